This is an optimization exercise on Yosys and OpenROAD, whose aim is small area, a short achievable clock period and few clock cycles, not a production implementation.
Where RTL was checked, it was by simulation tests only, not by an equivalence proof against the original.
The runs stand in the order in which they began. Some may have run side by side, so a run need not build on the results above it, and the first need not be the original design.
Not every run is shown, and edits may drop behaviour that the tests do not exercise.
Function not checked in runs 2 and 3: the RTL went through the layout flow alone.
Power is estimated from default activity; no workload was simulated.

`design/flow/run.sh`:
```
#!/bin/bash
# synth_recipe.tcl (not shown) runs the flow's synth.tcl, then flattens the netlist and writes it again
# the make line also repeats each setting of config.mk as NAME=value (left out here)
make -C /OpenROAD-flow-scripts/flow DESIGN_CONFIG=/design/flow/config.mk WORK_HOME=/design/flow/orfs CLKGATE_MAP_FILE= SYNTH_SCRIPT=/design/flow/synth_recipe.tcl finish
```
`design/flow/config.mk`:
```
export PLATFORM = sky130hd
export DESIGN_NAME = sha_accel_top
export DESIGN_NICKNAME = sha_accel_top
export VERILOG_FILES = /design/flow/design.v
export SDC_FILE = /design/flow/constraint.sdc
export NUM_CORES = 4
export LEC_CHECK = 0
export CAP_MARGIN = 20
export CORE_MARGIN = 2
export CORE_UTILIZATION = 40
export SLEW_MARGIN = 20
```
`design/flow/constraint.sdc`:
```
create_clock -name core_clock -period 10.0 [get_ports {clk}]
set_input_delay 2.0000 -clock core_clock [delete_from_list [all_inputs] [get_ports {clk}]]
set_output_delay 2.0000 -clock core_clock [all_outputs]
set_load 0.01 [all_outputs]
```
`design/flow/design.v`:
```
package sha_pkg;
    function automatic logic [31:0] bswap32(input logic [31:0] x);
        bswap32 = {x[7:0], x[15:8], x[23:16], x[31:24]};
    endfunction
    function automatic logic [31:0] rotr(input logic [31:0] x, input int n);
        rotr = (x >> n) | (x << (32 - n));
    endfunction
    function automatic logic [31:0] k_const(input logic [5:0] t);
        case (t)
            6'd0:  k_const = 32'h428a2f98; 6'd1:  k_const = 32'h71374491;
            6'd2:  k_const = 32'hb5c0fbcf; 6'd3:  k_const = 32'he9b5dba5;
            6'd4:  k_const = 32'h3956c25b; 6'd5:  k_const = 32'h59f111f1;
            6'd6:  k_const = 32'h923f82a4; 6'd7:  k_const = 32'hab1c5ed5;
            6'd8:  k_const = 32'hd807aa98; 6'd9:  k_const = 32'h12835b01;
            6'd10: k_const = 32'h243185be; 6'd11: k_const = 32'h550c7dc3;
            6'd12: k_const = 32'h72be5d74; 6'd13: k_const = 32'h80deb1fe;
            6'd14: k_const = 32'h9bdc06a7; 6'd15: k_const = 32'hc19bf174;
            6'd16: k_const = 32'he49b69c1; 6'd17: k_const = 32'hefbe4786;
            6'd18: k_const = 32'h0fc19dc6; 6'd19: k_const = 32'h240ca1cc;
            6'd20: k_const = 32'h2de92c6f; 6'd21: k_const = 32'h4a7484aa;
            6'd22: k_const = 32'h5cb0a9dc; 6'd23: k_const = 32'h76f988da;
            6'd24: k_const = 32'h983e5152; 6'd25: k_const = 32'ha831c66d;
            6'd26: k_const = 32'hb00327c8; 6'd27: k_const = 32'hbf597fc7;
            6'd28: k_const = 32'hc6e00bf3; 6'd29: k_const = 32'hd5a79147;
            6'd30: k_const = 32'h06ca6351; 6'd31: k_const = 32'h14292967;
            6'd32: k_const = 32'h27b70a85; 6'd33: k_const = 32'h2e1b2138;
            6'd34: k_const = 32'h4d2c6dfc; 6'd35: k_const = 32'h53380d13;
            6'd36: k_const = 32'h650a7354; 6'd37: k_const = 32'h766a0abb;
            6'd38: k_const = 32'h81c2c92e; 6'd39: k_const = 32'h92722c85;
            6'd40: k_const = 32'ha2bfe8a1; 6'd41: k_const = 32'ha81a664b;
            6'd42: k_const = 32'hc24b8b70; 6'd43: k_const = 32'hc76c51a3;
            6'd44: k_const = 32'hd192e819; 6'd45: k_const = 32'hd6990624;
            6'd46: k_const = 32'hf40e3585; 6'd47: k_const = 32'h106aa070;
            6'd48: k_const = 32'h19a4c116; 6'd49: k_const = 32'h1e376c08;
            6'd50: k_const = 32'h2748774c; 6'd51: k_const = 32'h34b0bcb5;
            6'd52: k_const = 32'h391c0cb3; 6'd53: k_const = 32'h4ed8aa4a;
            6'd54: k_const = 32'h5b9cca4f; 6'd55: k_const = 32'h682e6ff3;
            6'd56: k_const = 32'h748f82ee; 6'd57: k_const = 32'h78a5636f;
            6'd58: k_const = 32'h84c87814; 6'd59: k_const = 32'h8cc70208;
            6'd60: k_const = 32'h90befffa; 6'd61: k_const = 32'ha4506ceb;
            6'd62: k_const = 32'hbef9a3f7; default: k_const = 32'hc67178f2;
        endcase
    endfunction
endpackage
module csr_regs
(
    input  logic         clk,
    input  logic         areset,
    input  logic         csr_read,
    input  logic         csr_write,
    input  logic [3:0]   csr_address,
    input  logic [31:0]  csr_writedata,
    input  logic         data_ready,
    input  logic         done_status,
    input  logic [255:0] digest,
    output logic         start,
    output logic         data_go,
    output logic [25:0]  len_blocks,
    output logic [31:0]  csr_readdata,
    output logic         csr_waitrequest
);
    logic wr_ctrl;
    logic wr_data;
    logic wr_len;
    assign wr_ctrl = csr_write && (csr_address[1:0] == 2'd1);
    assign wr_data = csr_write && (csr_address[1:0] == 2'd2);
    assign wr_len  = csr_write && (csr_address[1:0] == 2'd3);
    assign start   = wr_ctrl && csr_writedata[4];
    assign data_go = wr_data && data_ready;
    always_ff @(posedge clk or posedge areset)
    begin
        if (areset)
            len_blocks <= '0;
        else if (wr_len)
            len_blocks <= csr_writedata[31:6];
    end
    always_comb
    begin
        if (csr_address[3])
            csr_readdata = sha_pkg::bswap32(digest[32*csr_address[2:0] +: 32]);
        else
        begin
            csr_readdata = '0;
            csr_readdata[5] = done_status;
        end
    end
    assign csr_waitrequest = wr_data && !data_ready;
    logic unused;
    assign unused = csr_read;
endmodule
module block_assembler
(
    input  logic        clk,
    input  logic        areset,
    input  logic        start,
    input  logic        data_go,
    input  logic [25:0] len_blocks,
    output logic        data_ready,
    output logic        step_go,
    output logic [5:0]  step_t,
    output logic        use_pad,
    output logic [31:0] pad_word,
    output logic        round_go,
    output logic        fin,
    output logic        done_status
);
    logic        busy;
    logic        ended;
    logic        pad;
    logic        last_blk;
    logic        last_rnd;
    logic [25:0] blk_left;
    logic        can_step;
    logic        msg_phase;
    assign can_step   = busy && (!ended || fin);
    assign msg_phase  = !pad && (step_t[5:4] == 2'd0);
    assign data_ready = can_step && msg_phase;
    assign step_go    = can_step && (msg_phase ? data_go : 1'b1);
    assign use_pad    = pad;
    always_comb
    begin
        case (step_t[3:0])
            4'd0:    pad_word = 32'h8000_0000;
            4'd14:   pad_word = {29'b0, len_blocks[25:23]};
            4'd15:   pad_word = {len_blocks[22:0], 9'b0};
            default: pad_word = '0;
        endcase
    end
    always_ff @(posedge clk or posedge areset)
    begin
        if (areset)
        begin
            busy        <= 1'b0;
            ended       <= 1'b0;
            pad         <= 1'b0;
            last_blk    <= 1'b0;
            last_rnd    <= 1'b0;
            round_go    <= 1'b0;
            fin         <= 1'b0;
            done_status <= 1'b0;
            step_t      <= '0;
            blk_left    <= '0;
        end
        else
        begin
            round_go <= step_go;
            last_rnd <= step_go && (step_t == 6'd63);
            fin      <= last_rnd;
            if (start)
            begin
                busy        <= 1'b1;
                ended       <= 1'b0;
                pad         <= (len_blocks == '0);
                last_blk    <= 1'b0;
                done_status <= 1'b0;
                step_t      <= '0;
                blk_left    <= len_blocks;
            end
            else
            begin
                if (fin)
                begin
                    ended <= 1'b0;
                    if (last_blk)
                        busy <= 1'b0;
                end
                if (last_rnd && last_blk)
                    done_status <= 1'b1;
                if (step_go)
                begin
                    step_t <= step_t + 6'd1;
                    if (step_t == 6'd63)
                    begin
                        ended <= 1'b1;
                        if (pad)
                            last_blk <= 1'b1;
                        else
                        begin
                            blk_left <= blk_left - 26'd1;
                            if (blk_left == 26'd1)
                                pad <= 1'b1;
                        end
                    end
                end
            end
        end
    end
endmodule
module sha256_core
(
    input  logic         clk,
    input  logic         start,
    input  logic         step_go,
    input  logic [5:0]   step_t,
    input  logic         use_pad,
    input  logic [31:0]  pad_word,
    input  logic [31:0]  bus_word,
    input  logic         round_go,
    input  logic         fin,
    output logic [255:0] digest
);
    localparam logic [255:0] IV = {
        32'h5be0cd19, 32'h1f83d9ab, 32'h9b05688c, 32'h510e527f,
        32'ha54ff53a, 32'h3c6ef372, 32'hbb67ae85, 32'h6a09e667
    };
    logic [15:0][31:0] w;       
    logic [31:0]       kw;      
    logic [7:0][31:0]  wv;      
    logic [7:0][31:0]  hv;      
    logic [31:0] k_t;
    logic [31:0] in_word;
    logic [31:0] s0w;
    logic [31:0] s1w;
    logic [31:0] sch_s1, sch_c1, sch_s2, sch_c2;
    logic [31:0] sch_word;
    logic [31:0] ks_s1, ks_c1, ks_s2, ks_c2, ks_s3, ks_c3;
    logic [31:0] kw_next;
    logic        early;
    assign k_t     = sha_pkg::k_const(step_t);
    assign early   = (step_t[5:4] == 2'd0);
    assign in_word = use_pad ? pad_word : sha_pkg::bswap32(bus_word);
    assign s0w = sha_pkg::rotr(w[1], 7) ^ sha_pkg::rotr(w[1], 18) ^ (w[1] >> 3);
    assign s1w = sha_pkg::rotr(w[14], 17) ^ sha_pkg::rotr(w[14], 19) ^ (w[14] >> 10);
    assign sch_s1 = w[0] ^ w[9] ^ s0w;
    assign sch_c1 = ((w[0] & w[9]) | (w[0] & s0w) | (w[9] & s0w)) << 1;
    assign sch_s2 = sch_s1 ^ sch_c1 ^ s1w;
    assign sch_c2 = ((sch_s1 & sch_c1) | (sch_s1 & s1w) | (sch_c1 & s1w)) << 1;
    assign sch_word = sch_s2 + sch_c2;
    assign ks_s1 = w[0] ^ w[9] ^ k_t;
    assign ks_c1 = ((w[0] & w[9]) | (w[0] & k_t) | (w[9] & k_t)) << 1;
    assign ks_s2 = ks_s1 ^ ks_c1 ^ s0w;
    assign ks_c2 = ((ks_s1 & ks_c1) | (ks_s1 & s0w) | (ks_c1 & s0w)) << 1;
    assign ks_s3 = ks_s2 ^ ks_c2 ^ s1w;
    assign ks_c3 = ((ks_s2 & ks_c2) | (ks_s2 & s1w) | (ks_c2 & s1w)) << 1;
    assign kw_next = early ? (k_t + in_word) : (ks_s3 + ks_c3);
    always_ff @(posedge clk)
    begin
        if (step_go)
        begin
            w  <= {(early ? in_word : sch_word), w[15:1]};
            kw <= kw_next;
        end
    end
    logic [31:0] a, b, c, d, e, f, g, h;
    logic [31:0] bs0, bs1, ch, maj;
    logic [31:0] r_s1, r_c1, e_s2, e_c2, e_s3, e_c3;
    logic [31:0] a_s2, a_c2, a_s3, a_c3, a_s4, a_c4;
    logic [31:0] a_new, e_new;
    assign {h, g, f, e, d, c, b, a} = wv;
    assign bs0 = sha_pkg::rotr(a, 2) ^ sha_pkg::rotr(a, 13) ^ sha_pkg::rotr(a, 22);
    assign bs1 = sha_pkg::rotr(e, 6) ^ sha_pkg::rotr(e, 11) ^ sha_pkg::rotr(e, 25);
    assign ch  = (e & f) ^ (~e & g);
    assign maj = (a & b) ^ (a & c) ^ (b & c);
    assign r_s1 = h ^ kw ^ ch;
    assign r_c1 = ((h & kw) | (h & ch) | (kw & ch)) << 1;
    assign e_s2 = r_s1 ^ r_c1 ^ d;
    assign e_c2 = ((r_s1 & r_c1) | (r_s1 & d) | (r_c1 & d)) << 1;
    assign e_s3 = e_s2 ^ e_c2 ^ bs1;
    assign e_c3 = ((e_s2 & e_c2) | (e_s2 & bs1) | (e_c2 & bs1)) << 1;
    assign e_new = e_s3 + e_c3;
    assign a_s2 = maj ^ bs0 ^ bs1;
    assign a_c2 = ((maj & bs0) | (maj & bs1) | (bs0 & bs1)) << 1;
    assign a_s3 = r_s1 ^ r_c1 ^ a_s2;
    assign a_c3 = ((r_s1 & r_c1) | (r_s1 & a_s2) | (r_c1 & a_s2)) << 1;
    assign a_s4 = a_s3 ^ a_c3 ^ a_c2;
    assign a_c4 = ((a_s3 & a_c3) | (a_s3 & a_c2) | (a_c3 & a_c2)) << 1;
    assign a_new = a_s4 + a_c4;
    logic [7:0][31:0] sum;
    always_comb
        for (int i = 0; i < 8; i++)
            sum[i] = hv[i] + wv[i];
    always_ff @(posedge clk)
    begin
        if (round_go)
            wv <= {g, f, e, e_new, c, b, a, a_new};
        else if (fin)
            wv <= sum;
        else if (start)
            wv <= IV;
        if (fin)
            hv <= sum;
        else if (start)
            hv <= IV;
    end
    assign digest = hv;
endmodule
module sha_accel_top
(
    input  logic        clk,
    input  logic        areset,
    input  logic        csr_read,
    input  logic        csr_write,
    input  logic [3:0]  csr_address,
    input  logic [31:0] csr_writedata,
    output logic [31:0] csr_readdata,
    output logic        csr_waitrequest
);
    logic         start;
    logic         data_go;
    logic         data_ready;
    logic [25:0]  len_blocks;
    logic         done_status;
    logic [255:0] digest;
    logic         step_go;
    logic [5:0]   step_t;
    logic         use_pad;
    logic [31:0]  pad_word;
    logic         round_go;
    logic         fin;
    csr_regs u_csr (
        .clk             (clk),
        .areset          (areset),
        .csr_read        (csr_read),
        .csr_write       (csr_write),
        .csr_address     (csr_address),
        .csr_writedata   (csr_writedata),
        .data_ready      (data_ready),
        .done_status     (done_status),
        .digest          (digest),
        .start           (start),
        .data_go         (data_go),
        .len_blocks      (len_blocks),
        .csr_readdata    (csr_readdata),
        .csr_waitrequest (csr_waitrequest)
    );
    block_assembler u_asm (
        .clk         (clk),
        .areset      (areset),
        .start       (start),
        .data_go     (data_go),
        .len_blocks  (len_blocks),
        .data_ready  (data_ready),
        .step_go     (step_go),
        .step_t      (step_t),
        .use_pad     (use_pad),
        .pad_word    (pad_word),
        .round_go    (round_go),
        .fin         (fin),
        .done_status (done_status)
    );
    sha256_core u_core (
        .clk      (clk),
        .start    (start),
        .step_go  (step_go),
        .step_t   (step_t),
        .use_pad  (use_pad),
        .pad_word (pad_word),
        .bus_word (csr_writedata),
        .round_go (round_go),
        .fin      (fin),
        .digest   (digest)
    );
endmodule
```
==> flow_summary_export.csv, run 1 <==
group,metric,value,unit
outcome,status,"no timing/DRC/antenna violations",
timing,grt_setup_unrepaired,"no",
critical_path,cp_slowest_cell,"dfrtp_2",
place,port_buffers,71,
clock_network,clk_pin_slew_worst_paths,60,ps
critical_path,path_buf_inv,4,
yosys,ys_seq_area_frac,0.442,
timing,tightest_slew,1270,ps
critical_path,reg2reg_depth,23,
critical_path,setup.worst_path.start_class,"flop",
detailed_routing,post_drt_wl_per_cell,24.5,µm
clock_network,clk_latency,790,ps
global_route,grt_pass1_wl,340000,µm
clock_network,cts_setup_buffers,0,
yosys,syn_inst,6724,
detailed_routing,route.detailed.drc,0,
clock_network,cts.repair.resized,0,
global_route,grt_usage,0.238,
global_route,grt_overflow,0,
floorplan,die_h,438,µm
floorplan,die_x,438,µm
place,placed_area,78900,µm²
yosys,yosys_warnings,3,
clock_network,cts_max_path_buffers,3,
timing,hold_slack,392,ps
clock_network,cts_tree,"built",
detailed_routing,firstDrtPassIters,6,
critical_path,path_max_fanout,35,
critical_path,rr_endpoint,"u_core.kw[31]",
worst_hold_path,min_path_cells,0,
yosys,syn_nets,7541,
timing,drv_slew,0,
floorplan,core,188000,µm²
clock_network,cts_made_buffers,131,
floorplan,io_pins,73,
yosys,syn_avg_cell_area,11.2,µm²
timing,hold_violations,0,
worst_hold_path,hold_start,"u_asm.last_rnd",
timing,fmax,130,MHz
clock_network,clk_root_buffer_cell,"clkbuf_16",
critical_path,critPathKind,"flop to flop",
yosys,synth.distinct_cells,88,
critical_path,critPathCaptureType,"flop",
finish,final_cell_area,83400,µm²
place,dp_slack,2520,ps
floorplan,rows,159,
detailed_routing,drtIter0Drc,4664,
finish,syn_to_final_growth,10.5,%
critical_path,cpMostUsedCell,"fa_1",
detailed_routing,antenna_left,0,
critical_path,r2r_slack,2320,ps
global_route,antenna_found_initial,4,
floorplan,start_util,0.402,
clock_network,clkSinkCount,1122,
floorplan,dieArea,192000,µm²
timing,finalCritPeriodShare,0.768,
place,hpwl,174000,µm
yosys,async_flop_share,0.0588,
yosys,synth_ff_type,"edfxtp_1",
detailed_routing,drt_wl_total,229000,µm
critical_path,cp_slowest_stage_delay,660,ps
flow_run,cap_violations,0,
global_route,grt_max_degree,172,
timing,slew_headroom,0.145,
finish,layout.nets,7554,
critical_path,reg2reg_from,"u_asm.step_t[2]",
timing,final-setup-viol-count,0,
place,place.gp.congestion,1.00,
critical_path,critPathTopFamily,"compound AO/OA/AOI/OAI gates",
yosys,synth_seq_cells,1122,
clock_network,h-tree-depth,4,
yosys,netlist_area,75400,µm²
timing,fin_ws,2320,ps
yosys,synth-edff-count,1056,
clock_network,hold_buffers,0,
critical_path,cp_cell_sequence,"inv_2, buf_4, ha_1, nor2_1, a221oi_1, a21oi_1, o21ai_0, fa_1, inv_1, fa_1, inv_1, fa_1, ha_1, nor2b_1, o31a_1, o211a_1, o2111ai_1, a21oi_1, o211ai_1, nand3_1, a31oi_1, xnor2_1, a211oi_1",
timing,fin_skew,51.8,ps
detailed_routing,via_per_inst,5.67,
detailed_routing,via_count,52998,
worst_hold_path,hold_end,"u_asm.fin",
finish,final_common_cell,"edfxtp_1",
finish,final_cell_mix,"edfxtp_1 (1056), inv_1 (632), nand2_1 (504)",
timing,finalCriticalPeriod,7680,ps
finish,final_layout_size_suffix_gt1_frac,0.0878,
critical_path,arrival,8260,ps
global_route,grt_pass1_vias,52492,
critical_path,worstPathRequired,10580,ps
worst_hold_path,min-delay-path-class,"flop to flop",
final cells by class:
| type | count | area (µm²) |
|---|---|---|
| Multi-Input combinational cell | 4704 | 38700 |
| Antenna cell | 3 | 7.51 |
| Fill cell | 17403 | 104000 |
| Sequential cell | 1122 | 33400 |
| Timing Repair Buffer | 141 | 1300 |
| Inverter | 637 | 2400 |
| Clock buffer | 166 | 3450 |
| Tap cell | 2495 | 3120 |
| Clock inverter | 74 | 963 |
synthesized netlist by cell type, drive strengths merged (188+ instances only):
master | n | area (µm²)
clkbuf | 227 | 852
xnor2 | 407 | 3560
nand2 | 505 | 1900
edfxtp | 1056 | 31700
a21oi | 396 | 1990
inv | 636 | 2390
fa | 347 | 6950
nor2 | 352 | 1320
ha | 430 | 5380
o21ai | 386 | 1940
a21o | 188 | 1410
mux2 | 192 | 2160
xor2 | 201 | 1760
state kept, by name (all words and copies together) (netlist names):
| signal | count |
|---|---|
| u_asm.blk_left | 26 |
| u_asm.busy | 1 |
| u_asm.done_status | 1 |
| u_asm.ended | 1 |
| u_asm.fin | 1 |
| u_asm.last_blk | 1 |
| u_asm.last_rnd | 1 |
| u_asm.pad | 1 |
| u_asm.round_go | 1 |
| u_asm.step_t | 6 |
| u_core.hv | 256 |
| u_core.kw | 32 |
| u_core.w | 512 |
| u_core.wv | 256 |
| u_csr.len_blocks | 26 |
worst register-to-register path: stages, from the launching register on:
cell and delay, ps:
dfrtp_2 660, inv_2 470, buf_4 270, ha_1 460, nor2_1 200, a221oi_1 400, a21oi_1 70, o21ai_0 630
fa_1 540, inv_1 80, fa_1 400, inv_1 70, fa_1 410, ha_1 350, nor2b_1 170, o31a_1 300
o211a_1 290, o2111ai_1 280, a21oi_1 180, o211ai_1 340, nand3_1 130, a31oi_1 390, xnor2_1 110, a211oi_1 290
how the worst max path moves through the flow:
stage	from	depth (start not counted)	endpoint
floorplan	csr_address[0]	7	u_asm.step_t[5]
global placement	u_asm.step_t[2]	23	u_core.kw[29]
detailed placement	u_asm.step_t[0]	26	u_core.kw[31]
CTS	u_asm.step_t[1]	27	u_core.kw[29]
global route	u_asm.step_t[0]	26	u_core.kw[31]
finish	u_asm.step_t[2]	23	u_core.kw[31]
cells by family after synthesis:
family,after synthesis,synth area share
AO/OA/AOI/OAI,1532,0.130
AND/OR/NAND/NOR,1464,0.0912
flip-flops,1122,0.442
buffers and inverters,898,0.0447
adder cells (fa/ha/maj),792,0.165
XOR/XNOR,608,0.0706
multiplexers,308,0.0557
metrics by stage:
step	cells	TNS, ps	utilization
floorplan	6724	-989680	-
global placement	9099	0	0.421
detailed placement	9099	0	0.421
CTS	9339	0	0.444
global route	9341	0	0.444
finish	9342	0	0.444
metal layers:
metal / part of all wire / track usage / vias up
met5: 0 / 0 / -
met4: 0.057 / 0.122 / 0
met1: 0.43 / 0.323 / 26524
li1: - / - / 24136
met2: 0.45 / 0.374 / 1888
met3: 0.057 / 0.0280 / 450
Testbench counts, summed over its fixed seeds: cycles 27,557.
Power of run 1 is left out: the tool's default activity adds up to more than one toggle a clock period on the data nets, which glitch-free logic cannot reach.
==> run 2: changes to the inputs <==
--- a/design/flow/design.v
+++ b/design/flow/design.v
@@ -41,6 +41,74 @@
             6'd62: k_const = 32'hbef9a3f7; default: k_const = 32'hc67178f2;
         endcase
     endfunction
+    function automatic logic [31:0] k_next(input logic [5:0] t);
+        case (t)
+            6'd0: k_next = 32'h71374491;
+            6'd1: k_next = 32'hb5c0fbcf;
+            6'd2: k_next = 32'he9b5dba5;
+            6'd3: k_next = 32'h3956c25b;
+            6'd4: k_next = 32'h59f111f1;
+            6'd5: k_next = 32'h923f82a4;
+            6'd6: k_next = 32'hab1c5ed5;
+            6'd7: k_next = 32'hd807aa98;
+            6'd8: k_next = 32'h12835b01;
+            6'd9: k_next = 32'h243185be;
+            6'd10: k_next = 32'h550c7dc3;
+            6'd11: k_next = 32'h72be5d74;
+            6'd12: k_next = 32'h80deb1fe;
+            6'd13: k_next = 32'h9bdc06a7;
+            6'd14: k_next = 32'hc19bf174;
+            6'd15: k_next = 32'he49b69c1;
+            6'd16: k_next = 32'hefbe4786;
+            6'd17: k_next = 32'h0fc19dc6;
+            6'd18: k_next = 32'h240ca1cc;
+            6'd19: k_next = 32'h2de92c6f;
+            6'd20: k_next = 32'h4a7484aa;
+            6'd21: k_next = 32'h5cb0a9dc;
+            6'd22: k_next = 32'h76f988da;
+            6'd23: k_next = 32'h983e5152;
+            6'd24: k_next = 32'ha831c66d;
+            6'd25: k_next = 32'hb00327c8;
+            6'd26: k_next = 32'hbf597fc7;
+            6'd27: k_next = 32'hc6e00bf3;
+            6'd28: k_next = 32'hd5a79147;
+            6'd29: k_next = 32'h06ca6351;
+            6'd30: k_next = 32'h14292967;
+            6'd31: k_next = 32'h27b70a85;
+            6'd32: k_next = 32'h2e1b2138;
+            6'd33: k_next = 32'h4d2c6dfc;
+            6'd34: k_next = 32'h53380d13;
+            6'd35: k_next = 32'h650a7354;
+            6'd36: k_next = 32'h766a0abb;
+            6'd37: k_next = 32'h81c2c92e;
+            6'd38: k_next = 32'h92722c85;
+            6'd39: k_next = 32'ha2bfe8a1;
+            6'd40: k_next = 32'ha81a664b;
+            6'd41: k_next = 32'hc24b8b70;
+            6'd42: k_next = 32'hc76c51a3;
+            6'd43: k_next = 32'hd192e819;
+            6'd44: k_next = 32'hd6990624;
+            6'd45: k_next = 32'hf40e3585;
+            6'd46: k_next = 32'h106aa070;
+            6'd47: k_next = 32'h19a4c116;
+            6'd48: k_next = 32'h1e376c08;
+            6'd49: k_next = 32'h2748774c;
+            6'd50: k_next = 32'h34b0bcb5;
+            6'd51: k_next = 32'h391c0cb3;
+            6'd52: k_next = 32'h4ed8aa4a;
+            6'd53: k_next = 32'h5b9cca4f;
+            6'd54: k_next = 32'h682e6ff3;
+            6'd55: k_next = 32'h748f82ee;
+            6'd56: k_next = 32'h78a5636f;
+            6'd57: k_next = 32'h84c87814;
+            6'd58: k_next = 32'h8cc70208;
+            6'd59: k_next = 32'h90befffa;
+            6'd60: k_next = 32'ha4506ceb;
+            6'd61: k_next = 32'hbef9a3f7;
+            6'd62: k_next = 32'hc67178f2;
+            default: k_next = 32'h428a2f98;
+        endcase
+    endfunction
 endpackage
 module csr_regs
 (
@@ -101,6 +169,7 @@
     output logic        use_pad,
     output logic [31:0] pad_word,
     output logic        round_go,
+    output logic        chain,
     output logic        fin,
     output logic        done_status
 );
@@ -109,6 +178,7 @@
     logic        pad;
     logic        last_blk;
     logic        last_rnd;
+    logic        chain_rnd;
     logic [25:0] blk_left;
     logic        can_step;
     logic        msg_phase;
@@ -117,6 +187,7 @@
     assign data_ready = can_step && msg_phase;
     assign step_go    = can_step && (msg_phase ? data_go : 1'b1);
     assign use_pad    = pad;
+    assign chain      = chain_rnd || fin;
     always_comb
     begin
         case (step_t[3:0])
@@ -135,6 +206,7 @@
             pad         <= 1'b0;
             last_blk    <= 1'b0;
             last_rnd    <= 1'b0;
+            chain_rnd   <= 1'b0;
             round_go    <= 1'b0;
             fin         <= 1'b0;
             done_status <= 1'b0;
@@ -145,6 +217,7 @@
         begin
             round_go <= step_go;
             last_rnd <= step_go && (step_t == 6'd63);
+            chain_rnd <= step_go && (step_t >= 6'd61);
             fin      <= last_rnd;
             if (start)
             begin
@@ -196,6 +269,7 @@
     input  logic [31:0]  pad_word,
     input  logic [31:0]  bus_word,
     input  logic         round_go,
+    input  logic         chain,
     input  logic         fin,
     output logic [255:0] digest
 );
@@ -203,82 +277,83 @@
         32'h5be0cd19, 32'h1f83d9ab, 32'h9b05688c, 32'h510e527f,
         32'ha54ff53a, 32'h3c6ef372, 32'hbb67ae85, 32'h6a09e667
     };
+    function automatic logic [63:0] csa(input logic [31:0] x, input logic [31:0] y,
+                                        input logic [31:0] z);
+        csa = {((x & y) | (x & z) | (y & z)) << 1, x ^ y ^ z};
+    endfunction
     logic [15:0][31:0] w;       
-    logic [31:0]       kw;      
+    logic [31:0]       kq;      
+    logic [31:0]       hkw;     
     logic [7:0][31:0]  wv;      
     logic [7:0][31:0]  hv;      
-    logic [31:0] k_t;
+    logic [31:0] a, b, c, d, e, f, g, h;
+    assign {h, g, f, e, d, c, b, a} = wv;
     logic [31:0] in_word;
-    logic [31:0] s0w;
-    logic [31:0] s1w;
-    logic [31:0] sch_s1, sch_c1, sch_s2, sch_c2;
+    logic [31:0] s0w, s1w;
+    logic [63:0] sc1, sc2;
+    logic [63:0] kc1, kc2, kc3;
+    logic [63:0] ec1;
     logic [31:0] sch_word;
-    logic [31:0] ks_s1, ks_c1, ks_s2, ks_c2, ks_s3, ks_c3;
-    logic [31:0] kw_next;
+    logic [31:0] h_in;
+    logic [31:0] hkw_late, hkw_early;
     logic        early;
-    assign k_t     = sha_pkg::k_const(step_t);
     assign early   = (step_t[5:4] == 2'd0);
     assign in_word = use_pad ? pad_word : sha_pkg::bswap32(bus_word);
     assign s0w = sha_pkg::rotr(w[1], 7) ^ sha_pkg::rotr(w[1], 18) ^ (w[1] >> 3);
     assign s1w = sha_pkg::rotr(w[14], 17) ^ sha_pkg::rotr(w[14], 19) ^ (w[14] >> 10);
-    assign sch_s1 = w[0] ^ w[9] ^ s0w;
-    assign sch_c1 = ((w[0] & w[9]) | (w[0] & s0w) | (w[9] & s0w)) << 1;
-    assign sch_s2 = sch_s1 ^ sch_c1 ^ s1w;
-    assign sch_c2 = ((sch_s1 & sch_c1) | (sch_s1 & s1w) | (sch_c1 & s1w)) << 1;
-    assign sch_word = sch_s2 + sch_c2;
-    assign ks_s1 = w[0] ^ w[9] ^ k_t;
-    assign ks_c1 = ((w[0] & w[9]) | (w[0] & k_t) | (w[9] & k_t)) << 1;
-    assign ks_s2 = ks_s1 ^ ks_c1 ^ s0w;
-    assign ks_c2 = ((ks_s1 & ks_c1) | (ks_s1 & s0w) | (ks_c1 & s0w)) << 1;
-    assign ks_s3 = ks_s2 ^ ks_c2 ^ s1w;
-    assign ks_c3 = ((ks_s2 & ks_c2) | (ks_s2 & s1w) | (ks_c2 & s1w)) << 1;
-    assign kw_next = early ? (k_t + in_word) : (ks_s3 + ks_c3);
+    assign sc1 = csa(w[0], w[9], s0w);
+    assign sc2 = csa(sc1[31:0], sc1[63:32], s1w);
+    assign sch_word = sc2[31:0] + sc2[63:32];
+    assign kc1 = csa(g, kq, w[9]);
+    assign kc2 = csa(kc1[31:0], kc1[63:32], w[0]);
+    assign kc3 = csa(kc2[31:0], kc2[63:32], s0w);
+    logic [63:0] kc4;
+    assign kc4 = csa(kc3[31:0], kc3[63:32], s1w);
+    assign hkw_late = kc4[31:0] + kc4[63:32];
+    assign h_in = round_go ? g : (fin ? hv[6] : h);
+    assign ec1 = csa(h_in, kq, in_word);
+    assign hkw_early = ec1[31:0] + ec1[63:32];
     always_ff @(posedge clk)
     begin
         if (step_go)
         begin
-            w  <= {(early ? in_word : sch_word), w[15:1]};
-            kw <= kw_next;
+            w   <= {(early ? in_word : sch_word), w[15:1]};
+            hkw <= early ? hkw_early : hkw_late;
         end
+        if (start)
+            kq <= 32'h428a2f98;
+        else if (step_go)
+            kq <= sha_pkg::k_next(step_t);
     end
-    logic [31:0] a, b, c, d, e, f, g, h;
     logic [31:0] bs0, bs1, ch, maj;
-    logic [31:0] r_s1, r_c1, e_s2, e_c2, e_s3, e_c3;
-    logic [31:0] a_s2, a_c2, a_s3, a_c3, a_s4, a_c4;
+    logic [63:0] re1, re2, ra1, ra2, ra3;
     logic [31:0] a_new, e_new;
-    assign {h, g, f, e, d, c, b, a} = wv;
     assign bs0 = sha_pkg::rotr(a, 2) ^ sha_pkg::rotr(a, 13) ^ sha_pkg::rotr(a, 22);
     assign bs1 = sha_pkg::rotr(e, 6) ^ sha_pkg::rotr(e, 11) ^ sha_pkg::rotr(e, 25);
     assign ch  = (e & f) ^ (~e & g);
     assign maj = (a & b) ^ (a & c) ^ (b & c);
-    assign r_s1 = h ^ kw ^ ch;
-    assign r_c1 = ((h & kw) | (h & ch) | (kw & ch)) << 1;
-    assign e_s2 = r_s1 ^ r_c1 ^ d;
-    assign e_c2 = ((r_s1 & r_c1) | (r_s1 & d) | (r_c1 & d)) << 1;
-    assign e_s3 = e_s2 ^ e_c2 ^ bs1;
-    assign e_c3 = ((e_s2 & e_c2) | (e_s2 & bs1) | (e_c2 & bs1)) << 1;
-    assign e_new = e_s3 + e_c3;
-    assign a_s2 = maj ^ bs0 ^ bs1;
-    assign a_c2 = ((maj & bs0) | (maj & bs1) | (bs0 & bs1)) << 1;
-    assign a_s3 = r_s1 ^ r_c1 ^ a_s2;
-    assign a_c3 = ((r_s1 & r_c1) | (r_s1 & a_s2) | (r_c1 & a_s2)) << 1;
-    assign a_s4 = a_s3 ^ a_c3 ^ a_c2;
-    assign a_c4 = ((a_s3 & a_c3) | (a_s3 & a_c2) | (a_c3 & a_c2)) << 1;
-    assign a_new = a_s4 + a_c4;
-    logic [7:0][31:0] sum;
-    always_comb
-        for (int i = 0; i < 8; i++)
-            sum[i] = hv[i] + wv[i];
+    assign re1 = csa(hkw, ch, d);
+    assign re2 = csa(re1[31:0], re1[63:32], bs1);
+    assign e_new = re2[31:0] + re2[63:32];
+    assign ra1 = csa(hkw, ch, maj);
+    assign ra2 = csa(ra1[31:0], ra1[63:32], bs0);
+    assign ra3 = csa(ra2[31:0], ra2[63:32], bs1);
+    assign a_new = ra3[31:0] + ra3[63:32];
+    logic [31:0] ha_sum, he_sum;
+    logic [7:0][31:0] hv_rot;
+    assign ha_sum = hv[3] + a;
+    assign he_sum = hv[7] + e;
+    assign hv_rot = {hv[6], hv[5], hv[4], he_sum, hv[2], hv[1], hv[0], ha_sum};
     always_ff @(posedge clk)
     begin
         if (round_go)
             wv <= {g, f, e, e_new, c, b, a, a_new};
         else if (fin)
-            wv <= sum;
+            wv <= hv_rot;
         else if (start)
             wv <= IV;
-        if (fin)
-            hv <= sum;
+        if (chain)
+            hv <= hv_rot;
         else if (start)
             hv <= IV;
     end
@@ -306,6 +381,7 @@
     logic         use_pad;
     logic [31:0]  pad_word;
     logic         round_go;
+    logic         chain;
     logic         fin;
     csr_regs u_csr (
         .clk             (clk),
@@ -335,6 +411,7 @@
         .use_pad     (use_pad),
         .pad_word    (pad_word),
         .round_go    (round_go),
+        .chain       (chain),
         .fin         (fin),
         .done_status (done_status)
     );
@@ -347,6 +424,7 @@
         .pad_word (pad_word),
         .bus_word (csr_writedata),
         .round_go (round_go),
+        .chain    (chain),
         .fin      (fin),
         .digest   (digest)
     );
==> run 2 against run 1 <==
  * First-iteration DRC count is 2.1% higher
  * Maximum frequency is 13% higher
  * Final area decreased by 9.1%
  * Critical path type unchanged
  * Critical endpoint is now u_core.hkw[27]
  * Highest routed layer unchanged
==> flow_summary_export.csv, run 2 <==
group,metric,value,unit
timing,tightest_slew,1240,ps
timing,slew_headroom,0.177,
critical_path,cp_slowest_stage_delay,1250,ps
clock_network,clk_root_buffer_cell,"clkbuf_16",
finish,final_cell_mix,"edfxtp_1 (1056), inv_1 (517), fa_1 (372)",
global_route,gr-usage-met3,0.0403,
critical_path,critPathCaptureType,"flop",
detailed_routing,drtIter0Drc,4760,
floorplan,die_x,418,µm
global_route,grt_pass1_wl,298000,µm
yosys,ys_seq_area_frac,0.497,
finish,final_layout_size_suffix_gt1_frac,0.0678,
yosys,yosys_warnings,3,
clock_network,cts_made_buffers,131,
clock_network,cts_max_path_buffers,3,
pwr,p_per_area,301,nW/µm²
worst_hold_path,min-delay-path-class,"flop to flop",
pwr,power.total,22.8,mW
global_route,grt_max_degree,217,
floorplan,die_h,418,µm
finish,fillCellCount,15650,
timing,fmax,147,MHz
timing,final-setup-viol-count,0,
critical_path,path_max_fanout,23,
yosys,synth_commonest_cells,"edfxtp_1 (1056), inv_1 (520), fa_1 (372)",
global_route,grt_use_met2,0.369,
finish,largest_reg_flops,512,
yosys,synth-edff-count,1056,
finish,top_register,"u_core.w",
detailed_routing,route.detailed.drc,0,
yosys,synth_ff_type,"edfxtp_1",
finish,post-route-util,0.447,
timing,finalSetupTns,0,ps
yosys,async_flop_share,0.0580,
finish,n_antenna_cell,0,
global_route,grt_pass1_vias,43799,
yosys,yosysTopAreaCell,"edfxtp_1",
detailed_routing,via_count,45411,
place,hpwl,150000,µm
critical_path,arrival,7340,ps
global_route,use_met1,0.330,
pwr,power_leakage,27.4,nW
global_route,grt_overflow,0,
finish,final_common_cell,"edfxtp_1",
timing,grt_setup_unrepaired,"no",
detailed_routing,antenna_left,0,
critical_path,r2r_slack,3180,ps
place,placed_area,71500,µm²
finish,fin_cells,7974,
clock_network,cts_tree,"built",
outcome,status,"no timing/DRC/antenna violations",
detailed_routing,via_per_inst,5.69,
floorplan,start_util,0.404,
global_route,antenna_found_initial,1,
clock_network,h-tree-depth,4,
clock_network,hold_buffers,0,
critical_path,path_buf_inv,1,
timing,hold_violations,0,
floorplan,rows,151,
timing,drv_slew,0,
critical_path,critPathKind,"flop to flop",
yosys,syn_inst,5667,
detailed_routing,drt_wl_total,204000,µm
place,place_inst,7737,
clock_network,cts_setup_buffers,0,
timing,finalCriticalPeriod,6820,ps
yosys,syn_avg_cell_area,12.1,µm²
clock_network,clk_latency,820,ps
critical_path,setup.worst_path.start_class,"flop",
yosys,netlist_area,68500,µm²
timing,fin_skew,47.7,ps
finish,final_cell_area,75800,µm²
timing,finalCritPeriodShare,0.682,
floorplan,dieArea,174000,µm²
global_route,grt_busiest_layer,"met2",
detailed_routing,post_drt_wl_per_cell,25.6,µm
yosys,syn_nets,6321,
clock_network,cts.repair.resized,0,
critical_path,cp_slowest_cell,"o2bb2ai_1",
detailed_routing,firstDrtPassIters,6,
yosys,synth_top_area_share,0.463,
critical_path,critPathTopFamily,"compound AO/OA/AOI/OAI gates",
yosys,yosysMostFrequentCell,"edfxtp_1",
clock_network,clk_pin_slew_worst_paths,60,ps
critical_path,worstPathRequired,10520,ps
yosys,ys_top_cells_by_area,"edfxtp_1 (46%), fa_1 (11%), ha_1 (4.4%)",
yosys,synth.distinct_cells,85,
finish,layout.nets,6308,
yosys,synth_seq_cells,1155,
pwr,ir_worst_vdd,0.264,mV
place,dp_slack,2630,ps
finish,reg_top3,"u_core.w x512, u_core.hv x256, u_core.wv x256",
clock_network,clkSinkCount,1155,
floorplan,core,170000,µm²
critical_path,cp_cell_sequence,"buf_4, ha_1, nand3_1, o2bb2ai_1, fa_1, ha_1, and2_1, o21a_1, o21ai_0, a21oi_1, a31oi_1, o21ai_0, a31oi_1, xor2_1, o22ai_1",
place,port_buffers,71,
floorplan,io_pins,73,
finish,syn_to_final_growth,10.7,%
flow_run,cap_violations,0,
global_route,grt_usage,0.234,
timing,hold_slack,373,ps
place,place.gp.congestion,0.968,
timing,fin_ws,3180,ps
-- run 2: cell types whose count changed after synthesis, sizes merged, moves of 77 or more --
| cell | before | now |
|---|---|---|
| inv | 636 | 522 |
| o21ai | 386 | 248 |
| nand2 | 505 | 307 |
| a21oi | 396 | 315 |
| mux2 | 192 | 28 |
| xor2 | 201 | 121 |
| ha | 430 | 242 |
| xnor2 | 407 | 330 |
-- run 2: area by class of cell --
cell class | instances | area, µm² | share of cell area
Clock buffer | 163 | 3460 | 0.0456
Multi-Input combinational cell | 3712 | 31500 | 0.415
Inverter | 524 | 1980 | 0.0261
Tap cell | 2218 | 2780 | 0.0366
Sequential cell | 1155 | 34000 | 0.449
Clock inverter | 72 | 795 | 0.0105
Timing Repair Buffer | 130 | 1270 | 0.0168
-- run 2: worst paths after layout --
path	from	cells past startpoint	to
worst min-delay path	u_asm.last_rnd	0	u_asm.fin
worst min register to register	u_asm.last_rnd	0	u_asm.fin
min in group asynchronous	areset	3	u_asm.blk_left[12]
worst max-delay path	u_asm.step_t[0]	15	u_core.hkw[27]
worst max register to register	u_asm.step_t[0]	15	u_core.hkw[27]
max in group asynchronous	areset	3	u_asm.round_go
-- run 2: kinds of logic (layout without fill, tap and decap cells) --
kind of cell               count (synthesis)  in the layout  share of synthesized area
AOI/OAI and AO/OA                       1246           1246                      0.120
muxes                                    181            181                     0.0392
and+or+nand+nor                         1210           1210                     0.0875
DFF                                     1155           1155                      0.497
buffers and inverters                    800            889                     0.0442
xor gates and xnor gates                 451            451                     0.0577
adders and majority gates                624            624                      0.154
-- run 2: worst register-to-register path, delay by kind of cell, from the launching register on --
family	cells	cell delay, ps
adders and majority gates	3	1530
and+or+nand+nor	2	980
buffers and inverters	1	320
xor gates and xnor gates	1	200
AOI/OAI and AO/OA	8	3210
DFF	1	320
-- run 2: routing by layer --
metal	up-vias	part of all wire	routed length (µm)
li1	20205	-	-
met1	23226	0.43	88000
met3	254	0.075	15300
met2	1726	0.47	95400
met4	0	0.028	5770
met5	-	0	0
-- run 2: power by group --
group / leakage [nW] / switching (mW) / internal (mW)
logic: 15.2 / 6.99 / 4.82
clock network: 2.06 / 2.07 / 2.77
registers: 10.2 / 0.421 / 5.70
==> run 3: changes to the inputs <==
--- a/design/flow/config.mk
+++ b/design/flow/config.mk
@@ -8,4 +8,5 @@
 export CAP_MARGIN = 20
 export CORE_MARGIN = 2
 export CORE_UTILIZATION = 40
+export SETUP_SLACK_MARGIN = 4.5
 export SLEW_MARGIN = 20
==> run 3 against run 2 <==
  * Clock power shrank 0.8%
  * Highest routed layer unchanged
  * Critical path depth down 8
  * Synthesized cell count did not move
  * Still clean on timing, DRC and antenna
  * Routed wire length grew 1.9%
==> flow_summary_export.csv, run 3 <==
group,metric,value,unit
detailed_routing,post_drt_wl_per_cell,25.9,µm
detailed_routing,firstDrtPassIters,6,
timing,fmax,180,MHz
pwr,netSwitchingFraction,0.417,
yosys,synth.distinct_cells,85,
floorplan,dieArea,174000,µm²
finish,layout.nets,6372,
detailed_routing,route.detailed.drc,0,
place,hpwl,151000,µm
timing,finalCritPeriodShare,0.557,
yosys,synth-edff-count,1056,
critical_path,setup.worst_path.start_class,"primary input",
pwr,p_switching,9.63,mW
pwr,p_clk_frac,0.208,
finish,syn_to_final_growth,12.5,%
critical_path,r2r_slack,4550,ps
yosys,synth_top_area_share,0.463,
timing,final-setup-viol-count,0,
global_route,grt_pass1_vias,44194,
floorplan,rows,151,
yosys,synth_compound_area_frac,0.120,
worst_hold_path,min-delay-path-class,"flop to flop",
timing,finalSetupTns,0,ps
pwr,p_per_area,300,nW/µm²
clock_network,clkSinkCount,1155,
finish,post-route-util,0.454,
critical_path,reg2reg_depth,17,
clock_network,clk_pin_slew_worst_paths,50,ps
finish,fillCellCount,15477,
yosys,synth_comb_area_leader,"adder cells",
finish,final_cell_mix,"edfxtp_1 (1056), inv_1 (513), fa_1 (371)",
clock_network,cts_tree,"built",
timing,hold_violations,0,
yosys,syn_nets,6321,
yosys,netlist_area,68500,µm²
finish,final_cell_area,77000,µm²
yosys,ys_top_cells_by_area,"edfxtp_1 (46%), fa_1 (11%), ha_1 (4.4%)",
clock_network,h-tree-depth,4,
timing,finalCriticalPeriod,5570,ps
timing,slew_headroom,0.218,
yosys,synth_seq_cells,1155,
critical_path,path_max_fanout,7,
yosys,synthMuxAreaShare,0.0392,
critical_path,critPathCaptureType,"output pin",
floorplan,core,170000,µm²
critical_path,reg2reg_from,"u_core.wv[133]",
timing,grt_setup_unrepaired,"yes",
clock_network,clk_latency,800,ps
finish,reg_top3,"u_core.w x512, u_core.hv x256, u_core.wv x256",
floorplan,start_util,0.404,
yosys,yosysTopAreaCell,"edfxtp_1",
pwr,internal_power,13.5,mW
timing,drv_slew,0,
timing,tightest_slew,1170,ps
global_route,grt_pass1_wl,302000,µm
worst_hold_path,hold_start,"u_asm.last_rnd",
detailed_routing,via_count,45674,
clock_network,cts_made_buffers,131,
global_route,grt_overflow,0,
critical_path,rr_endpoint,"u_core.wv[28]",
yosys,yosysMostFrequentCell,"edfxtp_1",
yosys,async_flop_share,0.0580,
yosys,yosys_warnings,3,
critical_path,critPathKind,"primary input to output pin",
detailed_routing,drtIter0Drc,4589,
floorplan,die_x,418,µm
timing,fin_skew,44.7,ps
yosys,yosys.area_share.simple,0.0875,
detailed_routing,antenna_left,0,
floorplan,die_h,418,µm
yosys,ys_seq_area_frac,0.497,
clock_network,hold_buffers,0,
worst_hold_path,hold_end,"u_asm.fin",
global_route,grt_max_degree,176,
yosys,synth_xor_area_frac,0.0577,
place,place.gp.congestion,0.929,
finish,largest_reg_flops,512,
flow_run,cap_violations,0,
global_route,grt_usage,0.237,
pwr,p_seq_frac,0.266,
yosys,syn_avg_cell_area,12.1,µm²
yosys,synth_ff_type,"edfxtp_1",
place,port_buffers,71,
pwr,combPwrFrac,0.526,
pwr,ir_worst_vdd,0.310,mV
finish,top_register,"u_core.w",
critical_path,worstPathRequired,8000,ps
outcome,status,"no timing/DRC/antenna violations",
finish,final_common_cell,"edfxtp_1",
detailed_routing,drt_wl_total,208000,µm
yosys,synth_commonest_cells,"edfxtp_1 (1056), inv_1 (520), fa_1 (372)",
clock_network,cts_max_path_buffers,3,
floorplan,io_pins,73,
clock_network,clk_root_buffer_cell,"clkbuf_16",
critical_path,arrival,3570,ps
global_route,antenna_found_initial,1,
place,placed_area,71500,µm²
yosys,synthAdderAreaFrac,0.154,
timing,hold_slack,374,ps
yosys,syn_inst,5667,
finish,final_layout_size_suffix_gt1_frac,0.0953,
detailed_routing,via_per_inst,5.68,
worst_hold_path,min_path_cells,0,
pwr,power_leakage,28.0,nW
## run 3: cells by family after synthesis
family / after synthesis
flops: 1155
simple gates: 1210
xor+xnor: 451
compound gates: 1246
fa+ha+maj: 624
buf+inv: 800
mux: 181
## run 3: per-layer routing
layer,up-vias,track usage,part of all wire,wire (µm)
li1,20335,-,-,-
met2,1671,0.372,0.46,96100
met1,23374,0.331,0.43,89100
met5,-,0,0,0
met4,0,0.0789,0.034,7020
met3,294,0.0468,0.077,16000
## run 3: area by class of cell
cell class / count / area [µm²] / share of cell area
Timing Repair Buffer: 193 / 2050 / 0.0266
Sequential cell: 1155 / 34000 / 0.442
Antenna cell: 2 / 5.00 / 0.0000650
Inverter: 524 / 1980 / 0.0258
Multi-Input combinational cell: 3713 / 31900 / 0.415
Tap cell: 2218 / 2780 / 0.0360
Clock inverter: 75 / 701 / 0.00910
Clock buffer: 164 / 3520 / 0.0457
## run 3: power by group through the flow
stage | registers [mW] | logic [mW] | clock network [mW]
floorplan | 5.98 | 8.92 | 0
global placement | 6.24 | 11.4 | 0
detailed placement | 6.24 | 11.5 | 0
CTS | 6.15 | 11.8 | 4.91
global route | 6.18 | 13.5 | 5.09
finish | 6.15 | 12.2 | 4.80
## run 3: how the worst max path moves through the flow
stage / to / cells past startpoint / from
6_report: csr_readdata[31] / 7 / csr_address[0]
5_1_grt: csr_readdata[28] / 9 / csr_address[0]
4_1_cts: csr_readdata[6] / 5 / csr_address[0]
3_5_place_dp: u_core.hkw[24] / 14 / csr_writedata[26]
3_3_place_gp: u_core.hkw[24] / 14 / csr_writedata[26]
2_1_floorplan: csr_readdata[27] / 6 / csr_address[0]
## run 3: repair_timing
item                                    CTS  global route
endpoints found under the setup margin   63            52
gates resized for setup                 158            72
cloned                                    8             0
pin swaps                                 8            16
setup buffers                            36            17
## run 3: metrics by stage
stage,instances,total power [mW],setup WS [ps]
6_report,8044,23.1,4430
3_5_place_dp,7741,17.8,2740
5_1_grt,8042,24.8,4410
4_1_cts,8024,22.9,4320
3_3_place_gp,7741,17.7,2710
2_1_floorplan,5667,14.9,4340
## run 3: critical path: stages
cell      delay, ps
buf_16          150
buf_16          150
buf_4           110
mux4_2          600
mux2i_4         280
nor2b_1         100
clkbuf_2        140
==> run 4: changes to the inputs <==
--- a/design/flow/design.v
+++ b/design/flow/design.v
@@ -120,16 +120,27 @@
     input  logic [31:0]  csr_writedata,
     input  logic         data_ready,
     input  logic         done_status,
+    input  logic         done_next,
     input  logic [255:0] digest,
+    input  logic         digest0_new,
+    input  logic [31:0]  digest0_next,
     output logic         start,
     output logic         data_go,
     output logic [25:0]  len_blocks,
     output logic [31:0]  csr_readdata,
     output logic         csr_waitrequest
 );
-    logic wr_ctrl;
-    logic wr_data;
-    logic wr_len;
+    logic        wr_ctrl;
+    logic        wr_data;
+    logic        wr_len;
+    logic        rd_dig;        
+    logic [2:0]  rd_idx;        
+    logic        hit;
+    logic        rd_stall;
+    logic        nxt_dig;
+    logic [2:0]  nxt_idx;
+    logic [31:0] rdata;
+    logic [31:0] dig_word;
     assign wr_ctrl = csr_write && (csr_address[1:0] == 2'd1);
     assign wr_data = csr_write && (csr_address[1:0] == 2'd2);
     assign wr_len  = csr_write && (csr_address[1:0] == 2'd3);
@@ -142,19 +153,58 @@
         else if (wr_len)
             len_blocks <= csr_writedata[31:6];
     end
+    assign hit = (csr_address[3] == rd_dig)
+              && (!rd_dig || (csr_address[2:0] == rd_idx));
+    assign rd_stall = csr_read && !hit;
     always_comb
     begin
-        if (csr_address[3])
-            csr_readdata = sha_pkg::bswap32(digest[32*csr_address[2:0] +: 32]);
+        nxt_dig = rd_dig;
+        nxt_idx = rd_idx;
+        if (rd_stall)
+        begin
+            nxt_dig = csr_address[3];
+            nxt_idx = csr_address[2:0];
+        end
+        else if (csr_read)
+        begin
+            if (rd_dig)
+            begin
+                nxt_dig = (rd_idx != 3'd7);
+                nxt_idx = rd_idx + 3'd1;
+            end
+            else if (done_status)
+            begin
+                nxt_dig = 1'b1;
+                nxt_idx = 3'd0;
+            end
+        end
+    end
+    always_ff @(posedge clk or posedge areset)
+    begin
+        if (areset)
+        begin
+            rd_dig <= 1'b0;
+            rd_idx <= '0;
+        end
         else
         begin
-            csr_readdata = '0;
-            csr_readdata[5] = done_status;
+            rd_dig <= nxt_dig;
+            rd_idx <= nxt_idx;
         end
     end
-    assign csr_waitrequest = wr_data && !data_ready;
-    logic unused;
-    assign unused = csr_read;
+    assign dig_word = (digest0_new && nxt_idx == 3'd0) ? digest0_next
+                                                       : digest[32*nxt_idx +: 32];
+    always_comb
+    begin
+        rdata = '0;
+        if (nxt_dig)
+            rdata = sha_pkg::bswap32(dig_word);
+        else
+            rdata[5] = done_next;
+    end
+    always_ff @(posedge clk)
+        csr_readdata <= rdata;
+    assign csr_waitrequest = rd_stall || (wr_data && !data_ready);
 endmodule
 module block_assembler
 (
@@ -171,7 +221,8 @@
     output logic        round_go,
     output logic        chain,
     output logic        fin,
-    output logic        done_status
+    output logic        done_status,
+    output logic        done_next
 );
     logic        busy;
     logic        ended;
@@ -197,6 +248,14 @@
             default: pad_word = '0;
         endcase
     end
+    assign done_next = !start && (done_status || (last_rnd && last_blk));
+    always_ff @(posedge clk or posedge areset)
+    begin
+        if (areset)
+            done_status <= 1'b0;
+        else
+            done_status <= done_next;
+    end
     always_ff @(posedge clk or posedge areset)
     begin
         if (areset)
@@ -209,7 +268,6 @@
             chain_rnd   <= 1'b0;
             round_go    <= 1'b0;
             fin         <= 1'b0;
-            done_status <= 1'b0;
             step_t      <= '0;
             blk_left    <= '0;
         end
@@ -225,7 +283,6 @@
                 ended       <= 1'b0;
                 pad         <= (len_blocks == '0);
                 last_blk    <= 1'b0;
-                done_status <= 1'b0;
                 step_t      <= '0;
                 blk_left    <= len_blocks;
             end
@@ -237,8 +294,6 @@
                     if (last_blk)
                         busy <= 1'b0;
                 end
-                if (last_rnd && last_blk)
-                    done_status <= 1'b1;
                 if (step_go)
                 begin
                     step_t <= step_t + 6'd1;
@@ -271,7 +326,8 @@
     input  logic         round_go,
     input  logic         chain,
     input  logic         fin,
-    output logic [255:0] digest
+    output logic [255:0] digest,
+    output logic [31:0]  digest0_next
 );
     localparam logic [255:0] IV = {
         32'h5be0cd19, 32'h1f83d9ab, 32'h9b05688c, 32'h510e527f,
@@ -358,6 +414,7 @@
             hv <= IV;
     end
     assign digest = hv;
+    assign digest0_next = ha_sum;
 endmodule
 module sha_accel_top
 (
@@ -375,6 +432,8 @@
     logic         data_ready;
     logic [25:0]  len_blocks;
     logic         done_status;
+    logic         done_next;
+    logic [31:0]  digest0_next;
     logic [255:0] digest;
     logic         step_go;
     logic [5:0]   step_t;
@@ -392,6 +451,9 @@
         .csr_writedata   (csr_writedata),
         .data_ready      (data_ready),
         .done_status     (done_status),
+        .done_next       (done_next),
+        .digest0_new     (fin),
+        .digest0_next    (digest0_next),
         .digest          (digest),
         .start           (start),
         .data_go         (data_go),
@@ -413,7 +475,8 @@
         .round_go    (round_go),
         .chain       (chain),
         .fin         (fin),
-        .done_status (done_status)
+        .done_status (done_status),
+        .done_next   (done_next)
     );
     sha256_core u_core (
         .clk      (clk),
@@ -426,6 +489,7 @@
         .round_go (round_go),
         .chain    (chain),
         .fin      (fin),
-        .digest   (digest)
+        .digest   (digest),
+        .digest0_next (digest0_next)
     );
 endmodule
--- a/design/flow/config.mk
+++ b/design/flow/config.mk
@@ -8,5 +8,5 @@
 export CAP_MARGIN = 20
 export CORE_MARGIN = 2
 export CORE_UTILIZATION = 40
-export SETUP_SLACK_MARGIN = 4.5
+export SETUP_SLACK_MARGIN = 5
 export SLEW_MARGIN = 20
==> run 4 against run 3 <==
  * Still clean on timing, DRC and antenna
  * Die area grew 2.3%
  * Non-clock buffer count up 125
  * Via count up 6.7%
  * Sequential cell count is 36 higher
  * Final cell count rose by 5.6%
  * Final area increased by 4.6%
  * Routed wire length increased by 13%
  * Critical endpoint is now u_core.hkw[30]
  * Highest routed layer is now met5
==> flow_summary_export.csv, run 4 <==
group,metric,value,unit
floorplan,die_h,422,µm
timing,finalCriticalPeriod,5170,ps
detailed_routing,firstDrtPassIters,9,
worst_hold_path,hold_end,"u_asm.fin",
critical_path,critPathCaptureType,"flop",
detailed_routing,via_count,48737,
timing,slew_headroom,0.185,
clock_network,cts_made_buffers,132,
finish,reg_top3,"u_core.w x512, u_core.hv x256, u_core.wv x256",
floorplan,dieArea,178000,µm²
global_route,grt_pass1_vias,47963,
finish,fin_cells,8493,
timing,tightest_slew,1190,ps
finish,post-route-util,0.463,
yosys,yosys_warnings,3,
timing,grt_setup_unrepaired,"yes",
critical_path,cp_slowest_cell,"fa_1",
place,hpwl,173000,µm
yosys,async_flop_share,0.0596,
flow_run,cap_violations,0,
yosys,synth.distinct_cells,94,
yosys,synth_commonest_cells,"edfxtp_1 (1056), inv_1 (550), nand2_1 (384)",
global_route,grt_pass1_wl,339000,µm
timing,drv_slew,0,
yosys,yosysTopAreaCell,"edfxtp_1",
clock_network,clkSinkCount,1191,
floorplan,core,174000,µm²
critical_path,cp_cell_sequence,"fa_1, fa_1, inv_1, fa_1, fa_1, inv_1, ha_1, a21o_1, nand3_1, a21oi_1, a21oi_2, buf_6, a311oi_4, buf_4, a31oi_4, o21ai_2, xnor2_2, mux2i_1",
finish,final_cell_mix,"edfxtp_1 (1056), inv_1 (533), nand2_1 (380)",
yosys,synth-edff-count,1056,
finish,n_antenna_cell,0,
detailed_routing,post_drt_wl_per_cell,27.8,µm
detailed_routing,route.detailed.drc,0,
yosys,yosysMostFrequentCell,"edfxtp_1",
yosys,synth_top_area_share,0.453,
timing,finalSetupTns,0,ps
timing,hold_violations,0,
yosys,syn_nets,6554,
finish,syn_to_final_growth,15.1,%
critical_path,reg2reg_depth,18,
outcome,status,"no timing/DRC/antenna violations",
timing,finalCritPeriodShare,0.517,
floorplan,io_pins,73,
place,port_buffers,72,
finish,top_register,"u_core.w",
clock_network,cts_tree,"built",
yosys,synth_seq_cells,1191,
global_route,grt_max_degree,164,
yosys,syn_avg_cell_area,11.9,µm²
yosys,ys_seq_area_frac,0.497,
yosys,ys_top_cells_by_area,"edfxtp_1 (45%), fa_1 (11%), ha_1 (4.4%)",
critical_path,arrival,5680,ps
timing,fmax,193,MHz
global_route,antenna_found_initial,9,
detailed_routing,via_per_inst,5.74,
yosys,synth_ff_type,"edfxtp_1",
worst_hold_path,min_path_cells,0,
timing,final-setup-viol-count,0,
worst_hold_path,hold_start,"u_asm.last_rnd",
place,place.gp.congestion,0.991,
place,place_inst,8074,
critical_path,rr_endpoint,"u_core.hkw[30]",
finish,largest_reg_flops,512,
finish,final_common_cell,"edfxtp_1",
finish,layout.nets,6720,
floorplan,rows,153,
floorplan,start_util,0.403,
clock_network,h-tree-depth,4,
critical_path,path_buf_inv,4,
yosys,syn_inst,5898,
critical_path,reg2reg_from,"u_core.wv[203]",
detailed_routing,drt_wl_total,236000,µm
finish,fillCellCount,16011,
clock_network,cts_max_path_buffers,3,
global_route,grt_usage,0.262,
finish,final_layout_size_suffix_gt1_frac,0.130,
critical_path,critPathTopFamily,"adder cells",
timing,fin_skew,45.5,ps
critical_path,r2r_slack,4830,ps
detailed_routing,drtIter0Drc,5129,
critical_path,cp_slowest_stage_delay,550,ps
clock_network,clk_latency,820,ps
detailed_routing,antenna_left,0,
worst_hold_path,min-delay-path-class,"flop to flop",
yosys,netlist_area,70000,µm²
critical_path,setup.worst_path.start_class,"flop",
critical_path,path_max_fanout,6,
global_route,grt_overflow,0,
critical_path,critPathKind,"flop to flop",
critical_path,cpMostUsedCell,"fa_1",
critical_path,worstPathRequired,10510,ps
clock_network,clk_pin_slew_worst_paths,60,ps
clock_network,clk_root_buffer_cell,"clkbuf_16",
floorplan,die_x,422,µm
critical_path,startpoint,"u_core.wv[203]",
run 4: cell count changes after synthesis, sizes merged, moves of 13 or more:
| cell | previous run | this run |
|---|---|---|
| o22ai | 34 | 21 |
| xnor2 | 330 | 343 |
| inv | 522 | 552 |
| and3 | 29 | 47 |
| nor2b | 65 | 34 |
| nor2 | 305 | 318 |
| mux2 | 28 | 12 |
| o2bb2ai | 21 | 3 |
| o21ai | 248 | 314 |
| dfxtp | 32 | 64 |
| a211oi | 58 | 75 |
| mux2i | 86 | 67 |
| nand2 | 307 | 384 |
| nand3 | 68 | 84 |
run 4: how the worst max path moves through the flow:
stage                           end  cells after the start
floorplan            u_core.hkw[31]                     15
detailed placement   u_core.hkw[28]                     12
CTS                 csr_waitrequest                      6
global route         u_core.hkw[30]                     18
finish               u_core.hkw[30]                     18
global placement     u_core.hkw[31]                     13
run 4: kinds of logic after synthesis:
family	count (synthesis)	share of synthesized area
AOI/OAI and AO/OA	1335	0.126
and+or+nand+nor	1305	0.0900
DFF	1191	0.497
buffers and inverters	841	0.0458
adders and majority gates	626	0.151
xor gates and xnor gates	455	0.0569
muxes	145	0.0329
run 4: layer usage:
layer	vias to the layer above	part of all wire	global-route usage
met5	-	0.00019	0
li1	21320	-	-
met1	24924	0.42	0.366
met3	438	0.077	0.0451
met4	6	0.045	0.104
met2	2049	0.45	0.405
run 4: stage by stage:
step / hold slack [ps] / instance area (µm²) / setup slack (ps)
after global routing: 396 / 80600 / 4730
after detailed placement: 379 / 73200 / 3550
after CTS: 391 / 79300 / 4860
after global placement: 362 / 73200 / 3540
final: 383 / 80600 / 4830
after floorplan: 354 / 70100 / 5010
run 4: area by class of cell:
type,instances,area [µm²],area share
sequential,1191,34800,0.432
multi-input combinational,3866,33700,0.418
clock buffer,184,3700,0.0459
tap,2325,2910,0.0361
timing repair buffer,318,2740,0.0340
inverter,555,2100,0.0261
clock inverter,54,604,0.00750
run 4: repair_timing:
| action | CTS | global route |
|---|---|---|
| setup buffers | 108 | 72 |
| resized for setup | 242 | 148 |
| gates cloned | 0 | 1 |
| hold buffers | 0 | 0 |
| endpoints found under the setup margin | 93 | 45 |
| pin swaps | 58 | 109 |
Testbench counts for the RTL of run 4, summed over its fixed seeds: cycles 27,557.
Power of run 4 is left out: the tool's default activity adds up to more than one toggle a clock period on the data nets, which glitch-free logic cannot reach.
==> run 5: changes to the inputs <==
--- a/design/flow/config.mk
+++ b/design/flow/config.mk
@@ -5,6 +5,7 @@
 export SDC_FILE = /design/flow/constraint.sdc
 export NUM_CORES = 4
 export LEC_CHECK = 0
+export ABC_CLOCK_PERIOD_IN_PS = 5000
 export CAP_MARGIN = 20
 export CORE_MARGIN = 2
 export CORE_UTILIZATION = 40
==> run 5 against run 4 <==
  * Still clean
  * Critical path depth unchanged
  * Via count did not move
  * Setup slack unchanged
  * Synthesized area is the same
  * Clock skew stayed put
  * Utilization unchanged
  * Clock-buffer cell count stayed put
  * Die area is the same
  * Register-to-register slack is essentially flat
  * Non-clock buffer count did not move
  * Final area stayed put
  * Critical endpoint unchanged
==> flow_summary_export.csv, run 5 <==
group,metric,value,unit
yosys,ys_top_cells_by_area,"edfxtp_1 (45%), fa_1 (11%), ha_1 (4.4%)",
floorplan,dieArea,178000,µm²
finish,final_cell_mix,"edfxtp_1 (1056), inv_1 (533), nand2_1 (380)",
timing,finalSetupTns,0,ps
critical_path,worstPathRequired,10510,ps
detailed_routing,via_count,48737,
yosys,synth_top_area_share,0.453,
detailed_routing,antenna_left,0,
outcome,status,"no timing/DRC/antenna violations",
floorplan,die_x,422,µm
clock_network,clk_pin_slew_worst_paths,60,ps
yosys,async_flop_share,0.0596,
floorplan,start_util,0.403,
finish,fin_cells,8493,
finish,final_common_cell,"edfxtp_1",
yosys,ys_seq_area_frac,0.497,
detailed_routing,routed.top_layer,"met5",
timing,fin_skew,45.5,ps
detailed_routing,drt_wl_total,236000,µm
clock_network,cts_max_path_buffers,3,
yosys,yosysTopAreaCell,"edfxtp_1",
finish,final_cell_area,80600,µm²
place,port_buffers,72,
yosys,yosysMostFrequentCell,"edfxtp_1",
finish,largest_reg_flops,512,
global_route,grt_max_degree,164,
finish,reg_top3,"u_core.w x512, u_core.hv x256, u_core.wv x256",
global_route,grt_usage,0.262,
flow_run,cap_violations,0,
timing,finalCritPeriodShare,0.517,
clock_network,h-tree-depth,4,
critical_path,path_max_fanout,6,
place,place.gp.congestion,0.991,
timing,finalCriticalPeriod,5170,ps
yosys,netlist_area,70000,µm²
clock_network,clkSinkCount,1191,
detailed_routing,dr_wl_met2,107000,µm
finish,n_antenna_cell,0,
clock_network,cts_tree,"built",
yosys,yosys_warnings,3,
timing,slew_headroom,0.185,
timing,drv_slew,0,
yosys,synth.distinct_cells,94,
floorplan,die_h,422,µm
global_route,grt_overflow,0,
place,hpwl,173000,µm
finish,layout.nets,6720,
yosys,synth-edff-count,1056,
floorplan,rows,153,
detailed_routing,met3WireLength,18200,µm
worst_hold_path,min-delay-path-class,"flop to flop",
finish,top_register,"u_core.w",
detailed_routing,post_drt_wl_per_cell,27.8,µm
critical_path,arrival,5680,ps
timing,final-setup-viol-count,0,
timing,hold_violations,0,
clock_network,cts_made_buffers,132,
detailed_routing,route.detailed.drc,0,
clock_network,clk_root_buffer_cell,"clkbuf_16",
global_route,antenna_found_initial,9,
yosys,syn_inst,5898,
timing,fmax,193,MHz
floorplan,io_pins,73,
global_route,grt_pass1_vias,47963,
timing,grt_setup_unrepaired,"yes",
detailed_routing,routedLengthMet1,99900,µm
yosys,syn_nets,6554,
timing,hold_slack,383,ps
place,placed_area,73200,µm²
clock_network,clk_latency,820,ps
yosys,synth_ff_type,"edfxtp_1",
yosys,synth_commonest_cells,"edfxtp_1 (1056), inv_1 (550), nand2_1 (384)",
floorplan,core,174000,µm²
critical_path,critPathCaptureType,"flop",
finish,syn_to_final_growth,15.1,%
detailed_routing,firstDrtPassIters,9,
detailed_routing,via_per_inst,5.74,
detailed_routing,drtIter0Drc,5129,
critical_path,critPathKind,"flop to flop",
critical_path,setup.worst_path.start_class,"flop",
yosys,syn_avg_cell_area,11.9,µm²
timing,tightest_slew,1190,ps
global_route,grt_pass1_wl,339000,µm
place,place_inst,8074,
yosys,synth_seq_cells,1191,
finish,final_layout_size_suffix_gt1_frac,0.130,
[run 5: cell counts in the layout (fill, tap and decap cells not counted)]
Identical to the previous run, type by type.
[run 5: per-layer routing]
layer,track usage,vias up
met5,0,-
met4,0.104,6
met3,0.0451,438
met2,0.405,2049
met1,0.366,24924
li1,-,21320
[run 5: worst paths after layout]
check | start | endpoint | slack [ps] | depth (start not counted)
max reg2reg | u_core.wv[203] | u_core.hkw[30] | 4830 | 18
max in group asynchronous | areset | u_asm.fin | 7070 | 3
min | u_asm.last_rnd | u_asm.fin | 380 | 0
max | u_core.wv[203] | u_core.hkw[30] | 4830 | 18
min reg2reg | u_asm.last_rnd | u_asm.fin | 380 | 0
min in group asynchronous | areset | u_asm.blk_left[25] | 1590 | 2
[run 5: cell families (layout without fill, tap and decap cells)]
logic type      count (synthesis)  in the layout  share of synthesized area
xor+xnor                      455            455                     0.0569
mux                           145            145                     0.0329
compound gates               1335           1335                      0.126
fa+ha+maj                     626            626                      0.151
buf+inv                       841           1111                     0.0458
flops                        1191           1191                      0.497
simple gates                 1305           1305                     0.0900
[run 5: worst max-delay path, stage by stage, from the launching register on]
cell      delay (ps)
edfxtp_1         530
fa_1             540
fa_1             490
inv_1             60
fa_1             480
fa_1             550
inv_1             60
ha_1             410
a21o_1           150
nand3_1          110
a21oi_1          210
a21oi_2           50
buf_6            140
a311oi_4         300
buf_4            190
a31oi_4          100
o21ai_2          190
xnor2_2          170
mux2i_1          120
[run 5: layout make-up]
cell class	instances	area (µm²)
Clock buffer	184	3700
Clock inverter	54	604
Fill cell	16011	93300
Inverter	555	2100
Multi-Input combinational cell	3866	33700
Sequential cell	1191	34800
Tap cell	2325	2910
Timing Repair Buffer	318	2740
[run 5: repair_timing]
action                     4_1_cts  5_1_grt
setup endpoints to repair       93       45
gates cloned                     0        1
pin swaps                       58      109
hold buffers                     0        0
setup buffers                  108       72
resized for setup              242      148
[run 5: stage by stage]
step                      setup WS [ps]   util
after CTS                          4860  0.456
after floorplan                    5010      -
after detailed placement           3550  0.421
after global placement             3540  0.421
after global routing               4730  0.463
final                              4830  0.463
Power of run 5 is left out for the same reason.
==> run 6: changes to the inputs <==
--- a/design/flow/design.v
+++ b/design/flow/design.v
@@ -224,38 +224,71 @@
     output logic        done_status,
     output logic        done_next
 );
-    logic        busy;
-    logic        ended;
-    logic        pad;
-    logic        last_blk;
+    logic        busy, busy_n;
+    logic        ended, ended_n;
+    logic        pad, pad_n;
+    logic        last_blk, last_blk_n;
+    logic [5:0]  step_n;
+    logic [25:0] blk_left, blk_n;
+    logic        one_left, one_n;   
     logic        last_rnd;
     logic        chain_rnd;
-    logic [25:0] blk_left;
+    logic        staged;
     logic        can_step;
     logic        msg_phase;
-    assign can_step   = busy && (!ended || fin);
-    assign msg_phase  = !pad && (step_t[5:4] == 2'd0);
-    assign data_ready = can_step && msg_phase;
-    assign step_go    = can_step && (msg_phase ? data_go : 1'b1);
-    assign use_pad    = pad;
-    assign chain      = chain_rnd || fin;
+    assign can_step  = busy && (!ended || fin);
+    assign msg_phase = !pad && (step_t[5:4] == 2'd0);
+    assign step_go   = can_step && (msg_phase ? staged : 1'b1);
+    logic [3:0] pad_idx;
+    assign use_pad   = start ? (len_blocks == '0) : pad_n;
+    assign pad_idx   = start ? 4'd0 : step_n[3:0];
+    assign chain     = chain_rnd || fin;
     always_comb
     begin
-        case (step_t[3:0])
+        case (pad_idx)
             4'd0:    pad_word = 32'h8000_0000;
             4'd14:   pad_word = {29'b0, len_blocks[25:23]};
             4'd15:   pad_word = {len_blocks[22:0], 9'b0};
             default: pad_word = '0;
         endcase
     end
-    assign done_next = !start && (done_status || (last_rnd && last_blk));
-    always_ff @(posedge clk or posedge areset)
+    always_comb
     begin
-        if (areset)
-            done_status <= 1'b0;
-        else
-            done_status <= done_next;
+        busy_n     = busy;
+        ended_n    = ended;
+        pad_n      = pad;
+        last_blk_n = last_blk;
+        step_n     = step_t;
+        blk_n      = blk_left;
+        one_n      = one_left;
+        if (fin)
+        begin
+            ended_n = 1'b0;
+            if (last_blk)
+                busy_n = 1'b0;
+        end
+        if (step_go)
+        begin
+            step_n = step_t + 6'd1;
+            if (step_t == 6'd63)
+            begin
+                ended_n = 1'b1;
+                if (pad)
+                    last_blk_n = 1'b1;
+                else
+                begin
+                    blk_n = blk_left - 26'd1;
+                    one_n = (blk_left == 26'd2);
+                    if (one_left)
+                        pad_n = 1'b1;
+                end
+            end
+        end
     end
+    assign data_ready = busy && !pad
+                     && ((can_step && ((step_t < 6'd15) || (step_t == 6'd15 && !staged)))
+                         || last_rnd);
+    assign done_next = !start && (done_status || (last_rnd && last_blk));
     always_ff @(posedge clk or posedge areset)
     begin
         if (areset)
@@ -268,49 +301,40 @@
             chain_rnd   <= 1'b0;
             round_go    <= 1'b0;
             fin         <= 1'b0;
+            staged      <= 1'b0;
+            done_status <= 1'b0;
             step_t      <= '0;
             blk_left    <= '0;
+            one_left    <= 1'b0;
         end
         else
         begin
-            round_go <= step_go;
-            last_rnd <= step_go && (step_t == 6'd63);
-            chain_rnd <= step_go && (step_t >= 6'd61);
-            fin      <= last_rnd;
             if (start)
             begin
-                busy        <= 1'b1;
-                ended       <= 1'b0;
-                pad         <= (len_blocks == '0);
-                last_blk    <= 1'b0;
-                step_t      <= '0;
-                blk_left    <= len_blocks;
+                busy     <= 1'b1;
+                ended    <= 1'b0;
+                pad      <= (len_blocks == '0);
+                last_blk <= 1'b0;
+                step_t   <= '0;
+                blk_left <= len_blocks;
+                one_left <= (len_blocks == 26'd1);
             end
             else
             begin
-                if (fin)
-                begin
-                    ended <= 1'b0;
-                    if (last_blk)
-                        busy <= 1'b0;
-                end
-                if (step_go)
-                begin
-                    step_t <= step_t + 6'd1;
-                    if (step_t == 6'd63)
-                    begin
-                        ended <= 1'b1;
-                        if (pad)
-                            last_blk <= 1'b1;
-                        else
-                        begin
-                            blk_left <= blk_left - 26'd1;
-                            if (blk_left == 26'd1)
-                                pad <= 1'b1;
-                        end
-                    end
-                end
+                busy     <= busy_n;
+                ended    <= ended_n;
+                pad      <= pad_n;
+                last_blk <= last_blk_n;
+                step_t   <= step_n;
+                blk_left <= blk_n;
+                one_left <= one_n;
             end
+            done_status <= done_next;
+            round_go    <= step_go;
+            last_rnd    <= step_go && (step_t == 6'd63);
+            chain_rnd   <= step_go && (step_t >= 6'd61);
+            fin         <= last_rnd;
+            staged      <= data_go;
         end
     end
 endmodule
@@ -338,7 +362,8 @@
         csa = {((x & y) | (x & z) | (y & z)) << 1, x ^ y ^ z};
     endfunction
     logic [15:0][31:0] w;       
-    logic [31:0]       kq;      
+    logic [31:0]       bus_q;   
+    logic [31:0]       k_t;     
     logic [31:0]       hkw;     
     logic [7:0][31:0]  wv;      
     logic [7:0][31:0]  hv;      
@@ -347,39 +372,39 @@
     logic [31:0] in_word;
     logic [31:0] s0w, s1w;
     logic [63:0] sc1, sc2;
-    logic [63:0] kc1, kc2, kc3;
-    logic [63:0] ec1;
     logic [31:0] sch_word;
     logic [31:0] h_in;
-    logic [31:0] hkw_late, hkw_early;
     logic        early;
     assign early   = (step_t[5:4] == 2'd0);
-    assign in_word = use_pad ? pad_word : sha_pkg::bswap32(bus_word);
+    assign in_word = bus_q;
     assign s0w = sha_pkg::rotr(w[1], 7) ^ sha_pkg::rotr(w[1], 18) ^ (w[1] >> 3);
     assign s1w = sha_pkg::rotr(w[14], 17) ^ sha_pkg::rotr(w[14], 19) ^ (w[14] >> 10);
     assign sc1 = csa(w[0], w[9], s0w);
     assign sc2 = csa(sc1[31:0], sc1[63:32], s1w);
     assign sch_word = sc2[31:0] + sc2[63:32];
-    assign kc1 = csa(g, kq, w[9]);
-    assign kc2 = csa(kc1[31:0], kc1[63:32], w[0]);
-    assign kc3 = csa(kc2[31:0], kc2[63:32], s0w);
-    logic [63:0] kc4;
-    assign kc4 = csa(kc3[31:0], kc3[63:32], s1w);
-    assign hkw_late = kc4[31:0] + kc4[63:32];
     assign h_in = round_go ? g : (fin ? hv[6] : h);
-    assign ec1 = csa(h_in, kq, in_word);
-    assign hkw_early = ec1[31:0] + ec1[63:32];
+    logic [31:0] w9m, s0m, s1m;
+    logic [63:0] hc1, hc2, hc3, hc4;
+    assign w9m = early ? 32'd0 : w[9];
+    assign s0m = early ? 32'd0 : s0w;
+    assign s1m = early ? 32'd0 : s1w;
+    assign hc1 = csa(h_in, k_t, early ? in_word : w[0]);
+    assign hc2 = csa(w9m, s0m, s1m);
+    assign hc3 = csa(hc1[31:0], hc1[63:32], hc2[31:0]);
+    assign hc4 = csa(hc3[31:0], hc3[63:32], hc2[63:32]);
+    always_ff @(posedge clk)
+        bus_q <= use_pad ? pad_word : sha_pkg::bswap32(bus_word);
     always_ff @(posedge clk)
     begin
         if (step_go)
         begin
             w   <= {(early ? in_word : sch_word), w[15:1]};
-            hkw <= early ? hkw_early : hkw_late;
+            hkw <= hc4[31:0] + hc4[63:32];
         end
         if (start)
-            kq <= 32'h428a2f98;
+            k_t <= 32'h428a2f98;
         else if (step_go)
-            kq <= sha_pkg::k_next(step_t);
+            k_t <= sha_pkg::k_next(step_t);
     end
     logic [31:0] bs0, bs1, ch, maj;
     logic [63:0] re1, re2, ra1, ra2, ra3;
--- a/design/flow/config.mk
+++ b/design/flow/config.mk
@@ -5,7 +5,6 @@
 export SDC_FILE = /design/flow/constraint.sdc
 export NUM_CORES = 4
 export LEC_CHECK = 0
-export ABC_CLOCK_PERIOD_IN_PS = 5000
 export CAP_MARGIN = 20
 export CORE_MARGIN = 2
 export CORE_UTILIZATION = 40
==> run 6 against run 5 <==
  * Still clean on timing, DRC and antenna
  * Register-to-register slack got worse by 250 ps
  * Global-route usage decreased by 1.5 points
  * Sequential cell count rose by 34
  * Setup slack got worse by 250 ps
  * Clock-buffer cell count down 7
==> flow_summary_export.csv, run 6 <==
group,metric,value,unit
critical_path,critPathKind,"flop to flop",
yosys,async_flop_share,0.0596,
yosys,synth_top_area_share,0.457,
critical_path,reg2reg_depth,19,
floorplan,die_x,420,µm
finish,fillCellCount,15791,
finish,final_common_cell,"edfxtp_1",
flow_run,cap_violations,0,
timing,drv_slew,0,
detailed_routing,route.detailed.drc,0,
finish,layout.nets,6718,
finish,reg_top3,"u_core.w x512, u_core.hv x256, u_core.wv x256",
yosys,yosys_warnings,3,
timing,finalCriticalPeriod,5420,ps
yosys,syn_nets,6608,
critical_path,critPathCaptureType,"flop",
timing,hold_violations,0,
global_route,grt_usage,0.246,
critical_path,critPathCapture,"u_core.hkw[30]",
clock_network,cts_max_path_buffers,3,
timing,finalCritPeriodShare,0.542,
finish,multi_input_area,31400,µm²
clock_network,cts_tree,"built",
critical_path,path_max_fanout,4,
yosys,syn_inst,6017,
critical_path,r2r_slack,4580,ps
yosys,synth-edff-count,1056,
critical_path,cp_cell_sequence,"xor2_1, xnor2_2, buf_4, nor2_1, fa_1, fa_1, fa_1, ha_4, fa_2, a211o_1, a21oi_2, o21ai_2, a21oi_2, o21ai_4, a311oi_2, nor3_2, buf_4, o2111ai_2, nand4_1",
clock_network,clk_pin_slew_worst_paths,70,ps
outcome,status,"no timing/DRC/antenna violations",
yosys,syn_avg_cell_area,11.5,µm²
finish,top_register,"u_core.w",
critical_path,path_buf_inv,2,
finish,final_layout_size_suffix_gt1_frac,0.109,
global_route,grt_overflow,0,
critical_path,cp_num_cells,19,
yosys,synth_seq_cells,1225,
timing,hold_slack,406,ps
floorplan,io_pins,73,
yosys,ys_top_cells_by_area,"edfxtp_1 (46%), fa_1 (9.8%), ha_1 (3.8%)",
detailed_routing,antenna_left,0,
global_route,grt_pass1_wl,319000,µm
critical_path,setup.worst_path.start_class,"flop",
yosys,synth.distinct_cells,102,
detailed_routing,post_drt_wl_per_cell,25.8,µm
timing,fin_skew,33.4,ps
timing,final-setup-viol-count,0,
floorplan,start_util,0.403,
floorplan,dieArea,177000,µm²
finish,seqCellArea,35500,µm²
timing,fmax,184,MHz
timing,tightest_slew,1230,ps
clock_network,cts_made_buffers,134,
worst_hold_path,min-delay-path-class,"flop to flop",
critical_path,cpMostUsedCell,"fa_1",
detailed_routing,via_count,47810,
timing,slew_headroom,0.179,
yosys,yosysMostFrequentCell,"edfxtp_1",
critical_path,rr_endpoint,"u_core.hkw[30]",
finish,syn_to_final_growth,14.0,%
detailed_routing,drt_wl_total,220000,µm
place,port_buffers,72,
critical_path,reg2reg_from,"u_core.w[466]",
floorplan,core,172000,µm²
critical_path,cp_slowest_cell,"edfxtp_1",
detailed_routing,firstDrtPassIters,6,
place,hpwl,157000,µm
floorplan,rows,152,
finish,largest_reg_flops,512,
detailed_routing,drtIter0Drc,5173,
detailed_routing,via_per_inst,5.60,
place,place.gp.congestion,0.946,
global_route,antenna_found_initial,2,
global_route,grt_pass1_vias,46261,
yosys,netlist_area,69400,µm²
yosys,yosysTopAreaCell,"edfxtp_1",
yosys,synth_ff_type,"edfxtp_1",
timing,finalSetupTns,0,ps
worst_hold_path,min_path_cells,0,
global_route,grt_max_degree,163,
critical_path,startpoint,"u_core.w[466]",
clock_network,h-tree-depth,4,
floorplan,die_h,420,µm
critical_path,worstPathRequired,10510,ps
clock_network,clk_latency,790,ps
yosys,synth_commonest_cells,"edfxtp_1 (1056), inv_1 (594), nand2_1 (482)",
timing,grt_setup_unrepaired,"yes",
finish,final_cell_mix,"edfxtp_1 (1056), inv_1 (588), nand2_1 (479)",
yosys,ys_seq_area_frac,0.511,
critical_path,cp_slowest_stage_delay,570,ps
critical_path,arrival,5930,ps
clock_network,clkSinkCount,1225,
critical_path,critPathTopFamily,"adder cells",
clock_network,clk_root_buffer_cell,"clkbuf_16",
clock_network,hold_buffers,0,
==> run 6: what timing repair did <==
item / 4_1_cts / 5_1_grt
cloned: 4 / 2
endpoints found under the setup margin: 274 / 46
pin swaps: 41 / 44
setup buffers: 77 / 67
resized for setup: 176 / 96
==> run 6: worst min-delay path by stage <==
stage          slack (ps)             to      startpoint
6_report              410  u_core.w[464]   u_core.w[496]
5_1_grt               420  u_core.w[472]   u_core.w[504]
4_1_cts               410  u_core.w[472]   u_core.w[504]
3_5_place_dp          400  u_core.w[108]   u_core.w[140]
3_3_place_gp          400  u_core.w[314]   u_core.w[346]
2_1_floorplan         370      u_asm.fin  u_asm.last_rnd
==> run 6: cells by family after synthesis <==
group           after synthesis  share of synthesized area
xor+xnor                    437                     0.0552
fa+ha+maj                   561                      0.138
mux                         125                     0.0223
buf+inv                     909                     0.0508
flops                      1225                      0.511
simple gates               1487                      0.102
compound gates             1273                      0.121
==> run 6: final cells by class <==
type / count / area share
multi-input combinational: 3883 / 0.398
clock inverter: 64 / 0.00918
antenna: 1 / 0.0000317
sequential: 1225 / 0.449
inverter: 600 / 0.0289
tap: 2310 / 0.0366
clock buffer: 177 / 0.0455
timing repair buffer: 283 / 0.0332
==> run 6: through the flow <==
stage	setup WS (ps)	cells	utilization	area (µm²)
finish	4580	8543	0.460	79000
global route	4420	8542	0.460	79000
CTS	4600	8473	0.454	78100
detailed placement	3160	8151	0.421	72400
global placement	3090	8151	0.421	72400
floorplan	3690	6017	-	69400
==> run 6: metal layers <==
layer	up-vias	track usage	wire length, µm
li1	21375	-	-
met1	24161	0.355	97600
met2	1961	0.387	100000
met3	313	0.0321	15000
met4	0	0.0776	7550
met5	-	0	0
Testbench counts for the RTL of run 6, summed over its fixed seeds: cycles 27,660.
Power of run 6 is left out for the same reason.
==> run 7: changes to the inputs <==
--- a/design/flow/config.mk
+++ b/design/flow/config.mk
@@ -7,6 +7,6 @@
 export LEC_CHECK = 0
 export CAP_MARGIN = 20
 export CORE_MARGIN = 2
-export CORE_UTILIZATION = 40
+export CORE_UTILIZATION = 60
 export SETUP_SLACK_MARGIN = 5
 export SLEW_MARGIN = 20
==> run 7 against run 6 <==
  * Final area decreased by 0.43%
  * Non-clock buffer count rose by 27
  * Utilization grew 23 points
  * Still clean on timing, DRC and antenna
  * Setup slack worse by 60 ps
==> flow_summary_export.csv, run 7 <==
group,metric,value,unit
detailed_routing,antenna_left,0,
floorplan,die_h,344,µm
yosys,ys_top_cells_by_area,"edfxtp_1 (46%), fa_1 (9.8%), ha_1 (3.8%)",
global_route,grt_usage,0.366,
critical_path,arrival,6010,ps
yosys,async_flop_share,0.0596,
detailed_routing,route.detailed.drc,0,
worst_hold_path,min-delay-path-class,"flop to flop",
finish,fin_cells,7774,
yosys,synth-edff-count,1056,
global_route,grt_pass1_vias,47186,
detailed_routing,drt_wl_total,217000,µm
yosys,syn_avg_cell_area,11.5,µm²
yosys,synth_ff_type,"edfxtp_1",
timing,finalCriticalPeriod,5480,ps
yosys,synth_seq_cells,1225,
timing,finalCritPeriodShare,0.548,
finish,reg_top3,"u_core.w x512, u_core.hv x256, u_core.wv x256",
global_route,grt_max_degree,202,
detailed_routing,drtIter0Drc,6090,
place,place_inst,7350,
critical_path,cp_slowest_cell,"dfrtp_4",
critical_path,cp_slowest_stage_delay,520,ps
detailed_routing,via_per_inst,6.30,
global_route,antenna_found_initial,1,
floorplan,rows,124,
finish,fillCellCount,8356,
place,place.gp.congestion,0.984,
finish,final_cell_mix,"edfxtp_1 (1056), inv_1 (588), nand2_1 (473)",
clock_network,clk_root_buffer_cell,"clkbuf_16",
yosys,yosysMostFrequentCell,"edfxtp_1",
finish,largest_reg_flops,512,
place,port_buffers,72,
clock_network,clk_latency,800,ps
floorplan,start_util,0.606,
critical_path,critPathCaptureType,"flop",
finish,syn_to_final_growth,13.5,%
clock_network,clk_pin_slew_worst_paths,60,ps
yosys,yosys_warnings,3,
flow_run,cap_violations,0,
critical_path,path_buf_inv,6,
yosys,yosys.area_share.simple,0.102,
timing,hold_violations,0,
yosys,synth_comb_area_leader,"adder cells",
critical_path,critPathKind,"flop to flop",
outcome,status,"no timing/DRC/antenna violations",
timing,grt_setup_unrepaired,"yes",
floorplan,die_x,344,µm
critical_path,worstPathRequired,10530,ps
yosys,netlist_area,69400,µm²
critical_path,path_max_fanout,5,
yosys,ys_seq_area_frac,0.511,
clock_network,cts_max_path_buffers,3,
critical_path,cp_cell_sequence,"buf_8, clkinvlp_4, nor2_4, buf_12, a22o_4, a21o_1, fa_1, inv_1, fa_1, inv_1, fa_1, ha_4, fa_2, a211o_1, a21oi_2, o21ai_2, a21oi_2, o21ai_2, a311oi_2, buf_4, o31ai_2, a211oi_1, nor3_1",
critical_path,setup.worst_path.start_class,"flop",
yosys,yosysTopAreaCell,"edfxtp_1",
yosys,synth_compound_area_frac,0.121,
yosys,synth.distinct_cells,102,
timing,tightest_slew,1120,ps
timing,finalSetupTns,0,ps
global_route,grt_pass1_wl,314000,µm
detailed_routing,post_drt_wl_per_cell,28.0,µm
timing,final-setup-viol-count,0,
floorplan,io_pins,73,
global_route,grt_overflow,0,
clock_network,cts_made_buffers,132,
clock_network,cts_tree,"built",
finish,final_common_cell,"edfxtp_1",
timing,fin_skew,58.6,ps
yosys,synth_top_area_share,0.457,
finish,final_layout_size_suffix_gt1_frac,0.115,
finish,layout.nets,6745,
detailed_routing,via_count,48987,
critical_path,critPathTopFamily,"compound AO/OA/AOI/OAI gates",
clock_network,hold_buffers,0,
yosys,syn_inst,6017,
yosys,synth_commonest_cells,"edfxtp_1 (1056), inv_1 (594), nand2_1 (482)",
timing,drv_slew,0,
floorplan,core,115000,µm²
yosys,synthAdderAreaFrac,0.138,
clock_network,clkSinkCount,1225,
yosys,synthMuxAreaShare,0.0223,
timing,fmax,182,MHz
finish,top_register,"u_core.w",
place,hpwl,150000,µm
yosys,syn_nets,6608,
yosys,synth_xor_area_frac,0.0552,
floorplan,dieArea,118000,µm²
timing,slew_headroom,0.253,
critical_path,cpMostUsedCell,"fa_1",
detailed_routing,firstDrtPassIters,6,
clock_network,h-tree-depth,4,
-- run 7: layout make-up --
| cell class | count | area, µm² | area share |
|---|---|---|---|
| Clock inverter | 72 | 895 | 0.0114 |
| Antenna cell | 1 | 2.50 | 0.0000318 |
| Clock buffer | 169 | 3550 | 0.0451 |
| Sequential cell | 1225 | 35500 | 0.451 |
| Timing Repair Buffer | 310 | 3060 | 0.0388 |
| Multi-Input combinational cell | 3885 | 31600 | 0.401 |
| Tap cell | 1512 | 1890 | 0.0240 |
| Inverter | 600 | 2280 | 0.0289 |
-- run 7: path summary, 6_finish.rpt --
kind / to / startpoint / slack (ps) / depth (start not counted)
min reg2reg: u_core.w[66] / u_core.w[98] / 390 / 0
min: u_core.w[66] / u_core.w[98] / 390 / 0
max: u_core.hkw[26] / u_asm.fin / 4520 / 23
max reg2reg: u_core.hkw[26] / u_asm.fin / 4520 / 23
max in group asynchronous: u_asm.round_go / areset / 7690 / 3
min in group asynchronous: u_asm.blk_left[11] / areset / 1710 / 3
-- run 7: routing by layer --
layer,part of all wire,vias to the layer above,track usage
met4,0.063,2,0.189
li1,-,21409,-
met5,0.000060,-,0
met2,0.45,2703,0.573
met1,0.40,24271,0.500
met3,0.087,602,0.0584
-- run 7: through the flow --
step	hold WS (ps)	utilization	setup WS, ps	cell area, µm²
global route	414	0.687	4400	78700
floorplan	375	-	3690	69400
CTS	380	0.679	4620	77700
finish	390	0.687	4520	78700
detailed placement	405	0.623	2820	71300
global placement	400	0.623	2960	71300
-- run 7: worst register-to-register path, cell delays in order (launching register included) --
cell        delay, ps
dfrtp_4           520
buf_8             160
clkinvlp_4        100
nor2_4             40
buf_12            140
a22o_4            230
a21o_1            170
fa_1              470
inv_1              50
fa_1              480
inv_1              50
fa_1              480
ha_4              190
fa_2              340
a211o_1           340
a21oi_2           180
o21ai_2            80
a21oi_2           200
o21ai_2           110
a311oi_2          390
buf_4             190
o31ai_2            60
a211oi_1          220
nor3_1             60
-- run 7: timing repair --
item	in CTS	in global routing
pin swaps	61	76
endpoints found under the setup margin	93	52
setup buffers	117	55
resized for setup	190	119
cloned	10	0
-- run 7: cells by family after synthesis --
family / after synthesis
DFF: 1225
muxes: 125
buffers and inverters: 909
adders and majority gates: 561
AOI/OAI and AO/OA: 1273
and+or+nand+nor: 1487
xor gates and xnor gates: 437
Power of run 7 is left out for the same reason.
==> run 8: changes to the inputs <==
--- a/design/flow/design.v
+++ b/design/flow/design.v
@@ -362,6 +362,7 @@
         csa = {((x & y) | (x & z) | (y & z)) << 1, x ^ y ^ z};
     endfunction
     logic [15:0][31:0] w;       
+    logic [31:0]       wn;      
     logic [31:0]       bus_q;   
     logic [31:0]       k_t;     
     logic [31:0]       hkw;     
@@ -372,34 +373,30 @@
     logic [31:0] in_word;
     logic [31:0] s0w, s1w;
     logic [63:0] sc1, sc2;
+    logic [63:0] hc1;
+    logic [31:0] w_t;
     logic [31:0] sch_word;
     logic [31:0] h_in;
     logic        early;
     assign early   = (step_t[5:4] == 2'd0);
     assign in_word = bus_q;
-    assign s0w = sha_pkg::rotr(w[1], 7) ^ sha_pkg::rotr(w[1], 18) ^ (w[1] >> 3);
-    assign s1w = sha_pkg::rotr(w[14], 17) ^ sha_pkg::rotr(w[14], 19) ^ (w[14] >> 10);
-    assign sc1 = csa(w[0], w[9], s0w);
+    assign s0w = sha_pkg::rotr(w[2], 7) ^ sha_pkg::rotr(w[2], 18) ^ (w[2] >> 3);
+    assign s1w = sha_pkg::rotr(w[15], 17) ^ sha_pkg::rotr(w[15], 19) ^ (w[15] >> 10);
+    assign sc1 = csa(w[1], w[10], s0w);
     assign sc2 = csa(sc1[31:0], sc1[63:32], s1w);
     assign sch_word = sc2[31:0] + sc2[63:32];
     assign h_in = round_go ? g : (fin ? hv[6] : h);
-    logic [31:0] w9m, s0m, s1m;
-    logic [63:0] hc1, hc2, hc3, hc4;
-    assign w9m = early ? 32'd0 : w[9];
-    assign s0m = early ? 32'd0 : s0w;
-    assign s1m = early ? 32'd0 : s1w;
-    assign hc1 = csa(h_in, k_t, early ? in_word : w[0]);
-    assign hc2 = csa(w9m, s0m, s1m);
-    assign hc3 = csa(hc1[31:0], hc1[63:32], hc2[31:0]);
-    assign hc4 = csa(hc3[31:0], hc3[63:32], hc2[63:32]);
+    assign w_t = early ? in_word : wn;
+    assign hc1 = csa(h_in, k_t, w_t);
     always_ff @(posedge clk)
         bus_q <= use_pad ? pad_word : sha_pkg::bswap32(bus_word);
     always_ff @(posedge clk)
     begin
         if (step_go)
         begin
-            w   <= {(early ? in_word : sch_word), w[15:1]};
-            hkw <= hc4[31:0] + hc4[63:32];
+            w   <= {w_t, w[15:1]};
+            wn  <= sch_word;
+            hkw <= hc1[31:0] + hc1[63:32];
         end
         if (start)
             k_t <= 32'h428a2f98;
--- a/design/flow/config.mk
+++ b/design/flow/config.mk
@@ -7,6 +7,6 @@
 export LEC_CHECK = 0
 export CAP_MARGIN = 20
 export CORE_MARGIN = 2
-export CORE_UTILIZATION = 60
+export CORE_UTILIZATION = 40
 export SETUP_SLACK_MARGIN = 5
 export SLEW_MARGIN = 20
==> run 8 against run 7 <==
  * Sequential share of layout area grew 2.2 points
  * Clock skew grew 0.66 ps
  * Critical endpoint is now u_core.wv[30]
  * Critical path type unchanged
  * Die area grew 41%
==> flow_summary_export.csv, run 8 <==
group,metric,value,unit
outcome,status,"no timing/DRC/antenna violations",
detailed_routing,via_count,44566,
timing,final-setup-viol-count,0,
timing,fin_skew,59.3,ps
finish,n_antenna_cell,0,
flow_run,cap_violations,0,
clock_network,hold_buffers,0,
yosys,syn_nets,5998,
yosys,synth.distinct_cells,97,
detailed_routing,drt_wl_total,208000,µm
place,place.gp.congestion,0.954,
global_route,grt_pass1_vias,42778,
critical_path,path_buf_inv,5,
timing,finalCriticalPeriod,4950,ps
yosys,netlist_area,65600,µm²
yosys,syn_avg_cell_area,11.9,µm²
finish,top_register,"u_core.w",
finish,post-route-util,0.461,
finish,final_common_cell,"edfxtp_1",
critical_path,cp_slowest_stage_delay,500,ps
clock_network,clk_root_buffer_cell,"clkbuf_16",
finish,layout.nets,6103,
critical_path,critPathTopFamily,"adder cells",
yosys,async_flop_share,0.0596,
detailed_routing,post_drt_wl_per_cell,26.4,µm
timing,hold_violations,0,
yosys,yosysMostFrequentCell,"edfxtp_1",
clock_network,clkSinkCount,1225,
floorplan,io_pins,73,
clock_network,cts_tree,"built",
critical_path,worstPathRequired,10530,ps
finish,syn_to_final_growth,14.3,%
critical_path,cp_slowest_cell,"fa_1",
timing,drv_slew,0,
yosys,ys_top_cells_by_area,"edfxtp_1 (48%), fa_1 (7.6%), xnor2_1 (4.7%)",
critical_path,critPathCaptureType,"flop",
floorplan,die_h,409,µm
timing,fmax,202,MHz
yosys,yosysTopAreaCell,"edfxtp_1",
yosys,synth-edff-count,1056,
finish,final_cell_mix,"edfxtp_1 (1056), nand2_1 (481), inv_1 (340), xnor2_1 (340), nor2_1 (306)",
detailed_routing,drtIter0Drc,4904,
place,port_buffers,72,
yosys,synth_ff_type,"edfxtp_1",
detailed_routing,antenna_left,0,
yosys,synth_commonest_cells,"edfxtp_1 (1056), nand2_1 (485), xnor2_1 (355)",
yosys,synth_seq_cells,1225,
timing,grt_setup_unrepaired,"yes",
timing,tightest_slew,1200,ps
critical_path,path_max_fanout,6,
floorplan,start_util,0.403,
floorplan,dieArea,167000,µm²
critical_path,arrival,5480,ps
yosys,yosys_warnings,3,
detailed_routing,via_per_inst,5.65,
clock_network,clk_latency,800,ps
yosys,synth_top_area_share,0.483,
finish,final_layout_size_suffix_gt1_frac,0.107,
critical_path,critPathKind,"flop to flop",
clock_network,cts_made_buffers,137,
global_route,grt_usage,0.244,
yosys,synth_comb_area_leader,"compound AO/OA/AOI/OAI gates",
clock_network,clk_pin_slew_worst_paths,60,ps
finish,largest_reg_flops,480,
yosys,synthAdderAreaFrac,0.118,
place,hpwl,147000,µm
floorplan,core,163000,µm²
detailed_routing,firstDrtPassIters,6,
finish,fillCellCount,14645,
timing,finalCritPeriodShare,0.495,
finish,multi_input_area,28600,µm²
yosys,yosys.area_share.simple,0.100,
global_route,grt_overflow,0,
finish,seqCellArea,35500,µm²
floorplan,die_x,409,µm
finish,reg_top3,"u_core.w x480, u_core.hv x256, u_core.wv x256",
clock_network,cts_max_path_buffers,3,
yosys,ys_seq_area_frac,0.541,
critical_path,cp_cell_sequence,"buf_6, mux2i_4, fa_1, fa_1, inv_1, fa_1, ha_4, o21ai_1, o211ai_1, nand4_1, buf_4, o211ai_1, buf_4, nand2_1, o211ai_1, buf_4, a21bo_2, a21oi_2, xor2_1, a22oi_1",
timing,slew_headroom,0.201,
yosys,synth_compound_area_frac,0.125,
yosys,synthMuxAreaShare,0.0188,
detailed_routing,route.detailed.drc,0,
clock_network,h-tree-depth,4,
global_route,grt_pass1_wl,299000,µm
global_route,antenna_found_initial,3,
critical_path,setup.worst_path.start_class,"flop",
yosys,syn_inst,5497,
worst_hold_path,min-delay-path-class,"flop to flop",
timing,finalSetupTns,0,ps
floorplan,rows,148,
yosys,synth_xor_area_frac,0.0601,
global_route,grt_max_degree,207,
[run 8: what timing repair did]
| action | 4_1_cts | 5_1_grt |
|---|---|---|
| gates cloned | 2 | 2 |
| setup buffers | 71 | 44 |
| setup endpoints to repair | 75 | 54 |
| gates resized for setup | 119 | 108 |
| pin swaps | 14 | 43 |
[run 8: through the flow]
step	setup WS (ps)	cell area, µm²	hold slack (ps)	cells
after floorplan	3850	65600	375	5497
after global placement	3490	68500	400	7518
after detailed placement	3440	68500	405	7518
after CTS	4940	74000	392	7837
after global routing	4890	75000	402	7884
final	5050	75000	402	7884
[run 8: metal layers]
metal	vias to the layer above	routed length (µm)	track usage
met2	1748	96200	0.384
met1	22515	88800	0.337
met3	367	13900	0.0368
li1	19934	-	-
met4	2	9070	0.0966
met5	-	13	0
[run 8: worst register-to-register path, delay by kind of cell (launching register included)]
family | cells | cell delay (ps)
AO/OA/AOI/OAI | 7 | 1050
flip-flops | 1 | 350
buffers and inverters | 5 | 770
AND/OR/NAND/NOR | 2 | 250
XOR/XNOR | 1 | 150
adder cells (fa/ha/maj) | 4 | 1780
multiplexers | 1 | 330
[run 8: cells by family after synthesis]
| group | count (synthesis) |
|---|---|
| multiplexers | 104 |
| AND/OR/NAND/NOR | 1392 |
| buffers and inverters | 639 |
| XOR/XNOR | 450 |
| AO/OA/AOI/OAI | 1216 |
| adder cells (fa/ha/maj) | 471 |
| flip-flops | 1225 |
[run 8: final timing paths]
check	from	endpoint	slack, ps	depth (start not counted)
min in group asynchronous	areset	u_csr.len_blocks[0]	1750	3
worst max register to register	u_core.wv[132]	u_core.wv[30]	5050	20
worst min-delay path	u_core.w[207]	u_core.w[175]	400	0
worst max-delay path	u_core.wv[132]	u_core.wv[30]	5050	20
max in group asynchronous	areset	u_asm.round_go	7660	3
worst min register to register	u_core.w[207]	u_core.w[175]	400	0
[run 8: final cells by class]
cell class | instances | area share
repair buffers | 255 | 0.0314
clock buffers | 166 | 0.0480
inverters | 350 | 0.0180
clock inverters | 80 | 0.0115
flip-flops and latches | 1225 | 0.473
multi-input cells | 3633 | 0.382
well taps | 2175 | 0.0363
Testbench counts for the RTL of run 8, summed over its fixed seeds: cycles 27,660.
Power of run 8 is left out for the same reason.
==> run 9: changes to the inputs <==
--- a/design/flow/config.mk
+++ b/design/flow/config.mk
@@ -8,5 +8,7 @@
 export CAP_MARGIN = 20
 export CORE_MARGIN = 2
 export CORE_UTILIZATION = 40
+export CTS_CLUSTER_DIAMETER = 80
+export CTS_CLUSTER_SIZE = 30
 export SETUP_SLACK_MARGIN = 5
 export SLEW_MARGIN = 20
==> run 9 against run 8 <==
  * Maximum frequency fell by 0.65%
  * Worst hold slack got worse by 3.5 ps
  * Highest routed layer unchanged
  * Via count fell by 1.1%
  * Register-to-register slack got worse by 30 ps
  * First-iteration DRC count rose by 0.65%
  * Routed wire length fell by 1.0%
  * Final cell count fell by 1.3%
  * Clock-buffer cell count fell by 81
  * Global-route usage fell by 0.27 points
  * Still clean
  * Synthesized area did not move
  * Synthesized cell count did not move
  * Utilization fell by 0.94 points
==> flow_summary_export.csv, run 9 <==
group,metric,value,unit
outcome,status,"no timing/DRC/antenna violations",
yosys,syn_avg_cell_area,11.9,µm²
clock_network,clk_pin_slew_worst_paths,110,ps
critical_path,worstPathRequired,10470,ps
place,place_inst,7518,
floorplan,core,163000,µm²
critical_path,reg2reg_from,"u_core.wv[17]",
critical_path,cp_slowest_cell,"fa_1",
yosys,synth_commonest_cells,"edfxtp_1 (1056), nand2_1 (485), xnor2_1 (355)",
worst_hold_path,min-delay-path-class,"flop to flop",
global_route,grt_usage,0.241,
finish,layout.nets,6039,
floorplan,start_util,0.403,
place,place.gp.congestion,0.954,
finish,final_layout_size_suffix_gt1_frac,0.0966,
yosys,yosysMostFrequentCell,"edfxtp_1",
clock_network,clk_root_buffer_cell,"clkbuf_16",
clock_network,clk_latency,730,ps
global_route,grt_pass1_wl,296000,µm
critical_path,cpMostUsedCell,"fa_1",
yosys,async_flop_share,0.0596,
timing,grt_setup_unrepaired,"yes",
timing,fmax,201,MHz
clock_network,h-tree-depth,3,
finish,final_common_cell,"edfxtp_1",
floorplan,rows,148,
critical_path,cp_slowest_stage_delay,530,ps
yosys,netlist_area,65600,µm²
floorplan,die_h,409,µm
timing,fin_ws,5010,ps
finish,final_cell_mix,"edfxtp_1 (1056), nand2_1 (479), xnor2_1 (343)",
yosys,ys_seq_area_frac,0.541,
clock_network,cts_made_buffers,79,
timing,finalCriticalPeriod,4990,ps
finish,reg_top3,"u_core.w x480, u_core.hv x256, u_core.wv x256",
detailed_routing,drt_wl_total,206000,µm
timing,tightest_slew,1170,ps
yosys,synth_ff_type,"edfxtp_1",
place,placed_area,68500,µm²
detailed_routing,via_per_inst,5.67,
clock_network,clkSinkCount,1225,
timing,hold_violations,0,
place,hpwl,147000,µm
critical_path,startpoint,"u_core.wv[17]",
floorplan,io_pins,73,
place,port_buffers,72,
yosys,synth_top_area_share,0.483,
yosys,ys_top_cells_by_area,"edfxtp_1 (48%), fa_1 (7.6%), xnor2_1 (4.7%)",
clock_network,cts_max_path_buffers,3,
timing,finalCritPeriodShare,0.499,
floorplan,dieArea,167000,µm²
worst_hold_path,hold_start,"u_core.w[417]",
detailed_routing,antenna_left,0,
finish,top_register,"u_core.w",
timing,final-setup-viol-count,0,
critical_path,cp_cell_sequence,"inv_1, maj3_2, fa_1, fa_1, fa_1, inv_1, ha_4, nand4_1, or3_4, o22a_1, o211ai_1, buf_4, nand2_1, o211ai_1, buf_4, a21bo_2, a21oi_2, xor2_1, a22oi_1",
global_route,grt_max_degree,207,
flow_run,cap_violations,0,
critical_path,setup.worst_path.start_class,"flop",
place,dp_slack,3440,ps
clock_network,hold_buffers,0,
global_route,grt_pass1_vias,42264,
yosys,syn_nets,5998,
finish,largest_reg_flops,480,
yosys,synth.distinct_cells,97,
timing,fin_skew,42.3,ps
detailed_routing,via_count,44080,
critical_path,arrival,5450,ps
critical_path,critPathCaptureType,"flop",
global_route,grt_overflow,0,
yosys,yosysTopAreaCell,"edfxtp_1",
yosys,synth-edff-count,1056,
detailed_routing,drtIter0Drc,4936,
global_route,antenna_found_initial,5,
timing,finalSetupTns,0,ps
timing,slew_headroom,0.218,
detailed_routing,post_drt_wl_per_cell,26.5,µm
timing,drv_slew,0,
yosys,yosys_warnings,3,
floorplan,die_x,409,µm
critical_path,critPathKind,"flop to flop",
detailed_routing,route.detailed.drc,0,
yosys,syn_inst,5497,
finish,final_cell_area,73400,µm²
critical_path,path_max_fanout,5,
finish,syn_to_final_growth,11.9,%
finish,fin_cells,7780,
yosys,synth_seq_cells,1225,
detailed_routing,firstDrtPassIters,5,
clock_network,cts_tree,"built",
## run 9: repair_timing
| item | in CTS | in global routing |
|---|---|---|
| pin swaps | 14 | 53 |
| resized for setup | 116 | 107 |
| setup buffers | 73 | 37 |
| gates cloned | 2 | 1 |
| endpoints found under the hold margin | 0 | 0 |
| setup endpoints to repair | 75 | 57 |
## run 9: worst max-delay path, delay by kind of cell, from the launching register on
kind            cells  cell delay, ps
compound gates      6             800
xor+xnor            1             130
fa+ha+maj           5            2140
buf+inv             4             500
flops               1             410
simple gates        3             770
## run 9: cell families (layout without fill, tap and decap cells)
kind of cell | after synthesis | count (layout) | synth area share
and+or+nand+nor | 1392 | 1392 | 0.100
muxes | 104 | 104 | 0.0188
adders and majority gates | 471 | 471 | 0.118
buffers and inverters | 639 | 745 | 0.0374
xor gates and xnor gates | 450 | 450 | 0.0601
AOI/OAI and AO/OA | 1216 | 1216 | 0.125
other | 0 | 2 | 0
DFF | 1225 | 1225 | 0.541
## run 9: metrics by stage
| step | utilization | hold WS (ps) |
|---|---|---|
| global placement | 0.421 | 400 |
| global route | 0.451 | 407 |
| CTS | 0.446 | 400 |
| detailed placement | 0.421 | 405 |
| floorplan | - | 375 |
| finish | 0.451 | 398 |
## run 9: final timing paths
| kind | cells after the start | slack [ps] | endpoint |
|---|---|---|---|
| min in group asynchronous | 3 | 1800 | u_csr.len_blocks[0] |
| worst max register to register | 19 | 5010 | u_core.wv[30] |
| worst min-delay path | 0 | 400 | u_core.w[385] |
| worst min register to register | 0 | 400 | u_core.w[385] |
| worst max-delay path | 19 | 5010 | u_core.wv[30] |
| max in group asynchronous | 3 | 7620 | u_asm.step_t[2] |
## run 9: per-layer routing
layer,wire length [µm],vias up,GRT usage
li1,-,19761,-
met1,88500,22409,0.336
met2,95600,1618,0.382
met3,13000,288,0.0302
met4,8750,4,0.0960
met5,27,-,0
## run 9: final cells by class
type	instances	area [µm²]
Inverter	350	1350
Sequential cell	1225	35500
Tap cell	2175	2720
Clock buffer	85	2060
Timing Repair Buffer	249	2290
Fill cell	14735	89300
Multi-Input combinational cell	3633	28600
Clock inverter	61	956
Antenna cell	2	5.00
Power of run 9 is left out for the same reason.
==> run 10: changes to the inputs <==
--- a/design/flow/design.v
+++ b/design/flow/design.v
@@ -364,7 +364,6 @@
     logic [15:0][31:0] w;       
     logic [31:0]       wn;      
     logic [31:0]       bus_q;   
-    logic [31:0]       k_t;     
     logic [31:0]       hkw;     
     logic [7:0][31:0]  wv;      
     logic [7:0][31:0]  hv;      
@@ -378,7 +377,9 @@
     logic [31:0] sch_word;
     logic [31:0] h_in;
     logic        early;
+    logic [31:0] k_t;
     assign early   = (step_t[5:4] == 2'd0);
+    assign k_t     = sha_pkg::k_const(step_t);
     assign in_word = bus_q;
     assign s0w = sha_pkg::rotr(w[2], 7) ^ sha_pkg::rotr(w[2], 18) ^ (w[2] >> 3);
     assign s1w = sha_pkg::rotr(w[15], 17) ^ sha_pkg::rotr(w[15], 19) ^ (w[15] >> 10);
@@ -398,10 +399,6 @@
             wn  <= sch_word;
             hkw <= hc1[31:0] + hc1[63:32];
         end
-        if (start)
-            k_t <= 32'h428a2f98;
-        else if (step_go)
-            k_t <= sha_pkg::k_next(step_t);
     end
     logic [31:0] bs0, bs1, ch, maj;
     logic [63:0] re1, re2, ra1, ra2, ra3;
@@ -419,8 +416,39 @@
     assign a_new = ra3[31:0] + ra3[63:32];
     logic [31:0] ha_sum, he_sum;
     logic [7:0][31:0] hv_rot;
-    assign ha_sum = hv[3] + a;
-    assign he_sum = hv[7] + e;
+    logic        first;
+    logic [1:0]  cstep;
+    logic [31:0] ha_old, he_old;
+    always_comb
+    begin
+        case (cstep)
+            2'd0:    begin ha_old = IV[32*3 +: 32]; he_old = IV[32*7 +: 32]; end
+            2'd1:    begin ha_old = IV[32*2 +: 32]; he_old = IV[32*6 +: 32]; end
+            2'd2:    begin ha_old = IV[32*1 +: 32]; he_old = IV[32*5 +: 32]; end
+            default: begin ha_old = IV[32*0 +: 32]; he_old = IV[32*4 +: 32]; end
+        endcase
+        if (!first)
+        begin
+            ha_old = hv[3];
+            he_old = hv[7];
+        end
+    end
+    always_ff @(posedge clk)
+    begin
+        if (start)
+        begin
+            first <= 1'b1;
+            cstep <= 2'd0;
+        end
+        else if (chain)
+        begin
+            cstep <= cstep + 2'd1;
+            if (fin)
+                first <= 1'b0;
+        end
+    end
+    assign ha_sum = ha_old + a;
+    assign he_sum = he_old + e;
     assign hv_rot = {hv[6], hv[5], hv[4], he_sum, hv[2], hv[1], hv[0], ha_sum};
     always_ff @(posedge clk)
     begin
@@ -432,8 +460,6 @@
             wv <= IV;
         if (chain)
             hv <= hv_rot;
-        else if (start)
-            hv <= IV;
     end
     assign digest = hv;
     assign digest0_next = ha_sum;
==> run 10 against run 9 <==
  * Still clean
  * Maximum frequency shrank 0.61%
  * Sequential cell count is 29 lower
  * Setup slack got worse by 31 ps
  * Register-to-register slack worse by 30 ps
  * Worst hold slack hardly changed
  * Critical path depth is the same
  * Global-route usage grew 0.20 points
  * Sequential share of layout area shrank 0.52 points
  * Critical endpoint is now u_core.wv[31]
==> flow_summary_export.csv, run 10 <==
group,metric,value,unit
outcome,status,"no timing/DRC/antenna violations",
floorplan,start_util,0.402,
critical_path,startpoint,"u_core.wv[129]",
critical_path,arrival,5480,ps
yosys,netlist_area,64300,µm²
finish,multi_input_area,28200,µm²
place,place_inst,7226,
yosys,yosysMostFrequentCell,"edfxtp_1",
finish,reg_top3,"u_core.w x480, u_core.hv x256, u_core.wv x256",
yosys,synthAdderAreaFrac,0.124,
finish,final_common_cell,"edfxtp_1",
clock_network,clk_root_buffer_cell,"clkbuf_16",
detailed_routing,met3WireLength,13500,µm
clock_network,h-tree-depth,3,
critical_path,setup.worst_path.start_class,"flop",
finish,seqCellArea,34900,µm²
clock_network,cts_made_buffers,73,
flow_run,cap_violations,0,
timing,drv_slew,0,
finish,final_cell_mix,"edfxtp_1 (1056), inv_1 (429), xnor2_1 (342)",
finish,largest_reg_flops,480,
floorplan,die_x,405,µm
yosys,syn_inst,5238,
yosys,async_flop_share,0.0610,
critical_path,reg2reg_from,"u_core.wv[129]",
floorplan,io_pins,73,
timing,finalCritPeriodShare,0.502,
clock_network,cts_tree,"built",
yosys,ys_top_cells_by_area,"edfxtp_1 (49%), fa_1 (7.8%), xnor2_1 (4.8%)",
clock_network,clkSinkCount,1196,
yosys,synth_seq_cells,1196,
critical_path,critPathTopFamily,"adder cells",
finish,syn_to_final_growth,13.6,%
finish,final_layout_size_suffix_gt1_frac,0.132,
detailed_routing,routedLengthMet1,88400,µm
timing,hold_slack,398,ps
global_route,grt_max_degree,194,
yosys,yosys.area_share.simple,0.0728,
timing,slew_headroom,0.247,
detailed_routing,drt_wl_total,202000,µm
critical_path,critPathCapture,"u_core.wv[31]",
detailed_routing,antenna_left,0,
timing,fmax,199,MHz
floorplan,dieArea,164000,µm²
yosys,synth_xor_area_frac,0.0603,
yosys,synth_comb_area_leader,"compound AO/OA/AOI/OAI gates",
floorplan,rows,147,
critical_path,critPathKind,"flop to flop",
timing,fin_skew,39.7,ps
critical_path,cp_cell_sequence,"buf_8, mux2i_4, fa_2, fa_1, fa_1, inv_1, ha_2, inv_2, fa_2, nor2b_4, o31ai_4, a211oi_2, buf_4, a21oi_4, a21oi_4, a21oi_2, a21oi_2, xnor2_2, a221o_1",
critical_path,path_max_fanout,4,
floorplan,core,160000,µm²
timing,finalSetupTns,0,ps
yosys,ys_seq_area_frac,0.543,
yosys,synth_commonest_cells,"edfxtp_1 (1056), inv_1 (443), nand2_1 (355)",
yosys,synthMuxAreaShare,0.0327,
yosys,syn_nets,5756,
critical_path,cp_num_cells,19,
yosys,synth-edff-count,1056,
yosys,synth_top_area_share,0.493,
place,port_buffers,72,
critical_path,cp_slowest_cell,"fa_2",
finish,layout.nets,5894,
timing,grt_setup_unrepaired,"yes",
detailed_routing,via_per_inst,5.70,
critical_path,critPathCaptureType,"flop",
critical_path,r2r_slack,4980,ps
yosys,synth.distinct_cells,92,
yosys,synth_compound_area_frac,0.127,
critical_path,path_buf_inv,4,
clock_network,clk_latency,730,ps
critical_path,worstPathRequired,10460,ps
yosys,syn_avg_cell_area,12.3,µm²
detailed_routing,routed.top_layer,"met4",
finish,top_register,"u_core.w",
detailed_routing,firstDrtPassIters,6,
critical_path,reg2reg_depth,19,
critical_path,cp_slowest_stage_delay,580,ps
detailed_routing,via_count,42864,
place,hpwl,145000,µm
global_route,grt_pass1_vias,41922,
floorplan,die_h,405,µm
global_route,grt_pass1_wl,290000,µm
timing,hold_violations,0,
worst_hold_path,min-delay-path-class,"flop to flop",
global_route,grt_usage,0.243,
global_route,grt_overflow,0,
timing,tightest_slew,1130,ps
detailed_routing,post_drt_wl_per_cell,26.9,µm
timing,final-setup-viol-count,0,
clock_network,clk_pin_slew_worst_paths,110,ps
timing,finalCriticalPeriod,5020,ps
place,place.gp.congestion,0.959,
detailed_routing,drtIter0Drc,4728,
finish,fillCellCount,14571,
detailed_routing,dr_wl_met2,91900,µm
critical_path,rr_endpoint,"u_core.wv[31]",
detailed_routing,route.detailed.drc,0,
clock_network,cts_max_path_buffers,3,
global_route,antenna_found_initial,4,
yosys,synth_ff_type,"edfxtp_1",
finish,fin_cells,7522,
yosys,yosysTopAreaCell,"edfxtp_1",
yosys,yosys_warnings,3,
[run 10: per-stage QoR]
stage | setup WS (ps) | cell area, µm² | util
3_3_place_gp | 3530 | 67400 | 0.421
2_1_floorplan | -685 | 64300 | -
4_1_cts | 4860 | 71700 | 0.448
5_1_grt | 4830 | 73000 | 0.456
3_5_place_dp | 3450 | 67400 | 0.421
6_report | 4980 | 73000 | 0.456
[run 10: final cells by class]
cell class	instances	share of cell area
flip-flops and latches	1196	0.478
inverters	449	0.0239
diodes	3	0.000103
repair inverters	2	0.000171
repair buffers	304	0.0378
clock buffers	81	0.0266
clock inverters	51	0.0121
well taps	2086	0.0357
multi-input cells	3350	0.386
[run 10: worst min path at each step]
| stage | startpoint | to | slack (ps) | cells after the start |
|---|---|---|---|---|
| floorplan | u_asm.last_rnd | u_asm.fin | 370 | 0 |
| global placement | u_core.w[177] | u_core.w[145] | 400 | 0 |
| detailed placement | u_core.w[139] | u_core.w[107] | 400 | 0 |
| CTS | u_core.w[423] | u_core.w[391] | 400 | 0 |
| global route | u_core.w[423] | u_core.w[391] | 410 | 0 |
| finish | u_core.w[423] | u_core.w[391] | 400 | 0 |
[run 10: repair_timing]
item | in CTS | in global routing
setup buffers | 89 | 68
hold buffers | 0 | 0
resized for setup | 205 | 186
pin swaps | 24 | 68
endpoints found under the setup margin | 571 | 44
gates cloned | 3 | 1
[run 10: layer usage]
| layer | track usage | vias to the layer above |
|---|---|---|
| met2 | 0.384 | 1669 |
| met5 | 0 | - |
| met3 | 0.0350 | 350 |
| met1 | 0.343 | 21722 |
| li1 | - | 19123 |
| met4 | 0.0820 | 0 |
[run 10: cell families (layout without fill, tap and decap cells)]
logic type | Yosys count | after routing
compound gates | 1218 | 1218
xor+xnor | 441 | 441
fa+ha+maj | 487 | 487
buf+inv | 692 | 887
flops | 1196 | 1196
mux | 168 | 168
other cells | 0 | 3
simple gates | 1036 | 1036
Testbench counts for the RTL of run 10, summed over its fixed seeds: cycles 27,660.
Power of run 10 is left out for the same reason.
==> run 11: changes to the inputs <==
--- a/design/flow/design.v
+++ b/design/flow/design.v
@@ -120,10 +120,7 @@
     input  logic [31:0]  csr_writedata,
     input  logic         data_ready,
     input  logic         done_status,
-    input  logic         done_next,
     input  logic [255:0] digest,
-    input  logic         digest0_new,
-    input  logic [31:0]  digest0_next,
     output logic         start,
     output logic         data_go,
     output logic [25:0]  len_blocks,
@@ -139,8 +136,6 @@
     logic        rd_stall;
     logic        nxt_dig;
     logic [2:0]  nxt_idx;
-    logic [31:0] rdata;
-    logic [31:0] dig_word;
     assign wr_ctrl = csr_write && (csr_address[1:0] == 2'd1);
     assign wr_data = csr_write && (csr_address[1:0] == 2'd2);
     assign wr_len  = csr_write && (csr_address[1:0] == 2'd3);
@@ -192,18 +187,16 @@
             rd_idx <= nxt_idx;
         end
     end
-    assign dig_word = (digest0_new && nxt_idx == 3'd0) ? digest0_next
-                                                       : digest[32*nxt_idx +: 32];
     always_comb
     begin
-        rdata = '0;
-        if (nxt_dig)
-            rdata = sha_pkg::bswap32(dig_word);
+        if (rd_dig)
+            csr_readdata = sha_pkg::bswap32(digest[32*rd_idx +: 32]);
         else
-            rdata[5] = done_next;
+        begin
+            csr_readdata = '0;
+            csr_readdata[5] = done_status;
+        end
     end
-    always_ff @(posedge clk)
-        csr_readdata <= rdata;
     assign csr_waitrequest = rd_stall || (wr_data && !data_ready);
 endmodule
 module block_assembler
@@ -221,8 +214,7 @@
     output logic        round_go,
     output logic        chain,
     output logic        fin,
-    output logic        done_status,
-    output logic        done_next
+    output logic        done_status
 );
     logic        busy, busy_n;
     logic        ended, ended_n;
@@ -234,6 +226,7 @@
     logic        last_rnd;
     logic        chain_rnd;
     logic        staged;
+    logic        done_next;
     logic        can_step;
     logic        msg_phase;
     assign can_step  = busy && (!ended || fin);
@@ -294,41 +287,16 @@
         if (areset)
         begin
             busy        <= 1'b0;
-            ended       <= 1'b0;
-            pad         <= 1'b0;
-            last_blk    <= 1'b0;
             last_rnd    <= 1'b0;
             chain_rnd   <= 1'b0;
             round_go    <= 1'b0;
             fin         <= 1'b0;
             staged      <= 1'b0;
             done_status <= 1'b0;
-            step_t      <= '0;
-            blk_left    <= '0;
-            one_left    <= 1'b0;
         end
         else
         begin
-            if (start)
-            begin
-                busy     <= 1'b1;
-                ended    <= 1'b0;
-                pad      <= (len_blocks == '0);
-                last_blk <= 1'b0;
-                step_t   <= '0;
-                blk_left <= len_blocks;
-                one_left <= (len_blocks == 26'd1);
-            end
-            else
-            begin
-                busy     <= busy_n;
-                ended    <= ended_n;
-                pad      <= pad_n;
-                last_blk <= last_blk_n;
-                step_t   <= step_n;
-                blk_left <= blk_n;
-                one_left <= one_n;
-            end
+            busy        <= start || busy_n;
             done_status <= done_next;
             round_go    <= step_go;
             last_rnd    <= step_go && (step_t == 6'd63);
@@ -337,6 +305,27 @@
             staged      <= data_go;
         end
     end
+    always_ff @(posedge clk)
+    begin
+        if (start)
+        begin
+            ended    <= 1'b0;
+            pad      <= (len_blocks == '0);
+            last_blk <= 1'b0;
+            step_t   <= '0;
+            blk_left <= len_blocks;
+            one_left <= (len_blocks == 26'd1);
+        end
+        else
+        begin
+            ended    <= ended_n;
+            pad      <= pad_n;
+            last_blk <= last_blk_n;
+            step_t   <= step_n;
+            blk_left <= blk_n;
+            one_left <= one_n;
+        end
+    end
 endmodule
 module sha256_core
 (
@@ -350,8 +339,7 @@
     input  logic         round_go,
     input  logic         chain,
     input  logic         fin,
-    output logic [255:0] digest,
-    output logic [31:0]  digest0_next
+    output logic [255:0] digest
 );
     localparam logic [255:0] IV = {
         32'h5be0cd19, 32'h1f83d9ab, 32'h9b05688c, 32'h510e527f,
@@ -462,7 +450,6 @@
             hv <= hv_rot;
     end
     assign digest = hv;
-    assign digest0_next = ha_sum;
 endmodule
 module sha_accel_top
 (
@@ -480,8 +467,6 @@
     logic         data_ready;
     logic [25:0]  len_blocks;
     logic         done_status;
-    logic         done_next;
-    logic [31:0]  digest0_next;
     logic [255:0] digest;
     logic         step_go;
     logic [5:0]   step_t;
@@ -499,9 +484,6 @@
         .csr_writedata   (csr_writedata),
         .data_ready      (data_ready),
         .done_status     (done_status),
-        .done_next       (done_next),
-        .digest0_new     (fin),
-        .digest0_next    (digest0_next),
         .digest          (digest),
         .start           (start),
         .data_go         (data_go),
@@ -523,8 +505,7 @@
         .round_go    (round_go),
         .chain       (chain),
         .fin         (fin),
-        .done_status (done_status),
-        .done_next   (done_next)
+        .done_status (done_status)
     );
     sha256_core u_core (
         .clk      (clk),
@@ -537,7 +518,6 @@
         .round_go (round_go),
         .chain    (chain),
         .fin      (fin),
-        .digest   (digest),
-        .digest0_next (digest0_next)
+        .digest   (digest)
     );
 endmodule
--- a/design/flow/config.mk
+++ b/design/flow/config.mk
@@ -8,7 +8,7 @@
 export CAP_MARGIN = 20
 export CORE_MARGIN = 2
 export CORE_UTILIZATION = 40
-export CTS_CLUSTER_DIAMETER = 80
-export CTS_CLUSTER_SIZE = 30
+export CTS_CLUSTER_DIAMETER = 70
+export CTS_CLUSTER_SIZE = 24
 export SETUP_SLACK_MARGIN = 5
 export SLEW_MARGIN = 20
==> run 11 against run 10 <==
  * Still clean on timing, DRC and antenna
  * Global-route usage down 1.1 points
  * Non-clock buffer count up 12
  * First-iteration DRC count decreased by 7.2%
  * Clock skew is 22 ps higher
  * Sequential share of layout area shrank 0.36 points
  * Highest routed layer is now met5
  * Setup slack worse by 110 ps
==> flow_summary_export.csv, run 11 <==
group,metric,value,unit
global_route,antenna_found_initial,4,
global_route,use_met1,0.335,
yosys,synth_ff_type,"edfxtp_1",
critical_path,reg2reg_from,"u_core.wv[135]",
timing,final-setup-viol-count,0,
detailed_routing,post_drt_wl_per_cell,26.3,µm
critical_path,worstPathRequired,8000,ps
finish,final_layout_size_suffix_gt1_frac,0.153,
finish,n_antenna_cell,0,
critical_path,critPathKind,"flop to output pin",
finish,fin_cells,7227,
yosys,ys_top_cells_by_area,"edfxtp_1 (51%), fa_1 (7.9%), xnor2_1 (4.9%)",
yosys,synth_top_area_share,0.515,
timing,fin_skew,62.0,ps
timing,hold_violations,0,
yosys,syn_avg_cell_area,12.8,µm²
clock_network,clk_pin_slew_worst_paths,90,ps
finish,final_cell_mix,"edfxtp_1 (1083), inv_1 (429), xnor2_1 (331)",
yosys,syn_nets,5448,
global_route,grt_usage,0.232,
finish,reg_top3,"u_core.w x480, u_core.hv x256, u_core.wv x256",
global_route,grt_pass1_vias,39451,
detailed_routing,drtIter0Drc,4389,
global_route,grt_max_degree,209,
clock_network,clk_root_buffer_cell,"clkbuf_16",
floorplan,start_util,0.404,
flow_run,cap_violations,0,
floorplan,die_x,401,µm
clock_network,clkSinkCount,1164,
global_route,grt_pass1_wl,274000,µm
critical_path,r2r_slack,4920,ps
place,place_inst,6904,
global_route,grt_busiest_layer,"met2",
timing,drv_slew,0,
timing,finalSetupTns,0,ps
critical_path,rr_endpoint,"u_core.wv[31]",
global_route,gr-usage-met3,0.0388,
floorplan,rows,145,
worst_hold_path,min_path_cells,0,
critical_path,setup.worst_path.start_class,"flop",
timing,finalCritPeriodShare,0.512,
timing,tightest_slew,1240,ps
yosys,yosysMostFrequentCell,"edfxtp_1",
critical_path,arrival,3120,ps
finish,syn_to_final_growth,14.6,%
yosys,ys_seq_area_frac,0.543,
critical_path,path_max_fanout,11,
timing,fmax,195,MHz
place,hpwl,134000,µm
worst_hold_path,hold_end,"u_core.w[335]",
yosys,syn_inst,4930,
floorplan,dieArea,161000,µm²
yosys,yosys_warnings,3,
yosys,synth_commonest_cells,"edfxtp_1 (1083), inv_1 (439), xnor2_1 (355)",
yosys,synth_seq_cells,1164,
outcome,status,"no timing/DRC/antenna violations",
finish,largest_reg_flops,480,
yosys,synth.distinct_cells,99,
detailed_routing,via_per_inst,5.64,
worst_hold_path,hold_start,"u_core.w[367]",
global_route,grt_use_met2,0.361,
timing,slew_headroom,0.163,
floorplan,io_pins,73,
detailed_routing,drt_wl_total,190000,µm
timing,finalCriticalPeriod,5120,ps
timing,grt_setup_unrepaired,"yes",
yosys,yosysTopAreaCell,"edfxtp_1",
place,dp_slack,3370,ps
detailed_routing,route.detailed.drc,0,
detailed_routing,via_count,40756,
clock_network,cts_tree,"built",
detailed_routing,antenna_left,0,
yosys,netlist_area,63200,µm²
timing,fin_ws,4880,ps
place,port_buffers,72,
worst_hold_path,min-delay-path-class,"flop to flop",
floorplan,core,157000,µm²
finish,final_common_cell,"edfxtp_1",
clock_network,clk_latency,730,ps
place,place.gp.congestion,0.938,
finish,layout.nets,5628,
clock_network,cts_made_buffers,82,
clock_network,h-tree-depth,3,
yosys,async_flop_share,0.0318,
global_route,grt_overflow,0,
critical_path,critPathCaptureType,"output pin",
finish,top_register,"u_core.w",
floorplan,die_h,401,µm
clock_network,cts_max_path_buffers,3,
detailed_routing,firstDrtPassIters,6,
critical_path,reg2reg_depth,16,
yosys,synth-edff-count,1083,
run 11: per-stage QoR:
step,utilization,hold slack (ps),cell area [µm²]
after floorplan,-,375,63200
after global routing,0.463,410,72400
after detailed placement,0.423,405,66300
final,0.463,405,72400
after CTS,0.456,404,71400
after global placement,0.423,400,66300
run 11: area by class of cell:
type	count	area (µm²)
clock buffers	91	2110
repair buffers	316	3140
flip-flops and latches	1164	34400
inverters	445	1710
clock inverters	52	749
fillers	13969	84100
multi-input cells	3101	27800
well taps	2058	2570
run 11: worst max-delay path by stage:
stage                               start          endpoint  slack, ps  depth (start not counted)
final                     u_csr.rd_idx[0]  csr_readdata[23]       4880                          5
after global routing      u_asm.step_t[0]    u_core.hkw[29]       4720                         25
after CTS                 u_csr.rd_idx[0]  csr_readdata[23]       4820                          5
after floorplan                 u_asm.fin  u_core.bus_q[11]        240                         10
after detailed placement   csr_address[1]   csr_waitrequest       3370                          6
after global placement     csr_address[1]   csr_waitrequest       3420                          6
run 11: repair_timing:
item	CTS	global route
pin swaps	59	76
gates cloned	7	0
hold buffers	0	0
gates resized for setup	278	136
setup buffers	108	64
endpoints found under the setup margin	92	64
run 11: critical path, cell delays in order (launching register included):
cell and delay (ps):
dfrtp_4 610, buf_16 210, mux4_2 650, mux2i_4 310, nor2b_1 90, clkdlybuf4s50_1 490
run 11: metal layers:
metal,part of all wire,vias up
met5,0.000058,-
met4,0.030,2
met3,0.073,239
met2,0.45,1478
met1,0.44,20867
li1,-,18170
run 11: cells by family (layout without fill, tap and decap cells):
family | count (synthesis) | count (layout) | share of synthesized area
fa+ha+maj | 487 | 487 | 0.126
compound gates | 1111 | 1111 | 0.117
xor+xnor | 444 | 444 | 0.0618
simple gates | 838 | 838 | 0.0619
buf+inv | 665 | 904 | 0.0401
flops | 1164 | 1164 | 0.543
mux | 221 | 221 | 0.0501
Testbench counts for the RTL of run 11, summed over its fixed seeds: cycles 27,660.
Power of run 11 is left out for the same reason.
==> run 12: changes to the inputs <==
--- a/design/flow/config.mk
+++ b/design/flow/config.mk
@@ -12,3 +12,4 @@
 export CTS_CLUSTER_SIZE = 24
 export SETUP_SLACK_MARGIN = 5
 export SLEW_MARGIN = 20
+export TNS_END_PERCENT = 20
==> run 12 against run 11 <==
  * Final cell count fell by 0.15%
  * Synthesized area unchanged
  * Clock skew fell by 7.0 ps
  * Critical path type is now flop to flop
  * Largest cell class unchanged
==> flow_summary_export.csv, run 12 <==
group,metric,value,unit
outcome,status,"no timing/DRC/antenna violations",
yosys,synthAdderAreaFrac,0.126,
clock_network,cts_tree,"built",
place,placed_area,66300,µm²
yosys,synth_top_area_share,0.515,
clock_network,clkSinkCount,1164,
clock_network,clk_root_buffer_cell,"clkbuf_16",
yosys,synth_commonest_cells,"edfxtp_1 (1083), inv_1 (439), xnor2_1 (355)",
critical_path,path_max_fanout,4,
place,place_inst,6910,
clock_network,h-tree-depth,3,
critical_path,critPathCaptureType,"flop",
finish,fin_cells,7216,
yosys,syn_nets,5448,
yosys,yosys.area_share.simple,0.0619,
timing,fin_skew,55.0,ps
yosys,synth_comb_area_leader,"adder cells",
clock_network,cts_max_path_buffers,3,
clock_network,clk_latency,730,ps
timing,tightest_slew,1180,ps
finish,final_cell_mix,"edfxtp_1 (1083), inv_1 (426), xnor2_1 (337)",
clock_network,cts_made_buffers,82,
floorplan,die_x,401,µm
global_route,grt_pass1_wl,272000,µm
detailed_routing,drtIter0Drc,4009,
place,place.gp.congestion,0.918,
timing,slew_headroom,0.187,
place,hpwl,133000,µm
yosys,syn_inst,4930,
timing,finalCriticalPeriod,5160,ps
finish,final_layout_size_suffix_gt1_frac,0.150,
finish,layout.nets,5611,
yosys,ys_top_cells_by_area,"edfxtp_1 (51%), fa_1 (7.9%), xnor2_1 (4.9%)",
finish,top_register,"u_core.w",
timing,final-setup-viol-count,0,
yosys,async_flop_share,0.0318,
detailed_routing,firstDrtPassIters,5,
global_route,grt_overflow,0,
detailed_routing,post_drt_wl_per_cell,25.8,µm
yosys,yosysTopAreaCell,"edfxtp_1",
critical_path,worstPathRequired,10480,ps
finish,final_common_cell,"edfxtp_1",
yosys,synth-edff-count,1083,
floorplan,dieArea,161000,µm²
critical_path,critPathKind,"flop to flop",
global_route,antenna_found_initial,5,
detailed_routing,antenna_left,0,
finish,final_cell_area,72200,µm²
yosys,yosysMostFrequentCell,"edfxtp_1",
critical_path,setup.worst_path.start_class,"flop",
yosys,yosys_warnings,3,
finish,reg_top3,"u_core.w x480, u_core.hv x256, u_core.wv x256",
timing,finalSetupTns,0,ps
timing,hold_slack,409,ps
yosys,synthMuxAreaShare,0.0501,
floorplan,core,157000,µm²
global_route,grt_max_degree,190,
detailed_routing,via_per_inst,5.62,
detailed_routing,drt_wl_total,186000,µm
yosys,synth_seq_cells,1164,
flow_run,cap_violations,0,
clock_network,clk_pin_slew_worst_paths,90,ps
timing,drv_slew,0,
yosys,netlist_area,63200,µm²
timing,grt_setup_unrepaired,"yes",
detailed_routing,via_count,40521,
timing,fmax,194,MHz
timing,hold_violations,0,
floorplan,io_pins,73,
yosys,synth.distinct_cells,99,
finish,syn_to_final_growth,14.2,%
detailed_routing,route.detailed.drc,0,
global_route,grt_pass1_vias,39833,
finish,largest_reg_flops,480,
yosys,ys_seq_area_frac,0.543,
floorplan,die_h,401,µm
worst_hold_path,min-delay-path-class,"flop to flop",
yosys,synth_compound_area_frac,0.117,
place,port_buffers,72,
floorplan,rows,145,
timing,finalCritPeriodShare,0.516,
critical_path,arrival,5640,ps
yosys,synth_ff_type,"edfxtp_1",
yosys,synth_xor_area_frac,0.0618,
global_route,grt_usage,0.228,
yosys,syn_avg_cell_area,12.8,µm²
clock_network,hold_buffers,0,
floorplan,start_util,0.404,
==> run 12: cell counts after synthesis <==
Identical to the previous run, type by type.
==> run 12: cell families after synthesis <==
family | Yosys count
flip-flops | 1164
AO/OA/AOI/OAI | 1111
AND/OR/NAND/NOR | 838
buffers and inverters | 665
adder cells (fa/ha/maj) | 487
XOR/XNOR | 444
multiplexers | 221
==> run 12: layout make-up <==
type                       count  area [µm²]
clock inverter                56         843
inverter                     445        1710
clock buffer                  91        2100
tap                         2058        2570
fill                       13979       84400
sequential                  1164       34400
antenna                        2        5.00
timing repair buffer         299        2870
multi-input combinational   3101       27700
==> run 12: final timing paths <==
path	slack (ps)	cells past startpoint	start	endpoint
min	410	0	u_core.w[205]	u_core.w[173]
max	4840	16	u_core.wv[136]	u_core.wv[31]
min reg2reg	410	0	u_core.w[205]	u_core.w[173]
max reg2reg	4840	16	u_core.wv[136]	u_core.wv[31]
max in group asynchronous	7780	3	areset	u_asm.round_go
min in group asynchronous	1710	3	areset	u_csr.rd_idx[0]
==> run 12: what timing repair did <==
item	4_1_cts	5_1_grt
endpoints found under the setup margin	170	145
gates cloned	5	0
setup buffers	90	62
pin swaps	35	86
gates resized for setup	220	168
==> run 12: per-stage QoR <==
step | setup WS [ps] | utilization
floorplan | 236 | -
global placement | 3470 | 0.423
detailed placement | 3410 | 0.423
CTS | 4810 | 0.453
global route | 4720 | 0.461
finish | 4840 | 0.461
==> run 12: per-layer routing <==
metal	routed length (µm)	global-route usage	share of wire	vias up
met3	11100	0.0277	0.060	259
met2	84000	0.350	0.45	1357
met1	83600	0.333	0.45	20785
li1	-	-	-	18120
met5	0	0	0	-
met4	7520	0.0835	0.040	0
==> run 12: critical path, cell delays in order, from the launching register on <==
cell and delay, ps:
edfxtp_1 500, mux2i_4 380, fa_1 470, fa_1 490, fa_1 510, inv_2 40, ha_4 150, or4_4 540
o221a_4 280, nand2_4 80, a31oi_4 100, o41a_4 430, a41oi_4 260, o211ai_2 140, mux2i_1 130, o21ai_1 180
a21bo_1 220
Power of run 12 is left out for the same reason.
==> run 13: changes to the inputs <==
--- a/design/flow/config.mk
+++ b/design/flow/config.mk
@@ -10,6 +10,6 @@
 export CORE_UTILIZATION = 40
 export CTS_CLUSTER_DIAMETER = 70
 export CTS_CLUSTER_SIZE = 24
+export PLACE_DENSITY = 0.75
 export SETUP_SLACK_MARGIN = 5
 export SLEW_MARGIN = 20
-export TNS_END_PERCENT = 20
==> run 13 against run 12 <==
  * Still clean on timing, DRC and antenna
  * Non-clock buffer count rose by 23
  * Routed wire length down 0.33%
  * First-iteration DRC count is 21% higher
  * Critical endpoint unchanged
  * Largest cell class unchanged
  * Highest routed layer is now met5
==> flow_summary_export.csv, run 13 <==
group,metric,value,unit
outcome,status,"no timing/DRC/antenna violations",
clock_network,clk_pin_slew_worst_paths,100,ps
clock_network,hold_buffers,0,
critical_path,cp_cell_sequence,"mux2i_4, fa_1, fa_1, fa_1, inv_2, ha_4, or4_4, o221a_4, nand2_4, a31oi_4, o41a_4, a41oi_4, o211ai_2, mux2i_1, o21ai_1, a21bo_1",
yosys,ys_top_cells_by_area,"edfxtp_1 (51%), fa_1 (7.9%), xnor2_1 (4.9%)",
floorplan,die_h,401,µm
finish,largest_reg_flops,480,
critical_path,cp_slowest_stage_delay,550,ps
clock_network,h-tree-depth,3,
floorplan,start_util,0.404,
global_route,grt_pass1_vias,40879,
clock_network,clkSinkCount,1164,
floorplan,die_x,401,µm
yosys,synth.distinct_cells,99,
timing,hold_violations,0,
place,place.gp.congestion,0.968,
clock_network,clk_latency,750,ps
yosys,synth-edff-count,1083,
timing,fin_skew,54.4,ps
floorplan,rows,145,
critical_path,worstPathRequired,10500,ps
finish,final_layout_size_suffix_gt1_frac,0.142,
yosys,netlist_area,63200,µm²
yosys,synth_top_area_share,0.515,
finish,top_register,"u_core.w",
place,hpwl,131000,µm
yosys,synth_seq_cells,1164,
timing,finalCriticalPeriod,5270,ps
global_route,grt_max_degree,116,
detailed_routing,post_drt_wl_per_cell,25.7,µm
yosys,async_flop_share,0.0318,
critical_path,path_max_fanout,2,
detailed_routing,antenna_left,0,
global_route,grt_usage,0.225,
yosys,yosys_warnings,3,
yosys,yosysMostFrequentCell,"edfxtp_1",
detailed_routing,drt_wl_total,186000,µm
critical_path,cp_slowest_cell,"edfxtp_1",
global_route,grt_overflow,0,
critical_path,setup.worst_path.start_class,"flop",
timing,drv_slew,0,
timing,final-setup-viol-count,0,
global_route,grt_pass1_wl,270000,µm
detailed_routing,firstDrtPassIters,6,
yosys,synth_ff_type,"edfxtp_1",
yosys,syn_nets,5448,
yosys,syn_avg_cell_area,12.8,µm²
timing,slew_headroom,0.299,
timing,tightest_slew,1050,ps
critical_path,path_buf_inv,1,
critical_path,critPathKind,"flop to flop",
detailed_routing,via_count,41513,
critical_path,arrival,5760,ps
detailed_routing,via_per_inst,5.75,
clock_network,cts_tree,"built",
detailed_routing,drtIter0Drc,4841,
timing,fmax,190,MHz
floorplan,io_pins,73,
yosys,synth_commonest_cells,"edfxtp_1 (1083), inv_1 (439), xnor2_1 (355)",
critical_path,cpMostUsedCell,"fa_1",
finish,final_cell_mix,"edfxtp_1 (1083), inv_1 (427), xnor2_1 (343)",
clock_network,cts_max_path_buffers,3,
worst_hold_path,min-delay-path-class,"flop to flop",
global_route,antenna_found_initial,3,
finish,syn_to_final_growth,13.9,%
floorplan,core,157000,µm²
finish,reg_top3,"u_core.w x480, u_core.hv x256, u_core.wv x256",
critical_path,critPathCaptureType,"flop",
flow_run,cap_violations,0,
finish,final_common_cell,"edfxtp_1",
yosys,ys_seq_area_frac,0.543,
timing,grt_setup_unrepaired,"yes",
place,port_buffers,72,
clock_network,cts_made_buffers,77,
yosys,yosysTopAreaCell,"edfxtp_1",
yosys,syn_inst,4930,
critical_path,critPathTopFamily,"adder cells",
floorplan,dieArea,161000,µm²
detailed_routing,route.detailed.drc,0,
clock_network,clk_root_buffer_cell,"clkbuf_16",
finish,layout.nets,5630,
timing,finalSetupTns,0,ps
timing,finalCritPeriodShare,0.527,
==> run 13: timing repair <==
action                     in CTS  in global routing
cloned                          7                  1
pin swaps                      64                 68
setup endpoints to repair      95                 59
setup buffers                 128                 53
gates resized for setup       272                111
==> run 13: final timing paths <==
check,from,to,slack [ps],depth (start not counted)
max in group asynchronous,areset,u_csr.rd_idx[2],7810,3
hold / removal,u_core.w[427],u_core.w[395],410,0
hold reg to reg,u_core.w[427],u_core.w[395],410,0
setup / recovery,u_core.wv[136],u_core.wv[31],4730,16
min in group asynchronous,areset,u_csr.rd_idx[0],1720,3
setup reg to reg,u_core.wv[136],u_core.wv[31],4730,16
==> run 13: cell type report <==
type | count | area (µm²)
clock buffers | 88 | 2060
flip-flops and latches | 1164 | 34400
clock inverters | 45 | 569
fillers | 13612 | 84600
well taps | 2058 | 2570
inverters | 445 | 1710
repair buffers | 322 | 3170
multi-input cells | 3102 | 27500
diodes | 1 | 2.50
==> run 13: stage by stage <==
stage	hold WS, ps	instance area (µm²)	worst slack, ps	std cells	utilization
2_1_floorplan	375	63200	236	4930	-
3_3_place_gp	400	66200	3280	6900	0.423
3_5_place_dp	405	66200	3290	6900	0.423
4_1_cts	412	71000	4780	7168	0.454
5_1_grt	417	72000	4660	7224	0.460
6_report	407	72000	4730	7225	0.460
==> run 13: per-layer routing <==
| layer | vias up | part of all wire | track usage |
|---|---|---|---|
| met4 | 4 | 0.048 | 0.0916 |
| met1 | 20848 | 0.39 | 0.297 |
| met2 | 2068 | 0.47 | 0.368 |
| met5 | - | 0.00014 | 0 |
| li1 | 18175 | - | - |
| met3 | 418 | 0.083 | 0.0392 |
==> run 13: kinds of logic after synthesis <==
| group | share of synthesized area |
|---|---|
| mux | 0.0501 |
| fa+ha+maj | 0.126 |
| compound gates | 0.117 |
| xor+xnor | 0.0618 |
| buf+inv | 0.0401 |
| flops | 0.543 |
| simple gates | 0.0619 |
Power of run 13 is left out for the same reason.
==> run 14: changes to the inputs <==
--- a/design/flow/config.mk
+++ b/design/flow/config.mk
@@ -7,9 +7,9 @@
 export LEC_CHECK = 0
 export CAP_MARGIN = 20
 export CORE_MARGIN = 2
-export CORE_UTILIZATION = 40
+export CORE_UTILIZATION = 50
 export CTS_CLUSTER_DIAMETER = 70
 export CTS_CLUSTER_SIZE = 24
-export PLACE_DENSITY = 0.75
+export PLACE_DENSITY = 0.7
 export SETUP_SLACK_MARGIN = 5
 export SLEW_MARGIN = 20
==> run 14 against run 13 <==
  * Global-route usage grew 5.2 points
  * Utilization grew 11 points
  * Via count shrank 0.68%
  * Final area is essentially flat
  * Synthesized cell count is the same
==> flow_summary_export.csv, run 14 <==
group,metric,value,unit
timing,grt_setup_unrepaired,"yes",
critical_path,rr_endpoint,"u_core.wv[31]",
critical_path,setup.worst_path.start_class,"flop",
place,hpwl,128000,µm
detailed_routing,post_drt_wl_per_cell,26.7,µm
critical_path,arrival,5600,ps
yosys,ys_top_cells_by_area,"edfxtp_1 (51%), fa_1 (7.9%), xnor2_1 (4.9%)",
finish,final_common_cell,"edfxtp_1",
critical_path,cp_num_cells,16,
timing,finalCritPeriodShare,0.513,
critical_path,cp_cell_sequence,"mux2i_4, fa_1, fa_1, fa_1, inv_1, ha_4, or4_4, o221a_4, nand2_4, a31oi_4, o41a_4, a41oi_4, o211ai_2, mux2i_1, o21ai_1, a21bo_1",
global_route,grt_max_degree,206,
clock_network,clk_latency,750,ps
critical_path,path_max_fanout,4,
yosys,yosysTopAreaCell,"edfxtp_1",
clock_network,cts_max_path_buffers,3,
timing,fmax,195,MHz
yosys,yosysMostFrequentCell,"edfxtp_1",
timing,finalSetupTns,0,ps
yosys,async_flop_share,0.0318,
yosys,yosys.area_share.simple,0.0619,
flow_run,cap_violations,0,
clock_network,clk_root_buffer_cell,"clkbuf_16",
timing,fin_skew,67.3,ps
worst_hold_path,min-delay-path-class,"flop to flop",
critical_path,worstPathRequired,10470,ps
finish,reg_top3,"u_core.w x480, u_core.hv x256, u_core.wv x256",
floorplan,start_util,0.503,
clock_network,cts_made_buffers,84,
yosys,synth_compound_area_frac,0.117,
yosys,synthAdderAreaFrac,0.126,
timing,tightest_slew,1140,ps
floorplan,dieArea,129000,µm²
yosys,syn_avg_cell_area,12.8,µm²
finish,layout.nets,5609,
critical_path,reg2reg_from,"u_core.wv[136]",
yosys,synth_ff_type,"edfxtp_1",
critical_path,critPathCaptureType,"flop",
critical_path,cpMostUsedCell,"fa_1",
yosys,netlist_area,63200,µm²
floorplan,core,126000,µm²
detailed_routing,via_count,41232,
finish,largest_reg_flops,480,
yosys,synth.distinct_cells,99,
finish,final_cell_mix,"edfxtp_1 (1083), inv_1 (426), xnor2_1 (337)",
timing,drv_slew,0,
critical_path,r2r_slack,4870,ps
outcome,status,"no timing/DRC/antenna violations",
global_route,grt_pass1_vias,38995,
yosys,synth_top_area_share,0.515,
timing,finalCriticalPeriod,5130,ps
finish,fin_cells,6807,
finish,top_register,"u_core.w",
clock_network,hold_buffers,0,
critical_path,startpoint,"u_core.wv[136]",
floorplan,die_x,359,µm
critical_path,cp_slowest_stage_delay,570,ps
critical_path,path_buf_inv,1,
yosys,synth_xor_area_frac,0.0618,
finish,fillCellCount,10078,
yosys,synth-edff-count,1083,
detailed_routing,antenna_left,0,
global_route,grt_pass1_wl,264000,µm
floorplan,die_h,359,µm
yosys,synth_comb_area_leader,"adder cells",
place,place.gp.congestion,0.975,
yosys,synth_commonest_cells,"edfxtp_1 (1083), inv_1 (439), xnor2_1 (355)",
yosys,yosys_warnings,3,
timing,hold_violations,0,
clock_network,clkSinkCount,1164,
timing,final-setup-viol-count,0,
global_route,grt_overflow,0,
critical_path,critPathCapture,"u_core.wv[31]",
global_route,grt_usage,0.277,
floorplan,io_pins,73,
detailed_routing,drtIter0Drc,4801,
detailed_routing,via_per_inst,6.06,
clock_network,clk_pin_slew_worst_paths,90,ps
detailed_routing,drt_wl_total,182000,µm
detailed_routing,firstDrtPassIters,6,
floorplan,rows,130,
place,port_buffers,72,
critical_path,cp_slowest_cell,"fa_1",
place,place_inst,6487,
critical_path,reg2reg_depth,16,
yosys,synth_seq_cells,1164,
global_route,antenna_found_initial,3,
yosys,ys_seq_area_frac,0.543,
clock_network,h-tree-depth,3,
critical_path,critPathTopFamily,"adder cells",
clock_network,cts_tree,"built",
finish,syn_to_final_growth,13.8,%
timing,slew_headroom,0.217,
yosys,syn_nets,5448,
yosys,synthMuxAreaShare,0.0501,
critical_path,critPathKind,"flop to flop",
finish,final_layout_size_suffix_gt1_frac,0.147,
detailed_routing,route.detailed.drc,0,
yosys,syn_inst,4930,
## run 14: cell counts after synthesis
No cell type changed its count.
## run 14: layout make-up
type                            count  area (µm²)  share of cell area
Inverter                          445        1710              0.0238
Tap cell                         1650        2060              0.0287
Clock buffer                       92        2180              0.0304
Clock inverter                     59         861              0.0120
Antenna cell                        1        2.50           0.0000348
Timing Repair Buffer              295        3030              0.0422
Multi-Input combinational cell   3101       27700               0.385
Sequential cell                  1164       34400               0.478
## run 14: cell families (layout without fill, tap and decap cells)
family	after synthesis	after routing
XOR/XNOR	444	444
AO/OA/AOI/OAI	1111	1111
AND/OR/NAND/NOR	838	838
other	0	1
flip-flops	1164	1164
buffers and inverters	665	891
multiplexers	221	221
adder cells (fa/ha/maj)	487	487
## run 14: per-stage QoR
| step | hold WS, ps | worst slack [ps] | cell area, µm² | util |
|---|---|---|---|---|
| 2_1_floorplan | 375 | 236 | 63200 | - |
| 3_3_place_gp | 400 | 3540 | 65700 | 0.523 |
| 3_5_place_dp | 405 | 3450 | 65700 | 0.523 |
| 4_1_cts | 404 | 4870 | 71000 | 0.565 |
| 5_1_grt | 424 | 4740 | 71900 | 0.573 |
| 6_report | 413 | 4870 | 71900 | 0.573 |
## run 14: how the worst min path moves through the flow
stage               depth (start not counted)           start  slack (ps)             to
CTS                                         0   u_core.w[462]         400  u_core.w[430]
global placement                            0   u_core.w[312]         400  u_core.w[280]
global route                                0   u_core.w[435]         420  u_core.w[403]
finish                                      0   u_core.w[306]         410  u_core.w[274]
floorplan                                   0  u_asm.last_rnd         370      u_asm.fin
detailed placement                          0   u_core.w[144]         400  u_core.w[112]
## run 14: metal layers
| metal | wire [µm] | GRT usage | part of all wire |
|---|---|---|---|
| met4 | 6200 | 0.0846 | 0.034 |
| met3 | 15600 | 0.0510 | 0.086 |
| met1 | 78300 | 0.408 | 0.43 |
| met5 | 0 | 0 | 0 |
| met2 | 81900 | 0.421 | 0.45 |
## run 14: worst register-to-register path, cell delays in order, from the launching register on
cell and delay, ps:
edfxtp_1 510, mux2i_4 260, fa_1 580, fa_1 440
fa_1 510, inv_1 60, ha_4 170, or4_4 490
o221a_4 290, nand2_4 80, a31oi_4 90, o41a_4 410
a41oi_4 280, o211ai_2 140, mux2i_1 140, o21ai_1 190
a21bo_1 230
## run 14: what timing repair did
action,4_1_cts,5_1_grt
setup buffers,117,43
gates cloned,6,1
gates resized for setup,260,153
endpoints found under the setup margin,87,49
pin swaps,56,56
Power of run 14 is left out for the same reason.
==> run 15: changes to the inputs <==
==> design/flow/design.v: back to that of run 10 <==
--- a/design/flow/config.mk
+++ b/design/flow/config.mk
@@ -7,9 +7,8 @@
 export LEC_CHECK = 0
 export CAP_MARGIN = 20
 export CORE_MARGIN = 2
-export CORE_UTILIZATION = 50
+export CORE_UTILIZATION = 40
 export CTS_CLUSTER_DIAMETER = 70
 export CTS_CLUSTER_SIZE = 24
-export PLACE_DENSITY = 0.7
 export SETUP_SLACK_MARGIN = 5
 export SLEW_MARGIN = 20
==> run 15 against run 14 <==
  * Global-route usage fell by 3.3 points
  * Via count rose by 4.3%
  * Non-clock buffer count rose by 14
==> flow_summary_export.csv, run 15 <==
group,metric,value,unit
critical_path,worstPathRequired,10500,ps
clock_network,cts_max_path_buffers,3,
yosys,synth_commonest_cells,"edfxtp_1 (1056), inv_1 (443), nand2_1 (355)",
yosys,yosysMostFrequentCell,"edfxtp_1",
place,place.gp.congestion,0.959,
critical_path,critPathKind,"flop to flop",
critical_path,setup.worst_path.start_class,"flop",
detailed_routing,post_drt_wl_per_cell,26.9,µm
yosys,syn_nets,5756,
floorplan,io_pins,73,
finish,top_register,"u_core.w",
outcome,status,"no timing/DRC/antenna violations",
timing,finalCritPeriodShare,0.500,
detailed_routing,via_count,43024,
place,dp_slack,3450,ps
global_route,grt_pass1_wl,292000,µm
worst_hold_path,min-delay-path-class,"flop to flop",
critical_path,cp_cell_sequence,"buf_6, mux2i_4, fa_1, fa_1, inv_1, fa_1, ha_1, a21o_1, a221o_1, nor3_4, o211ai_1, buf_4, a41oi_4, nor2b_4, o21bai_1, xor2_1, a22o_1",
finish,final_cell_area,73300,µm²
finish,syn_to_final_growth,14.1,%
timing,tightest_slew,1260,ps
yosys,async_flop_share,0.0610,
timing,grt_setup_unrepaired,"yes",
finish,final_cell_mix,"edfxtp_1 (1056), inv_1 (429), nand2_1 (345)",
floorplan,die_h,405,µm
critical_path,cp_slowest_cell,"fa_1",
critical_path,critPathTopFamily,"adder cells",
clock_network,hold_buffers,0,
detailed_routing,firstDrtPassIters,6,
timing,finalCriticalPeriod,5000,ps
detailed_routing,via_per_inst,5.70,
detailed_routing,antenna_left,0,
floorplan,dieArea,164000,µm²
floorplan,core,160000,µm²
yosys,syn_inst,5238,
critical_path,path_max_fanout,4,
global_route,grt_max_degree,194,
critical_path,critPathCaptureType,"flop",
finish,largest_reg_flops,480,
floorplan,rows,147,
timing,slew_headroom,0.151,
timing,hold_violations,0,
timing,fin_ws,5000,ps
timing,final-setup-viol-count,0,
yosys,ys_top_cells_by_area,"edfxtp_1 (49%), fa_1 (7.8%), xnor2_1 (4.8%)",
critical_path,cpMostUsedCell,"fa_1",
yosys,synth-edff-count,1056,
place,placed_area,67400,µm²
finish,final_common_cell,"edfxtp_1",
detailed_routing,route.detailed.drc,0,
detailed_routing,drtIter0Drc,4665,
global_route,grt_usage,0.244,
global_route,grt_overflow,0,
yosys,ys_seq_area_frac,0.543,
floorplan,start_util,0.402,
critical_path,path_buf_inv,3,
yosys,synth_seq_cells,1196,
yosys,synth.distinct_cells,92,
floorplan,die_x,405,µm
finish,multi_input_area,28000,µm²
clock_network,clk_latency,770,ps
timing,fmax,200,MHz
clock_network,cts_made_buffers,88,
clock_network,clkSinkCount,1196,
flow_run,cap_violations,0,
yosys,netlist_area,64300,µm²
clock_network,h-tree-depth,3,
yosys,synth_ff_type,"edfxtp_1",
place,hpwl,145000,µm
yosys,syn_avg_cell_area,12.3,µm²
finish,seqCellArea,34900,µm²
clock_network,clk_root_buffer_cell,"clkbuf_16",
finish,fillCellCount,14504,
critical_path,arrival,5500,ps
finish,final_layout_size_suffix_gt1_frac,0.133,
clock_network,cts_tree,"built",
yosys,synth_top_area_share,0.493,
yosys,yosysTopAreaCell,"edfxtp_1",
place,port_buffers,72,
clock_network,clk_pin_slew_worst_paths,90,ps
finish,layout.nets,5914,
global_route,antenna_found_initial,6,
timing,fin_skew,69.7,ps
timing,drv_slew,0,
critical_path,cp_slowest_stage_delay,560,ps
detailed_routing,drt_wl_total,203000,µm
yosys,yosys_warnings,3,
global_route,grt_pass1_vias,42211,
finish,reg_top3,"u_core.w x480, u_core.hv x256, u_core.wv x256",
==> run 15: cell types whose count changed after synthesis, sizes merged, moves of 27 or more <==
cell,previous run,this run
nor2b,60,22
nand2,254,356
nor2,274,321
edfxtp,1083,1056
buf,30,57
mux4,71,29
nor3,44,95
dfrtp,37,73
==> run 15: cells by family after synthesis <==
kind of cell / share of synthesized area
muxes: 0.0327
adders and majority gates: 0.124
AOI/OAI and AO/OA: 0.127
xor gates and xnor gates: 0.0603
buffers and inverters: 0.0411
DFF: 0.543
and+or+nand+nor: 0.0728
==> run 15: layout make-up <==
type                    count  area share
flip-flops and latches   1196       0.476
well taps                2086      0.0356
repair buffers            309      0.0380
clock buffers              96      0.0310
clock inverters            65      0.0135
diodes                      1   0.0000341
repair inverters            2    0.000171
inverters                 449      0.0236
multi-input cells        3350       0.382
==> run 15: metrics by stage <==
stage / util / cells / hold slack, ps / setup TNS (ps)
2_1_floorplan: - / 5238 / 375 / -16810
3_3_place_gp: 0.421 / 7226 / 400 / 0
3_5_place_dp: 0.421 / 7226 / 405 / 0
4_1_cts: 0.452 / 7488 / 406 / 0
5_1_grt: 0.458 / 7553 / 415 / 0
6_report: 0.458 / 7554 / 409 / 0
==> run 15: final timing paths <==
path                       slack (ps)  depth (start not counted)               to           start
max in group asynchronous        7210                          3  u_asm.step_t[2]          areset
hold reg to reg                   410                          0     u_core.w[81]   u_core.w[113]
setup / recovery                 5000                         17    u_core.wv[24]  u_core.wv[130]
hold / removal                    410                          0     u_core.w[81]   u_core.w[113]
min in group asynchronous        1490                          2  u_csr.rd_idx[1]          areset
setup reg to reg                 5000                         17    u_core.wv[24]  u_core.wv[130]
==> run 15: metal layers <==
metal  share of wire  GRT usage
met5         0.00019          0
met4           0.043     0.0842
met3           0.073     0.0368
met2            0.45      0.385
met1            0.43      0.344
==> run 15: repair_timing <==
| action | CTS | global route |
|---|---|---|
| setup buffers | 98 | 64 |
| resized for setup | 216 | 144 |
| cloned | 3 | 1 |
| pin swaps | 28 | 68 |
| setup endpoints to repair | 571 | 57 |
Testbench counts for the RTL of run 15, summed over its fixed seeds: cycles 27,660.
Power of run 15 is left out for the same reason.

==> afterwards: timing with drivers on the ports <==
How much do the figures lean on ideal ports? The routed layouts below were timed once more, with nothing changed but the port constraints. Step 1 assumes that a clkbuf_16 drives the clock port and a buf_2 every other input. Step 2 times the ports against the registers' clock, not the clock port: input delays grow and output delays shrink by t, the midpoint of the rising clock arrivals with the driver on. Three values: ideal ports, drivers, drivers and shift; two values: the first two.
| run | t (ns) | slack for setup (ns) | worst setup path after step 2 | worst register clock-pin slew, ns |
|---|---|---|---|---|
| run 1 | 0.859 | 2.318 / 2.318 / 2.318 | register to register | 0.07 / 0.07 |
| run 2 | 0.879 | 3.179 / 3.179 / 2.834 | input to register | 0.07 / 0.07 |
| run 3 | 0.861 | 4.429 / 4.196 / 3.745 | input to register | 0.08 / 0.08 |
| run 4 | 0.886 | 4.829 / 4.829 / 4.091 | input to register | 0.08 / 0.08 |
| run 5 | 0.886 | 4.829 / 4.829 / 4.091 | input to register | 0.08 / 0.08 |
| run 6 | 0.849 | 4.579 / 4.579 / 4.364 | input to register | 0.07 / 0.07 |
| run 7 | 0.846 | 4.518 / 4.518 / 4.379 | input to register | 0.07 / 0.07 |
| run 8 | 0.853 | 5.046 / 5.046 / 4.396 | input to register | 0.07 / 0.07 |
| run 9 | 0.789 | 5.013 / 5.013 / 4.437 | input to register | 0.11 / 0.11 |
| run 10 | 0.778 | 4.983 / 4.983 / 4.500 | input to register | 0.12 / 0.12 |
| run 11 | 0.787 | 4.878 / 4.794 / 4.732 | input to register | 0.10 / 0.10 |
| run 12 | 0.787 | 4.843 / 4.804 / 4.843 | register to register | 0.10 / 0.10 |
| run 13 | 0.796 | 4.735 / 4.735 / 4.735 | register to register | 0.10 / 0.10 |
| run 14 | 0.793 | 4.870 / 4.870 / 4.870 | register to register | 0.10 / 0.10 |
| run 15 | 0.810 | 5.003 / 5.003 / 4.315 | input to register | 0.10 / 0.10 |
After both steps every run listed still meets setup and hold.
